Source: an optimization exercise on an open RTL-to-GDS flow (aim: small area, a short achievable clock period and few clock cycles). Production flows keep margins and buffers that such runs may drop.
At most, simulation tests tie the RTL to the original design; equivalence was not proved.
Runs are listed by start time; runs that overlapped did not see each other's results, and the first one shown may already differ from the original design.
Some runs may be left out. An edit can pass the tests and still lose a function that they never use.
No functional check of the RTL was part of runs 2, 4, 5, 7, 10 and 15.

### design/flow/design.v
package fu_mul_pkg;
  typedef enum logic [1:0] {MUL = 2'd0, MULH = 2'd1, MULHSU = 2'd2, MULHU = 2'd3} mul_op_e;
  function automatic logic op_a_signed(logic [1:0] op);
    op_a_signed = op == 2'd1 || op == 2'd2;
  endfunction
  function automatic logic op_b_signed(logic [1:0] op);
    op_b_signed = op == 2'd1;
  endfunction
  function automatic logic op_hi(logic [1:0] op);
    op_hi = op != 2'd0;
  endfunction
endpackage
module mul_core #(
  parameter int W      = 33,
  parameter int STAGES = 6
) (
  input  logic           clk,
  input  logic           rst,
  input  logic           en_i,
  input  logic [W-1:0]   a_i,
  input  logic [W-1:0]   b_i,
  output logic [2*W-1:0] p_o
);
  logic [2*W-1:0] p_q [STAGES];
  always_ff @(posedge clk or posedge rst)
    if (rst) for (int i = 0; i < STAGES; i++) p_q[i] <= '0;
    else if (en_i) begin
      p_q[0] <= {{W{a_i[W-1]}}, a_i} * {{W{b_i[W-1]}}, b_i};
      for (int i = 1; i < STAGES; i++) p_q[i] <= p_q[i-1];
    end
  assign p_o = p_q[STAGES-1];
endmodule
module fu_mul_pipe #(
  parameter int XLEN    = 32,
  parameter int LATENCY = 7,
  parameter int TAG_W   = 4
) (
  input  logic             clk,
  input  logic             rst,
  input  logic             flush,
  input  logic             in_valid,
  output logic             in_ready,
  input  logic [1:0]       op,
  input  logic [XLEN-1:0]  a,
  input  logic [XLEN-1:0]  b,
  input  logic [TAG_W-1:0] tag,
  output logic             out_valid,
  input  logic             out_ready,
  output logic [XLEN-1:0]  res,
  output logic [TAG_W-1:0] out_tag,
  output logic             busy
);
  localparam int W = XLEN + 1;
  logic               stall, en, load, unused;
  logic [LATENCY-1:0] v_q, v_d, hi_q;
  logic [TAG_W-1:0]   tag_q [LATENCY];
  logic [W-1:0]       a_q, b_q;
  logic [2*W-1:0]     prod;
  logic               out_valid_q, out_valid_d;
  logic [XLEN-1:0]    res_q, res_d;
  logic [TAG_W-1:0]   out_tag_q;
  assign stall    = out_valid_q & ~out_ready;
  assign en       = ~stall;
  assign in_ready = ~stall & ~flush;
  assign load     = en & ~flush & v_q[LATENCY-1];
  always_comb begin
    v_d         = flush ? '0 : en ? {v_q[LATENCY-2:0], in_valid & in_ready} : v_q;
    out_valid_d = flush ? 1'b0 : en ? v_q[LATENCY-1] : out_valid_q;
    res_d       = hi_q[LATENCY-1] ? prod[2*XLEN-1:XLEN] : prod[XLEN-1:0];
  end
  always_ff @(posedge clk or posedge rst)
    if (rst) begin
      v_q         <= '0;
      hi_q        <= '0;
      for (int i = 0; i < LATENCY; i++) tag_q[i] <= '0;
      a_q         <= '0;
      b_q         <= '0;
      out_valid_q <= 1'b0;
      res_q       <= '0;
      out_tag_q   <= '0;
    end else begin
      v_q         <= v_d;
      out_valid_q <= out_valid_d;
      if (en) begin
        hi_q     <= {hi_q[LATENCY-2:0], fu_mul_pkg::op_hi(op)};
        tag_q[0] <= tag;
        for (int i = 1; i < LATENCY; i++) tag_q[i] <= tag_q[i-1];
        a_q      <= {fu_mul_pkg::op_a_signed(op) & a[XLEN-1], a};
        b_q      <= {fu_mul_pkg::op_b_signed(op) & b[XLEN-1], b};
      end
      if (load) begin
        res_q     <= res_d;
        out_tag_q <= tag_q[LATENCY-1];
      end
    end
  mul_core #(.W(W), .STAGES(LATENCY-1)) u_core (
    .clk  (clk),
    .rst  (rst),
    .en_i (en),
    .a_i  (a_q),
    .b_i  (b_q),
    .p_o  (prod)
  );
  assign unused    = ^prod[2*W-1:2*XLEN];
  assign out_valid = out_valid_q;
  assign res       = res_q;
  assign out_tag   = out_tag_q;
  assign busy      = |v_q | out_valid_q;
endmodule
### design/flow/run.sh
#!/bin/bash
# synth_recipe.tcl (not shown) runs the flow's synth.tcl, then flattens the netlist and writes it again
# the make line also repeats each setting of config.mk as NAME=value (left out here)
make -C /OpenROAD-flow-scripts/flow DESIGN_CONFIG=/design/flow/config.mk WORK_HOME=/design/flow/orfs CLKGATE_MAP_FILE= SYNTH_SCRIPT=/design/flow/synth_recipe.tcl finish
### design/flow/config.mk
export PLATFORM = sky130hd
export DESIGN_NAME = fu_mul_pipe
export DESIGN_NICKNAME = fu_mul_pipe
export VERILOG_FILES = /design/flow/design.v
export SDC_FILE = /design/flow/constraint.sdc
export NUM_CORES = 4
export LEC_CHECK = 0
export CAP_MARGIN = 20
export CORE_MARGIN = 2
export CORE_UTILIZATION = 40
export SLEW_MARGIN = 20
### design/flow/constraint.sdc
create_clock -name core_clock -period 9.0 [get_ports {clk}]
set_input_delay 1.8000 -clock core_clock [delete_from_list [all_inputs] [get_ports {clk}]]
set_output_delay 1.8000 -clock core_clock [all_outputs]
set_load 0.01 [all_outputs]
==> flow_summary.ini, run 1 <==
[clock_tree]
cts.reportedPaths.clkPinSlew_ns = 0.08
clk_path_buf_depth = 3
cts_htree_levels = 3
clock_latency_ns = 0.68
cts_sinks = 529
cts_resized = 0
cts_hold_buf = 0
cts_setup_buffers = 0
cts_tree = built
root_buffer = clkbuf_16
cts_made_buffers = 66

[logic_synthesis]
synth.most_common_cell = nand2_1
yosysWarnings = 4
synth_seq_cells = 529
yosys.area.top_type_share_pct = 38.8
synth-main-ff-cell = dfrtp_1
synthTopCellsByCount = 1857 x nand2_1, 1125 x fa_1, 1100 x inv_1, 548 x and2_1, 529 x dfrtp_1
synthArstFlopShare_pct = 100
ys_seq_area_share_pct = 22.8
synth_edf_count = 0
synthCells = 6297
synth_largest_area_cell = fa_1
synth.distinct_cells = 64
syn_area_um2 = 58000
syn-num-nets = 7711
synth_area_per_cell_um2 = 9.21
yosys-top-cells-area = fa_1 39%, dfrtp_1 23%, nand2_1 12%

[routing]
drtAntennaViolNets = 0
drt_wl_total_um = 145000
wl_per_cell_um = 17.7
dr.pass1.iters = 5
viasPerCell = 4.88
vias = 40026
drc = 0
first_iter_violations = 2568

[sta]
fmax_mhz = 119
whs_ns = 0.451
slew_headroom_pct = 15.4
tightest_slew_ns = 1.27
fin_crit_ns = 8.41
fin_crit_sh_pct = 93.4
rsz0062_at_grt = no
finalSetupViolCount = 0
fin_skew_ns = 0.0593
setup_tns_ns = 0
hold_viol_final = 0
drv_slew = 0

[run_status]
status = complete, no violations

[layout]
drive_gt1_share_pct = 4.09
fin_area_um2 = 63400
syn2layout_area_growth_pct = 9.41
final_nets = 7664
fillerInstances = 13933

[critical_path]
cp-start-kind = flip-flop
critPathKind = flip-flop to flip-flop
worstSetupEndpointType = flip-flop
cp_max_fo = 25
cp.arrival_ns = 8.92
cp_data_required_time_ns = 9.52

[global_route]
antenna_found_initial = 1
grtUsageTotal_pct = 20.5
grt_pass1_wl_um = 240000
grt_overflow = 0
grt_max_degree = 224
grt_pass1_vias = 43216

[floorplan]
initial_core_util_pct = 40.3
ios = 114
fp.dieArea_um2 = 148000
die_y_um = 385
coreArea_um2 = 144000
rows = 139
chipWidth_um = 385

[placement]
place_area_um2 = 61200
io_buffers = 113
globalplace.congestion = 0.888
dp_hpwl_um = 114000

[flow_run]
drv_cap = 0

[hold_path]
min_path_type = flip-flop to flip-flop
## kinds of logic after synthesis
group	share of synthesized area, %
buffers and inverters	9.35
DFF	22.8
xor gates and xnor gates	1.15
adders and majority gates	43.5
muxes	0.647
AOI/OAI and AO/OA	3.01
and+or+nand+nor	19.6
## worst paths after layout
path / cells past startpoint / start / slack, ns / to
setup reg to reg: 25 / b_q[11]$_DFFE_PP0N_ / 0.59 / u_core.p_q[0][62]$_DFFE_PP0N_
hold reg to reg: 2 / u_core.p_q[3][51]$_DFFE_PP0N_ / 0.45 / u_core.p_q[4][51]$_DFFE_PP0N_
hold / removal: 2 / u_core.p_q[3][51]$_DFFE_PP0N_ / 0.45 / u_core.p_q[4][51]$_DFFE_PP0N_
max in group asynchronous: 4 / rst / 5.62 / a_q[11]$_DFFE_PP0N_
min in group asynchronous: 2 / rst / 1.45 / tag_q[2][1]$_DFFE_PP0N_
setup / recovery: 25 / b_q[11]$_DFFE_PP0N_ / 0.59 / u_core.p_q[0][62]$_DFFE_PP0N_
## cells in the final DEF (no fill, tap or decap), types with 26 or more instances in the layout
cell and instances:
buf_4 106, a21oi_1 131, ha_1 214, inv_1 1099
and2_1 547, clkdlybuf4s50_1 113, o21ai_0 30, mux2i_1 33
nor2b_1 26, clkbuf_16 66, xnor2_1 52, nor2_1 102
fa_1 1125, dfrtp_1 524, a21o_1 31, nand2_1 1857
## metrics by stage
stage	util, %	setup slack (ns)	std cells
3_5_place_dp	42.5	0.746	8085
4_1_cts	44.1	0.656	8205
5_1_grt	44.1	0.246	8205
2_1_floorplan	-	0.00989	6297
3_3_place_gp	42.5	0.769	8085
6_report	44.1	0.595	8206
## final cells by class
type | instances | area, um^2 | area share (%)
Clock inverter | 28 | 324 | 0.511
Timing Repair Buffer | 227 | 2090 | 3.29
Multi-Input combinational cell | 4326 | 39300 | 62.0
Inverter | 1100 | 4130 | 6.51
Antenna cell | 1 | 2.50 | 0.00394
Sequential cell | 529 | 13200 | 20.9
Clock buffer | 92 | 1930 | 3.04
Tap cell | 1903 | 2380 | 3.75
## flip-flops by register name (all words and copies together), names as in the netlist
register     cells
a_q             33
b_q             33
hi_q             7
out_tag_q        4
out_valid_q      1
res_q           32
tag_q           28
u_core.p_q     384
v_q              7
## metal layers
| layer | wire (um) | part of all wire (%) | global-route usage [%] |
|---|---|---|---|
| met1 | 68600 | 47 | 30.5 |
| met2 | 65600 | 45 | 31.8 |
| met5 | 0 | 0 | 0 |
| met3 | 8600 | 5.9 | 3.15 |
| met4 | 2660 | 1.8 | 4.34 |
## critical path: stages (launching register included)
cell and delay [ns]:
dfrtp_1 1.08, nand2_1 0.15, fa_1 0.54, inv_1 0.06, fa_1 0.53, inv_1 0.06
fa_1 0.54, inv_1 0.06, fa_1 0.48, fa_1 0.61, fa_1 0.46, fa_1 0.50
inv_1 0.05, fa_1 0.49, inv_1 0.05, ha_1 0.33, a21o_1 0.20, a21o_1 0.18
a21oi_1 0.42, nand4_1 0.18, a21oi_2 0.33, o21a_1 0.24, nor2_1 0.09, a311o_1 0.33
xnor2_1 0.15, o21ai_1 0.07
Testbench counts, summed over its fixed seeds: cycles 18,241.
Power of run 1 is left out: the tool's default activity adds up to more than one toggle a clock period on the data nets, which glitch-free logic cannot reach.
==> run 2: too many edits to list; what changed since run 1 <==
design/flow/design.v: 109 -> 3546 lines; modules unchanged: 0
  mul_core: edited, 20 -> 3469 lines, shown in part
  fu_mul_pipe: edited, 77 -> 65 lines
==> module mul_core, changes in run 2, first 94 of 3487 lines <==
@@ -1,20 +1,3469 @@
-module mul_core #(
-  parameter int W      = 33,
-  parameter int STAGES = 6
-) (
-  input  logic           clk,
-  input  logic           rst,
-  input  logic           en_i,
-  input  logic [W-1:0]   a_i,
-  input  logic [W-1:0]   b_i,
-  output logic [2*W-1:0] p_o
+module mul_core (
+  input  logic        clk,
+  input  logic        en_i,
+  input  logic [32:0] a_i,
+  input  logic [32:0] b_i,
+  output logic [63:0] p_o
 );
-  logic [2*W-1:0] p_q [STAGES];
-  always_ff @(posedge clk or posedge rst)
-    if (rst) for (int i = 0; i < STAGES; i++) p_q[i] <= '0;
-    else if (en_i) begin
-      p_q[0] <= {{W{a_i[W-1]}}, a_i} * {{W{b_i[W-1]}}, b_i};
-      for (int i = 1; i < STAGES; i++) p_q[i] <= p_q[i-1];
+  logic [225:0] t3_q;
+  logic one1;
+  logic two2;
+  logic neg3;
+  logic pp4;
+  logic pp5;
+  logic pp6;
+  logic pp7;
+  logic pp8;
+  logic pp9;
+  logic pp10;
+  logic pp11;
+  logic pp12;
+  logic pp13;
+  logic pp14;
+  logic pp15;
+  logic pp16;
+  logic pp17;
+  logic pp18;
+  logic pp19;
+  logic pp20;
+  logic pp21;
+  logic pp22;
+  logic pp23;
+  logic pp24;
+  logic pp25;
+  logic pp26;
+  logic pp27;
+  logic pp28;
+  logic pp29;
+  logic pp30;
+  logic pp31;
+  logic pp32;
+  logic pp33;
+  logic pp34;
+  logic pp35;
+  logic pp36;
+  logic pp37;
+  logic pp38;
+  logic one39;
+  logic two40;
+  logic neg41;
+  logic pp42;
+  logic pp43;
+  logic pp44;
+  logic pp45;
+  logic pp46;
+  logic pp47;
+  logic pp48;
+  logic pp49;
+  logic pp50;
+  logic pp51;
+  logic pp52;
+  logic pp53;
+  logic pp54;
+  logic pp55;
+  logic pp56;
+  logic pp57;
+  logic pp58;
+  logic pp59;
+  logic pp60;
+  logic pp61;
+  logic pp62;
+  logic pp63;
+  logic pp64;
+  logic pp65;
+  logic pp66;
+  logic pp67;
+  logic pp68;
+  logic pp69;
==> module fu_mul_pipe as of run 2 <==
module fu_mul_pipe #(
  parameter int XLEN  = 32,
  parameter int TAG_W = 4
) (
  input  logic             clk,
  input  logic             rst,
  input  logic             flush,
  input  logic             in_valid,
  output logic             in_ready,
  input  logic [1:0]       op,
  input  logic [XLEN-1:0]  a,
  input  logic [XLEN-1:0]  b,
  input  logic [TAG_W-1:0] tag,
  output logic             out_valid,
  input  logic             out_ready,
  output logic [XLEN-1:0]  res,
  output logic [TAG_W-1:0] out_tag,
  output logic             busy
);
  localparam int NS = 1;
  logic               stall, en;
  logic [NS-1:0]      v_q, hi_q;
  logic [TAG_W-1:0]   tag_q [NS];
  logic [2*XLEN-1:0]  prod;
  logic               out_valid_q;
  logic [XLEN-1:0]    res_q;
  logic [TAG_W-1:0]   out_tag_q;
  assign stall    = out_valid_q & ~out_ready;
  assign en       = ~stall;
  assign in_ready = ~stall & ~flush;
  always_ff @(posedge clk or posedge rst)
    if (rst) begin
      v_q         <= '0;
      out_valid_q <= 1'b0;
    end else if (flush) begin
      v_q         <= '0;
      out_valid_q <= 1'b0;
    end else if (en) begin
      v_q[0]      <= in_valid;
      for (int i = 1; i < NS; i++) v_q[i] <= v_q[i-1];
      out_valid_q <= v_q[NS-1];
    end
  always_ff @(posedge clk)
    if (en) begin
      hi_q[0]  <= fu_mul_pkg::op_hi(op);
      tag_q[0] <= tag;
      for (int i = 1; i < NS; i++) begin
        hi_q[i]  <= hi_q[i-1];
        tag_q[i] <= tag_q[i-1];
      end
      res_q     <= hi_q[NS-1] ? prod[2*XLEN-1:XLEN] : prod[XLEN-1:0];
      out_tag_q <= tag_q[NS-1];
    end
  mul_core u_core (
    .clk  (clk),
    .en_i (en),
    .a_i  ({fu_mul_pkg::op_a_signed(op) & a[XLEN-1], a}),
    .b_i  ({fu_mul_pkg::op_b_signed(op) & b[XLEN-1], b}),
    .p_o  (prod)
  );
  assign out_valid = out_valid_q;
  assign res       = res_q;
  assign out_tag   = out_tag_q;
  assign busy      = |v_q | out_valid_q;
endmodule
--- a/design/flow/config.mk
+++ b/design/flow/config.mk
@@ -6,6 +6,8 @@
 export NUM_CORES = 4
 export LEC_CHECK = 0
+export ABC_CLOCK_PERIOD_IN_PS = 4500
 export CAP_MARGIN = 20
 export CORE_MARGIN = 2
 export CORE_UTILIZATION = 40
+export SETUP_SLACK_MARGIN = 4.5
 export SLEW_MARGIN = 20
==> run 2 against run 1 <==
Utilization increased by 4.4 points. Non-clock buffer count is 111 higher. Final cell count fell by 43%. Hold slack got worse by 0.031 ns. Maximum frequency up 75%. Clock skew decreased by 0.020 ns. Largest cell class unchanged.
==> flow_summary.ini, run 2 <==
[sta]
fin_skew_ns = 0.0390
setup_tns_ns = 0
slew_headroom_pct = 24.9
tightest_slew_ns = 1.13
rsz0062_at_grt = yes
fmax_mhz = 208
drv_slew = 0
finalSetupViolCount = 0
fin_crit_ns = 4.80
fin_crit_sh_pct = 53.3
hold_viol_final = 0

[clock_tree]
cts_htree_levels = 2
cts_sinks = 269
cts.reportedPaths.clkPinSlew_ns = 0.06
cts_made_buffers = 37
clock_latency_ns = 0.59
root_buffer = clkbuf_16
cts_tree = built
cts_hold_buf = 0
clk_path_buf_depth = 3

[floorplan]
chipWidth_um = 299
fp.dieArea_um2 = 89500
coreArea_um2 = 86500
rows = 108
die_y_um = 299
initial_core_util_pct = 40.3
ios = 114

[global_route]
grt_max_degree = 155
grtUsageTotal_pct = 32.1
antenna_found_initial = 6
grt_pass1_wl_um = 208000
grt_overflow = 0
grt_pass1_vias = 29588

[layout]
regArea_um2 = 8070
syn2layout_area_growth_pct = 20.6
fin_area_um2 = 42000
layout.cells.most_common_list = 460 x a22oi_1, 459 x inv_1, 457 x fa_1
regMostFlops = u_core.t3_q
largest_register_ffs = 226
largestRegisters = u_core.t3_q (226), res_q (32)
fillerInstances = 7828
final_common_cell = a22oi_1
multiInputGateArea_um2 = 25000
final_nets = 4154
drive_gt1_share_pct = 14.0

[routing]
drtAntennaViolNets = 0
first_iter_violations = 4108
dr.pass1.iters = 7
viasPerCell = 6.31
drt_wl_total_um = 148000
wl_per_cell_um = 31.7
vias = 29459
drc = 0

[logic_synthesis]
synth_comb_area_leader = adder cells
synth_largest_area_cell = fa_1
synthCells = 3440
syn_area_um2 = 34800
synth-xor-area-share_pct = 15.0
synth_edf_count = 267
synthMuxAreaShare_pct = 0.359
synth-main-ff-cell = edfxtp_1
syn-num-nets = 4115
synth_seq_cells = 269
synth-simple-area-share_pct = 5.15
yosysWarnings = 3
synth.most_common_cell = inv_1
yosys.area.top_type_share_pct = 26.8
ys_seq_area_share_pct = 23.2
synth.distinct_cells = 74
synth_compound_area_share_pct = 15.8
synth_area_per_cell_um2 = 10.1
synthArstFlopShare_pct = 0.743
synthAdderAreaFrac_pct = 31.6
synthTopCellsByCount = 468 x inv_1, 467 x fa_1, 466 x a22oi_1, 376 x xor2_1, 294 x clkbuf_1
yosys-top-cells-area = fa_1 27%, edfxtp_1 23%, a22oi_1 10%

[placement]
io_buffers = 113
place_area_um2 = 36900
dp_hpwl_um = 77500
globalplace.congestion = 0.927

[critical_path]
cp_data_required_time_ns = 9.25
cp_top_family = adder cells
crit_slowest_cell = fa_1
cp.arrival_ns = 5.05
worstSetupEndpointType = flip-flop
timing.critical_path.slowest_cell_delay_ns = 0.55
worst-path-buf-inv = 2
cp_max_fo = 6
crit_chain = ha_1, inv_2, ha_4, fa_1, inv_1, fa_1, ha_4, nand4_1, nor4_4, nand3_2, a21oi_4, o311ai_4, a21oi_2, a21boi_2, o311ai_2, o311ai_2
cp-start-kind = flip-flop
critPathKind = flip-flop to flip-flop
r2r_slack_ns = 4.20

[hold_path]
min_path_type = flip-flop to flip-flop

[flow_run]
drv_cap = 0

[run_status]
status = complete, no violations
[run 2: changes by cell type after synthesis, moves of 267 or more]
cell      delta
inv_1      -632
fa_1       -658
dfrtp_1    -527
xor2_1     +352
edfxtp_1   +267
and2_1     -528
a22oi_1    +466
nand2_1   -1722
[run 2: kinds of logic (layout without fill, tap and decap cells)]
family	after synthesis	in the layout
compound gates	789	789
xor+xnor	598	598
fa+ha+maj	600	600
buf+inv	808	872
flops	269	269
mux	12	12
other cells	0	6
simple gates	364	365
[run 2: final cells by class]
cell class | instances | area share (%)
multi-input combinational | 2364 | 59.6
sequential | 269 | 19.2
timing repair buffer | 338 | 10.7
inverter | 469 | 4.22
tap | 1155 | 3.44
clock buffer | 46 | 2.39
clock inverter | 19 | 0.411
antenna | 6 | 0.0358
[run 2: per-layer routing]
metal / GRT usage (%) / vias to the layer above / part of all wire, %
li1: - / 11607 / -
met4: 18.9 / 10 / 7.9
met1: 40.0 / 14506 / 35
met2: 46.2 / 2556 / 41
met5: 0.370 / - / 0.069
met3: 13.7 / 780 / 15
[run 2: path summary, 6_finish.rpt]
path	from	to	cells after the start
max	u_core.t3_q[134]$_DFFE_PN_	res_q[28]$_DFFE_PN_	16
min	tag_q[0][2]$_DFFE_PN_	out_tag_q[2]$_DFFE_PN_	0
max reg2reg	u_core.t3_q[134]$_DFFE_PN_	res_q[28]$_DFFE_PN_	16
min reg2reg	tag_q[0][2]$_DFFE_PN_	out_tag_q[2]$_DFFE_PN_	0
max in group asynchronous	rst	out_valid_q$_DFFE_PP0P_	2
min in group asynchronous	rst	v_q$_DFFE_PP0P_	2
[run 2: per-stage QoR]
| step | hold WS, ns | setup slack [ns] | std cells | utilization, % |
|---|---|---|---|---|
| finish | 0.420 | 4.20 | 4666 | 48.6 |
| global route | 0.437 | 4.15 | 4660 | 48.5 |
| CTS | 0.422 | 4.28 | 4629 | 47.7 |
| detailed placement | 0.407 | 3.09 | 4443 | 42.7 |
| global placement | 0.402 | 2.99 | 4442 | 42.7 |
| floorplan | 0.400 | 2.67 | 3440 | - |
[run 2: what timing repair did]
action                                  in CTS  in global routing
setup buffers                               94                 23
resized for setup                          262                113
endpoints found under the setup margin     232                166
pin swaps                                   77                 44
gates cloned                                27                  8
endpoints found under the hold margin        0                  0
Power of run 2 is left out for the same reason.
## Run 3: large edit since run 2, in outline
design/flow/design.v: 3546 -> 3032 lines; modules unchanged: 0
  mul_core: edited, 3469 -> 2947 lines, shown in part
  mul_fa: new, 4 lines
  mul_ha: new, 4 lines
  fu_mul_pipe: edited, 65 -> 65 lines
==> module mul_core, changes in run 3, first 114 of 3202 lines <==
@@ -6,56 +6,58 @@
   output logic [63:0] p_o
 );
-  logic [225:0] t3_q;
+  logic [32:0] a_q;
+  logic [50:0] d_q;
+  logic [137:0] t5_q;
   logic one1;
   logic two2;
   logic neg3;
-  logic pp4;
-  logic pp5;
-  logic pp6;
-  logic pp7;
-  logic pp8;
-  logic pp9;
-  logic pp10;
-  logic pp11;
-  logic pp12;
-  logic pp13;
-  logic pp14;
-  logic pp15;
-  logic pp16;
-  logic pp17;
-  logic pp18;
-  logic pp19;
-  logic pp20;
-  logic pp21;
-  logic pp22;
-  logic pp23;
-  logic pp24;
-  logic pp25;
-  logic pp26;
-  logic pp27;
-  logic pp28;
-  logic pp29;
-  logic pp30;
-  logic pp31;
-  logic pp32;
-  logic pp33;
-  logic pp34;
-  logic pp35;
-  logic pp36;
-  logic pp37;
-  logic pp38;
-  logic one39;
-  logic two40;
-  logic neg41;
-  logic pp42;
-  logic pp43;
-  logic pp44;
-  logic pp45;
-  logic pp46;
-  logic pp47;
-  logic pp48;
-  logic pp49;
-  logic pp50;
-  logic pp51;
+  logic one4;
+  logic two5;
+  logic neg6;
+  logic one7;
+  logic two8;
+  logic neg9;
+  logic one10;
+  logic two11;
+  logic neg12;
+  logic one13;
+  logic two14;
+  logic neg15;
+  logic one16;
+  logic two17;
+  logic neg18;
+  logic one19;
+  logic two20;
+  logic neg21;
+  logic one22;
+  logic two23;
+  logic neg24;
+  logic one25;
+  logic two26;
+  logic neg27;
+  logic one28;
+  logic two29;
+  logic neg30;
+  logic one31;
+  logic two32;
+  logic neg33;
+  logic one34;
+  logic two35;
+  logic neg36;
+  logic one37;
+  logic two38;
+  logic neg39;
+  logic one40;
+  logic two41;
+  logic neg42;
+  logic one43;
+  logic two44;
+  logic neg45;
+  logic one46;
+  logic two47;
+  logic neg48;
+  logic one49;
+  logic two50;
+  logic neg51;
   logic pp52;
   logic pp53;
@@ -83,7 +85,7 @@
   logic pp75;
   logic pp76;
-  logic one77;
-  logic two78;
-  logic neg79;
==> module mul_fa as of run 3 <==
module mul_fa (input logic a, input logic b, input logic c, output logic s, output logic co);
  assign s  = a ^ b ^ c;
  assign co = (a & b) | (a & c) | (b & c);
endmodule
==> module mul_ha as of run 3 <==
module mul_ha (input logic a, input logic b, output logic s, output logic co);
  assign s  = a ^ b;
  assign co = a & b;
endmodule
==> module fu_mul_pipe, changes in run 3 <==
@@ -18,5 +18,5 @@
   output logic             busy
 );
-  localparam int NS = 1;
+  localparam int NS = 2;
   logic               stall, en;
   logic [NS-1:0]      v_q, hi_q;
--- a/design/flow/config.mk
+++ b/design/flow/config.mk
@@ -6,8 +6,9 @@
 export NUM_CORES = 4
 export LEC_CHECK = 0
-export ABC_CLOCK_PERIOD_IN_PS = 4500
 export CAP_MARGIN = 20
 export CORE_MARGIN = 2
-export CORE_UTILIZATION = 40
-export SETUP_SLACK_MARGIN = 4.5
+export CORE_UTILIZATION = 50
+export SETUP_SLACK_MARGIN = 4.6
 export SLEW_MARGIN = 20
+export SYNTH_HIERARCHICAL = 1
+export SYNTH_MINIMUM_KEEP_SIZE = 0
==> run 3 against run 2 <==
Still clean on timing, DRC and antenna. Routed wire length decreased by 21%. Count of clock-buffer cells in the layout shrank 6. Global-route usage grew 0.95 points. Die area down 22%. Maximum frequency rose by 11%. Sequential share of layout area grew 3.0 points. Setup slack improved by 0.47 ns. Utilization is 5.9 points higher. Final cell count is 19% lower.
==> flow_summary.ini, run 3 <==
[run_status]
status = complete, no violations

[floorplan]
rows = 95
die_y_um = 264
chipWidth_um = 264
fp.dieArea_um2 = 69800
coreArea_um2 = 67000
ios = 114
initial_core_util_pct = 50.5

[clock_tree]
clock_latency_ns = 0.58
cts_hold_buf = 0
cts.reportedPaths.clkPinSlew_ns = 0.06
cts_tree = built
cts_made_buffers = 36
root_buffer = clkbuf_16
clk_path_buf_depth = 3
cts_sinks = 270
cts_htree_levels = 2

[critical_path]
cp.arrival_ns = 2.52
worstSetupEndpointType = primary output
r2r_start = u_core.a_q[12]$_DFFE_PP_
critPathKind = input port to primary output
cp_top_family = buffers and inverters
ff2ff_path_depth = 8
crit_chain = clkdlybuf4s50_1, nor2_1, buf_2
cp_data_required_time_ns = 7.20
crit_slowest_cell = clkdlybuf4s50_1
r2r_slack_ns = 4.70
cp_max_fo = 5
worst-path-buf-inv = 2
cp-start-kind = input port
r2r_end = u_core.t5_q[49]$_DFFE_PP_
timing.critical_path.slowest_cell_delay_ns = 0.53

[routing]
drt_wl_total_um = 116000
drc = 0
drtAntennaViolNets = 0
first_iter_violations = 3342
viasPerCell = 6.82
dr.pass1.iters = 7
vias = 25790
wl_per_cell_um = 30.7

[layout]
layout.cells.most_common_list = 605 x xnor2_1, 512 x a22oi_1, 487 x fa_1
drive_gt1_share_pct = 6.81
final_common_cell = xnor2_1
regMostFlops = u_core.t5_q
largestRegisters = u_core.t5_q (138), u_core.d_q (50), u_core.a_q (33)
final_nets = 3569
largest_register_ffs = 138
syn2layout_area_growth_pct = 7.91

[logic_synthesis]
synth_compound_area_share_pct = 15.5
synth_area_per_cell_um2 = 11.3
synthCells = 2995
syn_area_um2 = 33800
yosys-top-cells-area = fa_1 29%, edfxtp_1 24%, xnor2_1 16%
synth_largest_area_cell = fa_1
synth-xor-area-share_pct = 16.5
synthArstFlopShare_pct = 1.11
syn-num-nets = 3685
synth-simple-area-share_pct = 3.89
synthMuxAreaShare_pct = 1.43
synth_seq_cells = 270
synth.most_common_cell = xnor2_1
ys_seq_area_share_pct = 23.9
yosys.area.top_type_share_pct = 28.8
synthTopCellsByCount = 605 x xnor2_1, 512 x a22oi_1, 487 x fa_1, 293 x clkbuf_1, 267 x edfxtp_1
synth.distinct_cells = 64
synth-main-ff-cell = edfxtp_1
synth_edf_count = 267
synth_comb_area_leader = adder cells
yosysWarnings = 9
synthAdderAreaFrac_pct = 33.5

[global_route]
grt_overflow = 0
grt_pass1_vias = 27114
grt_pass1_wl_um = 172000
antenna_found_initial = 3
grt_max_degree = 100
grtUsageTotal_pct = 33.0

[sta]
setup_tns_ns = 0
rsz0062_at_grt = no
slew_headroom_pct = 39.5
tightest_slew_ns = 0.907
fmax_mhz = 231
fin_crit_sh_pct = 48.1
drv_slew = 0
finalSetupViolCount = 0
fin_crit_ns = 4.32
hold_viol_final = 0
fin_skew_ns = 0.0288

[hold_path]
min_from = hi_q[0]$_DFFE_PN_
whs_endpoint = hi_q[1]$_DFFE_PN_
min_path_cells = 0
min_path_type = flip-flop to flip-flop

[placement]
globalplace.congestion = 0.898
dp_hpwl_um = 69900
io_buffers = 113

[flow_run]
drv_cap = 0
-- run 3: changes by cell type in the layout (fill, tap and decap cells not counted), moves of 29 or more --
cell,delta
xnor2_1,+391
inv_1,-375
xor2_1,-342
buf_12,-56
a22oi_1,+52
ha_1,+37
clkdlybuf4s50_1,+35
buf_6,-34
ha_4,-34
nand2_1,-31
fa_1,+30
mux2_4,+29
-- run 3: worst max-delay path by stage --
stage | startpoint | to | slack (ns) | depth (start not counted)
6_report | flush | in_ready | 4.68 | 3
5_1_grt | u_core.t5_q[73]$_DFFE_PP_ | res_q[31]$_DFFE_PN_ | 4.60 | 13
4_1_cts | flush | in_ready | 4.69 | 3
3_5_place_dp | out_ready | in_ready | 4.02 | 4
3_3_place_gp | out_ready | in_ready | 3.99 | 4
2_1_floorplan | out_ready | u_core.a_q[0]$_DFFE_PP_ | 3.25 | 2
-- run 3: modules after synthesis, one instance, submodules excluded --
module | flops+latches | cells | times used
fu_mul_pipe | 49 | 105 | 1
mul_fa | 0 | 1 | 487
mul_core | 221 | 2364 | 1
mul_ha | 0 | 1 | 39
-- run 3: cell type report --
class	instances	area (um^2)
tap	873	1090
sequential	270	8090
multi-input combinational	2280	24000
inverter	86	327
fill	5825	30500
clock buffer	40	916
timing repair buffer	205	1840
clock inverter	25	245
antenna	1	2.50
-- run 3: repair_timing --
item | CTS | global route
pin swaps | 1 | 1
setup endpoints to repair | 1 | 3
setup buffers | 1 | 4
gates resized for setup | 5 | 0
-- run 3: metal layers --
layer | up-vias | part of all wire [%] | global-route usage (%)
met4 | 4 | 4.4 | 14.1
met3 | 395 | 13 | 9.56
met1 | 13087 | 38 | 43.9
li1 | 10215 | - | -
met2 | 2089 | 44 | 50.6
met5 | - | 0.038 | 0.485
-- run 3: cell families after synthesis --
family,count (synthesis)
xor+xnor,638
fa+ha+maj,615
buf+inv,445
simple gates,259
flops,270
compound gates,735
mux,33
-- run 3: worst reg2reg max path: cells and delay by family, from the launching register on --
family / cells / cell delay, ns
xor+xnor: 1 / 0.20
buf+inv: 1 / 0.54
fa+ha+maj: 5 / 2.65
compound gates: 1 / 0.26
flops: 1 / 0.33
-- run 3: metrics by stage --
stage / hold slack, ns / util, % / cell area, um^2 / worst slack [ns] / instances
after global placement: 0.402 / 52.7 / 35300 / 3.99 / 3709
after global routing: 0.425 / 54.5 / 36500 / 4.60 / 3779
after floorplan: 0.400 / - / 33800 / 3.25 / 2995
after detailed placement: 0.405 / 52.7 / 35300 / 4.02 / 3709
final: 0.418 / 54.5 / 36500 / 4.68 / 3780
after CTS: 0.419 / 54.4 / 36500 / 4.69 / 3775
Testbench counts for the RTL of run 3, summed over its fixed seeds: cycles 12,241.
Power of run 3 is not shown: the default activity estimate is doubtful for this run.
## Run 4: large edit since run 3, in outline
design/flow/design.v: 3032 -> 3028 lines; modules unchanged: 2
  mul_core: edited, 2947 -> 2943 lines, shown in part
  fu_mul_pipe: edited, 65 -> 65 lines
==> module mul_core as of run 4, first 119 of 2943 lines <==
module mul_core (
  input  logic        clk,
  input  logic        en_i,
  input  logic [32:0] a_i,
  input  logic [32:0] b_i,
  output logic [63:0] p_o
);
  logic [225:0] t3_q;
  logic one1;
  logic two2;
  logic neg3;
  logic one4;
  logic two5;
  logic neg6;
  logic one7;
  logic two8;
  logic neg9;
  logic one10;
  logic two11;
  logic neg12;
  logic one13;
  logic two14;
  logic neg15;
  logic one16;
  logic two17;
  logic neg18;
  logic one19;
  logic two20;
  logic neg21;
  logic one22;
  logic two23;
  logic neg24;
  logic one25;
  logic two26;
  logic neg27;
  logic one28;
  logic two29;
  logic neg30;
  logic one31;
  logic two32;
  logic neg33;
  logic one34;
  logic two35;
  logic neg36;
  logic one37;
  logic two38;
  logic neg39;
  logic one40;
  logic two41;
  logic neg42;
  logic one43;
  logic two44;
  logic neg45;
  logic one46;
  logic two47;
  logic neg48;
  logic one49;
  logic two50;
  logic neg51;
  logic pp52;
  logic pp53;
  logic pp54;
  logic pp55;
  logic pp56;
  logic pp57;
  logic pp58;
  logic pp59;
  logic pp60;
  logic pp61;
  logic pp62;
  logic pp63;
  logic pp64;
  logic pp65;
  logic pp66;
  logic pp67;
  logic pp68;
  logic pp69;
  logic pp70;
  logic pp71;
  logic pp72;
  logic pp73;
  logic pp74;
  logic pp75;
  logic pp76;
  logic pp77;
  logic pp78;
  logic pp79;
  logic pp80;
  logic pp81;
  logic pp82;
  logic pp83;
  logic pp84;
  logic pp85;
  logic pp86;
  logic pp87;
  logic pp88;
  logic pp89;
  logic pp90;
  logic pp91;
  logic pp92;
  logic pp93;
  logic pp94;
  logic pp95;
  logic pp96;
  logic pp97;
  logic pp98;
  logic pp99;
  logic pp100;
  logic pp101;
  logic pp102;
  logic pp103;
  logic pp104;
  logic pp105;
  logic pp106;
  logic pp107;
  logic pp108;
  logic pp109;
  logic pp110;
  logic pp111;
==> module fu_mul_pipe, changes in run 4 <==
@@ -18,5 +18,5 @@
   output logic             busy
 );
-  localparam int NS = 2;
+  localparam int NS = 1;
   logic               stall, en;
   logic [NS-1:0]      v_q, hi_q;
--- a/design/flow/config.mk
+++ b/design/flow/config.mk
@@ -9,5 +9,5 @@
 export CORE_MARGIN = 2
 export CORE_UTILIZATION = 50
-export SETUP_SLACK_MARGIN = 4.6
+export SETUP_SLACK_MARGIN = 4.8
 export SLEW_MARGIN = 20
 export SYNTH_HIERARCHICAL = 1
==> run 4 against run 3 <==
Synthesized cell count rose by 1.1%. Synthesized area grew 0.27%. Global-route usage rose by 14 points. Final cell count increased by 11%. First-iteration DRC count increased by 52%. Critical endpoint is now res_q[28]$_DFFE_PN_. Final area rose by 28%. Maximum frequency shrank 4.0%. Sequential cell count shrank 1. Critical path depth up 15. Setup slack lost 0.18 ns. Hold slack gained 0.0096 ns. Die area up 0.27%.
==> flow_summary.ini, run 4 <==
[logic_synthesis]
synth_seq_cells = 269
synthCells = 3029
synth_compound_area_share_pct = 15.8
synth_comb_area_leader = adder cells
synth_largest_area_cell = fa_1
yosys.area.top_type_share_pct = 28.5
synth_area_per_cell_um2 = 11.2
synth-main-ff-cell = edfxtp_1
syn-num-nets = 3723
synth-xor-area-share_pct = 15.6
syn_area_um2 = 33900
synthAdderAreaFrac_pct = 33.5
synth_edf_count = 267
yosysWarnings = 9
synthMuxAreaShare_pct = 1.42
synthTopCellsByCount = 573 x xnor2_1, 483 x fa_1, 481 x a22oi_1, 267 x edfxtp_1, 235 x clkbuf_1
synth-simple-area-share_pct = 5.39
ys_seq_area_share_pct = 23.8
synth.distinct_cells = 66
synthArstFlopShare_pct = 0.743
yosys-top-cells-area = fa_1 29%, edfxtp_1 24%, xnor2_1 15%
synth.most_common_cell = xnor2_1

[clock_tree]
clk_path_buf_depth = 3
cts.reportedPaths.clkPinSlew_ns = 0.06
cts_sinks = 269
root_buffer = clkbuf_16
cts_htree_levels = 2
cts_made_buffers = 36
clock_latency_ns = 0.58
cts_hold_buf = 0
cts_tree = built

[placement]
io_buffers = 113
dp_hpwl_um = 85100
globalplace.congestion = 0.941

[global_route]
grt_overflow = 0
grt_pass1_wl_um = 228000
grt_max_degree = 164
grt_pass1_vias = 30634
grtUsageTotal_pct = 46.8
antenna_found_initial = 6

[critical_path]
r2r_slack_ns = 4.49
timing.critical_path.slowest_cell_delay_ns = 0.57
cp-start-kind = flip-flop
crit_slowest_cell = fa_2
r2r_end = res_q[28]$_DFFE_PN_
critPathLaunch = u_core.t3_q[135]$_DFFE_PP_
worst-path-buf-inv = 3
r2r_start = u_core.t3_q[135]$_DFFE_PP_
ff2ff_path_depth = 18
cp.arrival_ns = 4.82
cp_data_required_time_ns = 9.32
critPathKind = flip-flop to flip-flop
cp_top_family = adder cells
crit_chain = ha_4, inv_2, ha_4, inv_2, fa_2, fa_2, ha_4, a21oi_4, o21bai_1, a21oi_2, and2_4, a22oi_2, o21ai_2, buf_6, o31ai_4, a41oi_2, xnor2_1, mux2_4
crit_top_cell = ha_4
cp_max_fo = 6
worstSetupEndpointType = flip-flop

[floorplan]
initial_core_util_pct = 50.5
chipWidth_um = 264
coreArea_um2 = 67200
rows = 95
die_y_um = 264
ios = 114
fp.dieArea_um2 = 69900

[routing]
drtAntennaViolNets = 0
drt_wl_total_um = 171000
viasPerCell = 7.24
vias = 30364
wl_per_cell_um = 40.7
drc = 0
dr.pass1.iters = 9
first_iter_violations = 5080

[sta]
hold_viol_final = 0
fmax_mhz = 222
fin_skew_ns = 0.0393
finalSetupViolCount = 0
setup_tns_ns = 0
drv_slew = 0
rsz0062_at_grt = yes
slew_headroom_pct = 31.8
tightest_slew_ns = 1.02
fin_crit_ns = 4.51
fin_crit_sh_pct = 50.1

[hold_path]
min_from = tag_q[0][2]$_DFFE_PN_
min_path_cells = 0
whs_endpoint = out_tag_q[2]$_DFFE_PN_
min_path_type = flip-flop to flip-flop

[layout]
regMostFlops = u_core.t3_q
final_nets = 3987
drive_gt1_share_pct = 39.4
syn2layout_area_growth_pct = 37.3
final_common_cell = xnor2_1
largest_register_ffs = 226
largestRegisters = u_core.t3_q (226), res_q (32)
layout.cells.most_common_list = 471 x xnor2_1, 280 x fa_1, 267 x edfxtp_1

[flow_run]
drv_cap = 0

[run_status]
status = complete, no violations
==> run 4: area by class of cell <==
type / instances / area (um^2)
Multi-Input combinational cell: 2371 / 28300
Fill cell: 4532 / 20600
Sequential cell: 269 / 8070
Timing Repair Buffer: 514 / 7300
Tap cell: 873 / 1090
Clock buffer: 41 / 962
Inverter: 99 / 532
Clock inverter: 24 / 299
Timing Repair inverter: 2 / 27.5
Antenna cell: 2 / 5.00
==> run 4: cells by family (layout without fill, tap and decap cells) <==
kind of cell,after synthesis,after routing
buffers and inverters,390,680
flip-flops,269,269
AND/OR/NAND/NOR,347,348
AO/OA/AOI/OAI,765,765
adder cells (fa/ha/maj),619,619
multiplexers,33,33
other,0,2
XOR/XNOR,606,606
==> run 4: worst reg2reg max path, stage by stage, from the launching register on <==
cell	delay [ns]
edfxtp_1	0.42
ha_4	0.30
inv_2	0.05
ha_4	0.26
inv_2	0.04
fa_2	0.57
fa_2	0.50
ha_4	0.38
a21oi_4	0.07
o21bai_1	0.17
a21oi_2	0.08
and2_4	0.17
a22oi_2	0.12
o21ai_2	0.08
buf_6	0.13
o31ai_4	0.32
a41oi_2	0.17
xnor2_1	0.16
mux2_4	0.26
==> run 4: per-module statistics from Yosys, one instance, submodules excluded <==
module	cells	copies in the design
fu_mul_pipe	97	1
mul_ha	1	43
mul_fa	1	483
mul_core	2406	1
==> run 4: layer usage <==
metal,wire length [um],GRT usage [%],vias to the layer above
li1,-,-,11224
met2,69100,66.6,3077
met4,16600,34.5,12
met1,56200,55.1,15062
met5,207,0,-
met3,28500,22.1,989
==> run 4: what timing repair did <==
action / 4_1_cts / 5_1_grt
resized for setup: 575 / 217
setup buffers: 198 / 72
endpoints found under the setup margin: 246 / 126
gates cloned: 56 / 16
pin swaps: 213 / 197
==> run 4: worst max-delay path by stage <==
| stage | endpoint | slack, ns | cells after the start |
|---|---|---|---|
| 6_report | res_q[28]$_DFFE_PN_ | 4.49 | 18 |
| 5_1_grt | res_q[28]$_DFFE_PN_ | 4.41 | 18 |
| 4_1_cts | res_q[31]$_DFFE_PN_ | 4.50 | 17 |
| 2_1_floorplan | u_core.t3_q[0]$_DFFE_PP_ | 3.19 | 2 |
| 3_3_place_gp | u_core.t3_q[98]$_DFFE_PP_ | 3.04 | 8 |
| 3_5_place_dp | u_core.t3_q[109]$_DFFE_PP_ | 3.10 | 9 |
==> run 4: through the flow <==
step / instances / worst slack, ns / hold slack, ns / instance area (um^2) / utilization, %
5_1_grt: 4193 / 4.41 / 0.431 / 46600 / 69.3
2_1_floorplan: 3029 / 3.19 / 0.400 / 37200 / -
3_5_place_dp: 3786 / 3.10 / 0.408 / 37500 / 55.8
6_report: 4195 / 4.49 / 0.427 / 46600 / 69.3
3_3_place_gp: 3785 / 3.04 / 0.401 / 37400 / 55.8
4_1_cts: 4105 / 4.50 / 0.423 / 44600 / 66.4
Power of run 4 is not shown: default switching activity piles up to over one toggle a cycle in this logic, so the estimate is an artifact.
==> inputs of run 5 (changes only) <==
--- a/design/flow/design.v
+++ b/design/flow/design.v
@@ -13,5 +13,4 @@
 module mul_core (
   input  logic        clk,
-  input  logic        en_i,
   input  logic [32:0] a_i,
   input  logic [32:0] b_i,
@@ -2946,5 +2945,5 @@
   mul_ha u_s1725 (.a(t3_q[225]), .b(t3_q[224]), .s(s1725), .co(c1726));
   always_ff @(posedge clk)
-    if (en_i) begin
+    begin
       t3_q <= {c1424, c1014, s1015, s1423, c1258, s1259, c1422, c1256, s1257, c1420, s1421, c1418, s1253, s1419, c1416, s1417, c1414, s1415, c1412, s1413, c1410, s989, s1245, s1411, c1408, s1241, s1409, c1406, s1239, s1237, s1407, c1404, s1233, s1405, c1402, s1229, s1403, c1400, s1225, s1401, c1398, c1396, s1223, s1221, s1399, c1394, s1397, s1395, c1392, c1390, s1213, s1211, s1393, c1388, c1386, s1391, s1389, c1384, c1382, s1203, s1387, s1385, c1380, c1378, s1383, s1381, c1376, c1374, s1379, s1377, c1372, c1370, s1375, s1373, c1368, c1366, s1181, s1179, s1371, s1369, c1364, c1362, s1173, s1367, s1365, c1360, c1358, s1167, s1363, s1361, c1356, c1354, c1352, s1161, s1359, s1357, c1350, c1348, s1355, s1353, s1351, c1346, c1344, c1342, s1147, s1349, s1347, c1340, c1338, s1345, s1343, s1341, c1336, c1334, s1135, s1133, s1339, s1337, c1332, c1330, c1328, s1129, s1127, s1335, s1333, c1326, c1324, s1331, s1329, s1327, c1322, c1320, s1113, s1325, s1323, c1318, c1316, s1107, s1321, s1319, c1314, c1312, s1101, s1317, s1315, c1310, c1308, s1097, s1095, s1313, s1311, c1306, c1304, s1309, s1307, c1302, c1300, s1305, s1303, c1298, c1296, s1301, s1299, c1294, c1292, s1297, s1295, c1290, s1069, s1293, s1291, c1288, s1065, s1063, s1289, c1286, s1061, s1059, s1287, c1284, c1282, s1057, s1055, s1285, c1280, s1283, s1281, c1278, s1047, s1279, c1276, s1043, s1277, c1274, s1039, s1275, c1272, s1037, s1273, c1270, s671, s1035, s1271, c1268, s1269, c1266, s1267, c1264, s1265, s1025, s1263, c1022, s1023, c1020, s1021, s649, s1019, c1262, c646, s647, s1261, s1017, s643, pp53, neg3, pp52};
     end
@@ -2981,48 +2980,52 @@
   output logic             busy
 );
-  localparam int NS = 1;
-  logic               stall, en;
-  logic [NS-1:0]      v_q, hi_q;
-  logic [TAG_W-1:0]   tag_q [NS];
+  logic               mv_q;               
+  logic               hi_q;               
+  logic [TAG_W-1:0]   tag_q;              
   logic [2*XLEN-1:0]  prod;
-  logic               out_valid_q;
-  logic [XLEN-1:0]    res_q;
-  logic [TAG_W-1:0]   out_tag_q;
-  assign stall    = out_valid_q & ~out_ready;
-  assign en       = ~stall;
-  assign in_ready = ~stall & ~flush;
+  logic [XLEN-1:0]    res_d;
+  logic [1:0]         sv_q;               
+  logic               rd_q;               
+  logic               occ1, occ2, wr, deliver;
+  logic [XLEN-1:0]    sres_q [2];
+  logic [TAG_W-1:0]   stag_q [2];
+  assign occ1     = sv_q[0] ^ sv_q[1];
+  assign occ2     = sv_q[0] & sv_q[1];
+  assign deliver  = (sv_q[0] | sv_q[1]) & out_ready;
+  assign in_ready = ~flush & ~(occ2 & mv_q) & ~((occ2 | (occ1 & mv_q)) & ~out_ready);
+  assign wr       = occ1 ? ~rd_q : rd_q;
+  assign res_d    = hi_q ? prod[2*XLEN-1:XLEN] : prod[XLEN-1:0];
   always_ff @(posedge clk or posedge rst)
     if (rst) begin
-      v_q         <= '0;
-      out_valid_q <= 1'b0;
+      mv_q <= 1'b0;
+      sv_q <= '0;
+      rd_q <= 1'b0;
     end else if (flush) begin
-      v_q         <= '0;
-      out_valid_q <= 1'b0;
-    end else if (en) begin
-      v_q[0]      <= in_valid;
-      for (int i = 1; i < NS; i++) v_q[i] <= v_q[i-1];
-      out_valid_q <= v_q[NS-1];
+      mv_q <= 1'b0;
+      sv_q <= '0;
+    end else begin
+      mv_q <= in_valid & in_ready;
+      for (int k = 0; k < 2; k++)
+        sv_q[k] <= (sv_q[k] & ~(deliver & rd_q == k)) | (mv_q & wr == k);
+      if (deliver) rd_q <= ~rd_q;
     end
-  always_ff @(posedge clk)
-    if (en) begin
-      hi_q[0]  <= fu_mul_pkg::op_hi(op);
-      tag_q[0] <= tag;
-      for (int i = 1; i < NS; i++) begin
-        hi_q[i]  <= hi_q[i-1];
-        tag_q[i] <= tag_q[i-1];
+  always_ff @(posedge clk) begin
+    hi_q  <= fu_mul_pkg::op_hi(op);
+    tag_q <= tag;
+    for (int k = 0; k < 2; k++)
+      if (mv_q & wr == k) begin
+        sres_q[k] <= res_d;
+        stag_q[k] <= tag_q;
       end
-      res_q     <= hi_q[NS-1] ? prod[2*XLEN-1:XLEN] : prod[XLEN-1:0];
-      out_tag_q <= tag_q[NS-1];
-    end
+  end
   mul_core u_core (
     .clk  (clk),
-    .en_i (en),
     .a_i  ({fu_mul_pkg::op_a_signed(op) & a[XLEN-1], a}),
     .b_i  ({fu_mul_pkg::op_b_signed(op) & b[XLEN-1], b}),
     .p_o  (prod)
   );
-  assign out_valid = out_valid_q;
-  assign res       = res_q;
-  assign out_tag   = out_tag_q;
-  assign busy      = |v_q | out_valid_q;
+  assign out_valid = sv_q[0] | sv_q[1];
+  assign res       = rd_q ? sres_q[1] : sres_q[0];
+  assign out_tag   = rd_q ? stag_q[1] : stag_q[0];
+  assign busy      = mv_q | sv_q[0] | sv_q[1];
 endmodule
==> run 5 against run 4 <==
Highest routed layer unchanged. Setup slack gained 0.0042 ns. Clock skew shrank 0.0076 ns. Utilization fell by 3.8 points. Still clean on timing, DRC and antenna.
==> flow_summary.ini, run 5 <==
[sta]
fin_crit_ns = 4.50
slew_headroom_pct = 48.9
finalSetupViolCount = 0
setup_tns_ns = 0
drv_slew = 0
fin_crit_sh_pct = 50.0
rsz0062_at_grt = yes
fmax_mhz = 222
tightest_slew_ns = 0.763
fin_skew_ns = 0.0317
layout_setup_ws_ns = 4.50
hold_viol_final = 0

[clock_tree]
cts_htree_levels = 2
root_buffer = clkbuf_16
cts_tree = built
cts_sinks = 307
clock_latency_ns = 0.60
cts_hold_buf = 0
cts_made_buffers = 37
cts.reportedPaths.clkPinSlew_ns = 0.06
clk_path_buf_depth = 3

[global_route]
grtUsageTotal_pct = 43.6
grt_pass1_vias = 29908
grt_pass1_wl_um = 210000
grt_max_degree = 66
grt_overflow = 0
antenna_found_initial = 2

[critical_path]
ff2ff_path_depth = 15
r2r_slack_ns = 4.50
cp.arrival_ns = 4.82
cp-start-kind = flip-flop
r2r_start = u_core.t3_q[113]$_DFF_P_
cp_max_fo = 5
critPathKind = flip-flop to flip-flop
r2r_end = sres_q[0][28]$_DFFE_PP_
worstSetupEndpointType = flip-flop
cp_data_required_time_ns = 9.32

[logic_synthesis]
yosysWarnings = 10
ys_seq_area_share_pct = 20.8
syn_area_um2 = 33100
synth_largest_area_cell = fa_1
synth.distinct_cells = 71
yosys.area.top_type_share_pct = 29.2
synthTopCellsByCount = 574 x xnor2_1, 483 x fa_1, 481 x a22oi_1, 235 x clkbuf_1, 231 x dfxtp_1
synthCells = 3123
synthArstFlopShare_pct = 1.30
synth_seq_cells = 307
synth.most_common_cell = xnor2_1
yosys-top-cells-area = fa_1 29%, xnor2_1 15%, dfxtp_1 14%
synth_edf_count = 72
synth_area_per_cell_um2 = 10.6
syn-num-nets = 3819
synth-main-ff-cell = dfxtp_1

[routing]
viasPerCell = 7.07
drtAntennaViolNets = 0
dr.pass1.iters = 14
drc = 0
first_iter_violations = 4669
vias = 29629
wl_per_cell_um = 36.8
drt_wl_total_um = 154000

[layout]
drive_gt1_share_pct = 24.5
syn2layout_area_growth_pct = 30.0
final_nets = 3995
largest_register_ffs = 226
final_common_cell = xnor2_1
layout.cells.most_common_list = 534 x xnor2_1, 432 x fa_1, 393 x a22oi_1
largestRegisters = u_core.t3_q (226), sres_q (64), stag_q (8)
final_util_pct = 65.5
regMostFlops = u_core.t3_q
fin_area_um2 = 43100

[placement]
dp_hpwl_um = 78800
dp_slack_ns = 3.03
io_buffers = 113
globalplace.congestion = 0.921
place_area_um2 = 35500

[flow_run]
drv_cap = 0

[floorplan]
coreArea_um2 = 65700
rows = 94
chipWidth_um = 261
ios = 114
fp.dieArea_um2 = 68400
die_y_um = 261
initial_core_util_pct = 50.4

[hold_path]
min_from = tag_q[0]$_DFF_P_
whs_endpoint = stag_q[0][0]$_DFFE_PP_
min_path_cells = 0
min_path_type = flip-flop to flip-flop

[run_status]
status = complete, no violations
[run 5: cell count changes in the layout (fill, tap and decap cells not counted), sizes merged, moves of 3 or more]
cell / previous run / this run
and2: 6 / 9
buf: 412 / 299
clkbuf: 68 / 73
clkdlybuf4s50: 44 / 73
clkinv: 18 / 10
dfxtp: 0 / 231
edfxtp: 267 / 72
inv: 94 / 97
mux2: 32 / 68
[run 5: routing by layer]
metal  track usage [%]  routed length (um)  vias up
li1                  -                   -    11192
met1              51.5               51800    14491
met2              62.6               62300     2971
met3              21.0               25500      969
met4              29.5               14700        6
met5              1.53                 146        -
[run 5: cells by family (layout without fill, tap and decap cells)]
| logic type | after synthesis | after routing | share of synthesized area (%) |
|---|---|---|---|
| other | 0 | 2 | 0 |
| adders and majority gates | 621 | 621 | 34.4 |
| buffers and inverters | 396 | 598 | 4.59 |
| xor gates and xnor gates | 608 | 608 | 16.1 |
| DFF | 307 | 307 | 20.8 |
| and+or+nand+nor | 353 | 355 | 5.61 |
| muxes | 69 | 69 | 2.34 |
| AOI/OAI and AO/OA | 769 | 769 | 16.2 |
[run 5: critical path, stage by stage (launching register included)]
cell	delay (ns)
dfxtp_2	0.34
ha_4	0.26
fa_2	0.46
fa_2	0.61
fa_2	0.46
ha_4	0.28
a21oi_4	0.21
nor2b_1	0.07
o21a_1	0.17
a311o_1	0.36
o21ai_2	0.16
buf_6	0.13
o31ai_4	0.09
a41oi_2	0.27
xnor2_1	0.09
mux2_4	0.26
[run 5: cell type report]
type                    count  area, um^2
diodes                      2        5.00
clock buffers              46        1010
clock inverters            21         279
fillers                  4987       22700
inverters                 100         483
multi-input cells        2422       27000
flip-flops and latches    307        6900
well taps                 864        1080
repair buffers            431        6310
[run 5: how the worst max path moves through the flow]
stage                               endpoint  cells after the start  slack (ns)                      from
floorplan           u_core.t3_q[127]$_DFF_P_                      9        4.70                     op[0]
global placement     u_core.t3_q[98]$_DFF_P_                      9        3.09                     b[11]
detailed placement  u_core.t3_q[116]$_DFF_P_                      9        3.03                     b[11]
CTS                  sres_q[0][28]$_DFFE_PP_                     16        4.59  u_core.t3_q[107]$_DFF_P_
global route         sres_q[1][28]$_DFFE_PP_                     15        4.44  u_core.t3_q[113]$_DFF_P_
finish               sres_q[0][28]$_DFFE_PP_                     15        4.50  u_core.t3_q[113]$_DFF_P_
[run 5: repair_timing]
item                                    4_1_cts  5_1_grt
endpoints found under the setup margin      308      180
pin swaps                                   102      132
cloned                                       48        8
resized for setup                           485      268
setup buffers                               141       53
[run 5: Yosys stat by module, one instance, submodules excluded]
module / area (um^2) / copies in the design / flops+latches / cells
fu_mul_pipe: 3420 / 1 / 81 / 191
mul_core: 19500 / 1 / 226 / 2406
mul_ha: 12.5 / 43 / 0 / 1
mul_fa: 20.0 / 483 / 0 / 1
[run 5: through the flow]
step	std cells	hold slack (ns)
final	4193	0.426
after global routing	4191	0.450
after CTS	4129	0.431
after detailed placement	3873	0.417
after global placement	3873	0.409
after floorplan	3123	0.404
Power of run 5 is left out for the same reason.
==> inputs of run 6 (changes only) <==
==> design/flow/design.v: back to that of run 3 <==
--- a/design/flow/config.mk
+++ b/design/flow/config.mk
@@ -9,5 +9,5 @@
 export CORE_MARGIN = 2
 export CORE_UTILIZATION = 50
-export SETUP_SLACK_MARGIN = 4.8
+export SETUP_SLACK_MARGIN = 5.0
 export SLEW_MARGIN = 20
 export SYNTH_HIERARCHICAL = 1
==> run 6 against run 5 <==
Still clean on timing, DRC and antenna. Die area rose by 2.0%. First-iteration DRC count fell by 34%. Critical path depth fell by 11. Synthesized area rose by 2.1%. Sequential share of layout area rose by 5.6 points. Utilization fell by 9.6 points. Critical path type is now input port to primary output. Largest cell class unchanged.
==> flow_summary.ini, run 6 <==
[run_status]
status = complete, no violations

[floorplan]
ios = 114
initial_core_util_pct = 50.5
rows = 95
fp.dieArea_um2 = 69800
chipWidth_um = 264
die_y_um = 264
coreArea_um2 = 67000

[logic_synthesis]
synthArstFlopShare_pct = 1.11
synth_edf_count = 267
synthCells = 2995
ys_seq_area_share_pct = 23.9
syn-num-nets = 3685
synth-main-ff-cell = edfxtp_1
synth.most_common_cell = xnor2_1
synth_area_per_cell_um2 = 11.3
synth_seq_cells = 270
synth_largest_area_cell = fa_1
synthTopCellsByCount = 605 x xnor2_1, 512 x a22oi_1, 487 x fa_1, 293 x clkbuf_1, 267 x edfxtp_1
yosysWarnings = 9
syn_area_um2 = 33800
yosys-top-cells-area = fa_1 29%, edfxtp_1 24%, xnor2_1 16%
yosys.area.top_type_share_pct = 28.8
synth.distinct_cells = 64

[critical_path]
r2r_slack_ns = 5.02
worstSetupEndpointType = primary output
r2r_end = res_q[31]$_DFFE_PN_
cp_data_required_time_ns = 7.20
ff2ff_path_depth = 11
cp_max_fo = 2
r2r_start = u_core.t5_q[85]$_DFFE_PP_
critPathKind = input port to primary output
cp.arrival_ns = 2.29
cp-start-kind = input port

[global_route]
grt_max_degree = 97
grtUsageTotal_pct = 33.5
grt_pass1_wl_um = 174000
grt_pass1_vias = 27483
antenna_found_initial = 1
grt_overflow = 0

[sta]
drv_slew = 0
fin_skew_ns = 0.0192
hold_viol_final = 0
slew_headroom_pct = 43.9
fin_crit_sh_pct = 45.5
fmax_mhz = 244
setup_tns_ns = 0
fin_crit_ns = 4.09
finalSetupViolCount = 0
rsz0062_at_grt = yes
tightest_slew_ns = 0.836

[clock_tree]
cts_sinks = 270
cts_tree = built
cts_hold_buf = 0
clock_latency_ns = 0.57
root_buffer = clkbuf_16
cts.reportedPaths.clkPinSlew_ns = 0.06
cts_made_buffers = 35
cts_htree_levels = 2
clk_path_buf_depth = 3

[layout]
final_common_cell = xnor2_1
largestRegisters = u_core.t5_q (138), u_core.d_q (50), u_core.a_q (33)
drive_gt1_share_pct = 8.55
syn2layout_area_growth_pct = 10.8
largest_register_ffs = 138
fillerInstances = 5701
regMostFlops = u_core.t5_q
n_antenna_cell = 0
layout.cells.most_common_list = 601 x xnor2_1, 493 x a22oi_1, 481 x fa_1
final_nets = 3575
final_cells = 3784
final_util_pct = 55.9

[placement]
dp.cells = 3709
globalplace.congestion = 0.915
io_buffers = 113
dp_hpwl_um = 70100

[routing]
vias = 25738
first_iter_violations = 3067
drc = 0
viasPerCell = 6.80
drtAntennaViolNets = 0
drt_wl_total_um = 117000
wl_per_cell_um = 30.9
dr.pass1.iters = 7

[hold_path]
min_path_cells = 0
min_from = tag_q[0][1]$_DFFE_PN_
min_path_type = flip-flop to flip-flop
whs_endpoint = tag_q[1][1]$_DFFE_PN_

[flow_run]
drv_cap = 0
## run 6: logic make-up after synthesis
family                   share of synthesized area [%]
AO/OA/AOI/OAI                                     15.5
XOR/XNOR                                          16.5
adder cells (fa/ha/maj)                           33.5
buffers and inverters                             5.17
flip-flops                                        23.9
multiplexers                                      1.43
AND/OR/NAND/NOR                                   3.89
## run 6: Yosys stat by module, one instance, submodules excluded
module / flops+latches / cells inside / times used
fu_mul_pipe: 49 / 105 / 1
mul_core: 221 / 2364 / 1
mul_ha: 0 / 1 / 39
mul_fa: 0 / 1 / 487
## run 6: timing repair
item / in CTS / in global routing
setup buffers: 6 / 5
endpoints found under the hold margin: 0 / 0
setup endpoints to repair: 152 / 123
pin swaps: 3 / 12
gates resized for setup: 79 / 204
cloned: 0 / 1
## run 6: cell type report
cell class / count / area [um^2] / share of cell area (%)
inverter: 86 / 327 / 0.871
sequential: 270 / 8090 / 21.6
clock buffer: 44 / 940 / 2.51
timing repair inverter: 1 / 5.00 / 0.0134
tap: 873 / 1090 / 2.91
multi-input combinational: 2280 / 24200 / 64.6
clock inverter: 19 / 248 / 0.661
timing repair buffer: 211 / 2580 / 6.88
## run 6: through the flow
| stage | hold WS, ns | setup slack [ns] | area [um^2] |
|---|---|---|---|
| finish | 0.420 | 4.91 | 37500 |
| floorplan | 0.400 | 3.25 | 33800 |
| CTS | 0.422 | 4.77 | 36800 |
| global placement | 0.402 | 3.98 | 35300 |
| detailed placement | 0.408 | 4.02 | 35300 |
| global route | 0.422 | 4.88 | 37500 |
## run 6: layer usage
layer	share of wire (%)	up-vias	routed length, um	global-route usage [%]
met1	38	13103	45000	44.5
met2	44	1976	51700	50.5
met5	0.046	-	54	0
li1	-	10225	-	-
met3	12	432	14600	9.71
met4	4.9	2	5730	16.1
## run 6: how the worst max path moves through the flow
stage	start	slack (ns)	cells past startpoint	end
2_1_floorplan	out_ready	3.25	2	u_core.a_q[0]$_DFFE_PP_
3_3_place_gp	out_ready	3.98	4	in_ready
3_5_place_dp	out_ready	4.02	4	in_ready
4_1_cts	out_ready	4.77	4	in_ready
5_1_grt	out_ready	4.88	4	in_ready
6_report	out_ready	4.91	4	in_ready
## run 6: worst max-delay path, cell delays in order
cell and delay, ns:
buf_6 0.07, and2b_2 0.22, nor2_1 0.08, buf_2 0.13
Testbench counts for the RTL of run 6, summed over its fixed seeds: cycles 12,241.
Power of run 6 is not shown: the default activity estimate is doubtful for this run.
==> inputs of run 7 (changes only) <==
--- a/design/flow/design.v
+++ b/design/flow/design.v
@@ -2991,20 +2991,24 @@
   logic [2*XLEN-1:0]  prod;
   logic               out_valid_q;
+  logic               out_nvalid_q;       
   logic [XLEN-1:0]    res_q;
   logic [TAG_W-1:0]   out_tag_q;
   assign stall    = out_valid_q & ~out_ready;
   assign en       = ~stall;
-  assign in_ready = ~stall & ~flush;
+  assign in_ready = (out_nvalid_q | out_ready) & ~flush;
   always_ff @(posedge clk or posedge rst)
     if (rst) begin
-      v_q         <= '0;
-      out_valid_q <= 1'b0;
+      v_q          <= '0;
+      out_valid_q  <= 1'b0;
+      out_nvalid_q <= 1'b1;
     end else if (flush) begin
-      v_q         <= '0;
-      out_valid_q <= 1'b0;
+      v_q          <= '0;
+      out_valid_q  <= 1'b0;
+      out_nvalid_q <= 1'b1;
     end else if (en) begin
-      v_q[0]      <= in_valid;
+      v_q[0]       <= in_valid;
       for (int i = 1; i < NS; i++) v_q[i] <= v_q[i-1];
-      out_valid_q <= v_q[NS-1];
+      out_valid_q  <= v_q[NS-1];
+      out_nvalid_q <= ~v_q[NS-1];
     end
   always_ff @(posedge clk)
--- a/design/flow/config.mk
+++ b/design/flow/config.mk
@@ -8,5 +8,5 @@
 export CAP_MARGIN = 20
 export CORE_MARGIN = 2
-export CORE_UTILIZATION = 50
+export CORE_UTILIZATION = 60
 export SETUP_SLACK_MARGIN = 5.0
 export SLEW_MARGIN = 20
==> run 7 against run 6 <==
Non-clock buffer count decreased by 6. Via count decreased by 0.16%. Sequential cell count increased by 1. Count of clock-buffer cells in the layout decreased by 7. Die area decreased by 16%. Final area decreased by 1.0%. Critical path type is now flip-flop to flip-flop. Critical endpoint is now u_core.t5_q[91]$_DFFE_PP_. Largest cell class unchanged.
==> flow_summary.ini, run 7 <==
[routing]
dr.pass1.iters = 7
drtAntennaViolNets = 0
drc = 0
drt_wl_total_um = 113000
vias = 25698
wl_per_cell_um = 30.9
viasPerCell = 7.01
first_iter_violations = 3930

[sta]
drv_slew = 0
hold_viol_final = 0
finalSetupViolCount = 0
fin_crit_ns = 3.99
tightest_slew_ns = 0.978
fin_crit_sh_pct = 44.3
fin_skew_ns = 0.0177
fmax_mhz = 251
rsz0062_at_grt = yes
setup_tns_ns = 0
slew_headroom_pct = 34.8

[clock_tree]
cts_made_buffers = 36
clk_path_buf_depth = 3
cts_tree = built
cts_sinks = 271
cts_hold_buf = 0
cts_htree_levels = 2
root_buffer = clkbuf_16
cts.reportedPaths.clkPinSlew_ns = 0.06
clock_latency_ns = 0.57

[logic_synthesis]
synth.most_common_cell = xnor2_1
synth_area_per_cell_um2 = 11.3
synthAdderAreaFrac_pct = 33.5
synth_largest_area_cell = fa_1
ys_seq_area_share_pct = 23.9
yosys-top-cells-area = fa_1 29%, edfxtp_1 24%, xnor2_1 16%
synth-xor-area-share_pct = 16.5
yosys.area.top_type_share_pct = 28.8
synthMuxAreaShare_pct = 1.50
synthCells = 2999
yosysWarnings = 9
synth-main-ff-cell = edfxtp_1
syn-num-nets = 3689
synthArstFlopShare_pct = 1.48
synth_compound_area_share_pct = 15.5
synthTopCellsByCount = 605 x xnor2_1, 512 x a22oi_1, 487 x fa_1, 293 x clkbuf_1, 267 x edfxtp_1
synth_seq_cells = 271
synth.distinct_cells = 67
synth-simple-area-share_pct = 3.93
synth_edf_count = 267
synth_comb_area_leader = adder cells
syn_area_um2 = 33900

[critical_path]
cp_max_fo = 33
critPathKind = flip-flop to flip-flop
worstSetupEndpointType = flip-flop
cp.arrival_ns = 4.28
cp-start-kind = flip-flop
cp_data_required_time_ns = 9.29

[global_route]
grt_pass1_wl_um = 169000
grt_max_degree = 92
antenna_found_initial = 3
grt_overflow = 0
grtUsageTotal_pct = 38.5
grt_pass1_vias = 27601

[layout]
regMostFlops = u_core.t5_q
layout.cells.most_common_list = 605 x xnor2_1, 507 x a22oi_1, 481 x fa_1
final_cells = 3665
largest_register_ffs = 138
final_common_cell = xnor2_1
largestRegisters = u_core.t5_q (138), u_core.d_q (50), u_core.a_q (33)
final_nets = 3572
drive_gt1_share_pct = 8.01
n_antenna_cell = 0
syn2layout_area_growth_pct = 9.43

[floorplan]
fp.dieArea_um2 = 58400
ios = 114
die_y_um = 242
initial_core_util_pct = 60.4
coreArea_um2 = 56200
chipWidth_um = 242
rows = 87

[placement]
dp.cells = 3595
dp_hpwl_um = 69000
globalplace.congestion = 0.924
io_buffers = 113

[run_status]
status = complete, no violations

[hold_path]
min_path_type = flip-flop to flip-flop

[flow_run]
drv_cap = 0
## run 7: layout make-up
type | count | area [um^2]
tap | 756 | 946
inverter | 84 | 315
multi-input combinational | 2284 | 24200
clock buffer | 37 | 905
sequential | 271 | 8120
fill | 4334 | 19100
clock inverter | 28 | 298
timing repair buffer | 205 | 2330
## run 7: worst paths after layout
kind                                               start                         to  slack [ns]  cells past startpoint
worst max register to register  u_core.d_q[19]$_DFFE_PP_  u_core.t5_q[91]$_DFFE_PP_        5.01                      8
min in group asynchronous                            rst         v_q[0]$_DFFE_PP0P_        1.41                      2
worst min-delay path               tag_q[0][3]$_DFFE_PN_      tag_q[1][3]$_DFFE_PN_        0.42                      0
worst max-delay path            u_core.d_q[19]$_DFFE_PP_  u_core.t5_q[91]$_DFFE_PP_        5.01                      8
max in group asynchronous                            rst   out_nvalid_q$_DFFE_PP1P_        7.36                      2
worst min register to register     tag_q[0][3]$_DFFE_PN_      tag_q[1][3]$_DFFE_PN_        0.42                      0
## run 7: cells by family after synthesis
group | count (synthesis)
buffers and inverters | 444
adder cells (fa/ha/maj) | 615
AO/OA/AOI/OAI | 734
flip-flops | 271
XOR/XNOR | 638
AND/OR/NAND/NOR | 262
multiplexers | 35
## run 7: per-stage QoR
stage	hold WS [ns]	area (um^2)	utilization (%)	worst slack, ns
after CTS	0.419	36600	65.2	4.93
final	0.418	37100	66.0	5.01
after global routing	0.422	37100	66.0	4.92
after detailed placement	0.405	35200	62.7	4.21
after global placement	0.403	35200	62.7	4.22
after floorplan	0.400	33900	-	5.00
## run 7: modules after synthesis (local to each module, per instance)
module	copies in the design	cells inside	flops+latches	area, um^2
mul_core	1	2364	221	21500
fu_mul_pipe	1	109	50	2190
mul_fa	487	1	0	20.0
mul_ha	39	1	0	12.5
## run 7: layer usage
metal,part of all wire [%],up-vias,global-route usage [%],routed length [um]
met5,0.011,-,0,13
met4,5.5,2,19.6,6260
met3,14,506,13.5,16100
met2,43,2160,56.8,49000
met1,37,12815,50.6,41700
li1,-,10215,-,-
## run 7: what timing repair did
action / in CTS / in global routing
gates resized for setup: 55 / 151
gates cloned: 0 / 1
pin swaps: 2 / 11
setup endpoints to repair: 89 / 68
setup buffers: 3 / 1
## run 7: critical path: stages, from the launching register on
cell and delay [ns]:
edfxtp_1 0.37, clkbuf_8 0.27, a22oi_1 0.33, xnor2_1 0.23, fa_1 0.51, fa_1 0.51
fa_1 0.44, fa_1 0.46, fa_2 0.54
Power of run 7 is not shown: the default activity estimate is doubtful for this run.
## Run 8: large edit since run 7, in outline
design/flow/design.v: 3036 -> 3036 lines; modules unchanged: 3
  mul_core: edited, 2947 -> 2947 lines, shown in part
==> module mul_core as of run 8, first 119 of 2947 lines <==
module mul_core (
  input  logic        clk,
  input  logic        en_i,
  input  logic [32:0] a_i,
  input  logic [32:0] b_i,
  output logic [63:0] p_o
);
  logic [32:0] a_q;
  logic [50:0] d_q;
  logic [139:0] t_q;
  logic one1;
  logic two2;
  logic neg3;
  logic one4;
  logic two5;
  logic neg6;
  logic one7;
  logic two8;
  logic neg9;
  logic one10;
  logic two11;
  logic neg12;
  logic one13;
  logic two14;
  logic neg15;
  logic one16;
  logic two17;
  logic neg18;
  logic one19;
  logic two20;
  logic neg21;
  logic one22;
  logic two23;
  logic neg24;
  logic one25;
  logic two26;
  logic neg27;
  logic one28;
  logic two29;
  logic neg30;
  logic one31;
  logic two32;
  logic neg33;
  logic one34;
  logic two35;
  logic neg36;
  logic one37;
  logic two38;
  logic neg39;
  logic one40;
  logic two41;
  logic neg42;
  logic one43;
  logic two44;
  logic neg45;
  logic one46;
  logic two47;
  logic neg48;
  logic one49;
  logic two50;
  logic neg51;
  logic pp52;
  logic pp53;
  logic pp54;
  logic pp55;
  logic pp56;
  logic pp57;
  logic pp58;
  logic pp59;
  logic pp60;
  logic pp61;
  logic pp62;
  logic pp63;
  logic pp64;
  logic pp65;
  logic pp66;
  logic pp67;
  logic pp68;
  logic pp69;
  logic pp70;
  logic pp71;
  logic pp72;
  logic pp73;
  logic pp74;
  logic pp75;
  logic pp76;
  logic pp77;
  logic pp78;
  logic pp79;
  logic pp80;
  logic pp81;
  logic pp82;
  logic pp83;
  logic pp84;
  logic pp85;
  logic pp86;
  logic pp87;
  logic pp88;
  logic pp89;
  logic pp90;
  logic pp91;
  logic pp92;
  logic pp93;
  logic pp94;
  logic pp95;
  logic pp96;
  logic pp97;
  logic pp98;
  logic pp99;
  logic pp100;
  logic pp101;
  logic pp102;
  logic pp103;
  logic pp104;
  logic pp105;
  logic pp106;
  logic pp107;
  logic pp108;
  logic pp109;
--- a/design/flow/config.mk
+++ b/design/flow/config.mk
@@ -9,4 +9,5 @@
 export CORE_MARGIN = 2
 export CORE_UTILIZATION = 60
+export CTS_BUF_LIST = sky130_fd_sc_hd__clkbuf_4 sky130_fd_sc_hd__clkbuf_8
 export SETUP_SLACK_MARGIN = 5.0
 export SLEW_MARGIN = 20
==> run 8 against run 7 <==
Synthesized cell count is 2.4% lower. Sequential cell count is 2 higher. Maximum frequency is 0.26% lower. Critical path type unchanged. Sequential share of layout area is 0.59 points higher. Synthesized area is 0.92% lower. Setup slack worse by 0.011 ns.
==> flow_summary.ini, run 8 <==
[run_status]
status = complete, no violations

[critical_path]
cp.arrival_ns = 4.40
ff2ff_path_depth = 8
cp_num_cells = 8
r2r_slack_ns = 5.00
timing.critical_path.slowest_cell_delay_ns = 0.60
worst-path-buf-inv = 1
critPathKind = flip-flop to flip-flop
crit_top_cell = fa_1
cp_max_fo = 33
r2r_end = u_core.t_q[49]$_DFFE_PP_
cp_top_family = adder cells
crit_slowest_cell = fa_1
endpoint = u_core.t_q[49]$_DFFE_PP_
worstSetupEndpointType = flip-flop
cp_data_required_time_ns = 9.39
critPathLaunch = u_core.a_q[3]$_DFFE_PP_
r2r_start = u_core.a_q[3]$_DFFE_PP_
cp-start-kind = flip-flop
crit_chain = buf_4, a22oi_1, xnor2_1, fa_1, fa_1, fa_1, fa_1, fa_1

[hold_path]
min_path_type = flip-flop to flip-flop

[layout]
final_nets = 3524
regMostFlops = u_core.t_q
fin_area_um2 = 36400
largest_register_ffs = 140
final_common_cell = xnor2_1
fillerInstances = 4182
layout.cells.most_common_list = 585 x xnor2_1, 512 x a22oi_1, 488 x fa_1
largestRegisters = u_core.t_q (140), u_core.d_q (50), u_core.a_q (33)
drive_gt1_share_pct = 8.56
syn2layout_area_growth_pct = 8.32

[logic_synthesis]
synth.distinct_cells = 63
synth_seq_cells = 273
yosys-top-cells-area = fa_1 29%, edfxtp_1 24%, xnor2_1 15%
synth-main-ff-cell = edfxtp_1
yosysWarnings = 9
syn_area_um2 = 33600
synth.most_common_cell = xnor2_1
synthCells = 2926
syn-num-nets = 3615
synthArstFlopShare_pct = 1.47
synth_edf_count = 269
synth_area_per_cell_um2 = 11.5
ys_seq_area_share_pct = 24.3
synthTopCellsByCount = 585 x xnor2_1, 512 x a22oi_1, 488 x fa_1, 297 x clkbuf_1, 269 x edfxtp_1
synth_largest_area_cell = fa_1
yosys.area.top_type_share_pct = 29.1

[floorplan]
ios = 114
coreArea_um2 = 55200
chipWidth_um = 241
initial_core_util_pct = 60.9
fp.dieArea_um2 = 57900
die_y_um = 241
rows = 86

[routing]
drt_wl_total_um = 111000
drtAntennaViolNets = 0
wl_per_cell_um = 30.5
vias = 25475
first_iter_violations = 3973
drc = 0
dr.pass1.iters = 7
viasPerCell = 7.03

[sta]
finalSetupViolCount = 0
drv_slew = 0
fin_crit_ns = 4.00
fmax_mhz = 250
fin_crit_sh_pct = 44.5
tightest_slew_ns = 0.992
setup_tns_ns = 0
hold_viol_final = 0
rsz0062_at_grt = no
fin_skew_ns = 0.0432
slew_headroom_pct = 33.9

[clock_tree]
cts_htree_levels = 2
cts.reportedPaths.clkPinSlew_ns = 0.06
cts_tree = built
clock_latency_ns = 0.69
cts_sinks = 273
clk_path_buf_depth = 3
cts_hold_buf = 0
root_buffer = clkbuf_8
cts_made_buffers = 51

[global_route]
grtUsageTotal_pct = 38.6
grt_pass1_vias = 26874
antenna_found_initial = 2
grt_overflow = 0
grt_max_degree = 81
grt_pass1_wl_um = 164000

[placement]
io_buffers = 113
globalplace.congestion = 0.949
dp_hpwl_um = 67500
place_area_um2 = 34900

[flow_run]
drv_cap = 0
==> run 8: worst min path at each step <==
stage / from / endpoint / slack (ns) / cells past startpoint
final: tag_q[0][0]$_DFFE_PN_ / tag_q[1][0]$_DFFE_PN_ / 0.42 / 0
after global routing: tag_q[0][0]$_DFFE_PN_ / tag_q[1][0]$_DFFE_PN_ / 0.43 / 0
after CTS: tag_q[0][0]$_DFFE_PN_ / tag_q[1][0]$_DFFE_PN_ / 0.42 / 0
after detailed placement: tag_q[0][0]$_DFFE_PN_ / tag_q[1][0]$_DFFE_PN_ / 0.40 / 0
after global placement: tag_q[0][1]$_DFFE_PN_ / tag_q[1][1]$_DFFE_PN_ / 0.41 / 0
after floorplan: hi_q[0]$_DFFE_PN_ / hi_q[1]$_DFFE_PN_ / 0.40 / 0
==> run 8: cell type report <==
type | count | area (um^2) | area share, %
multi-input cells | 2258 | 24000 | 65.9
flip-flops and latches | 273 | 8180 | 22.5
repair buffers | 205 | 2050 | 5.64
well taps | 748 | 936 | 2.57
clock buffers | 69 | 837 | 2.30
clock inverters | 23 | 218 | 0.598
inverters | 46 | 173 | 0.475
diodes | 2 | 5.00 | 0.0138
==> run 8: routing by layer <==
layer	track usage, %	wire length, um	up-vias
li1	-	-	10081
met1	50.5	40800	12643
met2	56.4	47100	2257
met3	15.4	17000	492
met4	18.4	5700	2
met5	0	13	-
==> run 8: logic make-up after synthesis <==
kind of cell | after synthesis | synth area share [%]
AO/OA/AOI/OAI | 718 | 15.3
adder cells (fa/ha/maj) | 614 | 33.8
AND/OR/NAND/NOR | 253 | 3.84
buffers and inverters | 395 | 4.61
multiplexers | 35 | 1.51
flip-flops | 273 | 24.3
XOR/XNOR | 638 | 16.6
==> run 8: modules after synthesis (local to each module, per instance) <==
| module | flops+latches | cells | copies in the design |
|---|---|---|---|
| mul_core | 223 | 2291 | 1 |
| mul_fa | 0 | 1 | 488 |
| mul_ha | 0 | 1 | 38 |
| fu_mul_pipe | 50 | 109 | 1 |
==> run 8: repair_timing <==
| action | CTS | global route |
|---|---|---|
| pin swaps | 5 | 5 |
| endpoints found under the setup margin | 9 | 41 |
| gates resized for setup | 17 | 95 |
| setup buffers | 3 | 2 |
==> run 8: stage by stage <==
step / hold WS, ns / setup slack [ns] / utilization [%] / std cells
after floorplan: 0.400 / 5.12 / - / 2926
after global placement: 0.406 / 4.18 / 63.3 / 3525
after detailed placement: 0.405 / 4.21 / 63.3 / 3525
after CTS: 0.417 / 5.00 / 65.3 / 3620
after global routing: 0.431 / 5.00 / 65.9 / 3623
final: 0.417 / 5.00 / 65.9 / 3624
==> run 8: worst register-to-register path, delay by kind of cell (launching register included) <==
| family | cells | cell delay [ns] |
|---|---|---|
| buffers and inverters | 1 | 0.45 |
| flip-flops | 1 | 0.32 |
| XOR/XNOR | 1 | 0.19 |
| adder cells (fa/ha/maj) | 5 | 2.57 |
| AO/OA/AOI/OAI | 1 | 0.22 |
Testbench counts for the RTL of run 8, summed over its fixed seeds: cycles 12,241.
Power of run 8 is not shown: the default activity estimate is doubtful for this run.
==> inputs of run 9 (changes only) <==
--- a/design/flow/config.mk
+++ b/design/flow/config.mk
@@ -9,5 +9,4 @@
 export CORE_MARGIN = 2
 export CORE_UTILIZATION = 60
-export CTS_BUF_LIST = sky130_fd_sc_hd__clkbuf_4 sky130_fd_sc_hd__clkbuf_8
 export SETUP_SLACK_MARGIN = 5.0
 export SLEW_MARGIN = 20
==> run 9 against run 8 <==
Sequential cell count did not move. Maximum frequency up 0.10%. Synthesized cell count is the same. Die area did not move. Routed wire length increased by 0.76%. Clock skew decreased by 0.00057 ns. Setup slack improved by 0.0040 ns. Final cell count is 0.80% lower. Highest routed layer is now met4. Register-to-register slack is essentially flat. Critical endpoint is now u_core.t_q[104]$_DFFE_PP_. Still clean on timing, DRC and antenna. Synthesized area unchanged.
==> flow_summary.ini, run 9 <==
[run_status]
status = complete, no violations

[flow_run]
drv_cap = 0

[clock_tree]
clock_latency_ns = 0.58
cts_htree_levels = 2
cts_tree = built
cts.reportedPaths.clkPinSlew_ns = 0.06
cts_made_buffers = 34
clk_path_buf_depth = 3
cts_sinks = 273
cts_hold_buf = 0
root_buffer = clkbuf_16

[sta]
setup_tns_ns = 0
whs_ns = 0.418
slew_headroom_pct = 34.3
fin_crit_ns = 4.00
fin_skew_ns = 0.0426
finalSetupViolCount = 0
layout_setup_ws_ns = 5.00
hold_viol_final = 0
drv_slew = 0
fin_crit_sh_pct = 44.4
tightest_slew_ns = 0.985
rsz0062_at_grt = yes
fmax_mhz = 250

[critical_path]
ff2ff_path_depth = 7
cp_data_required_time_ns = 9.25
r2r_start = u_core.d_q[41]$_DFFE_PP_
cp.arrival_ns = 4.25
r2r_slack_ns = 5.00
worstSetupEndpointType = flip-flop
cp_max_fo = 35
critPathKind = flip-flop to flip-flop
r2r_end = u_core.t_q[104]$_DFFE_PP_
cp-start-kind = flip-flop

[logic_synthesis]
synth.most_common_cell = xnor2_1
synthTopCellsByCount = 585 x xnor2_1, 512 x a22oi_1, 488 x fa_1, 297 x clkbuf_1, 269 x edfxtp_1
ys_seq_area_share_pct = 24.3
synth_edf_count = 269
synth_area_per_cell_um2 = 11.5
yosysWarnings = 9
syn_area_um2 = 33600
synthArstFlopShare_pct = 1.47
syn-num-nets = 3615
synth_largest_area_cell = fa_1
synthCells = 2926
yosys-top-cells-area = fa_1 29%, edfxtp_1 24%, xnor2_1 15%
synth_seq_cells = 273
yosys.area.top_type_share_pct = 29.1
synth-main-ff-cell = edfxtp_1
synth.distinct_cells = 63

[layout]
final_nets = 3510
layout.cells.most_common_list = 585 x xnor2_1, 512 x a22oi_1, 488 x fa_1
largestRegisters = u_core.t_q (140), u_core.d_q (50), u_core.a_q (33)
largest_register_ffs = 140
regMostFlops = u_core.t_q
fillerInstances = 4141
final_util_pct = 66.3
syn2layout_area_growth_pct = 8.88
drive_gt1_share_pct = 8.22
final_common_cell = xnor2_1

[routing]
vias = 25614
drtAntennaViolNets = 0
wl_per_cell_um = 31.0
wl_met2_um = 47600
viasPerCell = 7.12
drc = 0
route.met3.wl_um = 16800
highest_layer = met4
drt_wl_total_um = 111000
first_iter_violations = 3771
dr.pass1.iters = 8
drt-met1-wl_um = 41100

[placement]
globalplace.congestion = 0.949
io_buffers = 113
dp_hpwl_um = 67500
dp_slack_ns = 4.21

[floorplan]
initial_core_util_pct = 60.9
fp.dieArea_um2 = 57900
rows = 86
die_y_um = 241
chipWidth_um = 241
coreArea_um2 = 55200
ios = 114

[hold_path]
whs_endpoint = hi_q[1]$_DFFE_PN_
min_from = hi_q[0]$_DFFE_PN_
min_path_type = flip-flop to flip-flop
min_path_cells = 0

[global_route]
grt_pass1_wl_um = 165000
grt_pass1_vias = 26764
antenna_found_initial = 2
grt_max_degree = 81
grtUsageTotal_pct = 38.8
grt_overflow = 0
==> run 9: per-layer routing <==
layer	vias up	track usage (%)
li1	10051	-
met1	12713	50.7
met2	2358	56.9
met3	492	15.2
met4	0	18.7
met5	-	0
==> run 9: kinds of logic after synthesis <==
family | Yosys count | synth area share (%)
fa+ha+maj | 614 | 33.8
mux | 35 | 1.51
buf+inv | 395 | 4.61
simple gates | 253 | 3.84
compound gates | 718 | 15.3
flops | 273 | 24.3
xor+xnor | 638 | 16.6
==> run 9: timing repair <==
action                                 in CTS  in global routing
resized for setup                          21                113
setup buffers                               4                  4
pin swaps                                   5                 10
setup endpoints to repair                  10                 44
endpoints found under the hold margin       0                  0
==> run 9: area by class of cell <==
cell class | instances | area [um^2] | share of cell area [%]
tap | 748 | 936 | 2.56
antenna | 1 | 2.50 | 0.00684
multi-input combinational | 2258 | 24100 | 65.8
sequential | 273 | 8180 | 22.4
clock inverter | 24 | 243 | 0.664
timing repair buffer | 208 | 2090 | 5.72
clock buffer | 37 | 893 | 2.44
inverter | 46 | 173 | 0.472
==> run 9: worst max path at each step <==
stage | startpoint | end | depth (start not counted) | slack [ns]
3_5_place_dp | out_ready | in_ready | 4 | 4.21
6_report | u_core.d_q[41]$_DFFE_PP_ | u_core.t_q[104]$_DFFE_PP_ | 7 | 5.00
4_1_cts | u_core.t_q[86]$_DFFE_PP_ | res_q[30]$_DFFE_PN_ | 13 | 4.98
2_1_floorplan | u_core.d_q[8]$_DFFE_PP_ | u_core.t_q[49]$_DFFE_PP_ | 8 | 5.12
5_1_grt | u_core.t_q[84]$_DFFE_PP_ | res_q[31]$_DFFE_PN_ | 13 | 4.99
3_3_place_gp | out_ready | in_ready | 4 | 4.18
==> run 9: worst max-delay path: stages, from the launching register on <==
cell	delay [ns]
edfxtp_1	0.31
buf_4	0.68
xnor2_1	0.22
fa_1	0.49
fa_1	0.44
fa_1	0.46
fa_1	0.54
fa_1	0.55
==> run 9: modules after synthesis, one instance, submodules excluded <==
module,cells,cell area [um^2]
mul_core,2291,21200
fu_mul_pipe,109,2190
mul_ha,1,12.5
mul_fa,1,20.0
==> run 9: stage by stage <==
stage,instance area (um^2),std cells
floorplan,33600,2926
global placement,34900,3525
detailed placement,34900,3525
CTS,36100,3590
global route,36600,3594
finish,36600,3595
Power of run 9 is not shown: the default activity estimate is doubtful for this run.
==> inputs of run 10 (changes only) <==
--- a/design/flow/design.v
+++ b/design/flow/design.v
@@ -20,5 +20,5 @@
   logic [32:0] a_q;
   logic [50:0] d_q;
-  logic [139:0] t_q;
+  logic [133:0] t_q;
   logic one1;
   logic two2;
@@ -2644,316 +2644,316 @@
   mul_fa u_s1147 (.a(c1114), .b(s1141), .c(c1116), .s(s1147), .co(c1148));
   mul_fa u_s1149 (.a(s1143), .b(c1118), .c(s1145), .s(s1149), .co(c1150));
-  assign s1151 = 1'b1 ^ pp120 ^ pp153;
-  assign c1152 = (1'b1 & pp120) | (1'b1 & pp153) | (pp120 & pp153);
-  mul_fa u_s1153 (.a(pp186), .b(pp219), .c(pp252), .s(s1153), .co(c1154));
-  mul_fa u_s1155 (.a(pp285), .b(pp318), .c(pp351), .s(s1155), .co(c1156));
-  mul_fa u_s1157 (.a(pp384), .b(pp417), .c(pp450), .s(s1157), .co(c1158));
-  mul_fa u_s1159 (.a(pp483), .b(pp516), .c(pp549), .s(s1159), .co(c1160));
-  mul_fa u_s1161 (.a(pp582), .b(pp614), .c(c1124), .s(s1161), .co(c1162));
-  mul_fa u_s1163 (.a(s1151), .b(c1126), .c(c1128), .s(s1163), .co(c1164));
-  mul_fa u_s1165 (.a(c1130), .b(c1132), .c(c1134), .s(s1165), .co(c1166));
-  mul_fa u_s1167 (.a(s1153), .b(s1155), .c(s1157), .s(s1167), .co(c1168));
-  mul_fa u_s1169 (.a(s1159), .b(s1161), .c(c1136), .s(s1169), .co(c1170));
-  mul_fa u_s1171 (.a(c1138), .b(s1163), .c(c1140), .s(s1171), .co(c1172));
-  mul_fa u_s1173 (.a(s1165), .b(s1167), .c(c1142), .s(s1173), .co(c1174));
-  mul_fa u_s1175 (.a(c1144), .b(s1169), .c(c1146), .s(s1175), .co(c1176));
-  mul_fa u_s1177 (.a(s1171), .b(s1173), .c(c1148), .s(s1177), .co(c1178));
-  mul_fa u_s1179 (.a(pp121), .b(pp154), .c(pp187), .s(s1179), .co(c1180));
-  mul_fa u_s1181 (.a(pp220), .b(pp253), .c(pp286), .s(s1181), .co(c1182));
-  mul_fa u_s1183 (.a(pp319), .b(pp352), .c(pp385), .s(s1183), .co(c1184));
-  mul_fa u_s1185 (.a(pp418), .b(pp451), .c(pp484), .s(s1185), .co(c1186));
-  mul_fa u_s1187 (.a(pp517), .b(pp550), .c(pp583), .s(s1187), .co(c1188));
-  mul_fa u_s1189 (.a(pp615), .b(c1152), .c(c1154), .s(s1189), .co(c1190));
-  mul_fa u_s1191 (.a(c1156), .b(c1158), .c(c1160), .s(s1191), .co(c1192));
-  mul_fa u_s1193 (.a(s1179), .b(s1181), .c(s1183), .s(s1193), .co(c1194));
-  mul_fa u_s1195 (.a(s1185), .b(s1187), .c(c1162), .s(s1195), .co(c1196));
-  mul_fa u_s1197 (.a(c1164), .b(c1166), .c(s1189), .s(s1197), .co(c1198));
-  mul_fa u_s1199 (.a(c1168), .b(s1191), .c(s1193), .s(s1199), .co(c1200));
-  mul_fa u_s1201 (.a(s1195), .b(c1170), .c(c1172), .s(s1201), .co(c1202));
-  mul_fa u_s1203 (.a(s1197), .b(c1174), .c(s1199), .s(s1203), .co(c1204));
-  assign s1205 = 1'b1 ^ pp155 ^ pp188;
-  assign c1206 = (1'b1 & pp155) | (1'b1 & pp188) | (pp155 & pp188);
-  mul_fa u_s1207 (.a(pp221), .b(pp254), .c(pp287), .s(s1207), .co(c1208));
-  mul_fa u_s1209 (.a(pp320), .b(pp353), .c(pp386), .s(s1209), .co(c1210));
-  mul_fa u_s1211 (.a(pp419), .b(pp452), .c(pp485), .s(s1211), .co(c1212));
-  mul_fa u_s1213 (.a(pp518), .b(pp551), .c(pp584), .s(s1213), .co(c1214));
-  mul_fa u_s1215 (.a(pp616), .b(s1205), .c(c1180), .s(s1215), .co(c1216));
-  mul_fa u_s1217 (.a(c1182), .b(c1184), .c(c1186), .s(s1217), .co(c1218));
-  mul_fa u_s1219 (.a(c1188), .b(s1207), .c(s1209), .s(s1219), .co(c1220));
-  mul_fa u_s1221 (.a(s1211), .b(s1213), .c(c1190), .s(s1221), .co(c1222));
-  mul_fa u_s1223 (.a(c1192), .b(s1215), .c(c1194), .s(s1223), .co(c1224));
-  mul_fa u_s1225 (.a(c1196), .b(s1217), .c(s1219), .s(s1225), .co(c1226));
-  mul_fa u_s1227 (.a(c1198), .b(s1221), .c(c1200), .s(s1227), .co(c1228));
-  mul_fa u_s1229 (.a(s1223), .b(s1225), .c(c1202), .s(s1229), .co(c1230));
-  mul_fa u_s1231 (.a(pp156), .b(pp189), .c(pp222), .s(s1231), .co(c1232));
-  mul_fa u_s1233 (.a(pp255), .b(pp288), .c(pp321), .s(s1233), .co(c1234));
-  mul_fa u_s1235 (.a(pp354), .b(pp387), .c(pp420), .s(s1235), .co(c1236));
-  mul_fa u_s1237 (.a(pp453), .b(pp486), .c(pp519), .s(s1237), .co(c1238));
-  mul_fa u_s1239 (.a(pp552), .b(pp585), .c(pp617), .s(s1239), .co(c1240));
-  mul_fa u_s1241 (.a(c1206), .b(c1208), .c(c1210), .s(s1241), .co(c1242));
-  mul_fa u_s1243 (.a(c1212), .b(c1214), .c(s1231), .s(s1243), .co(c1244));
-  mul_fa u_s1245 (.a(s1233), .b(s1235), .c(s1237), .s(s1245), .co(c1246));
-  mul_fa u_s1247 (.a(s1239), .b(c1216), .c(c1218), .s(s1247), .co(c1248));
-  mul_fa u_s1249 (.a(s1241), .b(c1220), .c(s1243), .s(s1249), .co(c1250));
-  mul_fa u_s1251 (.a(s1245), .b(c1222), .c(c1224), .s(s1251), .co(c1252));
-  mul_fa u_s1253 (.a(s1247), .b(c1226), .c(s1249), .s(s1253), .co(c1254));
-  assign s1255 = 1'b1 ^ pp190 ^ pp223;
-  assign c1256 = (1'b1 & pp190) | (1'b1 & pp223) | (pp190 & pp223);
-  mul_fa u_s1257 (.a(pp256), .b(pp289), .c(pp322), .s(s1257), .co(c1258));
-  mul_fa u_s1259 (.a(pp355), .b(pp388), .c(pp421), .s(s1259), .co(c1260));
-  mul_fa u_s1261 (.a(pp454), .b(pp487), .c(pp520), .s(s1261), .co(c1262));
-  mul_fa u_s1263 (.a(pp553), .b(pp586), .c(pp618), .s(s1263), .co(c1264));
-  mul_fa u_s1265 (.a(s1255), .b(c1232), .c(c1234), .s(s1265), .co(c1266));
-  mul_fa u_s1267 (.a(c1236), .b(c1238), .c(c1240), .s(s1267), .co(c1268));
-  mul_fa u_s1269 (.a(s1257), .b(s1259), .c(s1261), .s(s1269), .co(c1270));
-  mul_fa u_s1271 (.a(s1263), .b(c1242), .c(c1244), .s(s1271), .co(c1272));
-  mul_fa u_s1273 (.a(s1265), .b(c1246), .c(s1267), .s(s1273), .co(c1274));
-  mul_fa u_s1275 (.a(s1269), .b(c1248), .c(c1250), .s(s1275), .co(c1276));
-  mul_fa u_s1277 (.a(s1271), .b(s1273), .c(c1252), .s(s1277), .co(c1278));
-  mul_fa u_s1279 (.a(pp191), .b(pp224), .c(pp257), .s(s1279), .co(c1280));
-  mul_fa u_s1281 (.a(pp290), .b(pp323), .c(pp356), .s(s1281), .co(c1282));
-  mul_fa u_s1283 (.a(pp389), .b(pp422), .c(pp455), .s(s1283), .co(c1284));
-  mul_fa u_s1285 (.a(pp488), .b(pp521), .c(pp554), .s(s1285), .co(c1286));
-  mul_fa u_s1287 (.a(pp587), .b(pp619), .c(c1256), .s(s1287), .co(c1288));
-  mul_fa u_s1289 (.a(c1258), .b(c1260), .c(c1262), .s(s1289), .co(c1290));
-  mul_fa u_s1291 (.a(c1264), .b(s1279), .c(s1281), .s(s1291), .co(c1292));
-  mul_fa u_s1293 (.a(s1283), .b(s1285), .c(s1287), .s(s1293), .co(c1294));
-  mul_fa u_s1295 (.a(c1266), .b(c1268), .c(c1270), .s(s1295), .co(c1296));
-  mul_fa u_s1297 (.a(s1289), .b(s1291), .c(s1293), .s(s1297), .co(c1298));
-  mul_fa u_s1299 (.a(c1272), .b(c1274), .c(s1295), .s(s1299), .co(c1300));
-  mul_fa u_s1301 (.a(s1297), .b(c1276), .c(s1299), .s(s1301), .co(c1302));
-  assign s1303 = 1'b1 ^ pp225 ^ pp258;
-  assign c1304 = (1'b1 & pp225) | (1'b1 & pp258) | (pp225 & pp258);
-  mul_fa u_s1305 (.a(pp291), .b(pp324), .c(pp357), .s(s1305), .co(c1306));
-  mul_fa u_s1307 (.a(pp390), .b(pp423), .c(pp456), .s(s1307), .co(c1308));
-  mul_fa u_s1309 (.a(pp489), .b(pp522), .c(pp555), .s(s1309), .co(c1310));
-  mul_fa u_s1311 (.a(pp588), .b(pp620), .c(s1303), .s(s1311), .co(c1312));
-  mul_fa u_s1313 (.a(c1280), .b(c1282), .c(c1284), .s(s1313), .co(c1314));
-  mul_fa u_s1315 (.a(c1286), .b(s1305), .c(s1307), .s(s1315), .co(c1316));
-  mul_fa u_s1317 (.a(s1309), .b(c1288), .c(s1311), .s(s1317), .co(c1318));
-  mul_fa u_s1319 (.a(c1290), .b(c1292), .c(s1313), .s(s1319), .co(c1320));
-  mul_fa u_s1321 (.a(s1315), .b(c1294), .c(s1317), .s(s1321), .co(c1322));
-  mul_fa u_s1323 (.a(c1296), .b(s1319), .c(c1298), .s(s1323), .co(c1324));
-  mul_fa u_s1325 (.a(pp226), .b(pp259), .c(pp292), .s(s1325), .co(c1326));
-  mul_fa u_s1327 (.a(pp325), .b(pp358), .c(pp391), .s(s1327), .co(c1328));
-  mul_fa u_s1329 (.a(pp424), .b(pp457), .c(pp490), .s(s1329), .co(c1330));
-  mul_fa u_s1331 (.a(pp523), .b(pp556), .c(pp589), .s(s1331), .co(c1332));
-  mul_fa u_s1333 (.a(pp621), .b(c1304), .c(c1306), .s(s1333), .co(c1334));
-  mul_fa u_s1335 (.a(c1308), .b(c1310), .c(s1325), .s(s1335), .co(c1336));
-  mul_fa u_s1337 (.a(s1327), .b(s1329), .c(s1331), .s(s1337), .co(c1338));
-  mul_fa u_s1339 (.a(c1312), .b(c1314), .c(s1333), .s(s1339), .co(c1340));
-  mul_fa u_s1341 (.a(c1316), .b(s1335), .c(s1337), .s(s1341), .co(c1342));
-  mul_fa u_s1343 (.a(c1318), .b(c1320), .c(s1339), .s(s1343), .co(c1344));
-  mul_fa u_s1345 (.a(s1341), .b(c1322), .c(s1343), .s(s1345), .co(c1346));
-  assign s1347 = 1'b1 ^ pp260 ^ pp293;
-  assign c1348 = (1'b1 & pp260) | (1'b1 & pp293) | (pp260 & pp293);
-  mul_fa u_s1349 (.a(pp326), .b(pp359), .c(pp392), .s(s1349), .co(c1350));
-  mul_fa u_s1351 (.a(pp425), .b(pp458), .c(pp491), .s(s1351), .co(c1352));
-  mul_fa u_s1353 (.a(pp524), .b(pp557), .c(pp590), .s(s1353), .co(c1354));
-  mul_fa u_s1355 (.a(pp622), .b(s1347), .c(c1326), .s(s1355), .co(c1356));
-  mul_fa u_s1357 (.a(c1328), .b(c1330), .c(c1332), .s(s1357), .co(c1358));
-  mul_fa u_s1359 (.a(s1349), .b(s1351), .c(s1353), .s(s1359), .co(c1360));
-  mul_fa u_s1361 (.a(c1334), .b(c1336), .c(s1355), .s(s1361), .co(c1362));
-  mul_fa u_s1363 (.a(c1338), .b(s1357), .c(s1359), .s(s1363), .co(c1364));
-  mul_fa u_s1365 (.a(c1340), .b(s1361), .c(c1342), .s(s1365), .co(c1366));
-  mul_fa u_s1367 (.a(s1363), .b(c1344), .c(s1365), .s(s1367), .co(c1368));
-  mul_fa u_s1369 (.a(pp261), .b(pp294), .c(pp327), .s(s1369), .co(c1370));
-  mul_fa u_s1371 (.a(pp360), .b(pp393), .c(pp426), .s(s1371), .co(c1372));
-  mul_fa u_s1373 (.a(pp459), .b(pp492), .c(pp525), .s(s1373), .co(c1374));
-  mul_fa u_s1375 (.a(pp558), .b(pp591), .c(pp623), .s(s1375), .co(c1376));
-  mul_fa u_s1377 (.a(c1348), .b(c1350), .c(c1352), .s(s1377), .co(c1378));
-  mul_fa u_s1379 (.a(c1354), .b(s1369), .c(s1371), .s(s1379), .co(c1380));
-  mul_fa u_s1381 (.a(s1373), .b(s1375), .c(c1356), .s(s1381), .co(c1382));
-  mul_fa u_s1383 (.a(c1358), .b(s1377), .c(c1360), .s(s1383), .co(c1384));
-  mul_fa u_s1385 (.a(s1379), .b(s1381), .c(c1362), .s(s1385), .co(c1386));
-  mul_fa u_s1387 (.a(c1364), .b(s1383), .c(s1385), .s(s1387), .co(c1388));
-  assign s1389 = 1'b1 ^ pp295 ^ pp328;
-  assign c1390 = (1'b1 & pp295) | (1'b1 & pp328) | (pp295 & pp328);
-  mul_fa u_s1391 (.a(pp361), .b(pp394), .c(pp427), .s(s1391), .co(c1392));
-  mul_fa u_s1393 (.a(pp460), .b(pp493), .c(pp526), .s(s1393), .co(c1394));
-  mul_fa u_s1395 (.a(pp559), .b(pp592), .c(pp624), .s(s1395), .co(c1396));
-  mul_fa u_s1397 (.a(s1389), .b(c1370), .c(c1372), .s(s1397), .co(c1398));
-  mul_fa u_s1399 (.a(c1374), .b(c1376), .c(s1391), .s(s1399), .co(c1400));
-  mul_fa u_s1401 (.a(s1393), .b(s1395), .c(c1378), .s(s1401), .co(c1402));
-  mul_fa u_s1403 (.a(s1397), .b(c1380), .c(s1399), .s(s1403), .co(c1404));
-  mul_fa u_s1405 (.a(c1382), .b(s1401), .c(c1384), .s(s1405), .co(c1406));
-  mul_fa u_s1407 (.a(s1403), .b(c1386), .c(s1405), .s(s1407), .co(c1408));
-  mul_fa u_s1409 (.a(pp296), .b(pp329), .c(pp362), .s(s1409), .co(c1410));
-  mul_fa u_s1411 (.a(pp395), .b(pp428), .c(pp461), .s(s1411), .co(c1412));
-  mul_fa u_s1413 (.a(pp494), .b(pp527), .c(pp560), .s(s1413), .co(c1414));
-  mul_fa u_s1415 (.a(pp593), .b(pp625), .c(c1390), .s(s1415), .co(c1416));
-  mul_fa u_s1417 (.a(c1392), .b(c1394), .c(c1396), .s(s1417), .co(c1418));
-  mul_fa u_s1419 (.a(s1409), .b(s1411), .c(s1413), .s(s1419), .co(c1420));
-  mul_fa u_s1421 (.a(s1415), .b(c1398), .c(c1400), .s(s1421), .co(c1422));
-  mul_fa u_s1423 (.a(s1417), .b(s1419), .c(c1402), .s(s1423), .co(c1424));
-  mul_fa u_s1425 (.a(c1404), .b(s1421), .c(s1423), .s(s1425), .co(c1426));
-  assign s1427 = 1'b1 ^ pp330 ^ pp363;
-  assign c1428 = (1'b1 & pp330) | (1'b1 & pp363) | (pp330 & pp363);
-  mul_fa u_s1429 (.a(pp396), .b(pp429), .c(pp462), .s(s1429), .co(c1430));
-  mul_fa u_s1431 (.a(pp495), .b(pp528), .c(pp561), .s(s1431), .co(c1432));
-  mul_fa u_s1433 (.a(pp594), .b(pp626), .c(s1427), .s(s1433), .co(c1434));
-  mul_fa u_s1435 (.a(c1410), .b(c1412), .c(c1414), .s(s1435), .co(c1436));
-  mul_fa u_s1437 (.a(s1429), .b(s1431), .c(c1416), .s(s1437), .co(c1438));
-  mul_fa u_s1439 (.a(s1433), .b(c1418), .c(c1420), .s(s1439), .co(c1440));
-  mul_fa u_s1441 (.a(s1435), .b(s1437), .c(c1422), .s(s1441), .co(c1442));
-  mul_fa u_s1443 (.a(s1439), .b(c1424), .c(s1441), .s(s1443), .co(c1444));
-  mul_fa u_s1445 (.a(pp331), .b(pp364), .c(pp397), .s(s1445), .co(c1446));
-  mul_fa u_s1447 (.a(pp430), .b(pp463), .c(pp496), .s(s1447), .co(c1448));
-  mul_fa u_s1449 (.a(pp529), .b(pp562), .c(pp595), .s(s1449), .co(c1450));
-  mul_fa u_s1451 (.a(pp627), .b(c1428), .c(c1430), .s(s1451), .co(c1452));
-  mul_fa u_s1453 (.a(c1432), .b(s1445), .c(s1447), .s(s1453), .co(c1454));
-  mul_fa u_s1455 (.a(s1449), .b(c1434), .c(c1436), .s(s1455), .co(c1456));
-  mul_fa u_s1457 (.a(s1451), .b(c1438), .c(s1453), .s(s1457), .co(c1458));
-  mul_fa u_s1459 (.a(c1440), .b(s1455), .c(s1457), .s(s1459), .co(c1460));
-  assign s1461 = 1'b1 ^ pp365 ^ pp398;
-  assign c1462 = (1'b1 & pp365) | (1'b1 & pp398) | (pp365 & pp398);
-  mul_fa u_s1463 (.a(pp431), .b(pp464), .c(pp497), .s(s1463), .co(c1464));
-  mul_fa u_s1465 (.a(pp530), .b(pp563), .c(pp596), .s(s1465), .co(c1466));
-  mul_fa u_s1467 (.a(pp628), .b(s1461), .c(c1446), .s(s1467), .co(c1468));
-  mul_fa u_s1469 (.a(c1448), .b(c1450), .c(s1463), .s(s1469), .co(c1470));
-  mul_fa u_s1471 (.a(s1465), .b(c1452), .c(s1467), .s(s1471), .co(c1472));
-  mul_fa u_s1473 (.a(c1454), .b(s1469), .c(c1456), .s(s1473), .co(c1474));
-  mul_fa u_s1475 (.a(s1471), .b(c1458), .c(s1473), .s(s1475), .co(c1476));
-  mul_fa u_s1477 (.a(pp366), .b(pp399), .c(pp432), .s(s1477), .co(c1478));
-  mul_fa u_s1479 (.a(pp465), .b(pp498), .c(pp531), .s(s1479), .co(c1480));
-  mul_fa u_s1481 (.a(pp564), .b(pp597), .c(pp629), .s(s1481), .co(c1482));
-  mul_fa u_s1483 (.a(c1462), .b(c1464), .c(c1466), .s(s1483), .co(c1484));
-  mul_fa u_s1485 (.a(s1477), .b(s1479), .c(s1481), .s(s1485), .co(c1486));
-  mul_fa u_s1487 (.a(c1468), .b(c1470), .c(s1483), .s(s1487), .co(c1488));
-  mul_fa u_s1489 (.a(s1485), .b(c1472), .c(s1487), .s(s1489), .co(c1490));
-  assign s1491 = 1'b1 ^ pp400 ^ pp433;
-  assign c1492 = (1'b1 & pp400) | (1'b1 & pp433) | (pp400 & pp433);
-  mul_fa u_s1493 (.a(pp466), .b(pp499), .c(pp532), .s(s1493), .co(c1494));
-  mul_fa u_s1495 (.a(pp565), .b(pp598), .c(pp630), .s(s1495), .co(c1496));
-  mul_fa u_s1497 (.a(s1491), .b(c1478), .c(c1480), .s(s1497), .co(c1498));
-  mul_fa u_s1499 (.a(c1482), .b(s1493), .c(s1495), .s(s1499), .co(c1500));
-  mul_fa u_s1501 (.a(c1484), .b(s1497), .c(c1486), .s(s1501), .co(c1502));
-  mul_fa u_s1503 (.a(s1499), .b(c1488), .c(s1501), .s(s1503), .co(c1504));
-  mul_fa u_s1505 (.a(pp401), .b(pp434), .c(pp467), .s(s1505), .co(c1506));
-  mul_fa u_s1507 (.a(pp500), .b(pp533), .c(pp566), .s(s1507), .co(c1508));
-  mul_fa u_s1509 (.a(pp599), .b(pp631), .c(c1492), .s(s1509), .co(c1510));
-  mul_fa u_s1511 (.a(c1494), .b(c1496), .c(s1505), .s(s1511), .co(c1512));
-  mul_fa u_s1513 (.a(s1507), .b(s1509), .c(c1498), .s(s1513), .co(c1514));
-  mul_fa u_s1515 (.a(c1500), .b(s1511), .c(s1513), .s(s1515), .co(c1516));
-  mul_fa u_s1517 (.a(c1502), .b(s1515), .c(c1504), .s(s1517), .co(c1518));
-  assign s1519 = 1'b1 ^ pp435 ^ pp468;
-  assign c1520 = (1'b1 & pp435) | (1'b1 & pp468) | (pp435 & pp468);
-  mul_fa u_s1521 (.a(pp501), .b(pp534), .c(pp567), .s(s1521), .co(c1522));
-  mul_fa u_s1523 (.a(pp600), .b(pp632), .c(s1519), .s(s1523), .co(c1524));
-  mul_fa u_s1525 (.a(c1506), .b(c1508), .c(s1521), .s(s1525), .co(c1526));
-  mul_fa u_s1527 (.a(c1510), .b(s1523), .c(c1512), .s(s1527), .co(c1528));
-  mul_fa u_s1529 (.a(s1525), .b(c1514), .c(s1527), .s(s1529), .co(c1530));
-  mul_fa u_s1531 (.a(pp436), .b(pp469), .c(pp502), .s(s1531), .co(c1532));
-  mul_fa u_s1533 (.a(pp535), .b(pp568), .c(pp601), .s(s1533), .co(c1534));
-  mul_fa u_s1535 (.a(pp633), .b(c1520), .c(c1522), .s(s1535), .co(c1536));
-  mul_fa u_s1537 (.a(s1531), .b(s1533), .c(c1524), .s(s1537), .co(c1538));
-  mul_fa u_s1539 (.a(c1526), .b(s1535), .c(s1537), .s(s1539), .co(c1540));
-  mul_fa u_s1541 (.a(c1528), .b(s1539), .c(c1530), .s(s1541), .co(c1542));
-  assign s1543 = 1'b1 ^ pp470 ^ pp503;
-  assign c1544 = (1'b1 & pp470) | (1'b1 & pp503) | (pp470 & pp503);
-  mul_fa u_s1545 (.a(pp536), .b(pp569), .c(pp602), .s(s1545), .co(c1546));
-  mul_fa u_s1547 (.a(pp634), .b(s1543), .c(c1532), .s(s1547), .co(c1548));
-  mul_fa u_s1549 (.a(c1534), .b(s1545), .c(c1536), .s(s1549), .co(c1550));
-  mul_fa u_s1551 (.a(s1547), .b(c1538), .c(s1549), .s(s1551), .co(c1552));
-  mul_fa u_s1553 (.a(pp471), .b(pp504), .c(pp537), .s(s1553), .co(c1554));
-  mul_fa u_s1555 (.a(pp570), .b(pp603), .c(pp635), .s(s1555), .co(c1556));
-  mul_fa u_s1557 (.a(c1544), .b(c1546), .c(s1553), .s(s1557), .co(c1558));
-  mul_fa u_s1559 (.a(s1555), .b(c1548), .c(s1557), .s(s1559), .co(c1560));
-  mul_fa u_s1561 (.a(c1550), .b(s1559), .c(c1552), .s(s1561), .co(c1562));
-  assign s1563 = 1'b1 ^ pp505 ^ pp538;
-  assign c1564 = (1'b1 & pp505) | (1'b1 & pp538) | (pp505 & pp538);
-  mul_fa u_s1565 (.a(pp571), .b(pp604), .c(pp636), .s(s1565), .co(c1566));
-  mul_fa u_s1567 (.a(s1563), .b(c1554), .c(c1556), .s(s1567), .co(c1568));
+  mul_fa u_s1151 (.a(c1120), .b(s1147), .c(s1149), .s(s1151), .co(c1152));
+  assign s1153 = 1'b1 ^ pp120 ^ pp153;
+  assign c1154 = (1'b1 & pp120) | (1'b1 & pp153) | (pp120 & pp153);
+  mul_fa u_s1155 (.a(pp186), .b(pp219), .c(pp252), .s(s1155), .co(c1156));
+  mul_fa u_s1157 (.a(pp285), .b(pp318), .c(pp351), .s(s1157), .co(c1158));
+  mul_fa u_s1159 (.a(pp384), .b(pp417), .c(pp450), .s(s1159), .co(c1160));
+  mul_fa u_s1161 (.a(pp483), .b(pp516), .c(pp549), .s(s1161), .co(c1162));
+  mul_fa u_s1163 (.a(pp582), .b(pp614), .c(c1124), .s(s1163), .co(c1164));
+  mul_fa u_s1165 (.a(s1153), .b(c1126), .c(c1128), .s(s1165), .co(c1166));
+  mul_fa u_s1167 (.a(c1130), .b(c1132), .c(c1134), .s(s1167), .co(c1168));
+  mul_fa u_s1169 (.a(s1155), .b(s1157), .c(s1159), .s(s1169), .co(c1170));
+  mul_fa u_s1171 (.a(s1161), .b(s1163), .c(c1136), .s(s1171), .co(c1172));
+  mul_fa u_s1173 (.a(c1138), .b(s1165), .c(c1140), .s(s1173), .co(c1174));
+  mul_fa u_s1175 (.a(s1167), .b(s1169), .c(c1142), .s(s1175), .co(c1176));
+  mul_fa u_s1177 (.a(c1144), .b(s1171), .c(c1146), .s(s1177), .co(c1178));
+  mul_fa u_s1179 (.a(s1173), .b(s1175), .c(c1148), .s(s1179), .co(c1180));
+  mul_fa u_s1181 (.a(pp121), .b(pp154), .c(pp187), .s(s1181), .co(c1182));
+  mul_fa u_s1183 (.a(pp220), .b(pp253), .c(pp286), .s(s1183), .co(c1184));
+  mul_fa u_s1185 (.a(pp319), .b(pp352), .c(pp385), .s(s1185), .co(c1186));
+  mul_fa u_s1187 (.a(pp418), .b(pp451), .c(pp484), .s(s1187), .co(c1188));
+  mul_fa u_s1189 (.a(pp517), .b(pp550), .c(pp583), .s(s1189), .co(c1190));
+  mul_fa u_s1191 (.a(pp615), .b(c1154), .c(c1156), .s(s1191), .co(c1192));
+  mul_fa u_s1193 (.a(c1158), .b(c1160), .c(c1162), .s(s1193), .co(c1194));
+  mul_fa u_s1195 (.a(s1181), .b(s1183), .c(s1185), .s(s1195), .co(c1196));
+  mul_fa u_s1197 (.a(s1187), .b(s1189), .c(c1164), .s(s1197), .co(c1198));
+  mul_fa u_s1199 (.a(c1166), .b(c1168), .c(s1191), .s(s1199), .co(c1200));
+  mul_fa u_s1201 (.a(c1170), .b(s1193), .c(s1195), .s(s1201), .co(c1202));
+  mul_fa u_s1203 (.a(s1197), .b(c1172), .c(c1174), .s(s1203), .co(c1204));
+  mul_fa u_s1205 (.a(s1199), .b(c1176), .c(s1201), .s(s1205), .co(c1206));
+  mul_fa u_s1207 (.a(c1178), .b(s1203), .c(s1205), .s(s1207), .co(c1208));
+  assign s1209 = 1'b1 ^ pp155 ^ pp188;
+  assign c1210 = (1'b1 & pp155) | (1'b1 & pp188) | (pp155 & pp188);
+  mul_fa u_s1211 (.a(pp221), .b(pp254), .c(pp287), .s(s1211), .co(c1212));
+  mul_fa u_s1213 (.a(pp320), .b(pp353), .c(pp386), .s(s1213), .co(c1214));
+  mul_fa u_s1215 (.a(pp419), .b(pp452), .c(pp485), .s(s1215), .co(c1216));
+  mul_fa u_s1217 (.a(pp518), .b(pp551), .c(pp584), .s(s1217), .co(c1218));
+  mul_fa u_s1219 (.a(pp616), .b(s1209), .c(c1182), .s(s1219), .co(c1220));
+  mul_fa u_s1221 (.a(c1184), .b(c1186), .c(c1188), .s(s1221), .co(c1222));
+  mul_fa u_s1223 (.a(c1190), .b(s1211), .c(s1213), .s(s1223), .co(c1224));
+  mul_fa u_s1225 (.a(s1215), .b(s1217), .c(c1192), .s(s1225), .co(c1226));
+  mul_fa u_s1227 (.a(c1194), .b(s1219), .c(c1196), .s(s1227), .co(c1228));
+  mul_fa u_s1229 (.a(c1198), .b(s1221), .c(s1223), .s(s1229), .co(c1230));
+  mul_fa u_s1231 (.a(c1200), .b(s1225), .c(c1202), .s(s1231), .co(c1232));
+  mul_fa u_s1233 (.a(s1227), .b(s1229), .c(c1204), .s(s1233), .co(c1234));
+  mul_fa u_s1235 (.a(pp156), .b(pp189), .c(pp222), .s(s1235), .co(c1236));
+  mul_fa u_s1237 (.a(pp255), .b(pp288), .c(pp321), .s(s1237), .co(c1238));
+  mul_fa u_s1239 (.a(pp354), .b(pp387), .c(pp420), .s(s1239), .co(c1240));
+  mul_fa u_s1241 (.a(pp453), .b(pp486), .c(pp519), .s(s1241), .co(c1242));
+  mul_fa u_s1243 (.a(pp552), .b(pp585), .c(pp617), .s(s1243), .co(c1244));
+  mul_fa u_s1245 (.a(c1210), .b(c1212), .c(c1214), .s(s1245), .co(c1246));
+  mul_fa u_s1247 (.a(c1216), .b(c1218), .c(s1235), .s(s1247), .co(c1248));
+  mul_fa u_s1249 (.a(s1237), .b(s1239), .c(s1241), .s(s1249), .co(c1250));
+  mul_fa u_s1251 (.a(s1243), .b(c1220), .c(c1222), .s(s1251), .co(c1252));
+  mul_fa u_s1253 (.a(s1245), .b(c1224), .c(s1247), .s(s1253), .co(c1254));
+  mul_fa u_s1255 (.a(s1249), .b(c1226), .c(c1228), .s(s1255), .co(c1256));
+  mul_fa u_s1257 (.a(s1251), .b(c1230), .c(s1253), .s(s1257), .co(c1258));
+  mul_fa u_s1259 (.a(c1232), .b(s1255), .c(s1257), .s(s1259), .co(c1260));
+  assign s1261 = 1'b1 ^ pp190 ^ pp223;
+  assign c1262 = (1'b1 & pp190) | (1'b1 & pp223) | (pp190 & pp223);
+  mul_fa u_s1263 (.a(pp256), .b(pp289), .c(pp322), .s(s1263), .co(c1264));
+  mul_fa u_s1265 (.a(pp355), .b(pp388), .c(pp421), .s(s1265), .co(c1266));
+  mul_fa u_s1267 (.a(pp454), .b(pp487), .c(pp520), .s(s1267), .co(c1268));
+  mul_fa u_s1269 (.a(pp553), .b(pp586), .c(pp618), .s(s1269), .co(c1270));
+  mul_fa u_s1271 (.a(s1261), .b(c1236), .c(c1238), .s(s1271), .co(c1272));
+  mul_fa u_s1273 (.a(c1240), .b(c1242), .c(c1244), .s(s1273), .co(c1274));
+  mul_fa u_s1275 (.a(s1263), .b(s1265), .c(s1267), .s(s1275), .co(c1276));
+  mul_fa u_s1277 (.a(s1269), .b(c1246), .c(c1248), .s(s1277), .co(c1278));
+  mul_fa u_s1279 (.a(s1271), .b(c1250), .c(s1273), .s(s1279), .co(c1280));
+  mul_fa u_s1281 (.a(s1275), .b(c1252), .c(c1254), .s(s1281), .co(c1282));
+  mul_fa u_s1283 (.a(s1277), .b(s1279), .c(c1256), .s(s1283), .co(c1284));
+  mul_fa u_s1285 (.a(pp191), .b(pp224), .c(pp257), .s(s1285), .co(c1286));
+  mul_fa u_s1287 (.a(pp290), .b(pp323), .c(pp356), .s(s1287), .co(c1288));
+  mul_fa u_s1289 (.a(pp389), .b(pp422), .c(pp455), .s(s1289), .co(c1290));
+  mul_fa u_s1291 (.a(pp488), .b(pp521), .c(pp554), .s(s1291), .co(c1292));
+  mul_fa u_s1293 (.a(pp587), .b(pp619), .c(c1262), .s(s1293), .co(c1294));
+  mul_fa u_s1295 (.a(c1264), .b(c1266), .c(c1268), .s(s1295), .co(c1296));
+  mul_fa u_s1297 (.a(c1270), .b(s1285), .c(s1287), .s(s1297), .co(c1298));
+  mul_fa u_s1299 (.a(s1289), .b(s1291), .c(s1293), .s(s1299), .co(c1300));
+  mul_fa u_s1301 (.a(c1272), .b(c1274), .c(c1276), .s(s1301), .co(c1302));
+  mul_fa u_s1303 (.a(s1295), .b(s1297), .c(s1299), .s(s1303), .co(c1304));
+  mul_fa u_s1305 (.a(c1278), .b(c1280), .c(s1301), .s(s1305), .co(c1306));
+  mul_fa u_s1307 (.a(s1303), .b(c1282), .c(s1305), .s(s1307), .co(c1308));
+  assign s1309 = 1'b1 ^ pp225 ^ pp258;
+  assign c1310 = (1'b1 & pp225) | (1'b1 & pp258) | (pp225 & pp258);
+  mul_fa u_s1311 (.a(pp291), .b(pp324), .c(pp357), .s(s1311), .co(c1312));
+  mul_fa u_s1313 (.a(pp390), .b(pp423), .c(pp456), .s(s1313), .co(c1314));
+  mul_fa u_s1315 (.a(pp489), .b(pp522), .c(pp555), .s(s1315), .co(c1316));
+  mul_fa u_s1317 (.a(pp588), .b(pp620), .c(s1309), .s(s1317), .co(c1318));
+  mul_fa u_s1319 (.a(c1286), .b(c1288), .c(c1290), .s(s1319), .co(c1320));
+  mul_fa u_s1321 (.a(c1292), .b(s1311), .c(s1313), .s(s1321), .co(c1322));
+  mul_fa u_s1323 (.a(s1315), .b(c1294), .c(s1317), .s(s1323), .co(c1324));
+  mul_fa u_s1325 (.a(c1296), .b(c1298), .c(s1319), .s(s1325), .co(c1326));
+  mul_fa u_s1327 (.a(s1321), .b(c1300), .c(s1323), .s(s1327), .co(c1328));
+  mul_fa u_s1329 (.a(c1302), .b(s1325), .c(c1304), .s(s1329), .co(c1330));
+  mul_fa u_s1331 (.a(s1327), .b(c1306), .c(s1329), .s(s1331), .co(c1332));
+  mul_fa u_s1333 (.a(pp226), .b(pp259), .c(pp292), .s(s1333), .co(c1334));
+  mul_fa u_s1335 (.a(pp325), .b(pp358), .c(pp391), .s(s1335), .co(c1336));
+  mul_fa u_s1337 (.a(pp424), .b(pp457), .c(pp490), .s(s1337), .co(c1338));
+  mul_fa u_s1339 (.a(pp523), .b(pp556), .c(pp589), .s(s1339), .co(c1340));
+  mul_fa u_s1341 (.a(pp621), .b(c1310), .c(c1312), .s(s1341), .co(c1342));
+  mul_fa u_s1343 (.a(c1314), .b(c1316), .c(s1333), .s(s1343), .co(c1344));
+  mul_fa u_s1345 (.a(s1335), .b(s1337), .c(s1339), .s(s1345), .co(c1346));
+  mul_fa u_s1347 (.a(c1318), .b(c1320), .c(s1341), .s(s1347), .co(c1348));
+  mul_fa u_s1349 (.a(c1322), .b(s1343), .c(s1345), .s(s1349), .co(c1350));
+  mul_fa u_s1351 (.a(c1324), .b(c1326), .c(s1347), .s(s1351), .co(c1352));
+  mul_fa u_s1353 (.a(s1349), .b(c1328), .c(s1351), .s(s1353), .co(c1354));
+  assign s1355 = 1'b1 ^ pp260 ^ pp293;
+  assign c1356 = (1'b1 & pp260) | (1'b1 & pp293) | (pp260 & pp293);
+  mul_fa u_s1357 (.a(pp326), .b(pp359), .c(pp392), .s(s1357), .co(c1358));
+  mul_fa u_s1359 (.a(pp425), .b(pp458), .c(pp491), .s(s1359), .co(c1360));
+  mul_fa u_s1361 (.a(pp524), .b(pp557), .c(pp590), .s(s1361), .co(c1362));
+  mul_fa u_s1363 (.a(pp622), .b(s1355), .c(c1334), .s(s1363), .co(c1364));
+  mul_fa u_s1365 (.a(c1336), .b(c1338), .c(c1340), .s(s1365), .co(c1366));
+  mul_fa u_s1367 (.a(s1357), .b(s1359), .c(s1361), .s(s1367), .co(c1368));
+  mul_fa u_s1369 (.a(c1342), .b(c1344), .c(s1363), .s(s1369), .co(c1370));
+  mul_fa u_s1371 (.a(c1346), .b(s1365), .c(s1367), .s(s1371), .co(c1372));
+  mul_fa u_s1373 (.a(c1348), .b(s1369), .c(c1350), .s(s1373), .co(c1374));
+  mul_fa u_s1375 (.a(s1371), .b(c1352), .c(s1373), .s(s1375), .co(c1376));
+  mul_fa u_s1377 (.a(pp261), .b(pp294), .c(pp327), .s(s1377), .co(c1378));
+  mul_fa u_s1379 (.a(pp360), .b(pp393), .c(pp426), .s(s1379), .co(c1380));
+  mul_fa u_s1381 (.a(pp459), .b(pp492), .c(pp525), .s(s1381), .co(c1382));
+  mul_fa u_s1383 (.a(pp558), .b(pp591), .c(pp623), .s(s1383), .co(c1384));
+  mul_fa u_s1385 (.a(c1356), .b(c1358), .c(c1360), .s(s1385), .co(c1386));
+  mul_fa u_s1387 (.a(c1362), .b(s1377), .c(s1379), .s(s1387), .co(c1388));
+  mul_fa u_s1389 (.a(s1381), .b(s1383), .c(c1364), .s(s1389), .co(c1390));
+  mul_fa u_s1391 (.a(c1366), .b(s1385), .c(c1368), .s(s1391), .co(c1392));
+  mul_fa u_s1393 (.a(s1387), .b(s1389), .c(c1370), .s(s1393), .co(c1394));
+  mul_fa u_s1395 (.a(c1372), .b(s1391), .c(s1393), .s(s1395), .co(c1396));
+  assign s1397 = 1'b1 ^ pp295 ^ pp328;
+  assign c1398 = (1'b1 & pp295) | (1'b1 & pp328) | (pp295 & pp328);
+  mul_fa u_s1399 (.a(pp361), .b(pp394), .c(pp427), .s(s1399), .co(c1400));
+  mul_fa u_s1401 (.a(pp460), .b(pp493), .c(pp526), .s(s1401), .co(c1402));
+  mul_fa u_s1403 (.a(pp559), .b(pp592), .c(pp624), .s(s1403), .co(c1404));
+  mul_fa u_s1405 (.a(s1397), .b(c1378), .c(c1380), .s(s1405), .co(c1406));
+  mul_fa u_s1407 (.a(c1382), .b(c1384), .c(s1399), .s(s1407), .co(c1408));
+  mul_fa u_s1409 (.a(s1401), .b(s1403), .c(c1386), .s(s1409), .co(c1410));
+  mul_fa u_s1411 (.a(s1405), .b(c1388), .c(s1407), .s(s1411), .co(c1412));
+  mul_fa u_s1413 (.a(c1390), .b(s1409), .c(c1392), .s(s1413), .co(c1414));
+  mul_fa u_s1415 (.a(s1411), .b(c1394), .c(s1413), .s(s1415), .co(c1416));
+  mul_fa u_s1417 (.a(pp296), .b(pp329), .c(pp362), .s(s1417), .co(c1418));
+  mul_fa u_s1419 (.a(pp395), .b(pp428), .c(pp461), .s(s1419), .co(c1420));
+  mul_fa u_s1421 (.a(pp494), .b(pp527), .c(pp560), .s(s1421), .co(c1422));
+  mul_fa u_s1423 (.a(pp593), .b(pp625), .c(c1398), .s(s1423), .co(c1424));
+  mul_fa u_s1425 (.a(c1400), .b(c1402), .c(c1404), .s(s1425), .co(c1426));
+  mul_fa u_s1427 (.a(s1417), .b(s1419), .c(s1421), .s(s1427), .co(c1428));
+  mul_fa u_s1429 (.a(s1423), .b(c1406), .c(c1408), .s(s1429), .co(c1430));
+  mul_fa u_s1431 (.a(s1425), .b(s1427), .c(c1410), .s(s1431), .co(c1432));
+  mul_fa u_s1433 (.a(c1412), .b(s1429), .c(s1431), .s(s1433), .co(c1434));
+  assign s1435 = 1'b1 ^ pp330 ^ pp363;
+  assign c1436 = (1'b1 & pp330) | (1'b1 & pp363) | (pp330 & pp363);
+  mul_fa u_s1437 (.a(pp396), .b(pp429), .c(pp462), .s(s1437), .co(c1438));
+  mul_fa u_s1439 (.a(pp495), .b(pp528), .c(pp561), .s(s1439), .co(c1440));
+  mul_fa u_s1441 (.a(pp594), .b(pp626), .c(s1435), .s(s1441), .co(c1442));
+  mul_fa u_s1443 (.a(c1418), .b(c1420), .c(c1422), .s(s1443), .co(c1444));
+  mul_fa u_s1445 (.a(s1437), .b(s1439), .c(c1424), .s(s1445), .co(c1446));
+  mul_fa u_s1447 (.a(s1441), .b(c1426), .c(c1428), .s(s1447), .co(c1448));
+  mul_fa u_s1449 (.a(s1443), .b(s1445), .c(c1430), .s(s1449), .co(c1450));
+  mul_fa u_s1451 (.a(s1447), .b(c1432), .c(s1449), .s(s1451), .co(c1452));
+  mul_fa u_s1453 (.a(pp331), .b(pp364), .c(pp397), .s(s1453), .co(c1454));
+  mul_fa u_s1455 (.a(pp430), .b(pp463), .c(pp496), .s(s1455), .co(c1456));
+  mul_fa u_s1457 (.a(pp529), .b(pp562), .c(pp595), .s(s1457), .co(c1458));
+  mul_fa u_s1459 (.a(pp627), .b(c1436), .c(c1438), .s(s1459), .co(c1460));
+  mul_fa u_s1461 (.a(c1440), .b(s1453), .c(s1455), .s(s1461), .co(c1462));
+  mul_fa u_s1463 (.a(s1457), .b(c1442), .c(c1444), .s(s1463), .co(c1464));
+  mul_fa u_s1465 (.a(s1459), .b(c1446), .c(s1461), .s(s1465), .co(c1466));
+  mul_fa u_s1467 (.a(c1448), .b(s1463), .c(s1465), .s(s1467), .co(c1468));
+  assign s1469 = 1'b1 ^ pp365 ^ pp398;
+  assign c1470 = (1'b1 & pp365) | (1'b1 & pp398) | (pp365 & pp398);
+  mul_fa u_s1471 (.a(pp431), .b(pp464), .c(pp497), .s(s1471), .co(c1472));
+  mul_fa u_s1473 (.a(pp530), .b(pp563), .c(pp596), .s(s1473), .co(c1474));
+  mul_fa u_s1475 (.a(pp628), .b(s1469), .c(c1454), .s(s1475), .co(c1476));
+  mul_fa u_s1477 (.a(c1456), .b(c1458), .c(s1471), .s(s1477), .co(c1478));
+  mul_fa u_s1479 (.a(s1473), .b(c1460), .c(s1475), .s(s1479), .co(c1480));
+  mul_fa u_s1481 (.a(c1462), .b(s1477), .c(c1464), .s(s1481), .co(c1482));
+  mul_fa u_s1483 (.a(s1479), .b(c1466), .c(s1481), .s(s1483), .co(c1484));
+  mul_fa u_s1485 (.a(pp366), .b(pp399), .c(pp432), .s(s1485), .co(c1486));
+  mul_fa u_s1487 (.a(pp465), .b(pp498), .c(pp531), .s(s1487), .co(c1488));
+  mul_fa u_s1489 (.a(pp564), .b(pp597), .c(pp629), .s(s1489), .co(c1490));
+  mul_fa u_s1491 (.a(c1470), .b(c1472), .c(c1474), .s(s1491), .co(c1492));
+  mul_fa u_s1493 (.a(s1485), .b(s1487), .c(s1489), .s(s1493), .co(c1494));
+  mul_fa u_s1495 (.a(c1476), .b(c1478), .c(s1491), .s(s1495), .co(c1496));
+  mul_fa u_s1497 (.a(s1493), .b(c1480), .c(s1495), .s(s1497), .co(c1498));
+  mul_fa u_s1499 (.a(c1482), .b(s1497), .c(c1484), .s(s1499), .co(c1500));
+  assign s1501 = 1'b1 ^ pp400 ^ pp433;
+  assign c1502 = (1'b1 & pp400) | (1'b1 & pp433) | (pp400 & pp433);
+  mul_fa u_s1503 (.a(pp466), .b(pp499), .c(pp532), .s(s1503), .co(c1504));
+  mul_fa u_s1505 (.a(pp565), .b(pp598), .c(pp630), .s(s1505), .co(c1506));
+  mul_fa u_s1507 (.a(s1501), .b(c1486), .c(c1488), .s(s1507), .co(c1508));
+  mul_fa u_s1509 (.a(c1490), .b(s1503), .c(s1505), .s(s1509), .co(c1510));
+  mul_fa u_s1511 (.a(c1492), .b(s1507), .c(c1494), .s(s1511), .co(c1512));
+  mul_fa u_s1513 (.a(s1509), .b(c1496), .c(s1511), .s(s1513), .co(c1514));
+  mul_fa u_s1515 (.a(pp401), .b(pp434), .c(pp467), .s(s1515), .co(c1516));
+  mul_fa u_s1517 (.a(pp500), .b(pp533), .c(pp566), .s(s1517), .co(c1518));
+  mul_fa u_s1519 (.a(pp599), .b(pp631), .c(c1502), .s(s1519), .co(c1520));
+  mul_fa u_s1521 (.a(c1504), .b(c1506), .c(s1515), .s(s1521), .co(c1522));
+  mul_fa u_s1523 (.a(s1517), .b(s1519), .c(c1508), .s(s1523), .co(c1524));
+  mul_fa u_s1525 (.a(c1510), .b(s1521), .c(s1523), .s(s1525), .co(c1526));
+  mul_fa u_s1527 (.a(c1512), .b(s1525), .c(c1514), .s(s1527), .co(c1528));
+  assign s1529 = 1'b1 ^ pp435 ^ pp468;
+  assign c1530 = (1'b1 & pp435) | (1'b1 & pp468) | (pp435 & pp468);
+  mul_fa u_s1531 (.a(pp501), .b(pp534), .c(pp567), .s(s1531), .co(c1532));
+  mul_fa u_s1533 (.a(pp600), .b(pp632), .c(s1529), .s(s1533), .co(c1534));
+  mul_fa u_s1535 (.a(c1516), .b(c1518), .c(s1531), .s(s1535), .co(c1536));
+  mul_fa u_s1537 (.a(c1520), .b(s1533), .c(c1522), .s(s1537), .co(c1538));
+  mul_fa u_s1539 (.a(s1535), .b(c1524), .c(s1537), .s(s1539), .co(c1540));
+  mul_fa u_s1541 (.a(pp436), .b(pp469), .c(pp502), .s(s1541), .co(c1542));
+  mul_fa u_s1543 (.a(pp535), .b(pp568), .c(pp601), .s(s1543), .co(c1544));
+  mul_fa u_s1545 (.a(pp633), .b(c1530), .c(c1532), .s(s1545), .co(c1546));
+  mul_fa u_s1547 (.a(s1541), .b(s1543), .c(c1534), .s(s1547), .co(c1548));
+  mul_fa u_s1549 (.a(c1536), .b(s1545), .c(s1547), .s(s1549), .co(c1550));
+  mul_fa u_s1551 (.a(c1538), .b(s1549), .c(c1540), .s(s1551), .co(c1552));
+  assign s1553 = 1'b1 ^ pp470 ^ pp503;
+  assign c1554 = (1'b1 & pp470) | (1'b1 & pp503) | (pp470 & pp503);
+  mul_fa u_s1555 (.a(pp536), .b(pp569), .c(pp602), .s(s1555), .co(c1556));
+  mul_fa u_s1557 (.a(pp634), .b(s1553), .c(c1542), .s(s1557), .co(c1558));
+  mul_fa u_s1559 (.a(c1544), .b(s1555), .c(c1546), .s(s1559), .co(c1560));
+  mul_fa u_s1561 (.a(s1557), .b(c1548), .c(s1559), .s(s1561), .co(c1562));
+  mul_fa u_s1563 (.a(pp471), .b(pp504), .c(pp537), .s(s1563), .co(c1564));
+  mul_fa u_s1565 (.a(pp570), .b(pp603), .c(pp635), .s(s1565), .co(c1566));
+  mul_fa u_s1567 (.a(c1554), .b(c1556), .c(s1563), .s(s1567), .co(c1568));
   mul_fa u_s1569 (.a(s1565), .b(c1558), .c(s1567), .s(s1569), .co(c1570));
-  mul_fa u_s1571 (.a(pp506), .b(pp539), .c(pp572), .s(s1571), .co(c1572));
-  mul_fa u_s1573 (.a(pp605), .b(pp637), .c(c1564), .s(s1573), .co(c1574));
-  mul_fa u_s1575 (.a(c1566), .b(s1571), .c(s1573), .s(s1575), .co(c1576));
-  mul_fa u_s1577 (.a(c1568), .b(s1575), .c(c1570), .s(s1577), .co(c1578));
-  assign s1579 = 1'b1 ^ pp540 ^ pp573;
-  assign c1580 = (1'b1 & pp540) | (1'b1 & pp573) | (pp540 & pp573);
-  mul_fa u_s1581 (.a(pp606), .b(pp638), .c(s1579), .s(s1581), .co(c1582));
-  mul_fa u_s1583 (.a(c1572), .b(c1574), .c(s1581), .s(s1583), .co(c1584));
-  mul_fa u_s1585 (.a(c1576), .b(s1583), .c(c1578), .s(s1585), .co(c1586));
-  mul_fa u_s1587 (.a(pp541), .b(pp574), .c(pp607), .s(s1587), .co(c1588));
-  mul_fa u_s1589 (.a(pp639), .b(c1580), .c(s1587), .s(s1589), .co(c1590));
-  mul_fa u_s1591 (.a(c1582), .b(s1589), .c(c1584), .s(s1591), .co(c1592));
-  assign s1593 = 1'b1 ^ pp575 ^ pp608;
-  assign c1594 = (1'b1 & pp575) | (1'b1 & pp608) | (pp575 & pp608);
-  mul_fa u_s1595 (.a(pp640), .b(s1593), .c(c1588), .s(s1595), .co(c1596));
-  mul_fa u_s1597 (.a(c1590), .b(s1595), .c(c1592), .s(s1597), .co(c1598));
-  mul_fa u_s1599 (.a(pp576), .b(pp609), .c(pp641), .s(s1599), .co(c1600));
-  mul_fa u_s1601 (.a(c1594), .b(s1599), .c(c1596), .s(s1601), .co(c1602));
-  assign s1603 = 1'b1 ^ pp610 ^ pp642;
-  assign c1604 = (1'b1 & pp610) | (1'b1 & pp642) | (pp610 & pp642);
-  mul_fa u_s1605 (.a(s1603), .b(c1600), .c(c1602), .s(s1605), .co(c1606));
-  mul_ha u_s1607 (.a(t_q[53]), .b(t_q[52]), .s(s1607), .co(c1608));
-  mul_ha u_s1609 (.a(t_q[56]), .b(t_q[55]), .s(s1609), .co(c1610));
-  mul_ha u_s1611 (.a(t_q[59]), .b(t_q[58]), .s(s1611), .co(c1612));
-  mul_ha u_s1613 (.a(t_q[62]), .b(t_q[61]), .s(s1613), .co(c1614));
-  mul_ha u_s1615 (.a(t_q[65]), .b(t_q[64]), .s(s1615), .co(c1616));
-  mul_ha u_s1617 (.a(t_q[68]), .b(t_q[67]), .s(s1617), .co(c1618));
-  mul_fa u_s1619 (.a(t_q[72]), .b(t_q[71]), .c(t_q[70]), .s(s1619), .co(c1620));
-  mul_ha u_s1621 (.a(t_q[75]), .b(t_q[74]), .s(s1621), .co(c1622));
-  mul_fa u_s1623 (.a(t_q[79]), .b(t_q[78]), .c(t_q[77]), .s(s1623), .co(c1624));
-  mul_ha u_s1625 (.a(t_q[82]), .b(t_q[81]), .s(s1625), .co(c1626));
-  mul_fa u_s1627 (.a(t_q[86]), .b(t_q[85]), .c(t_q[84]), .s(s1627), .co(c1628));
-  mul_ha u_s1629 (.a(t_q[89]), .b(t_q[88]), .s(s1629), .co(c1630));
-  mul_ha u_s1631 (.a(t_q[95]), .b(t_q[94]), .s(s1631), .co(c1632));
-  mul_ha u_s1633 (.a(t_q[11]), .b(t_q[10]), .s(s1633), .co(c1634));
-  mul_ha u_s1635 (.a(t_q[13]), .b(t_q[12]), .s(s1635), .co(c1636));
-  mul_ha u_s1637 (.a(t_q[15]), .b(t_q[14]), .s(s1637), .co(c1638));
-  mul_ha u_s1639 (.a(t_q[17]), .b(t_q[16]), .s(s1639), .co(c1640));
-  mul_ha u_s1641 (.a(t_q[19]), .b(t_q[18]), .s(s1641), .co(c1642));
-  mul_ha u_s1643 (.a(t_q[21]), .b(t_q[20]), .s(s1643), .co(c1644));
-  mul_ha u_s1645 (.a(t_q[23]), .b(t_q[22]), .s(s1645), .co(c1646));
-  mul_ha u_s1647 (.a(t_q[25]), .b(t_q[24]), .s(s1647), .co(c1648));
-  mul_ha u_s1649 (.a(t_q[27]), .b(t_q[26]), .s(s1649), .co(c1650));
-  mul_ha u_s1651 (.a(t_q[29]), .b(t_q[28]), .s(s1651), .co(c1652));
-  mul_ha u_s1653 (.a(t_q[31]), .b(t_q[30]), .s(s1653), .co(c1654));
-  mul_ha u_s1655 (.a(t_q[33]), .b(t_q[32]), .s(s1655), .co(c1656));
-  mul_ha u_s1657 (.a(t_q[35]), .b(t_q[34]), .s(s1657), .co(c1658));
-  mul_ha u_s1659 (.a(t_q[37]), .b(t_q[36]), .s(s1659), .co(c1660));
-  mul_ha u_s1661 (.a(t_q[39]), .b(t_q[38]), .s(s1661), .co(c1662));
-  mul_ha u_s1663 (.a(t_q[41]), .b(t_q[40]), .s(s1663), .co(c1664));
-  mul_ha u_s1665 (.a(t_q[43]), .b(t_q[42]), .s(s1665), .co(c1666));
-  mul_ha u_s1667 (.a(t_q[45]), .b(t_q[44]), .s(s1667), .co(c1668));
-  mul_ha u_s1669 (.a(t_q[47]), .b(t_q[46]), .s(s1669), .co(c1670));
-  mul_ha u_s1671 (.a(t_q[49]), .b(t_q[48]), .s(s1671), .co(c1672));
-  mul_fa u_s1673 (.a(t_q[51]), .b(t_q[50]), .c(s1607), .s(s1673), .co(c1674));
-  mul_fa u_s1675 (.a(c1608), .b(t_q[54]), .c(s1609), .s(s1675), .co(c1676));
-  mul_fa u_s1677 (.a(c1610), .b(t_q[57]), .c(s1611), .s(s1677), .co(c1678));
-  mul_fa u_s1679 (.a(c1612), .b(t_q[60]), .c(s1613), .s(s1679), .co(c1680));
-  mul_fa u_s1681 (.a(c1614), .b(t_q[63]), .c(s1615), .s(s1681), .co(c1682));
-  mul_fa u_s1683 (.a(c1616), .b(t_q[66]), .c(s1617), .s(s1683), .co(c1684));
-  mul_fa u_s1685 (.a(c1618), .b(t_q[69]), .c(s1619), .s(s1685), .co(c1686));
-  mul_fa u_s1687 (.a(c1620), .b(t_q[73]), .c(s1621), .s(s1687), .co(c1688));
-  mul_fa u_s1689 (.a(c1622), .b(t_q[76]), .c(s1623), .s(s1689), .co(c1690));
-  mul_fa u_s1691 (.a(c1624), .b(t_q[80]), .c(s1625), .s(s1691), .co(c1692));
-  mul_fa u_s1693 (.a(c1626), .b(t_q[83]), .c(s1627), .s(s1693), .co(c1694));
-  mul_fa u_s1695 (.a(c1628), .b(t_q[87]), .c(s1629), .s(s1695), .co(c1696));
-  mul_fa u_s1697 (.a(c1630), .b(t_q[91]), .c(t_q[90]), .s(s1697), .co(c1698));
-  mul_fa u_s1699 (.a(t_q[93]), .b(t_q[92]), .c(s1631), .s(s1699), .co(c1700));
-  mul_fa u_s1701 (.a(c1632), .b(t_q[97]), .c(t_q[96]), .s(s1701), .co(c1702));
-  mul_ha u_s1703 (.a(t_q[99]), .b(t_q[98]), .s(s1703), .co(c1704));
-  mul_fa u_s1705 (.a(t_q[102]), .b(t_q[101]), .c(t_q[100]), .s(s1705), .co(c1706));
-  mul_ha u_s1707 (.a(t_q[104]), .b(t_q[103]), .s(s1707), .co(c1708));
-  mul_fa u_s1709 (.a(t_q[107]), .b(t_q[106]), .c(t_q[105]), .s(s1709), .co(c1710));
-  mul_ha u_s1711 (.a(t_q[109]), .b(t_q[108]), .s(s1711), .co(c1712));
-  mul_fa u_s1713 (.a(t_q[112]), .b(t_q[111]), .c(t_q[110]), .s(s1713), .co(c1714));
-  mul_ha u_s1715 (.a(t_q[114]), .b(t_q[113]), .s(s1715), .co(c1716));
-  mul_fa u_s1717 (.a(t_q[117]), .b(t_q[116]), .c(t_q[115]), .s(s1717), .co(c1718));
-  mul_ha u_s1719 (.a(t_q[119]), .b(t_q[118]), .s(s1719), .co(c1720));
-  mul_ha u_s1721 (.a(t_q[123]), .b(t_q[122]), .s(s1721), .co(c1722));
-  mul_ha u_s1723 (.a(t_q[127]), .b(t_q[126]), .s(s1723), .co(c1724));
-  mul_ha u_s1725 (.a(t_q[131]), .b(t_q[130]), .s(s1725), .co(c1726));
+  mul_fa u_s1571 (.a(c1560), .b(s1569), .c(c1562), .s(s1571), .co(c1572));
+  assign s1573 = 1'b1 ^ pp505 ^ pp538;
+  assign c1574 = (1'b1 & pp505) | (1'b1 & pp538) | (pp505 & pp538);
+  mul_fa u_s1575 (.a(pp571), .b(pp604), .c(pp636), .s(s1575), .co(c1576));
+  mul_fa u_s1577 (.a(s1573), .b(c1564), .c(c1566), .s(s1577), .co(c1578));
+  mul_fa u_s1579 (.a(s1575), .b(c1568), .c(s1577), .s(s1579), .co(c1580));
+  mul_fa u_s1581 (.a(c1570), .b(s1579), .c(c1572), .s(s1581), .co(c1582));
+  mul_fa u_s1583 (.a(pp506), .b(pp539), .c(pp572), .s(s1583), .co(c1584));
+  mul_fa u_s1585 (.a(pp605), .b(pp637), .c(c1574), .s(s1585), .co(c1586));
+  mul_fa u_s1587 (.a(c1576), .b(s1583), .c(s1585), .s(s1587), .co(c1588));
+  mul_fa u_s1589 (.a(c1578), .b(s1587), .c(c1580), .s(s1589), .co(c1590));
+  assign s1591 = 1'b1 ^ pp540 ^ pp573;
+  assign c1592 = (1'b1 & pp540) | (1'b1 & pp573) | (pp540 & pp573);
+  mul_fa u_s1593 (.a(pp606), .b(pp638), .c(s1591), .s(s1593), .co(c1594));
+  mul_fa u_s1595 (.a(c1584), .b(c1586), .c(s1593), .s(s1595), .co(c1596));
+  mul_fa u_s1597 (.a(c1588), .b(s1595), .c(c1590), .s(s1597), .co(c1598));
+  mul_fa u_s1599 (.a(pp541), .b(pp574), .c(pp607), .s(s1599), .co(c1600));
+  mul_fa u_s1601 (.a(pp639), .b(c1592), .c(s1599), .s(s1601), .co(c1602));
+  mul_fa u_s1603 (.a(c1594), .b(s1601), .c(c1596), .s(s1603), .co(c1604));
+  assign s1605 = 1'b1 ^ pp575 ^ pp608;
+  assign c1606 = (1'b1 & pp575) | (1'b1 & pp608) | (pp575 & pp608);
+  mul_fa u_s1607 (.a(pp640), .b(s1605), .c(c1600), .s(s1607), .co(c1608));
+  mul_fa u_s1609 (.a(c1602), .b(s1607), .c(c1604), .s(s1609), .co(c1610));
+  mul_fa u_s1611 (.a(pp576), .b(pp609), .c(pp641), .s(s1611), .co(c1612));
+  mul_fa u_s1613 (.a(c1606), .b(s1611), .c(c1608), .s(s1613), .co(c1614));
+  assign s1615 = 1'b1 ^ pp610 ^ pp642;
+  assign c1616 = (1'b1 & pp610) | (1'b1 & pp642) | (pp610 & pp642);
+  mul_fa u_s1617 (.a(s1615), .b(c1612), .c(c1614), .s(s1617), .co(c1618));
+  mul_ha u_s1619 (.a(t_q[53]), .b(t_q[52]), .s(s1619), .co(c1620));
+  mul_ha u_s1621 (.a(t_q[56]), .b(t_q[55]), .s(s1621), .co(c1622));
+  mul_ha u_s1623 (.a(t_q[59]), .b(t_q[58]), .s(s1623), .co(c1624));
+  mul_ha u_s1625 (.a(t_q[62]), .b(t_q[61]), .s(s1625), .co(c1626));
+  mul_ha u_s1627 (.a(t_q[65]), .b(t_q[64]), .s(s1627), .co(c1628));
+  mul_ha u_s1629 (.a(t_q[68]), .b(t_q[67]), .s(s1629), .co(c1630));
+  mul_ha u_s1631 (.a(t_q[74]), .b(t_q[73]), .s(s1631), .co(c1632));
+  mul_ha u_s1633 (.a(t_q[80]), .b(t_q[79]), .s(s1633), .co(c1634));
+  mul_ha u_s1635 (.a(t_q[86]), .b(t_q[85]), .s(s1635), .co(c1636));
+  mul_ha u_s1637 (.a(t_q[11]), .b(t_q[10]), .s(s1637), .co(c1638));
+  mul_ha u_s1639 (.a(t_q[13]), .b(t_q[12]), .s(s1639), .co(c1640));
+  mul_ha u_s1641 (.a(t_q[15]), .b(t_q[14]), .s(s1641), .co(c1642));
+  mul_ha u_s1643 (.a(t_q[17]), .b(t_q[16]), .s(s1643), .co(c1644));
+  mul_ha u_s1645 (.a(t_q[19]), .b(t_q[18]), .s(s1645), .co(c1646));
+  mul_ha u_s1647 (.a(t_q[21]), .b(t_q[20]), .s(s1647), .co(c1648));
+  mul_ha u_s1649 (.a(t_q[23]), .b(t_q[22]), .s(s1649), .co(c1650));
+  mul_ha u_s1651 (.a(t_q[25]), .b(t_q[24]), .s(s1651), .co(c1652));
+  mul_ha u_s1653 (.a(t_q[27]), .b(t_q[26]), .s(s1653), .co(c1654));
+  mul_ha u_s1655 (.a(t_q[29]), .b(t_q[28]), .s(s1655), .co(c1656));
+  mul_ha u_s1657 (.a(t_q[31]), .b(t_q[30]), .s(s1657), .co(c1658));
+  mul_ha u_s1659 (.a(t_q[33]), .b(t_q[32]), .s(s1659), .co(c1660));
+  mul_ha u_s1661 (.a(t_q[35]), .b(t_q[34]), .s(s1661), .co(c1662));
+  mul_ha u_s1663 (.a(t_q[37]), .b(t_q[36]), .s(s1663), .co(c1664));
+  mul_ha u_s1665 (.a(t_q[39]), .b(t_q[38]), .s(s1665), .co(c1666));
+  mul_ha u_s1667 (.a(t_q[41]), .b(t_q[40]), .s(s1667), .co(c1668));
+  mul_ha u_s1669 (.a(t_q[43]), .b(t_q[42]), .s(s1669), .co(c1670));
+  mul_ha u_s1671 (.a(t_q[45]), .b(t_q[44]), .s(s1671), .co(c1672));
+  mul_ha u_s1673 (.a(t_q[47]), .b(t_q[46]), .s(s1673), .co(c1674));
+  mul_ha u_s1675 (.a(t_q[49]), .b(t_q[48]), .s(s1675), .co(c1676));
+  mul_fa u_s1677 (.a(t_q[51]), .b(t_q[50]), .c(s1619), .s(s1677), .co(c1678));
+  mul_fa u_s1679 (.a(c1620), .b(t_q[54]), .c(s1621), .s(s1679), .co(c1680));
+  mul_fa u_s1681 (.a(c1622), .b(t_q[57]), .c(s1623), .s(s1681), .co(c1682));
+  mul_fa u_s1683 (.a(c1624), .b(t_q[60]), .c(s1625), .s(s1683), .co(c1684));
+  mul_fa u_s1685 (.a(c1626), .b(t_q[63]), .c(s1627), .s(s1685), .co(c1686));
+  mul_fa u_s1687 (.a(c1628), .b(t_q[66]), .c(s1629), .s(s1687), .co(c1688));
+  mul_fa u_s1689 (.a(c1630), .b(t_q[70]), .c(t_q[69]), .s(s1689), .co(c1690));
+  mul_fa u_s1691 (.a(t_q[72]), .b(t_q[71]), .c(s1631), .s(s1691), .co(c1692));
+  mul_fa u_s1693 (.a(c1632), .b(t_q[76]), .c(t_q[75]), .s(s1693), .co(c1694));
+  mul_fa u_s1695 (.a(t_q[78]), .b(t_q[77]), .c(s1633), .s(s1695), .co(c1696));
+  mul_fa u_s1697 (.a(c1634), .b(t_q[82]), .c(t_q[81]), .s(s1697), .co(c1698));
+  mul_fa u_s1699 (.a(t_q[84]), .b(t_q[83]), .c(s1635), .s(s1699), .co(c1700));
+  mul_fa u_s1701 (.a(c1636), .b(t_q[88]), .c(t_q[87]), .s(s1701), .co(c1702));
+  mul_ha u_s1703 (.a(t_q[90]), .b(t_q[89]), .s(s1703), .co(c1704));
+  mul_fa u_s1705 (.a(t_q[93]), .b(t_q[92]), .c(t_q[91]), .s(s1705), .co(c1706));
+  mul_ha u_s1707 (.a(t_q[95]), .b(t_q[94]), .s(s1707), .co(c1708));
+  mul_fa u_s1709 (.a(t_q[98]), .b(t_q[97]), .c(t_q[96]), .s(s1709), .co(c1710));
+  mul_ha u_s1711 (.a(t_q[100]), .b(t_q[99]), .s(s1711), .co(c1712));
+  mul_fa u_s1713 (.a(t_q[103]), .b(t_q[102]), .c(t_q[101]), .s(s1713), .co(c1714));
+  mul_ha u_s1715 (.a(t_q[105]), .b(t_q[104]), .s(s1715), .co(c1716));
+  mul_fa u_s1717 (.a(t_q[108]), .b(t_q[107]), .c(t_q[106]), .s(s1717), .co(c1718));
+  mul_ha u_s1719 (.a(t_q[110]), .b(t_q[109]), .s(s1719), .co(c1720));
+  mul_ha u_s1721 (.a(t_q[114]), .b(t_q[113]), .s(s1721), .co(c1722));
+  mul_ha u_s1723 (.a(t_q[118]), .b(t_q[117]), .s(s1723), .co(c1724));
+  mul_ha u_s1725 (.a(t_q[122]), .b(t_q[121]), .s(s1725), .co(c1726));
   always_ff @(posedge clk)
     if (en_i) begin
       a_q <= a_i;
       d_q <= {neg51, two50, one49, neg48, two47, one46, neg45, two44, one43, neg42, two41, one40, neg39, two38, one37, neg36, two35, one34, neg33, two32, one31, neg30, two29, one28, neg27, two26, one25, neg24, two23, one22, neg21, two20, one19, neg18, two17, one16, neg15, two14, one13, neg12, two11, one10, neg9, two8, one7, neg6, two5, one4, neg3, two2, one1};
-      t_q <= {s1605, s1601, c1598, s1597, s1591, c1586, s1585, s1577, c1562, s1569, c1560, s1561, c1542, s1551, c1540, s1541, c1518, s1529, c1516, s1517, s1503, c1490, c1476, s1489, c1474, s1475, c1460, c1444, s1459, c1442, s1443, c1426, c1408, s1425, c1406, s1407, c1388, c1368, s1387, c1366, s1367, c1346, s1345, c1324, c1302, s1323, c1300, s1321, s1301, c1278, s1277, s1275, c1254, c1230, s1253, s1251, c1228, s1229, s1227, c1204, c1178, s1203, s1201, c1176, s1177, s1175, c1150, c1122, s1149, s1147, c1120, s1121, c1094, s1119, s1093, c1066, s1091, s1065, c1040, s1063, s1039, c1014, s1037, s1013, c990, s1011, c966, s989, c964, s987, s965, c942, s941, c918, s917, c896, s895, c874, s873, c854, s853, c834, s833, c816, s815, c798, s797, c782, s781, c766, s765, c752, s751, c738, s737, c726, s725, c714, s713, c704, s703, c694, s693, c686, s685, c678, s677, c672, c666, s671, c664, s665, s659, s653, s649, s645, s643, pp53, d_q[2], pp52};
+      t_q <= {s1617, s1613, c1610, s1609, s1603, c1598, s1597, s1589, c1582, s1581, s1571, c1552, s1561, c1550, s1551, c1528, s1539, c1526, s1527, c1500, s1513, c1498, s1499, s1483, c1468, c1452, s1467, c1450, s1451, c1434, c1416, s1433, c1414, s1415, c1396, c1376, s1395, c1374, s1375, c1354, c1332, s1353, c1330, s1331, c1308, s1307, c1284, c1260, s1283, s1281, c1258, s1259, c1234, c1208, s1233, s1231, c1206, s1207, c1180, c1152, s1179, s1177, c1150, s1151, c1122, s1121, c1094, s1119, s1093, c1066, s1091, s1065, c1040, s1063, s1039, c1014, s1037, s1013, c990, s1011, c966, s989, c964, s987, s965, c942, s941, c918, s917, c896, s895, c874, s873, c854, s853, c834, s833, c816, s815, c798, s797, c782, s781, c766, s765, c752, s751, c738, s737, c726, s725, c714, s713, c704, s703, c694, s693, c686, s685, c678, s677, c672, c666, s671, c664, s665, s659, s653, s649, s645, s643, pp53, d_q[2], pp52};
     end
   logic [63:0] r0, r1;
-  assign r0 = {t_q[139], t_q[137], t_q[136], t_q[134], t_q[133], t_q[132], s1725, t_q[128], s1723, t_q[124], s1721, t_q[120], s1719, s1717, s1715, s1713, s1711, s1709, s1707, s1705, s1703, s1701, s1699, s1697, s1695, s1693, s1691, s1689, s1687, s1685, s1683, s1681, s1679, s1677, s1675, s1673, s1671, s1669, s1667, s1665, s1663, s1661, s1659, s1657, s1655, s1653, s1651, s1649, s1647, s1645, s1643, s1641, s1639, s1637, s1635, s1633, t_q[8], t_q[7], t_q[6], t_q[5], t_q[4], t_q[3], t_q[2], t_q[0]};
-  assign r1 = {1'b0, t_q[138], 1'b0, t_q[135], 1'b0, c1726, t_q[129], c1724, t_q[125], c1722, t_q[121], c1720, c1718, c1716, c1714, c1712, c1710, c1708, c1706, c1704, c1702, c1700, c1698, c1696, c1694, c1692, c1690, c1688, c1686, c1684, c1682, c1680, c1678, c1676, c1674, c1672, c1670, c1668, c1666, c1664, c1662, c1660, c1658, c1656, c1654, c1652, c1650, c1648, c1646, c1644, c1642, c1640, c1638, c1636, c1634, t_q[9], 1'b0, 1'b0, 1'b0, 1'b0, 1'b0, 1'b0, 1'b0, t_q[1]};
+  assign r0 = {t_q[133], t_q[131], t_q[130], t_q[128], t_q[127], t_q[125], t_q[124], t_q[123], s1725, t_q[119], s1723, t_q[115], s1721, t_q[111], s1719, s1717, s1715, s1713, s1711, s1709, s1707, s1705, s1703, s1701, s1699, s1697, s1695, s1693, s1691, s1689, s1687, s1685, s1683, s1681, s1679, s1677, s1675, s1673, s1671, s1669, s1667, s1665, s1663, s1661, s1659, s1657, s1655, s1653, s1651, s1649, s1647, s1645, s1643, s1641, s1639, s1637, t_q[8], t_q[7], t_q[6], t_q[5], t_q[4], t_q[3], t_q[2], t_q[0]};
+  assign r1 = {1'b0, t_q[132], 1'b0, t_q[129], 1'b0, t_q[126], 1'b0, c1726, t_q[120], c1724, t_q[116], c1722, t_q[112], c1720, c1718, c1716, c1714, c1712, c1710, c1708, c1706, c1704, c1702, c1700, c1698, c1696, c1694, c1692, c1690, c1688, c1686, c1684, c1682, c1680, c1678, c1676, c1674, c1672, c1670, c1668, c1666, c1664, c1662, c1660, c1658, c1656, c1654, c1652, c1650, c1648, c1646, c1644, c1642, c1640, c1638, t_q[9], 1'b0, 1'b0, 1'b0, 1'b0, 1'b0, 1'b0, 1'b0, t_q[1]};
   assign p_o = r0 + r1;
 endmodule
==> run 10 against run 9 <==
Still clean. Sequential cell count down 6. Synthesized area down 0.26%. Hold slack about the same. Sequential share of layout area down 0.55 points. Final cell count up 0.42%. First-iteration DRC count down 8.4%. Clock skew down 0.021 ns. Maximum frequency down 0.72%. Non-clock buffer count up 7. Final area up 0.28%. Largest cell class unchanged. Highest routed layer is now met5.
==> flow_summary.ini, run 10 <==
[sta]
slew_headroom_pct = 30.3
rsz0062_at_grt = yes
fin_crit_ns = 4.03
finalSetupViolCount = 0
setup_tns_ns = 0
drv_slew = 0
fmax_mhz = 248
hold_viol_final = 0
fin_skew_ns = 0.0215
fin_crit_sh_pct = 44.7
tightest_slew_ns = 1.05

[logic_synthesis]
synth_seq_cells = 267
synth_area_per_cell_um2 = 11.4
yosysWarnings = 9
yosys-top-cells-area = fa_1 29%, edfxtp_1 24%, xnor2_1 15%
synth.most_common_cell = xnor2_1
synthCells = 2939
synth_edf_count = 263
synthTopCellsByCount = 581 x xnor2_1, 512 x a22oi_1, 489 x fa_1, 303 x clkbuf_1, 263 x edfxtp_1
synth-main-ff-cell = edfxtp_1
synth_largest_area_cell = fa_1
syn_area_um2 = 33500
synth.distinct_cells = 65
yosys.area.top_type_share_pct = 29.2
synthArstFlopShare_pct = 1.50
ys_seq_area_share_pct = 23.9
syn-num-nets = 3627

[critical_path]
cp_data_required_time_ns = 9.28
cp_top_family = adder cells
crit_top_cell = fa_1
worst-path-buf-inv = 1
cp.arrival_ns = 4.31
worstSetupEndpointType = flip-flop
cp-start-kind = flip-flop
cp_num_cells = 8
timing.critical_path.slowest_cell_delay_ns = 0.57
critPathLaunch = u_core.d_q[16]$_DFFE_PP_
cp_max_fo = 33
crit_slowest_cell = fa_1
critPathKind = flip-flop to flip-flop
ff2ff_path_depth = 8
r2r_start = u_core.d_q[16]$_DFFE_PP_
crit_chain = buf_6, a22oi_1, xnor2_1, fa_1, fa_1, fa_1, fa_1, fa_1

[global_route]
grt_pass1_wl_um = 167000
grt_pass1_vias = 26981
grt_max_degree = 86
grtUsageTotal_pct = 39.5
grt_overflow = 0
antenna_found_initial = 4

[floorplan]
coreArea_um2 = 55200
rows = 86
initial_core_util_pct = 60.7
ios = 114
chipWidth_um = 240
die_y_um = 240
fp.dieArea_um2 = 57700

[placement]
io_buffers = 113
globalplace.congestion = 0.943
dp_hpwl_um = 68100

[clock_tree]
clock_latency_ns = 0.59
cts_htree_levels = 2
clk_path_buf_depth = 3
cts_tree = built
cts_made_buffers = 35
cts_sinks = 267
root_buffer = clkbuf_16
cts.reportedPaths.clkPinSlew_ns = 0.06

[layout]
largest_register_ffs = 134
final_nets = 3525
fillerInstances = 4248
final_common_cell = xnor2_1
syn2layout_area_growth_pct = 9.47
largestRegisters = u_core.t_q (134), u_core.d_q (50), u_core.a_q (33)
drive_gt1_share_pct = 8.53
regMostFlops = u_core.t_q
layout.cells.most_common_list = 581 x xnor2_1, 503 x a22oi_1, 484 x fa_1

[routing]
viasPerCell = 7.10
vias = 25646
wl_per_cell_um = 31.2
dr.pass1.iters = 7
drt_wl_total_um = 113000
first_iter_violations = 3454
drtAntennaViolNets = 0
drc = 0

[hold_path]
min_from = tag_q[0][3]$_DFFE_PN_
min_path_type = flip-flop to flip-flop
min_path_cells = 0

[flow_run]
drv_cap = 0

[run_status]
status = complete, no violations
[run 10: layer usage]
layer  global-route usage (%)  share of wire [%]
met5                        0              0.032
met4                     19.5                5.7
met3                     15.1                 15
met2                     58.0                 43
met1                     51.3                 37
[run 10: area by class of cell]
class                           instances  area [um^2]  share of cell area [%]
Inverter                               55          206                   0.563
Antenna cell                            1         2.50                 0.00682
Multi-Input combinational cell       2263        24100                    65.6
Sequential cell                       267         8000                    21.8
Clock buffer                           37          883                    2.41
Clock inverter                         24          221                   0.604
Tap cell                              748          936                    2.55
Timing Repair Buffer                  215         2370                    6.47
[run 10: path summary, 6_finish.rpt]
path / endpoint / slack [ns]
worst max-delay path: u_core.t_q[49]$_DFFE_PP_ / 4.97
worst min-delay path: tag_q[1][3]$_DFFE_PN_ / 0.42
worst max register to register: u_core.t_q[49]$_DFFE_PP_ / 4.97
worst min register to register: tag_q[1][3]$_DFFE_PN_ / 0.42
max in group asynchronous: out_nvalid_q$_DFFE_PP1P_ / 7.37
min in group asynchronous: v_q[1]$_DFFE_PP0P_ / 1.40
[run 10: cells by family (layout without fill, tap and decap cells)]
group | count (synthesis) | count (layout) | synth area share (%)
adders and majority gates | 613 | 613 | 33.9
and+or+nand+nor | 253 | 253 | 3.82
xor gates and xnor gates | 638 | 638 | 16.7
buffers and inverters | 409 | 331 | 4.78
muxes | 35 | 35 | 1.52
DFF | 267 | 267 | 23.9
other | 0 | 1 | 0
AOI/OAI and AO/OA | 724 | 724 | 15.5
[run 10: per-module statistics from Yosys, one instance, submodules excluded]
module       copies in the design  area [um^2]  flip-flops and latches  cells inside
fu_mul_pipe                     1         2190                      50           109
mul_core                        1        21100                     217          2304
mul_fa                        489         20.0                       0             1
mul_ha                         37         12.5                       0             1
[run 10: stage by stage]
stage	instance area, um^2	utilization, %	hold slack [ns]	instances	worst slack (ns)
after floorplan	33500	-	0.400	2939	5.00
after global placement	34800	63.1	0.403	3531	4.21
after detailed placement	34800	63.1	0.406	3531	4.20
after CTS	36200	65.7	0.418	3605	4.92
after global routing	36700	66.4	0.425	3609	4.90
final	36700	66.4	0.417	3610	4.97
[run 10: what timing repair did]
action / in CTS / in global routing
setup buffers: 13 / 3
pin swaps: 10 / 4
hold buffers: 0 / 0
setup endpoints to repair: 128 / 38
resized for setup: 55 / 126
Power of run 10 is not shown: the default activity estimate is doubtful for this run.
==> inputs of run 11 (changes only) <==
==> design/flow/design.v: back to that of run 8 <==
==> design/flow/flow/run.sh (new file) <==
#!/bin/bash
# The standard layout (standard.sh: ORFS from synthesis to the final layout), with one change:
# the port buffers that global placement inserts are sky130_fd_sc_hd__buf_1 cells rather than
# the default pick, clkdlybuf4s50_1, which is larger and slower. Timing repair still resizes them.
# make's full output is in make.log here; each ORFS step's own log is under orfs/logs/.
set -euo pipefail
export BUFFER_PORTS_ARGS="-buffer_cell sky130_fd_sc_hd__buf_1"
bash standard.sh finish > make.log 2>&1
==> design/flow/standard.sh (new file) <==
#!/bin/bash
# synth_recipe.tcl (not shown) runs the flow's synth.tcl, then flattens the netlist and writes it again
# the make line also repeats each setting of config.mk as NAME=value (left out here)
make -C /OpenROAD-flow-scripts/flow DESIGN_CONFIG=/design/flow/config.mk WORK_HOME=/design/flow/orfs CLKGATE_MAP_FILE= SYNTH_SCRIPT=/design/flow/synth_recipe.tcl "${@:-finish}"
removed: design/flow/run.sh
==> run 11 against run 10 <==
Utilization down 1.5 points. Synthesized cell count fell by 0.44%. Critical endpoint unchanged. Die area grew 0.26%. Global-route usage is 0.71 points higher. Sequential cell count is 6 higher. Sequential share of layout area grew 1.0 points. Synthesized area increased by 0.27%. Setup slack gained 0.033 ns. Final cell count shrank 0.53%. First-iteration DRC count rose by 3.2%. Still clean on timing, DRC and antenna.
==> flow_summary.ini, run 11 <==
[run_status]
status = complete, no violations

[routing]
drc = 0
drtAntennaViolNets = 0
vias = 25678
dr.pass1.iters = 11
viasPerCell = 7.15
wl_per_cell_um = 32.0
first_iter_violations = 3565
drt_wl_total_um = 115000

[flow_run]
drv_cap = 0

[clock_tree]
root_buffer = clkbuf_16
cts_hold_buf = 0
cts_sinks = 273
cts_tree = built
cts_made_buffers = 35
cts.reportedPaths.clkPinSlew_ns = 0.06
clock_latency_ns = 0.56
clk_path_buf_depth = 3
cts_htree_levels = 2

[logic_synthesis]
synth_seq_cells = 273
synth.distinct_cells = 63
synthAdderAreaFrac_pct = 33.8
syn_area_um2 = 33600
yosys.area.top_type_share_pct = 29.1
synthMuxAreaShare_pct = 1.51
synth.most_common_cell = xnor2_1
ys_seq_area_share_pct = 24.3
synth_edf_count = 269
synth_area_per_cell_um2 = 11.5
synthArstFlopShare_pct = 1.47
synth_largest_area_cell = fa_1
synthCells = 2926
yosysWarnings = 9
synth_comb_area_leader = adder cells
synth-xor-area-share_pct = 16.6
yosys-top-cells-area = fa_1 29%, edfxtp_1 24%, xnor2_1 15%
synth-simple-area-share_pct = 3.84
synth_compound_area_share_pct = 15.3
synth-main-ff-cell = edfxtp_1
synthTopCellsByCount = 585 x xnor2_1, 512 x a22oi_1, 488 x fa_1, 297 x clkbuf_1, 269 x edfxtp_1
syn-num-nets = 3615

[floorplan]
coreArea_um2 = 55200
chipWidth_um = 241
ios = 114
die_y_um = 241
rows = 86
fp.dieArea_um2 = 57900
initial_core_util_pct = 60.9

[layout]
regArea_um2 = 8180
drive_gt1_share_pct = 7.63
multiInputGateArea_um2 = 24000
final_nets = 3507
largestRegisters = u_core.t_q (140), u_core.d_q (50), u_core.a_q (33)
n_antenna_cell = 0
largest_register_ffs = 140
fillerInstances = 4315
layout.cells.most_common_list = 585 x xnor2_1, 511 x a22oi_1, 487 x fa_1
regMostFlops = u_core.t_q
syn2layout_area_growth_pct = 6.64
final_common_cell = xnor2_1

[global_route]
grtUsageTotal_pct = 40.2
busiest_layer = met2
grtUsageMet2_pct = 57.7
grt_overflow = 0
grt_max_degree = 106
grt_pass1_wl_um = 169000
grt_use_met3_pct = 16.2
use_met1_pct = 52.9
antenna_found_initial = 1
grt_pass1_vias = 26981

[sta]
fin_crit_sh_pct = 44.4
hold_viol_final = 0
fmax_mhz = 250
fin_crit_ns = 3.99
drv_slew = 0
rsz0062_at_grt = yes
setup_tns_ns = 0
fin_skew_ns = 0.0263
slew_headroom_pct = 28.1
finalSetupViolCount = 0
tightest_slew_ns = 1.08

[critical_path]
cp.arrival_ns = 4.27
r2r_slack_ns = 5.01
worstSetupEndpointType = flip-flop
cp-start-kind = flip-flop
critPathLaunch = u_core.d_q[36]$_DFFE_PP_
critPathKind = flip-flop to flip-flop
cp_max_fo = 34
r2r_start = u_core.d_q[36]$_DFFE_PP_
cp_data_required_time_ns = 9.28

[placement]
io_buffers = 113
globalplace.congestion = 0.979
dp_hpwl_um = 68900

[hold_path]
min_path_type = flip-flop to flip-flop
min_from = tag_q[0][1]$_DFFE_PN_
run 11: cell count changes in the layout (fill, tap and decap cells not counted), sizes merged, moves of 6 or more:
| cell | before | now |
|---|---|---|
| edfxtp | 263 | 269 |
| nand4 | 13 | 5 |
| or3 | 1 | 8 |
| nand2 | 99 | 90 |
| a21oi | 72 | 56 |
| and3 | 7 | 14 |
| inv | 57 | 49 |
| clkdlybuf4s50 | 110 | 0 |
| buf | 101 | 201 |
| o21ai | 65 | 59 |
| clkinv | 18 | 9 |
run 11: final cells by class:
| class | count | share of cell area (%) |
|---|---|---|
| Clock buffer | 41 | 2.51 |
| Clock inverter | 21 | 0.803 |
| Inverter | 46 | 0.482 |
| Multi-Input combinational cell | 2258 | 67.0 |
| Sequential cell | 273 | 22.8 |
| Tap cell | 748 | 2.61 |
| Timing Repair Buffer | 204 | 3.78 |
run 11: path summary, 6_finish.rpt:
| kind | endpoint | cells after the start |
|---|---|---|
| max | u_core.t_q[49]$_DFFE_PP_ | 8 |
| min | tag_q[1][1]$_DFFE_PN_ | 0 |
| min in group asynchronous | v_q[1]$_DFFE_PP0P_ | 2 |
| min reg2reg | tag_q[1][1]$_DFFE_PN_ | 0 |
| max in group asynchronous | out_nvalid_q$_DFFE_PP1P_ | 2 |
| max reg2reg | u_core.t_q[49]$_DFFE_PP_ | 8 |
run 11: per-layer routing:
| metal | routed length, um | share of wire [%] |
|---|---|---|
| met5 | 11 | 0.0096 |
| met4 | 6480 | 5.6 |
| met3 | 18000 | 16 |
| met2 | 48500 | 42 |
| met1 | 42100 | 37 |
run 11: per-stage QoR:
step / util, % / hold WS (ns) / cells / instance area (um^2) / setup WS, ns
after floorplan: - / 0.400 / 2926 / 33600 / 5.12
after global placement: 62.0 / 0.403 / 3523 / 34200 / 4.78
after detailed placement: 62.0 / 0.405 / 3523 / 34200 / 4.72
after CTS: 64.3 / 0.420 / 3587 / 35500 / 4.95
after global routing: 64.9 / 0.429 / 3591 / 35800 / 4.98
final: 64.9 / 0.421 / 3591 / 35800 / 5.01
run 11: per-module statistics from Yosys (local to each module, per instance):
module	cells inside	cell area (um^2)
fu_mul_pipe	109	2190
mul_core	2291	21200
mul_fa	1	20.0
mul_ha	1	12.5
run 11: logic make-up (layout without fill, tap and decap cells):
| kind of cell | Yosys count | after routing |
|---|---|---|
| buffers and inverters | 395 | 312 |
| AO/OA/AOI/OAI | 718 | 718 |
| XOR/XNOR | 638 | 638 |
| adder cells (fa/ha/maj) | 614 | 614 |
| AND/OR/NAND/NOR | 253 | 253 |
| multiplexers | 35 | 35 |
| flip-flops | 273 | 273 |
run 11: worst max-delay path: stages, from the launching register on:
cell	delay, ns
edfxtp_1	0.31
buf_4	0.55
a22oi_1	0.17
xnor2_1	0.19
fa_1	0.59
fa_1	0.45
fa_1	0.42
fa_1	0.58
fa_2	0.45
run 11: repair_timing:
item                                    4_1_cts  5_1_grt
resized for setup                            11       85
setup buffers                                 2        4
endpoints found under the setup margin       45       60
pin swaps                                     1        3
Testbench counts for the RTL of run 11, summed over its fixed seeds: cycles 12,241.
Power of run 11 is not shown: the default activity estimate is doubtful for this run.
==> inputs of run 12 (changes only) <==
--- a/design/flow/config.mk
+++ b/design/flow/config.mk
@@ -8,5 +8,5 @@
 export CAP_MARGIN = 20
 export CORE_MARGIN = 2
-export CORE_UTILIZATION = 60
+export CORE_UTILIZATION = 70
 export SETUP_SLACK_MARGIN = 5.0
 export SLEW_MARGIN = 20
==> run 12 against run 11 <==
Non-clock buffer count unchanged. Maximum frequency down 0.43%. Setup slack worse by 0.017 ns. Final area down 1.1%. Synthesized cell count unchanged. Hold slack worse by 0.0029 ns. Register-to-register slack worse by 0.02 ns. Synthesized area unchanged. Utilization up 9.6 points.
==> flow_summary.ini, run 12 <==
[floorplan]
fp.dieArea_um2 = 49800
initial_core_util_pct = 70.6
rows = 80
die_y_um = 223
ios = 114
chipWidth_um = 223
coreArea_um2 = 47500

[critical_path]
cp.arrival_ns = 4.31
cp_data_required_time_ns = 9.30
ff2ff_path_depth = 8
r2r_end = u_core.t_q[53]$_DFFE_PP_
critPathKind = flip-flop to flip-flop
cp-start-kind = flip-flop
cp_max_fo = 34
worstSetupEndpointType = flip-flop
r2r_slack_ns = 4.99
r2r_start = u_core.d_q[30]$_DFFE_PP_

[clock_tree]
cts_sinks = 273
clock_latency_ns = 0.63
cts.reportedPaths.clkPinSlew_ns = 0.06
cts_tree = built
clk_path_buf_depth = 3
cts_made_buffers = 31
root_buffer = clkbuf_16
cts_htree_levels = 1

[sta]
slew_headroom_pct = 37.0
rsz0062_at_grt = yes
tightest_slew_ns = 0.945
drv_slew = 0
hold_viol_final = 0
finalSetupViolCount = 0
setup_tns_ns = 0
fin_skew_ns = 0.0300
fin_crit_ns = 4.01
fmax_mhz = 249
fin_crit_sh_pct = 44.6
whs_ns = 0.418

[routing]
vias = 25967
wl_per_cell_um = 31.3
first_iter_violations = 4094
drt_wl_total_um = 108000
viasPerCell = 7.52
drtAntennaViolNets = 0
drc = 0
dr.pass1.iters = 9

[logic_synthesis]
synthArstFlopShare_pct = 1.47
synth_area_per_cell_um2 = 11.5
synthCells = 2926
synth_seq_cells = 273
synth_largest_area_cell = fa_1
ys_seq_area_share_pct = 24.3
synthTopCellsByCount = 585 x xnor2_1, 512 x a22oi_1, 488 x fa_1, 297 x clkbuf_1, 269 x edfxtp_1
yosys-top-cells-area = fa_1 29%, edfxtp_1 24%, xnor2_1 15%
synth.most_common_cell = xnor2_1
syn-num-nets = 3615
synth_edf_count = 269
syn_area_um2 = 33600
synth.distinct_cells = 63
synth-main-ff-cell = edfxtp_1
yosysWarnings = 9
yosys.area.top_type_share_pct = 29.1

[global_route]
grtUsageTotal_pct = 43.5
grt_overflow = 0
grt_pass1_vias = 27552
grt_pass1_wl_um = 162000
grt_max_degree = 88
antenna_found_initial = 5

[placement]
globalplace.congestion = 0.996
io_buffers = 113
dp_hpwl_um = 66900

[hold_path]
min_path_type = flip-flop to flip-flop
whs_endpoint = hi_q[1]$_DFFE_PN_
min_from = hi_q[0]$_DFFE_PN_
min_path_cells = 0

[layout]
layout.cells.most_common_list = 585 x xnor2_1, 512 x a22oi_1, 488 x fa_1
largest_register_ffs = 140
final_common_cell = xnor2_1
final_nets = 3503
drive_gt1_share_pct = 7.16
syn2layout_area_growth_pct = 5.45
largestRegisters = u_core.t_q (140), u_core.d_q (50), u_core.a_q (33)
regMostFlops = u_core.t_q

[run_status]
status = complete, no violations

[flow_run]
drv_cap = 0
## run 12: worst max path at each step
stage	from	to	slack, ns	depth (start not counted)
3_5_place_dp	u_core.t_q[72]$_DFFE_PP_	res_q[27]$_DFFE_PN_	4.76	12
5_1_grt	u_core.t_q[67]$_DFFE_PP_	res_q[22]$_DFFE_PN_	4.95	13
2_1_floorplan	u_core.d_q[8]$_DFFE_PP_	u_core.t_q[49]$_DFFE_PP_	5.12	8
4_1_cts	u_core.t_q[67]$_DFFE_PP_	res_q[22]$_DFFE_PN_	5.00	13
3_3_place_gp	u_core.t_q[72]$_DFFE_PP_	res_q[27]$_DFFE_PN_	4.80	12
6_report	u_core.d_q[30]$_DFFE_PP_	u_core.t_q[53]$_DFFE_PP_	4.99	8
## run 12: logic make-up after synthesis
kind of cell | Yosys count | synth area share [%]
AOI/OAI and AO/OA | 718 | 15.3
xor gates and xnor gates | 638 | 16.6
adders and majority gates | 614 | 33.8
buffers and inverters | 395 | 4.61
DFF | 273 | 24.3
and+or+nand+nor | 253 | 3.84
muxes | 35 | 1.51
## run 12: layout make-up
type	count	area, um^2
diodes	3	7.51
clock buffers	35	791
clock inverters	21	221
fillers	3195	12100
inverters	46	173
multi-input cells	2258	24000
flip-flops and latches	273	8180
well taps	615	769
repair buffers	204	1330
## run 12: per-layer routing
layer / up-vias / wire length, um / global-route usage, %
met5: - / 116 / 0
met4: 6 / 6490 / 23.7
met3: 679 / 17700 / 18.8
met2: 2562 / 46500 / 63.4
met1: 12682 / 37200 / 54.9
li1: 10038 / - / -
## run 12: critical path: stages, from the launching register on
cell and delay (ns):
edfxtp_1 0.32, buf_4 0.52, a22oi_1 0.18, xnor2_1 0.24, fa_1 0.50, fa_1 0.44
fa_1 0.53, fa_1 0.44, fa_1 0.53
## run 12: repair_timing
| item | in CTS | in global routing |
|---|---|---|
| pin swaps | 2 | 2 |
| gates resized for setup | 5 | 73 |
| hold buffers | 0 | 0 |
| setup buffers | 2 | 1 |
| hold endpoints to repair | 0 | 0 |
| endpoints found under the setup margin | 10 | 29 |
## run 12: through the flow
step           utilization [%]  std cells  setup slack, ns  area [um^2]
6_report                  74.5       3455             4.99        35400
5_1_grt                   74.5       3453             4.95        35400
3_5_place_dp              71.6       3392             4.76        34100
3_3_place_gp              71.6       3392             4.80        34100
2_1_floorplan                -       2926             5.12        33600
4_1_cts                   73.9       3450             5.00        35100
## run 12: per-module statistics from Yosys (local to each module, per instance)
module       area (um^2)  cells inside
mul_fa              20.0             1
mul_core           21200          2291
mul_ha              12.5             1
fu_mul_pipe         2190           109
Power of run 12 is not shown: the default activity estimate is doubtful for this run.
==> inputs of run 13 (changes only) <==
==> design/flow/flow/run.sh (replaced) <==
#!/bin/bash
set -euo pipefail
export BUFFER_PORTS_ARGS="-buffer_cell sky130_fd_sc_hd__buf_1"
bash standard.sh SETUP_SLACK_MARGIN=5.1 finish > make.log 2>&1
--- a/design/flow/config.mk
+++ b/design/flow/config.mk
@@ -8,5 +8,5 @@
 export CAP_MARGIN = 20
 export CORE_MARGIN = 2
-export CORE_UTILIZATION = 70
+export CORE_UTILIZATION = 60
 export SETUP_SLACK_MARGIN = 5.0
 export SLEW_MARGIN = 20
==> run 13 against run 12 <==
Global-route usage fell by 3.2 points. Hold slack improved by 0.0028 ns. Maximum frequency rose by 2.2%. Synthesized cell count did not move. Clock skew fell by 0.0049 ns. Critical path depth fell by 4. Final cell count rose by 4.2%. Register-to-register slack improved by 0.11 ns. Largest cell class unchanged. Highest routed layer unchanged.
==> flow_summary.ini, run 13 <==
[run_status]
status = complete, no violations

[layout]
layout.cells.most_common_list = 585 x xnor2_1, 506 x a22oi_1, 486 x fa_1
syn2layout_area_growth_pct = 7.80
regArea_um2 = 8180
regMostFlops = u_core.t_q
drive_gt1_share_pct = 8.35
largest_register_ffs = 140
multiInputGateArea_um2 = 24100
largestRegisters = u_core.t_q (140), u_core.d_q (50), u_core.a_q (33)
final_nets = 3513
fillerInstances = 4278
final_common_cell = xnor2_1
final_cells = 3599

[critical_path]
cp.arrival_ns = 2.12
cp_top_family = buffers and inverters
critPathLaunch = out_ready
timing.critical_path.slowest_cell_delay_ns = 0.12
r2r_slack_ns = 5.10
r2r_end = u_core.t_q[49]$_DFFE_PP_
critPathKind = input port to primary output
cp_num_cells = 4
worst-path-buf-inv = 2
crit_slowest_cell = buf_2
worstSetupEndpointType = primary output
crit_chain = buf_6, nor2_4, nor2_2, buf_2
cp_data_required_time_ns = 7.20
cp-start-kind = input port
ff2ff_path_depth = 7
endpoint = in_ready
r2r_start = u_core.d_q[11]$_DFFE_PP_
cp_max_fo = 2

[global_route]
grt_pass1_vias = 27097
antenna_found_initial = 3
grtUsageTotal_pct = 40.3
grt_overflow = 0
grt_max_degree = 106
grt_pass1_wl_um = 170000

[routing]
vias = 25761
first_iter_violations = 3571
drt_wl_total_um = 116000
wl_per_cell_um = 32.1
drtAntennaViolNets = 0
viasPerCell = 7.16
dr.pass1.iters = 9
drc = 0

[flow_run]
drv_cap = 0

[logic_synthesis]
synth_area_per_cell_um2 = 11.5
synthArstFlopShare_pct = 1.47
synth.most_common_cell = xnor2_1
ys_seq_area_share_pct = 24.3
synth-main-ff-cell = edfxtp_1
yosys.area.top_type_share_pct = 29.1
yosysWarnings = 9
synth_largest_area_cell = fa_1
synth_seq_cells = 273
synth.distinct_cells = 63
syn-num-nets = 3615
synthTopCellsByCount = 585 x xnor2_1, 512 x a22oi_1, 488 x fa_1, 297 x clkbuf_1, 269 x edfxtp_1
synth_edf_count = 269
yosys-top-cells-area = fa_1 29%, edfxtp_1 24%, xnor2_1 15%
synthCells = 2926
syn_area_um2 = 33600

[floorplan]
initial_core_util_pct = 60.9
ios = 114
coreArea_um2 = 55200
die_y_um = 241
fp.dieArea_um2 = 57900
rows = 86
chipWidth_um = 241

[clock_tree]
root_buffer = clkbuf_16
cts_sinks = 273
cts_made_buffers = 35
clock_latency_ns = 0.56
clk_path_buf_depth = 3
cts.reportedPaths.clkPinSlew_ns = 0.06
cts_htree_levels = 2
cts_tree = built

[sta]
fin_skew_ns = 0.0251
rsz0062_at_grt = yes
fmax_mhz = 255
tightest_slew_ns = 1.11
layout_setup_ws_ns = 5.08
hold_viol_final = 0
fin_crit_ns = 3.92
slew_headroom_pct = 26.1
fin_crit_sh_pct = 43.6
setup_tns_ns = 0
drv_slew = 0
finalSetupViolCount = 0
whs_ns = 0.421

[placement]
dp_hpwl_um = 68900
dp_slack_ns = 4.72
dp.cells = 3523
io_buffers = 113
globalplace.congestion = 0.979

[hold_path]
min_from = tag_q[0][1]$_DFFE_PN_
min_path_type = flip-flop to flip-flop
[run 13: cell counts after synthesis]
Identical to the previous run, type by type.
[run 13: Yosys stat by module, one instance, submodules excluded]
| module | cells | copies in the design |
|---|---|---|
| mul_core | 2291 | 1 |
| fu_mul_pipe | 109 | 1 |
| mul_fa | 1 | 488 |
| mul_ha | 1 | 38 |
[run 13: area by class of cell]
type	count	share of cell area, %
antenna	2	0.0138
clock buffer	41	2.48
clock inverter	21	0.795
inverter	46	0.477
multi-input combinational	2258	66.5
sequential	273	22.6
tap	748	2.58
timing repair buffer	210	4.55
[run 13: kinds of logic (layout without fill, tap and decap cells)]
group	after synthesis	after routing	share of synthesized area, %
other cells	0	2	0
xor+xnor	638	638	16.6
mux	35	35	1.51
simple gates	253	253	3.84
buf+inv	395	318	4.61
fa+ha+maj	614	614	33.8
compound gates	718	718	15.3
flops	273	273	24.3
[run 13: worst reg2reg max path, cell delays in order, from the launching register on]
cell      delay [ns]
edfxtp_1        0.35
buf_6           0.48
xnor2_1         0.23
fa_1            0.62
fa_1            0.47
fa_1            0.45
fa_1            0.58
fa_2            0.45
[run 13: worst min-delay path by stage]
stage,end,slack (ns),cells after the start
floorplan,hi_q[1]$_DFFE_PN_,0.40,0
global placement,tag_q[1][2]$_DFFE_PN_,0.40,0
detailed placement,tag_q[1][1]$_DFFE_PN_,0.40,0
CTS,tag_q[1][1]$_DFFE_PN_,0.42,0
global route,tag_q[1][0]$_DFFE_PN_,0.43,0
finish,tag_q[1][1]$_DFFE_PN_,0.42,0
[run 13: metrics by stage]
| step | cell area (um^2) | utilization [%] |
|---|---|---|
| finish | 36200 | 65.6 |
| global route | 36200 | 65.6 |
| CTS | 35800 | 64.8 |
| detailed placement | 34200 | 62.0 |
| global placement | 34200 | 62.0 |
| floorplan | 33600 | - |
[run 13: repair_timing]
| item | in CTS | in global routing |
|---|---|---|
| setup endpoints to repair | 64 | 44 |
| setup buffers | 7 | 4 |
| hold buffers | 0 | 0 |
| gates cloned | 0 | 1 |
| resized for setup | 74 | 127 |
| pin swaps | 5 | 10 |
| endpoints found under the hold margin | 0 | 0 |
[run 13: layer usage]
layer | global-route usage (%) | up-vias | share of wire (%)
li1 | - | 10052 | -
met1 | 52.5 | 12899 | 37
met2 | 58.0 | 2268 | 42
met3 | 16.6 | 536 | 15
met4 | 20.0 | 6 | 5.6
met5 | 0 | - | 0.029
Power of run 13 is not shown: the default activity estimate is doubtful for this run.
==> inputs of run 14 (changes only) <==
==> design/flow/flow/run.sh (replaced) <==
#!/bin/bash
set -euo pipefail
export BUFFER_PORTS_ARGS="-buffer_cell sky130_fd_sc_hd__buf_1"
bash standard.sh SETUP_SLACK_MARGIN=5.2 finish > make.log 2>&1
==> run 14 against run 13 <==
Clock skew decreased by 0.0050 ns. Synthesized cell count unchanged. First-iteration DRC count decreased by 0.90%. Via count decreased by 0.70%. Critical endpoint unchanged. Critical path depth unchanged. Final area increased by 2.1%. Hold slack improved by 0.0024 ns. Setup slack got worse by 0.0038 ns.
==> flow_summary.ini, run 14 <==
[sta]
rsz0062_at_grt = yes
fin_skew_ns = 0.0201
drv_slew = 0
layout_setup_ws_ns = 5.07
setup_tns_ns = 0
hold_viol_final = 0
tightest_slew_ns = 0.969
whs_ns = 0.423
slew_headroom_pct = 35.4
fin_crit_ns = 3.93
fin_crit_sh_pct = 43.7
finalSetupViolCount = 0
fmax_mhz = 255

[global_route]
grt_max_degree = 119
grt_overflow = 0
grt_pass1_vias = 27317
antenna_found_initial = 4
grtUsageTotal_pct = 40.7
grt_pass1_wl_um = 171000

[clock_tree]
cts_htree_levels = 2
cts_made_buffers = 35
cts_sinks = 273
clk_path_buf_depth = 3
cts_tree = built
cts_hold_buf = 0
clock_latency_ns = 0.56
cts.reportedPaths.clkPinSlew_ns = 0.06
root_buffer = clkbuf_16

[flow_run]
drv_cap = 0

[logic_synthesis]
synth-main-ff-cell = edfxtp_1
synth-simple-area-share_pct = 3.84
synthTopCellsByCount = 585 x xnor2_1, 512 x a22oi_1, 488 x fa_1, 297 x clkbuf_1, 269 x edfxtp_1
synth.most_common_cell = xnor2_1
synth_area_per_cell_um2 = 11.5
synth_comb_area_leader = adder cells
synth-xor-area-share_pct = 16.6
synth.distinct_cells = 63
ys_seq_area_share_pct = 24.3
synthAdderAreaFrac_pct = 33.8
yosys.area.top_type_share_pct = 29.1
synthMuxAreaShare_pct = 1.51
synth_largest_area_cell = fa_1
yosys-top-cells-area = fa_1 29%, edfxtp_1 24%, xnor2_1 15%
syn-num-nets = 3615
yosysWarnings = 9
synthCells = 2926
synthArstFlopShare_pct = 1.47
synth_compound_area_share_pct = 15.3
syn_area_um2 = 33600
synth_edf_count = 269
synth_seq_cells = 273

[layout]
multiInputGateArea_um2 = 24500
n_antenna_cell = 0
largestRegisters = u_core.t_q (140), u_core.d_q (50), u_core.a_q (33)
fillerInstances = 4121
drive_gt1_share_pct = 11.0
regArea_um2 = 8180
regMostFlops = u_core.t_q
layout.cells.most_common_list = 584 x xnor2_1, 482 x a22oi_1, 471 x fa_1
syn2layout_area_growth_pct = 10.1
final_common_cell = xnor2_1
final_nets = 3521
final_util_pct = 67.0
largest_register_ffs = 140

[routing]
drt_wl_total_um = 117000
highest_layer = met5
wl_per_cell_um = 32.3
drtAntennaViolNets = 0
dr.pass1.iters = 10
viasPerCell = 7.10
route.met3.wl_um = 18300
wl_met2_um = 49600
drc = 0
first_iter_violations = 3539
drt-met1-wl_um = 41800
vias = 25581

[critical_path]
cp-start-kind = input port
crit_chain = buf_8, nor2_4, nor2_2, buf_2
cp_data_required_time_ns = 7.20
crit_slowest_cell = buf_2
cp_max_fo = 3
worstSetupEndpointType = primary output
critPathKind = input port to primary output
cp.arrival_ns = 2.13
timing.critical_path.slowest_cell_delay_ns = 0.13

[hold_path]
min_path_type = flip-flop to flip-flop

[floorplan]
ios = 114
chipWidth_um = 241
initial_core_util_pct = 60.9
rows = 86
fp.dieArea_um2 = 57900
coreArea_um2 = 55200
die_y_um = 241

[placement]
globalplace.congestion = 0.969
dp_hpwl_um = 69500
dp_slack_ns = 4.67
io_buffers = 113

[run_status]
status = complete, no violations
[run 14: cell counts after synthesis]
No cell type changed its count.
[run 14: path summary, 6_finish.rpt]
check / start / end / slack (ns) / cells after the start
setup reg to reg: u_core.d_q[17]$_DFFE_PP_ / u_core.t_q[53]$_DFFE_PP_ / 5.16 / 7
hold / removal: hi_q[0]$_DFFE_PN_ / hi_q[1]$_DFFE_PN_ / 0.42 / 0
min in group asynchronous: rst / v_q[1]$_DFFE_PP0P_ / 1.09 / 2
max in group asynchronous: rst / out_nvalid_q$_DFFE_PP1P_ / 7.69 / 2
hold reg to reg: hi_q[0]$_DFFE_PN_ / hi_q[1]$_DFFE_PN_ / 0.42 / 0
setup / recovery: out_ready / in_ready / 5.07 / 4
[run 14: cells by family (layout without fill, tap and decap cells)]
logic type               Yosys count  after routing
adder cells (fa/ha/maj)          614            614
flip-flops                       273            273
buffers and inverters            395            326
multiplexers                      35             35
AND/OR/NAND/NOR                  253            253
AO/OA/AOI/OAI                    718            718
XOR/XNOR                         638            638
[run 14: final cells by class]
| cell class | count | area share, % |
|---|---|---|
| sequential | 273 | 22.1 |
| tap | 748 | 2.53 |
| multi-input combinational | 2258 | 66.2 |
| clock inverter | 25 | 0.931 |
| timing repair buffer | 218 | 5.37 |
| inverter | 46 | 0.467 |
| clock buffer | 37 | 2.39 |
[run 14: worst max-delay path, delay by kind of cell]
family	cells	cell delay (ns)
buffers and inverters	2	0.23
AND/OR/NAND/NOR	2	0.10
[run 14: Yosys stat by module (local to each module, per instance)]
module       cell area (um^2)  cells inside  times used  flip-flops and latches
mul_ha                   12.5             1          38                       0
fu_mul_pipe              2190           109           1                      50
mul_fa                   20.0             1         488                       0
mul_core                21200          2291           1                     223
[run 14: per-stage QoR]
step / cells / instance area (um^2)
6_report: 3605 / 37000
5_1_grt: 3605 / 37000
4_1_cts: 3591 / 36100
3_5_place_dp: 3523 / 34200
3_3_place_gp: 3523 / 34200
2_1_floorplan: 2926 / 33600
[run 14: timing repair]
| item | 4_1_cts | 5_1_grt |
|---|---|---|
| endpoints found under the setup margin | 100 | 52 |
| setup buffers | 6 | 12 |
| pin swaps | 12 | 28 |
| cloned | 0 | 2 |
| gates resized for setup | 137 | 223 |
[run 14: routing by layer]
metal	global-route usage [%]	up-vias
met3	18.7	504
met4	21.0	8
li1	-	10054
met5	0	-
met2	58.2	2329
met1	51.8	12686
Power of run 14 is not shown: the default activity estimate is doubtful for this run.
## Run 15: large edit since run 14, in outline
design/flow/design.v: 3036 -> 3036 lines; modules unchanged: 3
  mul_core: edited, 2947 -> 2947 lines, shown in part
==> module mul_core as of run 15, first 119 of 2947 lines <==
module mul_core (
  input  logic        clk,
  input  logic        en_i,
  input  logic [32:0] a_i,
  input  logic [32:0] b_i,
  output logic [63:0] p_o
);
  logic [32:0] a_q;
  logic [50:0] d_q;
  logic [151:0] t_q;
  logic one1;
  logic two2;
  logic neg3;
  logic one4;
  logic two5;
  logic neg6;
  logic one7;
  logic two8;
  logic neg9;
  logic one10;
  logic two11;
  logic neg12;
  logic one13;
  logic two14;
  logic neg15;
  logic one16;
  logic two17;
  logic neg18;
  logic one19;
  logic two20;
  logic neg21;
  logic one22;
  logic two23;
  logic neg24;
  logic one25;
  logic two26;
  logic neg27;
  logic one28;
  logic two29;
  logic neg30;
  logic one31;
  logic two32;
  logic neg33;
  logic one34;
  logic two35;
  logic neg36;
  logic one37;
  logic two38;
  logic neg39;
  logic one40;
  logic two41;
  logic neg42;
  logic one43;
  logic two44;
  logic neg45;
  logic one46;
  logic two47;
  logic neg48;
  logic one49;
  logic two50;
  logic neg51;
  logic pp52;
  logic pp53;
  logic pp54;
  logic pp55;
  logic pp56;
  logic pp57;
  logic pp58;
  logic pp59;
  logic pp60;
  logic pp61;
  logic pp62;
  logic pp63;
  logic pp64;
  logic pp65;
  logic pp66;
  logic pp67;
  logic pp68;
  logic pp69;
  logic pp70;
  logic pp71;
  logic pp72;
  logic pp73;
  logic pp74;
  logic pp75;
  logic pp76;
  logic pp77;
  logic pp78;
  logic pp79;
  logic pp80;
  logic pp81;
  logic pp82;
  logic pp83;
  logic pp84;
  logic pp85;
  logic pp86;
  logic pp87;
  logic pp88;
  logic pp89;
  logic pp90;
  logic pp91;
  logic pp92;
  logic pp93;
  logic pp94;
  logic pp95;
  logic pp96;
  logic pp97;
  logic pp98;
  logic pp99;
  logic pp100;
  logic pp101;
  logic pp102;
  logic pp103;
  logic pp104;
  logic pp105;
  logic pp106;
  logic pp107;
  logic pp108;
  logic pp109;
==> design/flow/flow/run.sh (replaced) <==
#!/bin/bash
set -euo pipefail
export BUFFER_PORTS_ARGS="-buffer_cell sky130_fd_sc_hd__buf_1"
bash standard.sh SETUP_SLACK_MARGIN=5.1 finish > make.log 2>&1
==> run 15 against run 14 <==
Final cell count rose by 2.2%. Sequential share of layout area rose by 1.0 points. Critical path type is now flip-flop to flip-flop. Synthesized cell count rose by 2.7%.
==> flow_summary.ini, run 15 <==
[critical_path]
r2r_start = u_core.t_q[75]$_DFFE_PP_
cp_max_fo = 4
cp.arrival_ns = 4.30
r2r_slack_ns = 5.01
worstSetupEndpointType = flip-flop
critPathKind = flip-flop to flip-flop
cp_data_required_time_ns = 9.31
r2r_end = res_q[27]$_DFFE_PN_
ff2ff_path_depth = 14
cp-start-kind = flip-flop

[routing]
drtAntennaViolNets = 0
vias = 26252
dr.pass1.iters = 7
drc = 0
drt_wl_total_um = 114000
first_iter_violations = 3648
wl_per_cell_um = 31.0
viasPerCell = 7.12

[logic_synthesis]
synthCells = 3004
syn-num-nets = 3694
synth-main-ff-cell = edfxtp_1
synthTopCellsByCount = 583 x xnor2_1, 512 x a22oi_1, 487 x fa_1, 298 x clkbuf_1, 281 x edfxtp_1
yosys.area.top_type_share_pct = 28.3
synth_largest_area_cell = fa_1
yosys-top-cells-area = fa_1 28%, edfxtp_1 24%, xnor2_1 15%
synth_area_per_cell_um2 = 11.5
synthArstFlopShare_pct = 1.40
synth_seq_cells = 285
synth.distinct_cells = 85
synth.most_common_cell = xnor2_1
syn_area_um2 = 34500
synth_edf_count = 281
ys_seq_area_share_pct = 24.8
yosysWarnings = 9

[hold_path]
min_from = tag_q[0][3]$_DFFE_PN_
whs_endpoint = tag_q[1][3]$_DFFE_PN_
min_path_type = flip-flop to flip-flop
min_path_cells = 0

[layout]
syn2layout_area_growth_pct = 6.99
fillerInstances = 4361
largest_register_ffs = 152
regArea_um2 = 8540
multiInputGateArea_um2 = 24700
layout.cells.most_common_list = 583 x xnor2_1, 512 x a22oi_1, 485 x fa_1
final_common_cell = xnor2_1
final_util_pct = 65.2
regMostFlops = u_core.t_q
final_nets = 3590
drive_gt1_share_pct = 9.47
largestRegisters = u_core.t_q (152), u_core.d_q (50), u_core.a_q (33)

[floorplan]
die_y_um = 244
coreArea_um2 = 56600
rows = 87
ios = 114
chipWidth_um = 244
fp.dieArea_um2 = 59400
initial_core_util_pct = 60.9

[sta]
fmax_mhz = 251
drv_slew = 0
setup_tns_ns = 0
finalSetupViolCount = 0
hold_viol_final = 0
fin_skew_ns = 0.0275
fin_crit_sh_pct = 44.3
fin_crit_ns = 3.99
tightest_slew_ns = 0.967
slew_headroom_pct = 35.5
rsz0062_at_grt = yes

[global_route]
grt_pass1_vias = 27018
antenna_found_initial = 7
grt_overflow = 0
grtUsageTotal_pct = 38.1
grt_max_degree = 162
grt_pass1_wl_um = 168000

[clock_tree]
cts.reportedPaths.clkPinSlew_ns = 0.06
clk_path_buf_depth = 3
cts_tree = built
cts_hold_buf = 0
cts_made_buffers = 34
clock_latency_ns = 0.57
cts_htree_levels = 2
root_buffer = clkbuf_16
cts_sinks = 285

[placement]
io_buffers = 113
dp_hpwl_um = 70600
globalplace.congestion = 0.933

[run_status]
status = complete, no violations

[flow_run]
drv_cap = 0
[run 15: final cells by class]
type                       instances  share of cell area [%]
multi-input combinational       2314                    66.8
sequential                       285                    23.1
timing repair buffer             216                    3.94
tap                              756                    2.56
clock buffer                      36                    2.33
clock inverter                    26                   0.705
inverter                          49                   0.498
antenna                            4                  0.0271
[run 15: worst max-delay path by stage]
| stage | start | to | slack [ns] |
|---|---|---|---|
| after floorplan | u_core.t_q[75]$_DFFE_PP_ | res_q[27]$_DFFE_PN_ | 5.00 |
| after global placement | u_core.t_q[75]$_DFFE_PP_ | res_q[27]$_DFFE_PN_ | 4.75 |
| after detailed placement | u_core.t_q[75]$_DFFE_PP_ | res_q[27]$_DFFE_PN_ | 4.74 |
| after CTS | u_core.t_q[75]$_DFFE_PP_ | res_q[27]$_DFFE_PN_ | 4.98 |
| after global routing | u_core.t_q[75]$_DFFE_PP_ | res_q[27]$_DFFE_PN_ | 4.84 |
| final | u_core.t_q[75]$_DFFE_PP_ | res_q[27]$_DFFE_PN_ | 5.01 |
[run 15: critical path: stages (launching register included)]
cell and delay (ns):
edfxtp_1 0.39, ha_2 0.20, fa_2 0.54, fa_1 0.46, ha_4 0.27, nand2_4 0.08, o21ai_2 0.07, o21ai_2 0.13
o211ai_2 0.11, a221oi_2 0.22, a21bo_2 0.26, a31o_4 0.24, or4_1 0.38, and3_1 0.16, mux2_4 0.25
[run 15: metrics by stage]
step / area, um^2 / hold WS, ns / setup slack, ns / instances
after global placement: 35100 / 0.401 / 4.75 / 3603
final: 36900 / 0.417 / 5.01 / 3686
after global routing: 36900 / 0.421 / 4.84 / 3682
after CTS: 36400 / 0.419 / 4.98 / 3671
after detailed placement: 35100 / 0.406 / 4.74 / 3603
after floorplan: 34500 / 0.400 / 5.00 / 3004
[run 15: kinds of logic (layout without fill, tap and decap cells)]
logic type                 after synthesis  count (layout)  share of synthesized area, %
AOI/OAI and AO/OA                      752             752                          15.9
xor gates and xnor gates               634             634                          16.1
adders and majority gates              615             615                          32.9
buffers and inverters                  405             327                          4.67
DFF                                    285             285                          24.8
and+or+nand+nor                        276             276                          4.14
muxes                                   37              37                          1.53
other                                    0               4                             0
[run 15: modules after synthesis, one instance, submodules excluded]
module | cells inside | copies in the design | cell area, um^2 | flops+latches
mul_core | 2369 | 1 | 22100 | 235
mul_ha | 1 | 39 | 12.5 | 0
mul_fa | 1 | 487 | 20.0 | 0
fu_mul_pipe | 109 | 1 | 2190 | 50
[run 15: metal layers]
metal  share of wire (%)  global-route usage [%]  up-vias
li1                    -                       -    10369
met1                  37                    51.1    13043
met2                  42                    55.0     2359
met3                  16                    15.0      473
met4                 5.0                    16.5        8
met5               0.070                   0.654        -
[run 15: timing repair]
item                                    in CTS  in global routing
pin swaps                                   11                 22
gates resized for setup                     25                110
endpoints found under the setup margin      13                 37
setup buffers                                6                 11
Power of run 15 is left out: the tool's default activity adds up to more than one toggle a clock period on the data nets, which glitch-free logic cannot reach.
==> inputs of run 16 (changes only) <==
==> design/flow/design.v: back to that of run 8 <==
--- a/design/flow/config.mk
+++ b/design/flow/config.mk
@@ -9,4 +9,6 @@
 export CORE_MARGIN = 2
 export CORE_UTILIZATION = 60
+export CTS_CLUSTER_DIAMETER = 140
+export CTS_CLUSTER_SIZE = 24
 export SETUP_SLACK_MARGIN = 5.0
 export SLEW_MARGIN = 20
==> run 16 against run 15 <==
Register-to-register slack improved by 0.11 ns. Critical path type is now input port to primary output. Die area fell by 2.6%. Maximum frequency increased by 1.7%. Via count fell by 2.5%. Synthesized cell count shrank 2.6%. Non-clock buffer count fell by 8. Setup slack gained 0.065 ns. Count of clock-buffer cells in the layout is 15 lower. Still clean on timing, DRC and antenna. Routed wire length is 0.21% lower. Sequential cell count fell by 12. Sequential share of layout area about the same.
==> flow_summary.ini, run 16 <==
[logic_synthesis]
synth_compound_area_share_pct = 15.3
synth_comb_area_leader = adder cells
syn-num-nets = 3615
synthTopCellsByCount = 585 x xnor2_1, 512 x a22oi_1, 488 x fa_1, 297 x clkbuf_1, 269 x edfxtp_1
synthCells = 2926
yosys.area.top_type_share_pct = 29.1
synthAdderAreaFrac_pct = 33.8
synth_edf_count = 269
synthArstFlopShare_pct = 1.47
synth-simple-area-share_pct = 3.84
synth.most_common_cell = xnor2_1
ys_seq_area_share_pct = 24.3
synth.distinct_cells = 63
synthMuxAreaShare_pct = 1.51
synth_seq_cells = 273
syn_area_um2 = 33600
synth-main-ff-cell = edfxtp_1
yosysWarnings = 9
synth_largest_area_cell = fa_1
synth-xor-area-share_pct = 16.6
yosys-top-cells-area = fa_1 29%, edfxtp_1 24%, xnor2_1 15%
synth_area_per_cell_um2 = 11.5

[routing]
viasPerCell = 7.20
drtAntennaViolNets = 0
first_iter_violations = 3613
dr.pass1.iters = 7
vias = 25604
drc = 0
wl_per_cell_um = 32.1
drt_wl_total_um = 114000

[critical_path]
timing.critical_path.slowest_cell_delay_ns = 0.12
critPathKind = input port to primary output
r2r_start = u_core.t_q[85]$_DFFE_PP_
cp_data_required_time_ns = 7.20
crit_chain = buf_6, nor2_4, nor2_2, buf_2
cp_top_family = buffers and inverters
cp-start-kind = input port
worstSetupEndpointType = primary output
critPathLaunch = out_ready
worst-path-buf-inv = 2
cp.arrival_ns = 2.13
cp_max_fo = 2
crit_slowest_cell = buf_2

[clock_tree]
clk_path_buf_depth = 3
cts_sinks = 273
cts_htree_levels = 1
cts_made_buffers = 15
root_buffer = clkbuf_16
cts_tree = built
clock_latency_ns = 0.56
cts_hold_buf = 0
cts.reportedPaths.clkPinSlew_ns = 0.09

[layout]
largestRegisters = u_core.t_q (140), u_core.d_q (50), u_core.a_q (33)
syn2layout_area_growth_pct = 5.44
drive_gt1_share_pct = 7.48
regMostFlops = u_core.t_q
layout.cells.most_common_list = 585 x xnor2_1, 505 x a22oi_1, 484 x fa_1
largest_register_ffs = 140
final_common_cell = xnor2_1
final_nets = 3491

[placement]
globalplace.congestion = 0.979
io_buffers = 113
dp_hpwl_um = 68900

[sta]
rsz0062_at_grt = yes
finalSetupViolCount = 0
fin_skew_ns = 0.0433
setup_tns_ns = 0
fmax_mhz = 255
drv_slew = 0
fin_crit_sh_pct = 43.6
hold_viol_final = 0
fin_crit_ns = 3.93
slew_headroom_pct = 27.5
tightest_slew_ns = 1.09

[floorplan]
rows = 86
die_y_um = 241
fp.dieArea_um2 = 57900
ios = 114
chipWidth_um = 241
coreArea_um2 = 55200
initial_core_util_pct = 60.9

[hold_path]
min_path_type = flip-flop to flip-flop
min_from = tag_q[0][1]$_DFFE_PN_

[flow_run]
drv_cap = 0

[global_route]
grtUsageTotal_pct = 39.8
grt_max_degree = 106
grt_pass1_vias = 26843
antenna_found_initial = 3
grt_pass1_wl_um = 168000
grt_overflow = 0

[run_status]
status = complete, no violations
run 16: stage by stage:
step	hold slack (ns)	util [%]	instances	cell area (um^2)	setup WS (ns)
3_3_place_gp	0.403	62.0	3523	34200	4.78
4_1_cts	0.426	63.4	3553	35000	5.05
6_report	0.424	64.2	3558	35400	5.07
5_1_grt	0.435	64.2	3557	35400	4.97
3_5_place_dp	0.405	62.0	3523	34200	4.72
2_1_floorplan	0.400	-	2926	33600	5.12
run 16: logic make-up after synthesis:
logic type / count (synthesis)
AND/OR/NAND/NOR: 253
flip-flops: 273
AO/OA/AOI/OAI: 718
buffers and inverters: 395
multiplexers: 35
adder cells (fa/ha/maj): 614
XOR/XNOR: 638
run 16: cell type report:
cell class / instances / area [um^2]
diodes: 1 / 2.50
clock buffers: 21 / 398
clock inverters: 3 / 26.3
fillers: 4363 / 19800
inverters: 46 / 173
multi-input cells: 2258 / 24100
flip-flops and latches: 273 / 8180
well taps: 748 / 936
repair buffers: 208 / 1570
run 16: final timing paths:
check / end / slack, ns / cells past startpoint
max reg2reg: res_q[30]$_DFFE_PN_ / 5.12 / 12
min reg2reg: tag_q[1][1]$_DFFE_PN_ / 0.42 / 0
min in group asynchronous: v_q[1]$_DFFE_PP0P_ / 1.12 / 2
max in group asynchronous: out_nvalid_q$_DFFE_PP1P_ / 7.65 / 2
max: in_ready / 5.07 / 4
min: tag_q[1][1]$_DFFE_PN_ / 0.42 / 0
run 16: layer usage:
layer	vias up	wire, um	global-route usage [%]	part of all wire, %
met2	2248	48000	57.6	42
li1	9993	-	-	-
met3	524	17400	15.8	15
met1	12835	42200	52.5	37
met4	4	6560	19.0	5.7
met5	-	25	0	0.022
run 16: per-module statistics from Yosys (local to each module, per instance):
module	copies in the design	flip-flops and latches	cell area, um^2
mul_fa	488	0	20.0
mul_core	1	223	21200
mul_ha	38	0	12.5
fu_mul_pipe	1	50	2190
run 16: what timing repair did:
action                                  in CTS  in global routing
pin swaps                                    6                 19
setup buffers                                6                  4
gates resized for setup                     79                115
endpoints found under the setup margin      67                 48
endpoints found under the hold margin        0                  0
Testbench counts for the RTL of run 16, summed over its fixed seeds: cycles 12,241.
Power of run 16 is not shown: the default activity estimate is doubtful for this run.
==> inputs of run 17 (changes only) <==
--- a/design/flow/config.mk
+++ b/design/flow/config.mk
@@ -9,6 +9,6 @@
 export CORE_MARGIN = 2
 export CORE_UTILIZATION = 60
-export CTS_CLUSTER_DIAMETER = 140
-export CTS_CLUSTER_SIZE = 24
+export CTS_CLUSTER_DIAMETER = 120
+export CTS_CLUSTER_SIZE = 30
 export SETUP_SLACK_MARGIN = 5.0
 export SLEW_MARGIN = 20
==> run 17 against run 16 <==
Non-clock buffer count down 1. Highest routed layer unchanged. First-iteration DRC count is 2.0% higher. Utilization increased by 0.068 points. Global-route usage up 0.073 points. Critical endpoint unchanged. Synthesized area unchanged. Hold slack improved by 0.0073 ns. Register-to-register slack hardly changed. Setup slack about the same.
==> flow_summary.ini, run 17 <==
[run_status]
status = complete, no violations

[routing]
wl_per_cell_um = 32.2
vias = 25565
first_iter_violations = 3684
viasPerCell = 7.19
dr.pass1.iters = 7
drt_wl_total_um = 115000
drtAntennaViolNets = 0
drc = 0

[floorplan]
rows = 86
fp.dieArea_um2 = 57900
initial_core_util_pct = 60.9
ios = 114
die_y_um = 241
chipWidth_um = 241
coreArea_um2 = 55200

[placement]
dp_hpwl_um = 68900
io_buffers = 113
globalplace.congestion = 0.979
dp_slack_ns = 4.72

[critical_path]
cp_data_required_time_ns = 7.20
cp-start-kind = input port
worstSetupEndpointType = primary output
cp.arrival_ns = 2.13
crit_chain = buf_6, nor2_4, nor2_2, buf_2
ff2ff_path_depth = 8
cp_max_fo = 2
r2r_slack_ns = 5.11
timing.critical_path.slowest_cell_delay_ns = 0.12
r2r_start = u_core.d_q[22]$_DFFE_PP_
r2r_end = u_core.t_q[56]$_DFFE_PP_
critPathKind = input port to primary output
crit_slowest_cell = buf_2

[logic_synthesis]
synth.distinct_cells = 63
yosys-top-cells-area = fa_1 29%, edfxtp_1 24%, xnor2_1 15%
syn-num-nets = 3615
ys_seq_area_share_pct = 24.3
synth_area_per_cell_um2 = 11.5
yosysWarnings = 9
synth-main-ff-cell = edfxtp_1
synthTopCellsByCount = 585 x xnor2_1, 512 x a22oi_1, 488 x fa_1, 297 x clkbuf_1, 269 x edfxtp_1
synth.most_common_cell = xnor2_1
synth_seq_cells = 273
synth_largest_area_cell = fa_1
syn_area_um2 = 33600
synthCells = 2926
synth_edf_count = 269
synthArstFlopShare_pct = 1.47
yosys.area.top_type_share_pct = 29.1

[sta]
rsz0062_at_grt = yes
tightest_slew_ns = 1.08
fmax_mhz = 255
hold_viol_final = 0
layout_setup_ws_ns = 5.07
slew_headroom_pct = 28.0
setup_tns_ns = 0
finalSetupViolCount = 0
fin_crit_sh_pct = 43.6
drv_slew = 0
fin_skew_ns = 0.0311
fin_crit_ns = 3.93

[clock_tree]
cts_htree_levels = 1
cts_tree = built
clk_path_buf_depth = 3
clock_latency_ns = 0.57
cts_hold_buf = 0
cts_made_buffers = 15
cts.reportedPaths.clkPinSlew_ns = 0.11
cts_sinks = 273
root_buffer = clkbuf_16

[layout]
regMostFlops = u_core.t_q
syn2layout_area_growth_pct = 5.55
largest_register_ffs = 140
final_nets = 3490
drive_gt1_share_pct = 7.37
final_common_cell = xnor2_1
largestRegisters = u_core.t_q (140), u_core.d_q (50), u_core.a_q (33)
layout.cells.most_common_list = 585 x xnor2_1, 508 x a22oi_1, 485 x fa_1
n_antenna_cell = 0

[global_route]
antenna_found_initial = 2
grt_pass1_vias = 26846
grt_max_degree = 106
grtUsageTotal_pct = 39.9
grt_pass1_wl_um = 168000
grt_overflow = 0

[hold_path]
min_from = tag_q[0][1]$_DFFE_PN_
min_path_type = flip-flop to flip-flop
whs_endpoint = tag_q[1][1]$_DFFE_PN_
min_path_cells = 0

[flow_run]
drv_cap = 0
==> run 17: per-stage QoR <==
stage               cells  utilization (%)  area, um^2  hold WS [ns]
global placement     3523             62.0       34200         0.403
global route         3558             64.2       35500         0.440
finish               3558             64.2       35500         0.431
floorplan            2926                -       33600         0.400
detailed placement   3523             62.0       34200         0.405
CTS                  3555             63.5       35100         0.431
==> run 17: worst max-delay path by stage <==
stage	start	end	slack, ns	depth (start not counted)
finish	out_ready	in_ready	5.07	4
global route	u_core.t_q[39]$_DFFE_PP_	res_q[30]$_DFFE_PN_	5.00	12
CTS	out_ready	in_ready	5.05	4
detailed placement	u_core.a_q[32]$_DFFE_PP_	u_core.t_q[91]$_DFFE_PP_	4.72	7
global placement	u_core.a_q[32]$_DFFE_PP_	u_core.t_q[91]$_DFFE_PP_	4.78	7
floorplan	u_core.d_q[8]$_DFFE_PP_	u_core.t_q[49]$_DFFE_PP_	5.12	8
==> run 17: final cells by class <==
cell class	instances	area (um^2)
multi-input combinational	2258	24100
fill	4347	19700
sequential	273	8180
timing repair buffer	207	1560
tap	748	936
clock buffer	18	387
inverter	46	173
clock inverter	8	115
==> run 17: layer usage <==
| metal | GRT usage [%] | wire length [um] | up-vias |
|---|---|---|---|
| li1 | - | - | 9983 |
| met1 | 52.3 | 42000 | 12845 |
| met2 | 57.6 | 48600 | 2203 |
| met3 | 16.5 | 17800 | 530 |
| met4 | 18.9 | 6270 | 4 |
| met5 | 0 | 27 | - |
==> run 17: timing repair <==
item	in CTS	in global routing
pin swaps	5	14
setup endpoints to repair	62	45
setup buffers	6	3
resized for setup	72	109
gates cloned	0	0
==> run 17: cell families after synthesis <==
kind of cell	count (synthesis)	share of synthesized area (%)
flip-flops	273	24.3
AND/OR/NAND/NOR	253	3.84
buffers and inverters	395	4.61
XOR/XNOR	638	16.6
multiplexers	35	1.51
AO/OA/AOI/OAI	718	15.3
adder cells (fa/ha/maj)	614	33.8
==> run 17: worst max-delay path, delay by kind of cell <==
family                 cells  cell delay, ns
and+or+nand+nor            2            0.10
buffers and inverters      2            0.22
==> run 17: per-module statistics from Yosys, one instance, submodules excluded <==
module / cells / cell area [um^2] / times used
fu_mul_pipe: 109 / 2190 / 1
mul_core: 2291 / 21200 / 1
mul_ha: 1 / 12.5 / 38
mul_fa: 1 / 20.0 / 488
Power of run 17 is not shown: the default activity estimate is doubtful for this run.
==> inputs of run 18 (changes only) <==
--- a/design/flow/config.mk
+++ b/design/flow/config.mk
@@ -9,6 +9,6 @@
 export CORE_MARGIN = 2
 export CORE_UTILIZATION = 60
-export CTS_CLUSTER_DIAMETER = 120
-export CTS_CLUSTER_SIZE = 30
+export CTS_CLUSTER_DIAMETER = 140
+export CTS_CLUSTER_SIZE = 20
 export SETUP_SLACK_MARGIN = 5.0
 export SLEW_MARGIN = 20
==> run 18 against run 17 <==
Still clean on timing, DRC and antenna. Count of clock-buffer cells in the layout is 7 higher. Maximum frequency hardly changed. Synthesized cell count stayed put. Utilization hardly changed. Non-clock buffer count is 2 higher. Largest cell class unchanged. Highest routed layer unchanged.
==> flow_summary.ini, run 18 <==
[layout]
fin_area_um2 = 35500
drive_gt1_share_pct = 7.50
layout.cells.most_common_list = 585 x xnor2_1, 507 x a22oi_1, 484 x fa_1
largestRegisters = u_core.t_q (140), u_core.d_q (50), u_core.a_q (33)
final_common_cell = xnor2_1
regMostFlops = u_core.t_q
syn2layout_area_growth_pct = 5.62
largest_register_ffs = 140
final_util_pct = 64.3
fillerInstances = 4349
final_nets = 3494

[floorplan]
die_y_um = 241
fp.dieArea_um2 = 57900
rows = 86
initial_core_util_pct = 60.9
ios = 114
coreArea_um2 = 55200
chipWidth_um = 241

[critical_path]
cp.arrival_ns = 2.13
ff2ff_path_depth = 8
timing.critical_path.slowest_cell_delay_ns = 0.12
cp_max_fo = 2
cp_data_required_time_ns = 7.20
r2r_slack_ns = 5.12
critPathKind = input port to primary output
worstSetupEndpointType = primary output
cp-start-kind = input port
crit_chain = buf_6, nor2_4, nor2_2, buf_2
crit_slowest_cell = buf_2

[logic_synthesis]
synthArstFlopShare_pct = 1.47
yosysWarnings = 9
synthTopCellsByCount = 585 x xnor2_1, 512 x a22oi_1, 488 x fa_1, 297 x clkbuf_1, 269 x edfxtp_1
yosys-top-cells-area = fa_1 29%, edfxtp_1 24%, xnor2_1 15%
ys_seq_area_share_pct = 24.3
syn-num-nets = 3615
synth-main-ff-cell = edfxtp_1
synthCells = 2926
synth_seq_cells = 273
yosys.area.top_type_share_pct = 29.1
syn_area_um2 = 33600
synth.distinct_cells = 63
synth.most_common_cell = xnor2_1
synth_area_per_cell_um2 = 11.5
synth_largest_area_cell = fa_1
synth_edf_count = 269

[sta]
fmax_mhz = 255
finalSetupViolCount = 0
fin_skew_ns = 0.0474
hold_viol_final = 0
rsz0062_at_grt = yes
setup_tns_ns = 0
layout_setup_ws_ns = 5.07
fin_crit_ns = 3.93
tightest_slew_ns = 1.10
slew_headroom_pct = 27.0
fin_crit_sh_pct = 43.6
drv_slew = 0

[placement]
io_buffers = 113
dp_hpwl_um = 68900
place_area_um2 = 34200
dp_slack_ns = 4.72
globalplace.congestion = 0.979

[routing]
drt_wl_total_um = 114000
dr.pass1.iters = 7
vias = 25389
wl_per_cell_um = 32.1
first_iter_violations = 3261
drtAntennaViolNets = 0
viasPerCell = 7.13
drc = 0

[hold_path]
min_path_cells = 0
min_path_type = flip-flop to flip-flop

[clock_tree]
cts.reportedPaths.clkPinSlew_ns = 0.07
cts_tree = built
cts_made_buffers = 17
cts_htree_levels = 1
root_buffer = clkbuf_16
cts_sinks = 273
clock_latency_ns = 0.57
clk_path_buf_depth = 3

[global_route]
grt_overflow = 0
antenna_found_initial = 3
grt_pass1_wl_um = 168000
grtUsageTotal_pct = 39.8
grt_max_degree = 106
grt_pass1_vias = 26873

[run_status]
status = complete, no violations

[flow_run]
drv_cap = 0
-- run 18: per-stage QoR --
step           cells  hold WS, ns
2_1_floorplan   2926        0.400
3_3_place_gp    3523        0.403
3_5_place_dp    3523        0.405
4_1_cts         3556        0.423
5_1_grt         3561        0.431
6_report        3563        0.422
-- run 18: repair_timing --
action                                  in CTS  in global routing
pin swaps                                    6                 21
setup buffers                                6                  5
resized for setup                           85                108
endpoints found under the setup margin      68                 39
endpoints found under the hold margin        0                  0
hold buffers                                 0                  0
-- run 18: worst max-delay path: cells and delay by family --
family                 cells  cell delay (ns)
buffers and inverters      2             0.22
and+or+nand+nor            2             0.10
-- run 18: layout make-up --
| type | instances | area, um^2 | area share [%] |
|---|---|---|---|
| diodes | 2 | 5.00 | 0.0141 |
| clock buffers | 25 | 455 | 1.28 |
| clock inverters | 2 | 17.5 | 0.0494 |
| inverters | 46 | 173 | 0.487 |
| multi-input cells | 2258 | 24100 | 68.0 |
| flip-flops and latches | 273 | 8180 | 23.1 |
| well taps | 748 | 936 | 2.64 |
| repair buffers | 209 | 1580 | 4.46 |
-- run 18: modules after synthesis (local to each module, per instance) --
module / times used / cells / cell area [um^2]
mul_fa: 488 / 1 / 20.0
mul_ha: 38 / 1 / 12.5
fu_mul_pipe: 1 / 109 / 2190
mul_core: 1 / 2291 / 21200
-- run 18: kinds of logic after synthesis --
| family | Yosys count | synth area share (%) |
|---|---|---|
| AO/OA/AOI/OAI | 718 | 15.3 |
| XOR/XNOR | 638 | 16.6 |
| buffers and inverters | 395 | 4.61 |
| adder cells (fa/ha/maj) | 614 | 33.8 |
| AND/OR/NAND/NOR | 253 | 3.84 |
| multiplexers | 35 | 1.51 |
| flip-flops | 273 | 24.3 |
-- run 18: final timing paths --
check | endpoint | startpoint
setup / recovery | in_ready | out_ready
hold / removal | tag_q[1][1]$_DFFE_PN_ | tag_q[0][1]$_DFFE_PN_
setup reg to reg | u_core.t_q[56]$_DFFE_PP_ | u_core.d_q[22]$_DFFE_PP_
hold reg to reg | tag_q[1][1]$_DFFE_PN_ | tag_q[0][1]$_DFFE_PN_
max in group asynchronous | out_nvalid_q$_DFFE_PP1P_ | rst
min in group asynchronous | v_q[0]$_DFFE_PP0P_ | rst
-- run 18: routing by layer --
metal	wire length, um	track usage, %	vias up
met1	42300	52.1	12710
met3	17300	16.3	488
met2	48300	57.5	2189
li1	-	-	9998
met4	6490	19.4	4
met5	25	0	-
Power of run 18 is not shown: the default activity estimate is doubtful for this run.
==> inputs of run 19 (changes only) <==
--- a/design/flow/config.mk
+++ b/design/flow/config.mk
@@ -8,7 +8,7 @@
 export CAP_MARGIN = 20
 export CORE_MARGIN = 2
-export CORE_UTILIZATION = 60
+export CORE_UTILIZATION = 70
 export CTS_CLUSTER_DIAMETER = 140
-export CTS_CLUSTER_SIZE = 20
+export CTS_CLUSTER_SIZE = 24
 export SETUP_SLACK_MARGIN = 5.0
 export SLEW_MARGIN = 20
==> run 19 against run 18 <==
Register-to-register slack worse by 0.03 ns. Via count is 1.7% higher. Critical path type unchanged. Synthesized area stayed put. Sequential cell count stayed put. Routed wire length is 5.6% lower. Sequential share of layout area is 0.19 points higher. First-iteration DRC count is 30% higher. Final area is 0.83% lower. Utilization is 9.7 points higher. Critical endpoint unchanged. Setup slack better by 0.00062 ns. Final cell count is 3.9% lower. Maximum frequency hardly changed.
==> flow_summary.ini, run 19 <==
[sta]
finalSetupViolCount = 0
fin_crit_sh_pct = 43.6
fin_crit_ns = 3.92
setup_tns_ns = 0
whs_ns = 0.427
tightest_slew_ns = 0.946
hold_viol_final = 0
fmax_mhz = 255
drv_slew = 0
slew_headroom_pct = 36.9
layout_setup_ws_ns = 5.08
rsz0062_at_grt = yes
fin_skew_ns = 0.0317

[layout]
layout.cells.most_common_list = 585 x xnor2_1, 507 x a22oi_1, 485 x fa_1
syn2layout_area_growth_pct = 4.74
final_util_pct = 74.0
largest_register_ffs = 140
final_common_cell = xnor2_1
final_nets = 3492
regMostFlops = u_core.t_q
drive_gt1_share_pct = 7.33
largestRegisters = u_core.t_q (140), u_core.d_q (50), u_core.a_q (33)

[critical_path]
r2r_end = u_core.t_q[41]$_DFFE_PP_
ff2ff_path_depth = 8
cp-start-kind = input port
crit_chain = buf_6, nor2_2, nor2_1, buf_2
worstSetupEndpointType = primary output
critPathKind = input port to primary output
crit_slowest_cell = buf_2
r2r_start = u_core.a_q[14]$_DFFE_PP_
cp_data_required_time_ns = 7.20
cp_top_family = buffers and inverters
r2r_slack_ns = 5.09
cp.arrival_ns = 2.12
cp_max_fo = 2
worst-path-buf-inv = 2
timing.critical_path.slowest_cell_delay_ns = 0.13

[clock_tree]
cts_sinks = 273
root_buffer = clkbuf_16
cts_htree_levels = 1
clk_path_buf_depth = 3
clock_latency_ns = 0.56
cts_tree = built
cts_made_buffers = 15
cts.reportedPaths.clkPinSlew_ns = 0.09

[global_route]
grt_max_degree = 88
grtUsageTotal_pct = 43.3
grt_pass1_wl_um = 161000
grt_pass1_vias = 27436
antenna_found_initial = 6
grt_overflow = 0

[hold_path]
whs_endpoint = hi_q[1]$_DFFE_PN_
min_path_type = flip-flop to flip-flop
min_path_cells = 0
min_from = hi_q[0]$_DFFE_PN_

[floorplan]
die_y_um = 223
chipWidth_um = 223
rows = 80
initial_core_util_pct = 70.6
coreArea_um2 = 47500
fp.dieArea_um2 = 49800
ios = 114

[logic_synthesis]
synthArstFlopShare_pct = 1.47
synth-main-ff-cell = edfxtp_1
synthTopCellsByCount = 585 x xnor2_1, 512 x a22oi_1, 488 x fa_1, 297 x clkbuf_1, 269 x edfxtp_1
synth_largest_area_cell = fa_1
syn-num-nets = 3615
synth_seq_cells = 273
synth.most_common_cell = xnor2_1
yosys-top-cells-area = fa_1 29%, edfxtp_1 24%, xnor2_1 15%
yosysWarnings = 9
synth.distinct_cells = 63
ys_seq_area_share_pct = 24.3
syn_area_um2 = 33600
yosys.area.top_type_share_pct = 29.1
synthCells = 2926
synth_edf_count = 269
synth_area_per_cell_um2 = 11.5

[routing]
vias = 25809
drc = 0
drtAntennaViolNets = 0
dr.pass1.iters = 9
drt_wl_total_um = 108000
wl_per_cell_um = 31.5
viasPerCell = 7.54
first_iter_violations = 4232

[placement]
dp_hpwl_um = 66900
dp_slack_ns = 4.76
globalplace.congestion = 0.996
io_buffers = 113

[flow_run]
drv_cap = 0

[run_status]
status = complete, no violations
run 19: per-layer routing:
metal / GRT usage, % / vias to the layer above / part of all wire (%)
met5: 0.489 / - / 0.069
li1: - / 9990 / -
met3: 19.5 / 578 / 17
met2: 63.7 / 2672 / 43
met4: 22.2 / 8 / 5.7
met1: 54.4 / 12561 / 34
run 19: timing repair:
action	CTS	global route
setup buffers	5	3
resized for setup	35	144
endpoints found under the setup margin	24	57
hold buffers	0	0
pin swaps	6	5
run 19: Yosys stat by module (local to each module, per instance):
| module | area [um^2] | flops+latches | cells inside |
|---|---|---|---|
| mul_core | 21200 | 223 | 2291 |
| fu_mul_pipe | 2190 | 50 | 109 |
| mul_fa | 20.0 | 0 | 1 |
| mul_ha | 12.5 | 0 | 1 |
run 19: worst max path at each step:
stage                             start                       end  slack, ns  cells past startpoint
2_1_floorplan   u_core.d_q[8]$_DFFE_PP_  u_core.t_q[49]$_DFFE_PP_       5.12                      8
3_3_place_gp   u_core.t_q[72]$_DFFE_PP_       res_q[27]$_DFFE_PN_       4.80                     12
3_5_place_dp   u_core.t_q[72]$_DFFE_PP_       res_q[27]$_DFFE_PN_       4.76                     12
4_1_cts                       out_ready                  in_ready       5.07                      4
5_1_grt        u_core.t_q[30]$_DFFE_PP_       res_q[30]$_DFFE_PN_       5.05                     12
6_report                      out_ready                  in_ready       5.08                      4
run 19: layout make-up:
type | instances | area, um^2
well taps | 615 | 769
repair buffers | 209 | 1530
clock buffers | 21 | 398
inverters | 46 | 173
fillers | 3235 | 12400
flip-flops and latches | 273 | 8180
diodes | 1 | 2.50
multi-input cells | 2258 | 24100
clock inverters | 2 | 25.0
run 19: cells by family (layout without fill, tap and decap cells):
logic type	after synthesis	count (layout)	share of synthesized area, %
multiplexers	35	35	1.51
AND/OR/NAND/NOR	253	253	3.84
flip-flops	273	273	24.3
buffers and inverters	395	278	4.61
AO/OA/AOI/OAI	718	718	15.3
XOR/XNOR	638	638	16.6
other	0	1	0
adder cells (fa/ha/maj)	614	614	33.8
run 19: stage by stage:
stage,instances,instance area (um^2)
global placement,3392,34100
finish,3425,35200
global route,3424,35200
floorplan,2926,33600
CTS,3420,34700
detailed placement,3392,34100
Power of run 19 is not shown: the default activity estimate is doubtful for this run.

## afterwards: timing with drivers on the ports
In the flow no input, the clock included, has a driving cell. The finished layouts below were timed again as built, in two steps. Step 1 (the two cells are an assumption about what drives the block):
set clk [get_ports {clk}]
set_driving_cell -lib_cell sky130_fd_sc_hd__clkbuf_16 $clk
set_driving_cell -lib_cell sky130_fd_sc_hd__buf_2 [delete_from_list [all_inputs] $clk]
Step 2 moves the port delays by t, midway between the first and last clock arrival at a register: inputs arrive t later, outputs are due t later. That takes back most of the time a late clock gives input paths. a / b / c = ideal ports / drivers / drivers and shift; a / b = the first two.
run | t, ns | slack for setup (ns) | worst hold slack (ns)
run 1 | 0.727 | 0.595 / 0.595 / 0.595 | 0.451 / 0.451 / 0.451
run 2 | 0.641 | 4.202 / 4.202 / 3.890 | 0.420 / 0.420 / 0.420
run 3 | 0.631 | 4.675 / 4.651 / 4.651 | 0.418 / 0.418 / 0.418
run 4 | 0.633 | 4.494 / 4.494 / 4.072 | 0.427 / 0.427 / 0.427
run 5 | 0.651 | 4.498 / 4.498 / 4.126 | 0.426 / 0.426 / 0.426
run 6 | 0.634 | 4.907 / 4.867 / 4.746 | 0.420 / 0.420 / 0.420
run 7 | 0.629 | 5.009 / 5.003 / 4.833 | 0.418 / 0.418 / 0.418
run 8 | 0.728 | 4.999 / 4.999 / 4.999 | 0.417 / 0.417 / 0.417
run 9 | 0.627 | 5.003 / 5.003 / 5.003 | 0.418 / 0.418 / 0.418
run 10 | 0.640 | 4.974 / 4.974 / 4.974 | 0.417 / 0.417 / 0.417
run 11 | 0.615 | 5.007 / 5.007 / 5.007 | 0.421 / 0.421 / 0.421
run 12 | 0.681 | 4.990 / 4.990 / 4.990 | 0.418 / 0.418 / 0.418
run 13 | 0.618 | 5.075 / 5.044 / 4.981 | 0.421 / 0.421 / 0.421
run 14 | 0.618 | 5.071 / 5.032 / 5.032 | 0.423 / 0.423 / 0.423
run 15 | 0.621 | 5.010 / 5.010 / 4.925 | 0.417 / 0.417 / 0.417
run 16 | 0.603 | 5.075 / 5.044 / 5.016 | 0.424 / 0.424 / 0.424
run 17 | 0.611 | 5.075 / 5.044 / 5.029 | 0.431 / 0.431 / 0.431
run 18 | 0.610 | 5.075 / 5.044 / 4.983 | 0.422 / 0.422 / 0.422
run 19 | 0.601 | 5.076 / 5.037 / 5.037 | 0.427 / 0.427 / 0.427
After both steps setup and hold are still met in every run listed. For run 4, which loses most, drivers alone change the setup slack by 0.000 ns; drivers and shift together by -0.422 ns.
